From an optimization exercise on the open Yosys and OpenROAD flow, aimed at small area, a short achievable clock period and few clock cycles per item; shortcuts taken in it are not production practice. Where RTL was checked, it was by simulation tests only, not by an equivalence proof against the original. Runs are listed by start time; runs that overlapped did not see each other's results, and the first one shown may already differ from the original design. Some runs may be left out. An edit can pass the tests and still lose a function that they never use. Function not checked in runs 2 to 9, 14, 15, 18, 19 and 21: the RTL went through the layout flow alone. Power and IR drop assume default switching activity.

==> flow/design.v <==
`timescale 1ns/1ns
package llc_geom_pkg;
  localparam int unsigned NUM_WAYS = 4;
  localparam int unsigned DEF_NUM_LINES = 16;
  localparam int unsigned DEF_TAG_WIDTH = 12;
endpackage
`timescale 1ns/1ns
package llc_op_pkg;
  localparam int unsigned MODE_W = 2;
  localparam logic [MODE_W-1:0] MODE_FLUSH = 2'b10;
  localparam logic [MODE_W-1:0] MODE_LOOKUP = 2'b11;
  localparam int unsigned TW_DIT_BIT = 0;
  localparam int unsigned TW_VAL_BIT = 1;
  localparam int unsigned TW_FLAG_BITS = 2;
endpackage
`timescale 1ns/1ns
import llc_geom_pkg::*;
import llc_op_pkg::*;
module llc_tag_store #(
  parameter int unsigned NumLines = DEF_NUM_LINES,
  parameter int unsigned TagWidth = DEF_TAG_WIDTH,
  localparam int unsigned IdxWidth = $clog2(NumLines)
) (
  input  logic                clk_i,
  input  logic                rst_n_i,
  input  logic                req_valid_i,
  output logic                req_ready_o,
  input  logic [MODE_W-1:0]   req_mode_i,
  input  logic [IdxWidth-1:0] req_index_i,
  input  logic [TagWidth-1:0] req_tag_i,
  input  logic                req_dirty_i,
  input  logic [NUM_WAYS-1:0] req_way_i,
  input  logic [NUM_WAYS-1:0] total_lock_i,
  output logic                res_valid_o,
  input  logic                res_ready_i,
  output logic [NUM_WAYS-1:0] res_way_o,
  output logic                res_hit_o,
  output logic                res_evict_o,
  output logic [TagWidth-1:0] res_evict_tag_o
);
  localparam int unsigned W = NUM_WAYS;
  logic [TagWidth-1:0] tag_q  [NumLines][W];
  logic [W-1:0]        val_q  [NumLines];
  logic [W-1:0]        dit_q  [NumLines];
  logic [2:0]          tree_q [NumLines];
  logic                ready_q;
  logic                s0_v, s1_v;
  logic                s0_lk, s1_lk;           
  logic [IdxWidth-1:0] s0_idx, s1_idx;
  logic [TagWidth-1:0] s0_tag, s1_tag;
  logic                s0_dty, s1_dty;
  logic [W-1:0]        s0_way, s1_way;
  logic [W-1:0]        s0_lock, s1_lock;
  logic [TagWidth-1:0] rd_tag [W];
  logic [W-1:0]        rd_val, rd_dit;
  logic [2:0]          rd_tree;
  logic                out_v, sk_v;
  logic [W-1:0]        sk_way;
  logic                sk_hit, sk_ev;
  logic [TagWidth-1:0] sk_etag;
  logic accept, known, pop, s1_fire, s1_load, s0_load;
  assign req_ready_o = ready_q;
  assign res_valid_o = out_v;
  assign accept  = req_valid_i & ready_q;
  assign known   = req_mode_i[1];
  assign pop     = out_v & res_ready_i;
  assign s1_fire = s1_v & ~sk_v;
  assign s1_load = ~s1_v | ~sk_v;
  assign s0_load = ~s0_v | s1_load;
  logic [W-1:0]        hit, free_w, free_low, tree_oh, usable, vict, miss_way, resp_way;
  logic [W-1:0]        tag_we_w, new_val, new_dit, esel;
  logic [1:0]          tree_way;
  logic [2:0]          new_tree;
  logic                any_hit, up_dirty, resp_hit, resp_ev;
  logic [TagWidth-1:0] resp_etag;
  logic [TagWidth-1:0] new_tag [W];
  always_comb begin
    for (int w = 0; w < W; w++) begin
      hit[w] = s1_way[w] & rd_val[w] & (rd_tag[w] == s1_tag);
    end
    any_hit  = |hit;
    free_w   = s1_way & ~rd_val;
    free_low = free_w & (~free_w + 1'b1);
    tree_way = rd_tree[0] ? {1'b1, rd_tree[2]} : {1'b0, rd_tree[1]};
    tree_oh  = W'(1) << tree_way;
    usable   = s1_way & ~s1_lock;
    vict     = (|(tree_oh & usable)) ? tree_oh : (usable & (~usable + 1'b1));
    miss_way = (|free_w) ? free_low : vict;
    resp_hit = s1_lk & any_hit;
    if (s1_lk) begin
      resp_way = any_hit ? hit : miss_way;
      esel     = miss_way;
    end else begin
      resp_way = s1_way;
      esel     = s1_way;
    end
    resp_ev   = ~resp_hit & (|(esel & rd_val & rd_dit));
    resp_etag = '0;
    for (int w = 0; w < W; w++) begin
      resp_etag = resp_etag | (rd_tag[w] & {TagWidth{esel[w] & rd_val[w]}});
    end
    resp_etag = resp_etag & {TagWidth{~resp_hit}};
    up_dirty = s1_dty & ~(|(hit & rd_dit));
    tag_we_w = (s1_lk & ~any_hit) ? miss_way : '0;
    if (s1_lk) begin
      new_val = rd_val | tag_we_w;
      new_dit = any_hit ? (rd_dit | (hit & {W{up_dirty}}))
                        : ((rd_dit & ~tag_we_w) | (tag_we_w & {W{s1_dty}}));
    end else begin
      new_val = rd_val & ~s1_way;
      new_dit = rd_dit;
    end
    for (int w = 0; w < W; w++) begin
      new_tag[w] = tag_we_w[w] ? s1_tag : rd_tag[w];
    end
    new_tree = rd_tree;
    if (s1_lk) begin
      if (|resp_way[1:0]) begin
        new_tree[0] = 1'b1;
        new_tree[1] = resp_way[0];
      end else if (|resp_way[3:2]) begin
        new_tree[0] = 1'b0;
        new_tree[2] = resp_way[2];
      end
    end
  end
  always_ff @(posedge clk_i) begin
    if (s1_fire) begin
      for (int w = 0; w < W; w++) begin
        if (tag_we_w[w]) tag_q[s1_idx][w] <= s1_tag;
      end
      dit_q[s1_idx] <= new_dit;
    end
  end
  always_ff @(posedge clk_i) begin
    if (!rst_n_i) begin
      for (int s = 0; s < NumLines; s++) begin
        val_q[s]  <= '0;
        tree_q[s] <= '0;
      end
    end else if (s1_fire) begin
      val_q[s1_idx]  <= new_val;
      tree_q[s1_idx] <= new_tree;
    end
  end
  logic                fwd;
  assign fwd = s1_v & (s1_idx == s0_idx);
  always_ff @(posedge clk_i) begin
    if (s1_load) begin
      s1_lk   <= s0_lk;
      s1_idx  <= s0_idx;
      s1_tag  <= s0_tag;
      s1_dty  <= s0_dty;
      s1_way  <= s0_way;
      s1_lock <= s0_lock;
      if (fwd) begin
        for (int w = 0; w < W; w++) rd_tag[w] <= new_tag[w];
        rd_val  <= new_val;
        rd_dit  <= new_dit;
        rd_tree <= new_tree;
      end else begin
        for (int w = 0; w < W; w++) rd_tag[w] <= tag_q[s0_idx][w];
        rd_val  <= val_q[s0_idx];
        rd_dit  <= dit_q[s0_idx];
        rd_tree <= tree_q[s0_idx];
      end
    end
    if (s0_load) begin
      s0_lk   <= req_mode_i[0];
      s0_idx  <= req_index_i;
      s0_tag  <= req_tag_i;
      s0_dty  <= req_dirty_i;
      s0_way  <= req_way_i;
      s0_lock <= total_lock_i;
    end
  end
  logic out_load, sk_in;
  assign out_load = ~out_v | pop;
  assign sk_in    = s1_fire & ~out_load;
  always_ff @(posedge clk_i) begin
    if (out_load) begin
      if (sk_v) begin
        res_way_o       <= sk_way;
        res_hit_o       <= sk_hit;
        res_evict_o     <= sk_ev;
        res_evict_tag_o <= sk_etag;
      end else begin
        res_way_o       <= resp_way;
        res_hit_o       <= resp_hit;
        res_evict_o     <= resp_ev;
        res_evict_tag_o <= resp_etag;
      end
    end
    if (sk_in) begin
      sk_way  <= resp_way;
      sk_hit  <= resp_hit;
      sk_ev   <= resp_ev;
      sk_etag <= resp_etag;
    end
  end
  logic s0_v_n, s1_v_n, out_v_n, sk_v_n;
  always_comb begin
    s0_v_n  = (accept & known) | (s0_v & ~s0_load);
    s1_v_n  = s1_load ? s0_v : s1_v;
    out_v_n = out_load ? (sk_v | s1_fire) : out_v;
    sk_v_n  = sk_in | (sk_v & ~out_load);
  end
  always_ff @(posedge clk_i) begin
    if (!rst_n_i) begin
      ready_q <= 1'b1;
      s0_v    <= 1'b0;
      s1_v    <= 1'b0;
      out_v   <= 1'b0;
      sk_v    <= 1'b0;
    end else begin
      ready_q <= ~(s0_v_n & s1_v_n & sk_v_n);
      s0_v    <= s0_v_n;
      s1_v    <= s1_v_n;
      out_v   <= out_v_n;
      sk_v    <= sk_v_n;
    end
  end
endmodule
==> flow/run.sh <==
#!/bin/bash
# synth_recipe.tcl (not shown) runs the flow's synth.tcl, then flattens the netlist and writes it again
# the make line also repeats each setting of config.mk as NAME=value (left out here)
make -C /OpenROAD-flow-scripts/flow DESIGN_CONFIG=/design/flow/config.mk WORK_HOME=/design/flow/orfs CLKGATE_MAP_FILE= SYNTH_SCRIPT=/design/flow/synth_recipe.tcl finish
==> flow/config.mk <==
export PLATFORM = sky130hd
export DESIGN_NAME = llc_tag_store
export DESIGN_NICKNAME = llc_tag_store
export VERILOG_FILES = /design/flow/design.v
export SDC_FILE = /design/flow/constraint.sdc
export NUM_CORES = 4
export LEC_CHECK = 0
export CAP_MARGIN = 20
export CORE_MARGIN = 2
export CORE_UTILIZATION = 40
export SLEW_MARGIN = 20
==> flow/constraint.sdc <==
create_clock -name core_clock -period 5.0 [get_ports {clk_i}]
set_input_delay 1.0000 -clock core_clock [delete_from_list [all_inputs] [get_ports {clk_i}]]
set_output_delay 1.0000 -clock core_clock [all_outputs]
set_load 0.01 [all_outputs]
==> summary.md, run 1 <==
| Metric | Value |
|---|---|
| Status | complete, no violations |
| Post-CTS Setup Inserts | 0 |
| Seq/Total Area, Yosys | 0.749 |
| Synthesis-stage register bit count | 1100 |
| Die width | 336 um |
| Share of post-route cells with drive strength above 1 | 0.280 |
| Initial Util | 0.403 |
| First-pass GRT wire length | 154000 um |
| DR vias | 21.5k |
| Most frequent cells in the layout | 1091 x edfxtp_1, 295 x mux4_2, 185 x nor2_1, 113 x clkbuf_16, 103 x buf_4 |
| Post-CTS sizing | 0 |
| Iter 0 DRT Violations | 2302 |
| Clk Latency, worst-skew pair | 0.70 ns |
| Worst-path cell chain | xnor2_1 > nand4_1 > nor4_4 > nor4_4 > nand3_1 > buf_4 > nor2_1 > buf_4 > mux2_2 |
| Count of pins over their slew limit | 0 |
| Async set-reset flop share out of synthesis | 0 |
| Distinct cell type count after synthesis | 78 |
| Worst Clk Skew | 0.0307 ns |
| Synthesized cell area | 44000 um^2 |
| Syn_area_per_cell | 20.7 um^2 |
| Setup Crit Path Kind | flop to flop |
| Sequential Area | 32900 um^2 |
| Critical path launch point type | flop |
| Unrepaired setup endpoints after global routing | false |
| Initial antenna violation count | 2 |
| Crit-path slowest cell | edfxtp_1 |
| Post-synth EDFFs | 1091 |
| Area Overhead vs Synth | 14.4% |
| Tmin final | 3.94 ns |
| Ports | 51 |
| CTS Buffer Depth | 3 |
| Worst hold margin | 0.422 ns |
| Drt total wl | 106000 um |
| Clock Sinks | 1100 |
| Peak fanout along the critical path | 22 |
| Num CTS Buffers | 110 |
| CP max stage delay | 0.95 ns |
| Fin. Hold Viols | 0 |
| Relative slew margins | 0.287 |
| Worst vdd ir | 0.000305 V |
| Commonest non-fill, non-tap cell in the layout | edfxtp_1 |
| GP Congestion | 0.923 |
| Worst path required time | 5.44 ns |
| Multi-input logic area | 10300 um^2 |
| Crit. End Element | flop |
| Static leakage | 0.0162 uW |
| Mapped Cells | 2128 |
| Largest net degree at the start of global routing | 94 |
| Syn nets | 2159 |
| Final setup fails | 0 |
| Arrival time at the worst endpoint | 4.38 ns |
| Vert. Die Dim | 336 um |
| Nets | 2309 |
| Final TNS setup | 0 ns |
| CTS tree | done |
| HPWL Detailed | 64800 um |
| # H-tree levels | 3 |
| Wire per inst | 27.9 um |
| Die Area | 113000 um^2 |
| Least-Margin Pin Slew | 1.07 ns |
| Port buffer count | 50 |
| Register clock-pin slew on the reported worst setup and hold paths | 0.07 ns |
| Gr ovfl total | 0 |
| Tcrit/Tclk final | 0.787 |
| Vias per inst | 5.67 |
| Max-cap violations | 0 |
| Hold-fix buffers, CTS | 0 |
| Vias in the first global route | 21.9k |
| Antenna viol nets, final | 0 |
| Top_reg_cell synth | edfxtp_1 |
| Ys Warns | 3 |
| Max Clk Rate | 0.254 GHz |
| # DRC | 0 |
| Hold WC Path Type | flop to flop |
| Core footprint | 109000 um^2 |
| Inserted Diodes | 0 |
| All-Layer GR Usage | 0.189 |
| Clock root buffer | clkbuf_16 |
| Pwr/cell area | 404 nW/um^2 |
| Fill cells | 8992 |
| Drt pass-1 iters | 6 |
| Row count | 121 |
-- synthesized netlist by cell type, types with 4 or more instances --
| cell type | n | share of area |
|---|---|---|
| edfxtp_1 | 1091 | 0.74 |
| mux4_2 | 295 | 0.15 |
| nor2_1 | 185 | 0.016 |
| nand2_1 | 90 | 0.0077 |
| mux2_2 | 53 | 0.014 |
| xnor2_1 | 49 | 0.0098 |
| clkbuf_1 | 45 | 0.0038 |
| buf_2 | 40 | 0.0046 |
| a21oi_1 | 25 | 0.0028 |
| o21ai_0 | 22 | 0.0025 |
| inv_1 | 20 | 0.0017 |
| nand3_1 | 19 | 0.0022 |
| buf_6 | 14 | 0.0036 |
| nand4_1 | 14 | 0.0020 |
| a221oi_1 | 13 | 0.0026 |
| a22o_1 | 13 | 0.0026 |
| nand2b_1 | 11 | 0.0016 |
| nor2_2 | 11 | 0.0016 |
| dfxtp_1 | 9 | 0.0041 |
| nor2b_1 | 8 | 0.0011 |
| buf_1 | 7 | 0.00060 |
| buf_4 | 6 | 0.0010 |
| nor3_1 | 5 | 0.00057 |
| a31oi_1 | 4 | 0.00057 |
-- path summary, 6_finish.rpt --
check             slack [ns]           end        from  depth (start not counted)
setup / recovery        1.06  rd_tag[1][4]  s1_tag[11]                          9
setup reg to reg        1.06  rd_tag[1][4]  s1_tag[11]                          9
hold reg to reg         0.42        s1_dty      s0_dty                          0
hold / removal          0.42        s1_dty      s0_dty                          0
-- worst max-delay path, delay by kind of cell (launching register included) --
family,cells,cell delay (ns)
muxes,1,0.35
and+or+nand+nor,5,1.65
xor gates and xnor gates,1,0.16
buffers and inverters,2,0.55
DFF,1,0.95
-- cells by family (layout without fill, tap and decap cells) --
logic type / after synthesis / after routing / share of synthesized area
AOI/OAI and AO/OA: 105 / 105 / 0.0171
xor gates and xnor gates: 52 / 52 / 0.0104
adders and majority gates: 1 / 1 / 0.000228
buffers and inverters: 139 / 384 / 0.0176
DFF: 1100 / 1100 / 0.749
muxes: 354 / 354 / 0.166
and+or+nand+nor: 377 / 377 / 0.0395
-- state kept, by name, indices dropped and copies added (netlist names), 12 cells and up, named ones only --
register	count
tag_q	768
s1_tag	12
res_evict_tag_o	12
rd_tag	48
sk_etag	12
s0_tag	12
val_q	64
tree_q	48
dit_q	64
-- layout make-up --
| type | count | area share |
|---|---|---|
| Sequential cell | 1100 | 0.655 |
| Multi-Input combinational cell | 889 | 0.204 |
| Clock buffer | 130 | 0.0575 |
| Tap cell | 1414 | 0.0352 |
| Timing Repair Buffer | 157 | 0.0269 |
| Clock inverter | 77 | 0.0201 |
| Inverter | 20 | 0.00149 |
-- report_power, final --
part | total (uW) | internal (uW) | switching (uW) | leakage [uW]
sequential | 10400 | 10300 | 142 | 0.0103
combinational | 1110 | 464 | 641 | 0.00405
clock | 8750 | 5280 | 3470 | 0.00188
total | 20300 | 16100 | 4260 | 0.0162
-- routing by layer --
| layer | vias up | track usage | share of wire |
|---|---|---|---|
| li1 | 8998 | - | - |
| met1 | 11500 | 0.263 | 0.42 |
| met2 | 790 | 0.310 | 0.49 |
| met3 | 154 | 0.0282 | 0.061 |
| met4 | 0 | 0.0571 | 0.026 |
| met5 | - | 0 | 0 |
-- metrics by stage --
stage / cells / utilization / setup WS (ns) / cell area, um^2 / total power [uW]
after floorplan: 2128 / - / 1.25 / 44000 / 11300
after global placement: 3580 / 0.426 / 1.35 / 46400 / 11700
after detailed placement: 3580 / 0.426 / 1.19 / 46400 / 11700
after CTS: 3787 / 0.461 / 1.16 / 50300 / 20500
after global routing: 3787 / 0.462 / 0.897 / 50300 / 20900
final: 3787 / 0.462 / 1.06 / 50300 / 20300
Testbench counts, summed over its fixed seeds: cycles 12,024, items 12,000.
==> run 2: changes to the inputs <==
--- a/flow/design.v
+++ b/flow/design.v
@@ -144,4 +144,22 @@
     end
   end
+  logic [NumLines-1:0] s0_oh;
+  logic [TagWidth-1:0] rsel_tag [W];
+  logic [W-1:0]        rsel_val, rsel_dit;
+  logic [2:0]          rsel_tree;
+  always_comb begin
+    s0_oh     = '0;
+    s0_oh[s0_idx] = 1'b1;
+    rsel_val  = '0;
+    rsel_dit  = '0;
+    rsel_tree = '0;
+    for (int w = 0; w < W; w++) rsel_tag[w] = '0;
+    for (int s = 0; s < NumLines; s++) begin
+      for (int w = 0; w < W; w++) rsel_tag[w] = rsel_tag[w] | (tag_q[s][w] & {TagWidth{s0_oh[s]}});
+      rsel_val  = rsel_val  | (val_q[s]  & {W{s0_oh[s]}});
+      rsel_dit  = rsel_dit  | (dit_q[s]  & {W{s0_oh[s]}});
+      rsel_tree = rsel_tree | (tree_q[s] & {3{s0_oh[s]}});
+    end
+  end
   logic                fwd;
   assign fwd = s1_v & (s1_idx == s0_idx);
@@ -160,8 +178,8 @@
         rd_tree <= new_tree;
       end else begin
-        for (int w = 0; w < W; w++) rd_tag[w] <= tag_q[s0_idx][w];
-        rd_val  <= val_q[s0_idx];
-        rd_dit  <= dit_q[s0_idx];
-        rd_tree <= tree_q[s0_idx];
+        for (int w = 0; w < W; w++) rd_tag[w] <= rsel_tag[w];
+        rd_val  <= rsel_val;
+        rd_dit  <= rsel_dit;
+        rd_tree <= rsel_tree;
       end
     end
--- a/flow/config.mk
+++ b/flow/config.mk
@@ -6,6 +6,8 @@
 export NUM_CORES = 4
 export LEC_CHECK = 0
+export ABC_CLOCK_PERIOD_IN_PS = 2500
 export CAP_MARGIN = 20
 export CORE_MARGIN = 2
-export CORE_UTILIZATION = 40
+export CORE_UTILIZATION = 50
+export SETUP_SLACK_MARGIN = 2.4
 export SLEW_MARGIN = 20
==> summary.md, run 2 <==
| Metric | Value |
|---|---|
| Status | complete, no violations |
| CP max stage delay | 0.48 ns (-0.47 ns) |
| Post-synth top area share | 0.790 (+0.0448) |
| Synthesis-stage register bit count | 1096 (-0.36%) |
| Cell taking the most area after synthesis | edfxtp_1 |
| Wire per inst | 37.7 um (+35%) |
| Arrival time at the worst endpoint | 3.45 ns (-0.93 ns) |
| Crit. End Element | flop |
| Count of pins over their slew limit | 0 (unchanged) |
| Max Clk Rate | 0.331 GHz (+30%) |
| HPWL Detailed | 74200 um (+14%) |
| Die width | 292 um (-13%) |
| Top reg by flops | tag_q |
| Dominant cells by area after synthesis | edfxtp_1 79%, a221oi_1 2.1%, a22o_1 2.1% |
| Ys Warns | 4 (+1) |
| Worst hold margin | 0.428 ns (+0.00582 ns) |
| Worst slack, placed | 0.785 ns (-0.405 ns) |
| Hold-fix buffers, CTS | 0 (unchanged) |
| Fin. Hold Viols | 0 (unchanged) |
| Nets | 2957 (+28%) |
| Drt pass-1 iters | 9 (+3) |
| Antenna viol nets, final | 0 (unchanged) |
| Worst Clk Skew | 0.0400 ns (+0.00926 ns) |
| Mapped Cells | 2420 (+14%) |
| CTS tree | done |
| Syn nets | 2455 (+14%) |
| CTS Buffer Depth | 3 (unchanged) |
| Synthesized cell area | 41500 um^2 (-5.7%) |
| # DRC | 0 (unchanged) |
| Pwr Total | 20200 uW (-0.71%) |
| Vert. Die Dim | 292 um (-13%) |
| Ports | 51 (unchanged) |
| Hold WC Path Type | flop to flop |
| Initial Util | 0.505 (+0.102) |
| Top_reg_cell synth | edfxtp_1 |
| Worst-path cell chain | inv_2 > ha_4 > nand2b_4 > o21ai_4 > a32o_4 > and2_4 > a222oi_1 > nand3_1 > nor2_2 > a32oi_2 |
| GP Congestion | 0.930 (+0.79%) |
| Area Overhead vs Synth | 34.1% |
| Pwr/cell area | 363 nW/um^2 (-10%) |
| Tmin final | 3.02 ns (-0.911 ns) |
| Top flop regs | tag_q x768, dit_q x64, val_q x64 |
| # H-tree levels | 3 (unchanged) |
| Crit-path slowest cell | edfxtp_1 |
| Seq/Total Area, Yosys | 0.792 (+0.0431) |
| Commonest non-fill, non-tap cell in the layout | edfxtp_1 |
| Clock Sinks | 1096 (-0.36%) |
| Final TNS setup | 0 ns (unchanged) |
| Max reg flops | 768 (unchanged) |
| Gr ovfl total | 0 (unchanged) |
| Clock root buffer | clkbuf_16 |
| Tcrit/Tclk final | 0.605 (-0.182) |
| Die Area | 85300 um^2 (-24%) |
| Syn_area_per_cell | 17.1 um^2 (-17%) |
| Setup slack after layout | 1.98 ns (+0.911 ns) |
| First-pass GRT wire length | 209000 um (+36%) |
| Distinct cell type count after synthesis | 61 (-22%) |
| All-Layer GR Usage | 0.352 (+0.163) |
| Largest net degree at the start of global routing | 66 (-30%) |
| Final setup fails | 0 (unchanged) |
| Register clock-pin slew on the reported worst setup and hold paths | 0.06 ns (about the same) |
| Most frequent cells in the layout | 1091 x edfxtp_1, 183 x buf_4, 124 x buf_12, 118 x clkbuf_16, 112 x buf_6 |
| Num CTS Buffers | 109 (-0.91%) |
| Share of post-route cells with drive strength above 1 | 0.367 (+0.0872) |
| Critical path launch point type | flop |
| Top cells by count, synth | 1091 x edfxtp_1, 198 x nor2_1, 101 x a221oi_1, 100 x a22o_1, 100 x clkbuf_1 |
| Vias in the first global route | 26.9k (+22%) |
| Worst path required time | 5.42 ns (-0.02 ns) |
| Drt total wl | 154000 um (+46%) |
| Port buffer count | 50 (unchanged) |
| Setup Crit Path Kind | flop to flop |
| R2R depth | 10 (+1) |
| Vias per inst | 6.89 (+21%) |
| Row count | 105 (-13%) |
| Async set-reset flop share out of synthesis | 0 (unchanged) |
| Post-synth EDFFs | 1091 (unchanged) |
| Peak fanout along the critical path | 7 (-68%) |
| Initial antenna violation count | 9 (+7) |
| DR vias | 28.1k (+31%) |
| Worst vdd ir | 0.000316 V (+3.7%) |
| Relative slew margins | 0.278 (-0.00957) |
| Unrepaired setup endpoints after global routing | true |
| Least-Margin Pin Slew | 1.08 ns (+0.0144 ns) |
| Static leakage | 0.0186 uW (+15%) |
| Most frequent cell after synthesis | edfxtp_1 |
| Core footprint | 82100 um^2 (-25%) |
| WHS Path Cells | 0 (unchanged) |
| Max-cap violations | 0 (unchanged) |
| Iter 0 DRT Violations | 4712 (+100%) |
| Clk Latency, worst-skew pair | 0.69 ns (about the same) |
## run 2: changes by cell type in the layout (fill, tap and decap cells not counted), sizes merged, moves of 46 or more
| cell | before | now |
|---|---|---|
| a22oi | 2 | 99 |
| a222oi | 1 | 73 |
| a22o | 14 | 100 |
| a21oi | 26 | 82 |
| mux4 | 295 | 0 |
| a221o | 0 | 57 |
| buf | 107 | 444 |
| a221oi | 13 | 101 |
| and3 | 5 | 58 |
| a31oi | 5 | 51 |
## run 2: report_power, final
group          internal [uW]  total (uW)  leakage [uW]  switching, uW
registers              10300       10500        0.0103            154
clock network           4220        7740       0.00164           3510
logic                    831        1960       0.00672           1130
## run 2: timing repair
item | in CTS | in global routing
setup buffers | 311 | 47
resized for setup | 590 | 206
pin swaps | 249 | 118
setup endpoints to repair | 1280 | 1115
cloned | 69 | 12
hold endpoints to repair | 0 | 0
## run 2: worst max-delay path, delay by kind of cell (launching register included)
| kind | cells | cell delay (ns) |
|---|---|---|
| flops | 1 | 0.48 |
| buf+inv | 1 | 0.13 |
| compound gates | 4 | 1.07 |
| fa+ha+maj | 1 | 0.18 |
| simple gates | 4 | 0.88 |
## run 2: final timing paths
| check | end | slack [ns] | startpoint |
|---|---|---|---|
| setup reg to reg | rd_val[2] | 1.98 | s0_idx[0] |
| hold / removal | s1_lock[0] | 0.43 | s0_lock[0] |
| hold reg to reg | s1_lock[0] | 0.43 | s0_lock[0] |
| setup / recovery | rd_val[2] | 1.98 | s0_idx[0] |
## run 2: metal layers
metal	wire length [um]	up-vias	global-route usage	share of wire
li1	-	11000	-	-
met1	53000	14300	0.443	0.34
met2	68600	2278	0.534	0.45
met3	19900	527	0.110	0.13
met4	12400	8	0.219	0.081
met5	56	-	0	0.00036
## run 2: final cells by class
type,instances,area (um^2)
antenna,6,15.0
tap,1070,1340
clock inverter,68,458
sequential,1096,32900
inverter,27,109
fill,5163,26500
timing repair buffer,509,6610
clock buffer,129,2850
multi-input combinational,1179,11400
## run 2: cells by family after synthesis
logic type,synth area share
AND/OR/NAND/NOR,0.0544
XOR/XNOR,0.0110
AO/OA/AOI/OAI,0.117
adder cells (fa/ha/maj),0.00121
buffers and inverters,0.0193
multiplexers,0.00486
flip-flops,0.792
## run 2: metrics by stage
step            util  instance area, um^2  std cells
5_1_grt        0.677                55600       4078
6_report       0.677                55600       4084
2_1_floorplan      -                42100       2420
3_3_place_gp   0.532                43700       3442
4_1_cts        0.658                54000       4019
3_5_place_dp   0.532                43700       3442
==> run 3: changes to the inputs <==
--- a/flow/config.mk
+++ b/flow/config.mk
@@ -6,8 +6,8 @@
 export NUM_CORES = 4
 export LEC_CHECK = 0
-export ABC_CLOCK_PERIOD_IN_PS = 2500
+export ABC_CLOCK_PERIOD_IN_PS = 2000
 export CAP_MARGIN = 20
 export CORE_MARGIN = 2
 export CORE_UTILIZATION = 50
-export SETUP_SLACK_MARGIN = 2.4
+export SETUP_SLACK_MARGIN = 3.0
 export SLEW_MARGIN = 20
==> summary.md, run 3 <==
| Metric | Value |
|---|---|
| Initial antenna violation count | 9 (unchanged) |
| Top cells by count, synth | 1091 x edfxtp_1, 198 x nor2_1, 101 x a221oi_1, 100 x a22o_1, 100 x clkbuf_1 |
| Syn nets | 2455 (unchanged) |
| Final Core Density | 0.710 (+0.0321) |
| Synthesis-stage register bit count | 1096 (unchanged) |
| Commonest non-fill, non-tap cell in the layout | edfxtp_1 |
| Antenna viol nets, final | 0 (unchanged) |
| Num CTS Buffers | 108 (-0.92%) |
| Relative slew margins | 0.357 (+0.0789) |
| Unrepaired setup endpoints after global routing | true |
| CTS tree | done |
| Peak fanout along the critical path | 8 (+1) |
| Hold WC Path Type | flop to flop |
| CP endpoint | rd_tree[0] |
| Area after DPL | 44000 um^2 (+0.76%) |
| Worst reg-to-reg setup slack | 1.96 ns (about the same) |
| Max Clk Rate | 0.329 GHz (-0.35%) |
| Pwr/cell area | 357 nW/um^2 (-1.4%) |
| Top reg by flops | tag_q |
| # DRC | 0 (unchanged) |
| R2r startpoint | s1_tag[3] |
| Max reg flops | 768 (unchanged) |
| Port buffer count | 50 (unchanged) |
| GP Congestion | 0.953 (+2.5%) |
| Fin. Hold Viols | 0 (unchanged) |
| Register clock-pin slew on the reported worst setup and hold paths | 0.06 ns (about the same) |
| Most frequent cell after synthesis | edfxtp_1 |
| Syn_area_per_cell | 17.1 um^2 (unchanged) |
| Critical path launch point type | flop |
| Clk Latency, worst-skew pair | 0.71 ns (+0.02 ns) |
| First-pass GRT wire length | 215000 um (+3.1%) |
| Wire per inst | 38.9 um (+3.3%) |
| Critical path startpoint | s1_tag[3] |
| Least-Margin Pin Slew | 0.965 ns (-0.118 ns) |
| Iter 0 DRT Violations | 6039 (+28%) |
| Crit. End Element | flop |
| Worst hold margin | 0.430 ns (+0.00234 ns) |
| Worst path required time | 5.53 ns (+0.11 ns) |
| Synthesized cell area | 41500 um^2 (unchanged) |
| DR vias | 29.8k (+5.7%) |
| CP max stage delay | 0.57 ns (+0.09 ns) |
| Die Area | 85300 um^2 (unchanged) |
| Ports | 51 (unchanged) |
| Setup Crit Path Kind | flop to flop |
| Count of pins over their slew limit | 0 (unchanged) |
| Async set-reset flop share out of synthesis | 0 (unchanged) |
| Cell taking the most area after synthesis | edfxtp_1 |
| Vias in the first global route | 27.8k (+3.3%) |
| CTS Buffer Depth | 3 (unchanged) |
| Die width | 292 um (unchanged) |
| HPWL Detailed | 76100 um (+2.6%) |
| Distinct cell type count after synthesis | 61 (unchanged) |
| Drt total wl | 164000 um (+6.5%) |
| Share of post-route cells with drive strength above 1 | 0.427 (+0.0602) |
| Area Overhead vs Synth | 40.4% |
| Core footprint | 82100 um^2 (unchanged) |
| Worst-path cell chain | xnor2_1 > nand3_2 > nor4_4 > buf_4 > nor4_4 > buf_4 > o211ai_4 > and4_4 > nor3_4 > buf_6 > buf_16 > a32oi_1 |
| Worst vdd ir | 0.000289 V (-8.7%) |
| Tmin final | 3.04 ns (+0.0106 ns) |
| # H-tree levels | 3 (unchanged) |
| Gr ovfl total | 0 (unchanged) |
| Largest net degree at the start of global routing | 50 (-24%) |
| Final TNS setup | 0 ns (unchanged) |
| Final setup fails | 0 (unchanged) |
| Most frequent cells in the layout | 1091 x edfxtp_1, 224 x buf_4, 152 x buf_6, 147 x buf_12, 131 x clkbuf_16 |
| Clock Sinks | 1096 (unchanged) |
| Vias per inst | 7.07 (+2.5%) |
| Ys Warns | 4 (unchanged) |
| Arrival time at the worst endpoint | 3.57 ns (+0.12 ns) |
| Crit-path slowest cell | edfxtp_1 |
| Seq/Total Area, Yosys | 0.792 (unchanged) |
| Vert. Die Dim | 292 um (unchanged) |
| Row count | 105 (unchanged) |
| Dominant cells by area after synthesis | edfxtp_1 79%, a221oi_1 2.1%, a22o_1 2.1% |
| Worst Clk Skew | 0.0301 ns (-0.00985 ns) |
| Post-synth top area share | 0.790 (unchanged) |
| All-Layer GR Usage | 0.363 (+0.0113) |
| Static leakage | 0.0197 uW (+6.0%) |
| Mapped Cells | 2420 (unchanged) |
| Drt pass-1 iters | 17 (+8) |
| Nets | 3081 (+4.2%) |
| Finished Cell Area | 58300 um^2 (+4.7%) |
| Status | complete, no violations |
| Max-cap violations | 0 (unchanged) |
| R2R depth | 12 (+2) |
| Top flop regs | tag_q x768, dit_q x64, val_q x64 |
| Top_reg_cell synth | edfxtp_1 |
| Initial Util | 0.505 (unchanged) |
| R2r endpoint | rd_tree[0] |
| Clock root buffer | clkbuf_16 |
| Post-synth EDFFs | 1091 (unchanged) |
| Tcrit/Tclk final | 0.607 (+0.00212) |
-- run 3: layout make-up --
type,instances,area (um^2)
Clock inverter,66,624
Fill cell,4677,23900
Sequential cell,1096,32900
Multi-Input combinational cell,1174,12000
Inverter,27,154
Clock buffer,137,2900
Antenna cell,2,5.00
Timing Repair Buffer,638,8390
Tap cell,1070,1340
Timing Repair inverter,1,7.51
-- run 3: how the worst min path moves through the flow --
stage / startpoint / endpoint / slack, ns / cells past startpoint
after floorplan: s0_dty / s1_dty / 0.40 / 0
after global placement: s0_way[1] / s1_way[1] / 0.41 / 0
after detailed placement: s0_lock[0] / s1_lock[0] / 0.41 / 0
after CTS: s0_way[1] / s1_way[1] / 0.43 / 0
after global routing: s0_way[1] / s1_way[1] / 0.45 / 0
final: s0_way[1] / s1_way[1] / 0.43 / 0
-- run 3: logic make-up after synthesis --
| kind of cell | count (synthesis) | synth area share |
|---|---|---|
| buffers and inverters | 189 | 0.0193 |
| AND/OR/NAND/NOR | 461 | 0.0544 |
| multiplexers | 18 | 0.00486 |
| AO/OA/AOI/OAI | 600 | 0.117 |
| XOR/XNOR | 52 | 0.0110 |
| adder cells (fa/ha/maj) | 4 | 0.00121 |
| flip-flops | 1096 | 0.792 |
-- run 3: what timing repair did --
action | in CTS | in global routing
pin swaps | 244 | 175
hold endpoints to repair | 0 | 0
setup buffers | 354 | 96
endpoints found under the setup margin | 1364 | 1302
cloned | 81 | 20
hold buffers | 0 | 0
gates resized for setup | 757 | 272
-- run 3: report_power, final --
part / switching (uW) / internal, uW
Clock: 3530 / 4670
Combinational: 1200 / 929
Sequential: 176 / 10300
-- run 3: critical path, delay by kind of cell, from the launching register on --
family          cells  cell delay, ns
simple gates        5            0.92
buf+inv             4            0.62
flops               1            0.57
xor+xnor            1            0.37
compound gates      2            0.36
-- run 3: stage by stage --
step | worst slack, ns | instances | total power, uW
after floorplan | 1.65 | 2420 | 11200
after global placement | 1.04 | 3455 | 11700
after detailed placement | 0.966 | 3455 | 11700
after CTS | 2.19 | 4093 | 20400
after global routing | 1.90 | 4209 | 21200
final | 1.96 | 4211 | 20800
-- run 3: routing by layer --
| metal | global-route usage | routed length [um] | vias to the layer above |
|---|---|---|---|
| li1 | - | - | 11300 |
| met1 | 0.475 | 55700 | 14900 |
| met2 | 0.550 | 72300 | 2788 |
| met3 | 0.103 | 23400 | 720 |
| met4 | 0.204 | 12500 | 10 |
| met5 | 0 | 79 | - |
==> run 4: changes to the inputs <==
--- a/flow/design.v
+++ b/flow/design.v
@@ -55,4 +55,11 @@
   logic [W-1:0]        rd_val, rd_dit;
   logic [2:0]          rd_tree;
+  logic [W-1:0]        f_we;
+  logic                f_eq;
+  logic                w_v;
+  logic [IdxWidth-1:0] w_idx;
+  logic [TagWidth-1:0] w_tag;
+  logic [W-1:0]        w_twe, w_val, w_dit;
+  logic [2:0]          w_tree;
   logic                out_v, sk_v;
   logic [W-1:0]        sk_way;
@@ -74,8 +81,11 @@
   logic                any_hit, up_dirty, resp_hit, resp_ev;
   logic [TagWidth-1:0] resp_etag;
-  logic [TagWidth-1:0] new_tag [W];
+  logic [TagWidth-1:0] eff_tag [W];
+  logic [W-1:0]        eq;
   always_comb begin
     for (int w = 0; w < W; w++) begin
-      hit[w] = s1_way[w] & rd_val[w] & (rd_tag[w] == s1_tag);
+      eff_tag[w] = f_we[w] ? w_tag : rd_tag[w];
+      eq[w]      = f_we[w] ? f_eq : (rd_tag[w] == s1_tag);
+      hit[w]     = s1_way[w] & rd_val[w] & eq[w];
     end
     any_hit  = |hit;
@@ -98,5 +108,5 @@
     resp_etag = '0;
     for (int w = 0; w < W; w++) begin
-      resp_etag = resp_etag | (rd_tag[w] & {TagWidth{esel[w] & rd_val[w]}});
+      resp_etag = resp_etag | (eff_tag[w] & {TagWidth{esel[w] & rd_val[w]}});
     end
     resp_etag = resp_etag & {TagWidth{~resp_hit}};
@@ -110,7 +120,4 @@
       new_val = rd_val & ~s1_way;
       new_dit = rd_dit;
-    end
-    for (int w = 0; w < W; w++) begin
-      new_tag[w] = tag_we_w[w] ? s1_tag : rd_tag[w];
     end
     new_tree = rd_tree;
@@ -126,9 +133,24 @@
   end
   always_ff @(posedge clk_i) begin
-    if (s1_fire) begin
+    if (!rst_n_i) begin
+      w_v <= 1'b0;
+    end else begin
+      w_v <= s1_fire;
+    end
+  end
+  always_ff @(posedge clk_i) begin
+    w_idx  <= s1_idx;
+    w_twe  <= tag_we_w;
+    w_val  <= new_val;
+    w_dit  <= new_dit;
+    w_tree <= new_tree;
+    if (s1_fire) w_tag <= s1_tag;
+  end
+  always_ff @(posedge clk_i) begin
+    if (w_v) begin
       for (int w = 0; w < W; w++) begin
-        if (tag_we_w[w]) tag_q[s1_idx][w] <= s1_tag;
-      end
-      dit_q[s1_idx] <= new_dit;
+        if (w_twe[w]) tag_q[w_idx][w] <= w_tag;
+      end
+      dit_q[w_idx] <= w_dit;
     end
   end
@@ -139,16 +161,14 @@
         tree_q[s] <= '0;
       end
-    end else if (s1_fire) begin
-      val_q[s1_idx]  <= new_val;
-      tree_q[s1_idx] <= new_tree;
-    end
-  end
-  logic [NumLines-1:0] s0_oh;
+    end else if (w_v) begin
+      val_q[w_idx]  <= w_val;
+      tree_q[w_idx] <= w_tree;
+    end
+  end
+  logic [NumLines-1:0] s0_oh;             
   logic [TagWidth-1:0] rsel_tag [W];
   logic [W-1:0]        rsel_val, rsel_dit;
   logic [2:0]          rsel_tree;
   always_comb begin
-    s0_oh     = '0;
-    s0_oh[s0_idx] = 1'b1;
     rsel_val  = '0;
     rsel_dit  = '0;
@@ -162,6 +182,15 @@
     end
   end
-  logic                fwd;
-  assign fwd = s1_v & (s1_idx == s0_idx);
+  logic                wm;                
+  logic [TagWidth-1:0] base_tag [W];
+  logic [W-1:0]        base_val, base_dit;
+  logic [2:0]          base_tree;
+  always_comb begin
+    for (int w = 0; w < W; w++) base_tag[w] = (wm & w_twe[w]) ? w_tag : rsel_tag[w];
+    base_val  = wm ? w_val  : rsel_val;
+    base_dit  = wm ? w_dit  : rsel_dit;
+    base_tree = wm ? w_tree : rsel_tree;
+  end
+  logic                fwd;               
   always_ff @(posedge clk_i) begin
     if (s1_load) begin
@@ -172,14 +201,17 @@
       s1_way  <= s0_way;
       s1_lock <= s0_lock;
+      f_eq    <= (s1_tag == s0_tag);
       if (fwd) begin
-        for (int w = 0; w < W; w++) rd_tag[w] <= new_tag[w];
+        for (int w = 0; w < W; w++) rd_tag[w] <= eff_tag[w];
         rd_val  <= new_val;
         rd_dit  <= new_dit;
         rd_tree <= new_tree;
+        f_we    <= tag_we_w;
       end else begin
-        for (int w = 0; w < W; w++) rd_tag[w] <= rsel_tag[w];
-        rd_val  <= rsel_val;
-        rd_dit  <= rsel_dit;
-        rd_tree <= rsel_tree;
+        for (int w = 0; w < W; w++) rd_tag[w] <= base_tag[w];
+        rd_val  <= base_val;
+        rd_dit  <= base_dit;
+        rd_tree <= base_tree;
+        f_we    <= '0;
       end
     end
@@ -187,4 +219,5 @@
       s0_lk   <= req_mode_i[0];
       s0_idx  <= req_index_i;
+      s0_oh   <= NumLines'(1) << req_index_i;
       s0_tag  <= req_tag_i;
       s0_dty  <= req_dirty_i;
@@ -218,5 +251,8 @@
   end
   logic s0_v_n, s1_v_n, out_v_n, sk_v_n;
-  always_comb begin
+  logic [IdxWidth-1:0] s0_idx_n, s1_idx_n;
+  always_comb begin
+    s0_idx_n = s0_load ? req_index_i : s0_idx;
+    s1_idx_n = s1_load ? s0_idx : s1_idx;
     s0_v_n  = (accept & known) | (s0_v & ~s0_load);
     s1_v_n  = s1_load ? s0_v : s1_v;
@@ -227,4 +263,6 @@
     if (!rst_n_i) begin
       ready_q <= 1'b1;
+      fwd     <= 1'b0;
+      wm      <= 1'b0;
       s0_v    <= 1'b0;
       s1_v    <= 1'b0;
@@ -233,4 +271,6 @@
     end else begin
       ready_q <= ~(s0_v_n & s1_v_n & sk_v_n);
+      fwd     <= s1_v_n & (s1_idx_n == s0_idx_n);
+      wm      <= s1_fire & (s1_idx == s0_idx_n);
       s0_v    <= s0_v_n;
       s1_v    <= s1_v_n;
--- a/flow/config.mk
+++ b/flow/config.mk
@@ -6,8 +6,8 @@
 export NUM_CORES = 4
 export LEC_CHECK = 0
-export ABC_CLOCK_PERIOD_IN_PS = 2000
+export ABC_CLOCK_PERIOD_IN_PS = 2500
 export CAP_MARGIN = 20
 export CORE_MARGIN = 2
-export CORE_UTILIZATION = 50
-export SETUP_SLACK_MARGIN = 3.0
+export CORE_UTILIZATION = 45
+export SETUP_SLACK_MARGIN = 2.6
 export SLEW_MARGIN = 20
==> summary.md, run 4 <==
| Metric | Value |
|---|---|
| HPWL Detailed | 80800 um (+6.2%) |
| Syn_area_per_cell | 16.5 um^2 (-3.7%) |
| Seq/Total Area, Yosys | 0.763 (-0.0290) |
| Tcrit/Tclk final | 0.549 (-0.0582) |
| Least-Margin Pin Slew | 1.05 ns (+0.0839 ns) |
| Max Clk Rate | 0.364 GHz (+11%) |
| Peak fanout along the critical path | 7 (-1) |
| Vias per inst | 6.46 (-8.6%) |
| Dominant cells by area after synthesis | edfxtp_1 75%, a22o_1 3.4%, a221oi_1 3.1% |
| Top flop regs | tag_q x768, dit_q x64, val_q x64 |
| Share of post-route cells with drive strength above 1 | 0.221 (-0.207) |
| Synthesis-stage register bit count | 1151 (+5.0%) |
| Final TNS setup | 0 ns (unchanged) |
| Die Area | 102000 um^2 (+20%) |
| Distinct cell type count after synthesis | 68 (+11%) |
| Critical path launch point type | flop |
| GP Congestion | 0.924 (-3.0%) |
| Status | complete, no violations |
| CTS Buffer Depth | 3 (unchanged) |
| Top cells by count, synth | 1116 x edfxtp_1, 198 x and2_1, 172 x a22o_1, 164 x a22oi_1, 160 x a221oi_1 |
| Post-synth top area share | 0.748 (-0.0422) |
| Worst path required time | 5.43 ns (-0.10 ns) |
| Synthesized cell area | 44800 um^2 (+8.1%) |
| Cell taking the most area after synthesis | edfxtp_1 |
| Static leakage | 0.0175 uW (-11%) |
| Worst Clk Skew | 0.0356 ns (+0.00549 ns) |
| Most frequent cells in the layout | 1116 x edfxtp_1, 171 x a22o_1, 155 x a22oi_1, 144 x a221oi_1, 137 x buf_4 |
| Finished Cell Area | 53300 um^2 (-8.5%) |
| Final setup fails | 0 (unchanged) |
| Pwr Total | 20800 uW (+0.14%) |
| Top_reg_cell synth | edfxtp_1 |
| Largest net degree at the start of global routing | 89 (+78%) |
| All-Layer GR Usage | 0.268 (-0.0955) |
| Num CTS Buffers | 113 (+4.6%) |
| Ports | 51 (unchanged) |
| Nets | 2944 (-4.4%) |
| Most frequent cell after synthesis | edfxtp_1 |
| Antenna viol nets, final | 0 (unchanged) |
| Clock root buffer | clkbuf_16 |
| Arrival time at the worst endpoint | 3.17 ns (-0.40 ns) |
| Worst vdd ir | 0.000263 V (-8.7%) |
| # DRC | 0 (unchanged) |
| Hold WC Path Type | flop to flop |
| Syn nets | 2748 (+12%) |
| Row count | 115 (+9.5%) |
| Fin. Hold Viols | 0 (unchanged) |
| Crit. End Element | flop |
| Worst reg-to-reg setup slack | 2.26 ns (+0.29 ns) |
| Relative slew margins | 0.300 (-0.0569) |
| Max-cap violations | 0 (unchanged) |
| Hold-fix buffers, CTS | 0 (unchanged) |
| Core footprint | 98600 um^2 (+20%) |
| Clk Latency, worst-skew pair | 0.70 ns (about the same) |
| Clock Sinks | 1151 (+5.0%) |
| Count of pins over their slew limit | 0 (unchanged) |
| Final Core Density | 0.541 (-0.169) |
| Drt pass-1 iters | 8 (-9) |
| Commonest non-fill, non-tap cell in the layout | edfxtp_1 |
| Port buffer count | 50 (unchanged) |
| Vias in the first global route | 27.0k (-2.6%) |
| Area Overhead vs Synth | 18.9% |
| Drt total wl | 141000 um (-14%) |
| DR vias | 27.7k (-6.8%) |
| Tmin final | 2.74 ns (-0.291 ns) |
| Initial antenna violation count | 9 (unchanged) |
| Wire per inst | 32.7 um (-16%) |
| Ys Warns | 5 (+1) |
| CTS tree | done |
| Pwr/cell area | 391 nW/um^2 (+9.4%) |
| Die width | 320 um (+9.4%) |
| Area after DPL | 47000 um^2 (+6.8%) |
| Async set-reset flop share out of synthesis | 0 (unchanged) |
| Vert. Die Dim | 320 um (+9.4%) |
| Iter 0 DRT Violations | 4206 (-30%) |
| Top reg by flops | tag_q |
| Inserted Diodes | 0 (-2) |
| Max reg flops | 768 (unchanged) |
| Register clock-pin slew on the reported worst setup and hold paths | 0.06 ns (about the same) |
| Initial Util | 0.455 (-0.0504) |
| Setup Crit Path Kind | flop to flop |
| First-pass GRT wire length | 197000 um (-8.4%) |
| # H-tree levels | 3 (unchanged) |
| Mapped Cells | 2717 (+12%) |
| Gr ovfl total | 0 (unchanged) |
| Unrepaired setup endpoints after global routing | true |
| Post-synth EDFFs | 1116 (+2.3%) |
## run 4: cell count changes after synthesis, moves of 32 or more
cell / previous run / this run
a221o_1: 57 / 1
a221oi_1: 101 / 160
a222oi_1: 73 / 0
a22o_1: 100 / 172
a22oi_1: 98 / 164
and2_1: 13 / 198
nand2_1: 89 / 44
nor2_1: 198 / 86
xor2_1: 3 / 35
## run 4: through the flow
| step | hold slack, ns | setup WS [ns] | cells |
|---|---|---|---|
| 2_1_floorplan | 0.359 | 2.61 | 2717 |
| 3_3_place_gp | 0.389 | 1.53 | 3958 |
| 3_5_place_dp | 0.389 | 1.52 | 3958 |
| 4_1_cts | 0.407 | 2.33 | 4268 |
| 5_1_grt | 0.416 | 2.12 | 4297 |
| 6_report | 0.400 | 2.26 | 4297 |
## run 4: final timing paths
| path | start | endpoint | depth (start not counted) |
|---|---|---|---|
| worst max-delay path | s1_tag[2] | rd_tree[0] | 10 |
| worst min-delay path | s1_idx[3] | w_idx[3] | 0 |
| worst max register to register | s1_tag[2] | rd_tree[0] | 10 |
| worst min register to register | s1_idx[3] | w_idx[3] | 0 |
## run 4: what timing repair did
action	4_1_cts	5_1_grt
gates resized for setup	259	114
setup buffers	96	26
pin swaps	40	36
endpoints found under the setup margin	1224	427
gates cloned	2	3
## run 4: cell families after synthesis
kind of cell,share of synthesized area
multiplexers,0.0157
buffers and inverters,0.0193
flip-flops,0.763
XOR/XNOR,0.0135
AND/OR/NAND/NOR,0.0628
AO/OA/AOI/OAI,0.125
## run 4: where the power goes
| group | switching (uW) | total (uW) | leakage [uW] | internal [uW] |
|---|---|---|---|---|
| clock | 3630 | 8710 | 0.00182 | 5090 |
| combinational | 721 | 1200 | 0.00491 | 479 |
| sequential | 233 | 10900 | 0.0108 | 10700 |
| total | 4580 | 20800 | 0.0175 | 16300 |
## run 4: worst max-delay path: stages (launching register included)
cell and delay (ns):
edfxtp_1 0.53, buf_4 0.20, buf_6 0.11, xor2_1 0.12, or4_4 0.15, o22ai_4 0.06, buf_12 0.15, nor2_4 0.32
a32oi_2 0.21, a311o_1 0.38, mux2_2 0.27
## run 4: per-layer routing
layer / up-vias / global-route usage / part of all wire
met2: 1749 / 0.424 / 0.47
met4: 4 / 0.0878 / 0.030
met3: 245 / 0.0533 / 0.11
met5: - / 0 / 0.00014
met1: 14300 / 0.374 / 0.39
li1: 11400 / - / -
## run 4: final cells by class
type	count	area, um^2
timing repair buffer	257	2570
clock inverter	62	766
tap	1287	1610
multi-input combinational	1363	11000
clock buffer	150	3000
inverter	27	120
sequential	1151	34200
fill	7680	45300
==> run 5: changes to the inputs <==
--- a/flow/config.mk
+++ b/flow/config.mk
@@ -10,4 +10,6 @@
 export CORE_MARGIN = 2
 export CORE_UTILIZATION = 45
+export CTS_CLUSTER_DIAMETER = 100
+export CTS_CLUSTER_SIZE = 30
 export SETUP_SLACK_MARGIN = 2.6
 export SLEW_MARGIN = 20
==> summary.md, run 5 <==
| Metric | Value |
|---|---|
| DR vias | 27.3k (-1.8%) |
| Unrepaired setup endpoints after global routing | true |
| Hold-fix buffers, CTS | 0 (unchanged) |
| Vias in the first global route | 26.2k (-3.0%) |
| Met2 GRT Util | 0.424 (about the same) |
| Synthesized cell area | 44800 um^2 (unchanged) |
| Drt total wl | 140000 um (-0.53%) |
| Inserted Diodes | 0 (unchanged) |
| Syn nets | 2748 (unchanged) |
| Distinct cell type count after synthesis | 68 (unchanged) |
| Peak fanout along the critical path | 6 (-1) |
| Crit. End Element | flop |
| Routing usage on met1 | 0.373 (-0.00111) |
| Synthesis-stage register bit count | 1151 (unchanged) |
| Dominant cells by area after synthesis | edfxtp_1 75%, a22o_1 3.4%, a221oi_1 3.1% |
| CTS Buffer Depth | 3 (unchanged) |
| Gr ovfl total | 0 (unchanged) |
| Least-Margin Pin Slew | 1.18 ns (+0.131 ns) |
| Core footprint | 98600 um^2 (unchanged) |
| Port buffer count | 50 (unchanged) |
| # placed instances | 3958 (unchanged) |
| Met3 Use GR | 0.0483 (-0.00500) |
| CTS tree | done |
| Die Area | 102000 um^2 (unchanged) |
| # DRC | 0 (unchanged) |
| Async set-reset flop share out of synthesis | 0 (unchanged) |
| Max reg flops | 768 (unchanged) |
| Worst-path cell chain | buf_4 > xor2_1 > nor4_2 > nand4_1 > and2_4 > nand2_1 > o31ai_4 > a311o_1 > mux2_2 |
| Final TNS setup | 0 ns (unchanged) |
| Ys Warns | 5 (unchanged) |
| Count of pins over their slew limit | 0 (unchanged) |
| First-pass GRT wire length | 195000 um (-1.2%) |
| Initial antenna violation count | 9 (unchanged) |
| Antenna viol nets, final | 0 (unchanged) |
| Tcrit/Tclk final | 0.560 (+0.0111) |
| Top_reg_cell synth | edfxtp_1 |
| Clock Sinks | 1151 (unchanged) |
| GP Congestion | 0.924 (unchanged) |
| CP max stage delay | 0.55 ns (+0.02 ns) |
| Clk Latency, worst-skew pair | 0.66 ns (-0.04 ns) |
| Iter 0 DRT Violations | 4371 (+3.9%) |
| Post-synth EDFFs | 1116 (unchanged) |
| Worst vdd ir | 0.000204 V (-23%) |
| Final setup fails | 0 (unchanged) |
| Top flop regs | tag_q x768, dit_q x64, val_q x64 |
| Static leakage | 0.0164 uW (-6.5%) |
| Die width | 320 um (unchanged) |
| Worst path required time | 5.39 ns (-0.04 ns) |
| Num CTS Buffers | 44 (-61%) |
| Seq/Total Area, Yosys | 0.763 (unchanged) |
| Non-filler cells, final | 4170 (-3.0%) |
| Top reg by flops | tag_q |
| Clock root buffer | clkbuf_16 |
| Mapped Cells | 2717 (unchanged) |
| Max-cap violations | 0 (unchanged) |
| Gate family responsible for the most delay along the worst path | simple AND/OR/NAND/NOR gates |
| Initial Util | 0.455 (unchanged) |
| Most frequent cells in the layout | 1116 x edfxtp_1, 171 x a22o_1, 157 x a22oi_1, 147 x a221oi_1, 143 x buf_4 |
| Register clock-pin slew on the reported worst setup and hold paths | 0.12 ns (+0.06 ns) |
| Most frequent cell after synthesis | edfxtp_1 |
| Buf/Inv on CP | 1 (-2) |
| Critical path launch point type | flop |
| Vias per inst | 6.54 (+1.2%) |
| Max Clk Rate | 0.357 GHz (-2.0%) |
| Vert. Die Dim | 320 um (unchanged) |
| Post-synth top area share | 0.748 (unchanged) |
| Share of post-route cells with drive strength above 1 | 0.198 (-0.0229) |
| Largest net degree at the start of global routing | 89 (unchanged) |
| All-Layer GR Usage | 0.265 (-0.00323) |
| Status | complete, no violations |
| Fill cells | 7911 (+3.0%) |
| Setup Crit Path Kind | flop to flop |
| HPWL Detailed | 80800 um (unchanged) |
| Syn_area_per_cell | 16.5 um^2 (unchanged) |
| Worst Clk Skew | 0.0422 ns (+0.00657 ns) |
| Ports | 51 (unchanged) |
| GR peak layer | met2 |
| Worst hold margin | 0.408 ns (+0.00731 ns) |
| Hold WC Path Type | flop to flop |
| Wire per inst | 33.5 um (+2.5%) |
| Relative slew margins | 0.214 (-0.0861) |
| Fin. Hold Viols | 0 (unchanged) |
| Cell taking the most area after synthesis | edfxtp_1 |
| Tmin final | 2.80 ns (+0.0554 ns) |
| Commonest non-fill, non-tap cell in the layout | edfxtp_1 |
| Top cells by count, synth | 1116 x edfxtp_1, 198 x and2_1, 172 x a22o_1, 164 x a22oi_1, 160 x a221oi_1 |
| Nets | 2886 (-2.0%) |
| Crit-path slowest cell | edfxtp_1 |
| Area Overhead vs Synth | 13.6% |
| Pwr/cell area | 330 nW/um^2 (-16%) |
| Drt pass-1 iters | 7 (-1) |
| # H-tree levels | 2 (-1) |
| Arrival time at the worst endpoint | 3.19 ns (+0.02 ns) |
| Row count | 115 (unchanged) |
run 5: repair_timing:
| item | in CTS | in global routing |
|---|---|---|
| pin swaps | 41 | 40 |
| gates resized for setup | 249 | 133 |
| endpoints found under the setup margin | 1226 | 467 |
| setup buffers | 101 | 30 |
| cloned | 4 | 3 |
run 5: metal layers:
| metal | part of all wire | wire [um] |
|---|---|---|
| met1 | 0.39 | 54700 |
| met2 | 0.47 | 65400 |
| met3 | 0.11 | 14900 |
| met4 | 0.035 | 4880 |
| met5 | 0.000071 | 10 |
run 5: through the flow:
| stage | setup slack [ns] | power (uW) | area, um^2 | utilization |
|---|---|---|---|---|
| finish | 2.20 | 16800 | 50900 | 0.517 |
| global route | 2.15 | 17200 | 50900 | 0.517 |
| CTS | 2.32 | 16700 | 50000 | 0.508 |
| detailed placement | 1.52 | 12100 | 47000 | 0.477 |
| global placement | 1.53 | 12100 | 47000 | 0.477 |
| floorplan | 2.61 | 11600 | 44800 | - |
run 5: cells by family after synthesis:
logic type,count (synthesis),synth area share
buf+inv,205,0.0193
flops,1151,0.763
compound gates,728,0.125
xor+xnor,68,0.0135
simple gates,499,0.0628
mux,66,0.0157
run 5: cell type report:
cell class	count	area, um^2	area share
multi-input cells	1363	11000	0.216
clock inverters	4	63.8	0.00125
well taps	1287	1610	0.0316
repair buffers	268	2660	0.0522
flip-flops and latches	1151	34200	0.672
clock buffers	70	1250	0.0246
inverters	27	123	0.00241
run 5: path summary, 6_finish.rpt:
check / start / end / slack, ns / depth (start not counted)
hold / removal: s1_idx[3] / w_idx[3] / 0.41 / 0
hold reg to reg: s1_idx[3] / w_idx[3] / 0.41 / 0
setup / recovery: s1_tag[2] / rd_tree[0] / 2.20 / 9
setup reg to reg: s1_tag[2] / rd_tree[0] / 2.20 / 9
run 5: report_power, final:
part | internal [uW] | switching (uW) | total [uW]
combinational | 480 | 726 | 1210
clock | 1820 | 2860 | 4680
sequential | 10700 | 229 | 10900
==> run 6: changes to the inputs <==
==> flow/design.v (replaced) <==
`timescale 1ns/1ns
package llc_geom_pkg;
  localparam int unsigned NUM_WAYS = 4;
  localparam int unsigned DEF_NUM_LINES = 16;
  localparam int unsigned DEF_TAG_WIDTH = 12;
endpackage
`timescale 1ns/1ns
package llc_op_pkg;
  localparam int unsigned MODE_W = 2;
  localparam logic [MODE_W-1:0] MODE_FLUSH = 2'b10;
  localparam logic [MODE_W-1:0] MODE_LOOKUP = 2'b11;
  localparam int unsigned TW_DIT_BIT = 0;
  localparam int unsigned TW_VAL_BIT = 1;
  localparam int unsigned TW_FLAG_BITS = 2;
endpackage
`timescale 1ns/1ns
import llc_geom_pkg::*;
import llc_op_pkg::*;
module llc_tag_store #(
  parameter int unsigned NumLines = DEF_NUM_LINES,
  parameter int unsigned TagWidth = DEF_TAG_WIDTH,
  localparam int unsigned IdxWidth = $clog2(NumLines)
) (
  input  logic                clk_i,
  input  logic                rst_n_i,
  input  logic                req_valid_i,
  output logic                req_ready_o,
  input  logic [MODE_W-1:0]   req_mode_i,
  input  logic [IdxWidth-1:0] req_index_i,
  input  logic [TagWidth-1:0] req_tag_i,
  input  logic                req_dirty_i,
  input  logic [NUM_WAYS-1:0] req_way_i,
  input  logic [NUM_WAYS-1:0] total_lock_i,
  output logic                res_valid_o,
  input  logic                res_ready_i,
  output logic [NUM_WAYS-1:0] res_way_o,
  output logic                res_hit_o,
  output logic                res_evict_o,
  output logic [TagWidth-1:0] res_evict_tag_o
);
  localparam int unsigned W = NUM_WAYS;
  logic [TagWidth-1:0] tag_q  [NumLines][W];
  logic [W-1:0]        val_q  [NumLines];
  logic [W-1:0]        dit_q  [NumLines];
  logic [2:0]          tree_q [NumLines];
  logic                ready_q;
  logic                b_v, c_v;
  logic                b_lk, c_lk;             
  logic [IdxWidth-1:0] b_idx, c_idx;
  logic [TagWidth-1:0] b_tag, c_tag;
  logic                b_dty, c_dty;
  logic [W-1:0]        b_way, c_way;
  logic [W-1:0]        b_lock, c_lock;
  logic [TagWidth-1:0] bt [W];
  logic [W-1:0]        bv, bd;
  logic [2:0]          btr;
  logic                wmb;                    
  logic                samec;                  
  logic [TagWidth-1:0] ct [W];
  logic [W-1:0]        cv, cd, c_eq, f_we;
  logic [2:0]          ctr;
  logic                w_v;
  logic [IdxWidth-1:0] w_idx;
  logic [TagWidth-1:0] w_tag;
  logic [W-1:0]        w_twe, w_val, w_dit;
  logic [2:0]          w_tree;
  logic                out_v, sk_v;
  logic [W-1:0]        sk_way;
  logic                sk_hit, sk_ev;
  logic [TagWidth-1:0] sk_etag;
  logic accept, known, pop, c_fire, c_load, b_load;
  assign req_ready_o = ready_q;
  assign res_valid_o = out_v;
  assign accept  = req_valid_i & ready_q;
  assign known   = req_mode_i[1];
  assign pop     = out_v & res_ready_i;
  assign c_fire  = c_v & ~sk_v;
  assign c_load  = ~c_v | ~sk_v;
  assign b_load  = ~b_v | c_load;
  logic [W-1:0]        hit, free_w, free_low, tree_oh, usable, vict, miss_way, resp_way;
  logic [W-1:0]        tag_we_w, new_val, new_dit, esel;
  logic [1:0]          tree_way;
  logic [2:0]          new_tree;
  logic                any_hit, up_dirty, resp_hit, resp_ev;
  logic [TagWidth-1:0] resp_etag;
  logic [TagWidth-1:0] eff_ct [W];
  always_comb begin
    for (int w = 0; w < W; w++) begin
      eff_ct[w] = f_we[w] ? w_tag : ct[w];
    end
    hit      = c_way & cv & c_eq;
    any_hit  = |hit;
    free_w   = c_way & ~cv;
    free_low = free_w & (~free_w + 1'b1);
    tree_way = ctr[0] ? {1'b1, ctr[2]} : {1'b0, ctr[1]};
    tree_oh  = W'(1) << tree_way;
    usable   = c_way & ~c_lock;
    vict     = (|(tree_oh & usable)) ? tree_oh : (usable & (~usable + 1'b1));
    miss_way = (|free_w) ? free_low : vict;
    resp_hit = c_lk & any_hit;
    if (c_lk) begin
      resp_way = any_hit ? hit : miss_way;
      esel     = miss_way;
    end else begin
      resp_way = c_way;
      esel     = c_way;
    end
    resp_ev   = ~resp_hit & (|(esel & cv & cd));
    resp_etag = '0;
    for (int w = 0; w < W; w++) begin
      resp_etag = resp_etag | (eff_ct[w] & {TagWidth{esel[w] & cv[w]}});
    end
    resp_etag = resp_etag & {TagWidth{~resp_hit}};
    up_dirty = c_dty & ~(|(hit & cd));
    tag_we_w = (c_lk & ~any_hit) ? miss_way : '0;
    if (c_lk) begin
      new_val = cv | tag_we_w;
      new_dit = any_hit ? (cd | (hit & {W{up_dirty}}))
                        : ((cd & ~tag_we_w) | (tag_we_w & {W{c_dty}}));
    end else begin
      new_val = cv & ~c_way;
      new_dit = cd;
    end
    new_tree = ctr;
    if (c_lk) begin
      if (|resp_way[1:0]) begin
        new_tree[0] = 1'b1;
        new_tree[1] = resp_way[0];
      end else if (|resp_way[3:2]) begin
        new_tree[0] = 1'b0;
        new_tree[2] = resp_way[2];
      end
    end
  end
  always_ff @(posedge clk_i) begin
    if (!rst_n_i) begin
      w_v <= 1'b0;
    end else begin
      w_v <= c_fire;
    end
  end
  always_ff @(posedge clk_i) begin
    w_idx  <= c_idx;
    w_twe  <= tag_we_w;
    w_val  <= new_val;
    w_dit  <= new_dit;
    w_tree <= new_tree;
    if (c_fire) w_tag <= c_tag;
  end
  always_ff @(posedge clk_i) begin
    if (w_v) begin
      for (int w = 0; w < W; w++) begin
        if (w_twe[w]) tag_q[w_idx][w] <= w_tag;
      end
      dit_q[w_idx] <= w_dit;
    end
  end
  always_ff @(posedge clk_i) begin
    if (!rst_n_i) begin
      for (int s = 0; s < NumLines; s++) begin
        val_q[s]  <= '0;
        tree_q[s] <= '0;
      end
    end else if (w_v) begin
      val_q[w_idx]  <= w_val;
      tree_q[w_idx] <= w_tree;
    end
  end
  logic [NumLines-1:0] in_oh;
  logic                wm_in;
  logic [TagWidth-1:0] rd_tag [W];
  logic [W-1:0]        rd_val, rd_dit;
  logic [2:0]          rd_tree;
  always_comb begin
    in_oh   = NumLines'(1) << req_index_i;
    rd_val  = '0;
    rd_dit  = '0;
    rd_tree = '0;
    for (int w = 0; w < W; w++) rd_tag[w] = '0;
    for (int s = 0; s < NumLines; s++) begin
      for (int w = 0; w < W; w++) rd_tag[w] = rd_tag[w] | (tag_q[s][w] & {TagWidth{in_oh[s]}});
      rd_val  = rd_val  | (val_q[s]  & {W{in_oh[s]}});
      rd_dit  = rd_dit  | (dit_q[s]  & {W{in_oh[s]}});
      rd_tree = rd_tree | (tree_q[s] & {3{in_oh[s]}});
    end
    wm_in = w_v & (w_idx == req_index_i);
    for (int w = 0; w < W; w++) begin
      if (wm_in & w_twe[w]) rd_tag[w] = w_tag;
    end
    if (wm_in) begin
      rd_val  = w_val;
      rd_dit  = w_dit;
      rd_tree = w_tree;
    end
  end
  logic [TagWidth-1:0] eb_tag [W];
  logic [W-1:0]        eb_val, eb_dit, eq_b;
  logic [2:0]          eb_tree;
  logic                ceq;
  always_comb begin
    for (int w = 0; w < W; w++) begin
      eb_tag[w] = (wmb & w_twe[w]) ? w_tag : bt[w];
      eq_b[w]   = (eb_tag[w] == b_tag);
    end
    eb_val  = wmb ? w_val  : bv;
    eb_dit  = wmb ? w_dit  : bd;
    eb_tree = wmb ? w_tree : btr;
    ceq     = (c_tag == b_tag);
  end
  always_ff @(posedge clk_i) begin
    if (b_load) begin
      b_lk   <= req_mode_i[0];
      b_idx  <= req_index_i;
      b_tag  <= req_tag_i;
      b_dty  <= req_dirty_i;
      b_way  <= req_way_i;
      b_lock <= total_lock_i;
      for (int w = 0; w < W; w++) bt[w] <= rd_tag[w];
      bv     <= rd_val;
      bd     <= rd_dit;
      btr    <= rd_tree;
    end else begin
      for (int w = 0; w < W; w++) bt[w] <= eb_tag[w];
      bv     <= eb_val;
      bd     <= eb_dit;
      btr    <= eb_tree;
    end
  end
  always_ff @(posedge clk_i) begin
    if (c_load) begin
      c_lk   <= b_lk;
      c_idx  <= b_idx;
      c_tag  <= b_tag;
      c_dty  <= b_dty;
      c_way  <= b_way;
      c_lock <= b_lock;
      for (int w = 0; w < W; w++) ct[w] <= eb_tag[w];
      if (samec) begin
        for (int w = 0; w < W; w++) c_eq[w] <= tag_we_w[w] ? ceq : eq_b[w];
        cv   <= new_val;
        cd   <= new_dit;
        ctr  <= new_tree;
        f_we <= tag_we_w;
      end else begin
        c_eq <= eq_b;
        cv   <= eb_val;
        cd   <= eb_dit;
        ctr  <= eb_tree;
        f_we <= '0;
      end
    end
  end
  logic out_load, sk_in;
  assign out_load = ~out_v | pop;
  assign sk_in    = c_fire & ~out_load;
  always_ff @(posedge clk_i) begin
    if (out_load) begin
      if (sk_v) begin
        res_way_o       <= sk_way;
        res_hit_o       <= sk_hit;
        res_evict_o     <= sk_ev;
        res_evict_tag_o <= sk_etag;
      end else begin
        res_way_o       <= resp_way;
        res_hit_o       <= resp_hit;
        res_evict_o     <= resp_ev;
        res_evict_tag_o <= resp_etag;
      end
    end
    if (sk_in) begin
      sk_way  <= resp_way;
      sk_hit  <= resp_hit;
      sk_ev   <= resp_ev;
      sk_etag <= resp_etag;
    end
  end
  logic                b_v_n, c_v_n, out_v_n, sk_v_n;
  logic [IdxWidth-1:0] b_idx_n, c_idx_n;
  always_comb begin
    b_idx_n = b_load ? req_index_i : b_idx;
    c_idx_n = c_load ? b_idx : c_idx;
    b_v_n   = b_load ? (accept & known) : b_v;
    c_v_n   = c_load ? b_v : c_v;
    out_v_n = out_load ? (sk_v | c_fire) : out_v;
    sk_v_n  = sk_in | (sk_v & ~out_load);
  end
  always_ff @(posedge clk_i) begin
    if (!rst_n_i) begin
      ready_q <= 1'b1;
      b_v     <= 1'b0;
      c_v     <= 1'b0;
      out_v   <= 1'b0;
      sk_v    <= 1'b0;
      wmb     <= 1'b0;
      samec   <= 1'b0;
    end else begin
      ready_q <= ~(b_v_n & c_v_n & sk_v_n);
      b_v     <= b_v_n;
      c_v     <= c_v_n;
      out_v   <= out_v_n;
      sk_v    <= sk_v_n;
      wmb     <= c_fire & (c_idx == b_idx_n);
      samec   <= c_v_n & (c_idx_n == b_idx_n);
    end
  end
endmodule
--- a/flow/config.mk
+++ b/flow/config.mk
@@ -6,5 +6,5 @@
 export NUM_CORES = 4
 export LEC_CHECK = 0
-export ABC_CLOCK_PERIOD_IN_PS = 2500
+export ABC_CLOCK_PERIOD_IN_PS = 2200
 export CAP_MARGIN = 20
 export CORE_MARGIN = 2
@@ -12,4 +12,4 @@
 export CTS_CLUSTER_DIAMETER = 100
 export CTS_CLUSTER_SIZE = 30
-export SETUP_SLACK_MARGIN = 2.6
+export SETUP_SLACK_MARGIN = 2.8
 export SLEW_MARGIN = 20
==> summary.md, run 6 <==
| Metric | Value |
|---|---|
| # H-tree levels | 2 (unchanged) |
| Max reg flops | 768 (unchanged) |
| All-Layer GR Usage | 0.332 (+0.0678) |
| Drt pass-1 iters | 6 (-1) |
| # DRC | 0 (unchanged) |
| Portion of netlist area occupied by mux cells | 0.0429 (+0.0272) |
| Vias per inst | 6.84 (+4.6%) |
| Most frequent cells in the layout | 1103 x edfxtp_1, 280 x buf_4, 174 x a22oi_1, 124 x nor2_1, 114 x and2_1 |
| R2R depth | 8 (-1) |
| Drt total wl | 188000 um (+34%) |
| CTS Buffer Depth | 3 (unchanged) |
| Critical path launch point type | input port |
| Clock root buffer | clkbuf_16 |
| Iter 0 DRT Violations | 5799 (+33%) |
| Relative slew margins | 0.337 (+0.124) |
| Synthesis-stage register bit count | 1197 (+4.0%) |
| Gr ovfl total | 0 (unchanged) |
| Post-synth EDFFs | 1103 (-1.2%) |
| Worst reg-to-reg setup slack | 2.52 ns (+0.32 ns) |
| Nets | 3462 (+20%) |
| Worst vdd ir | 0.000333 V (+64%) |
| Synthesized cell area | 47800 um^2 (+6.6%) |
| Pwr/cell area | 313 nW/um^2 (-5.1%) |
| Antenna viol nets, final | 0 (unchanged) |
| Port buffer count | 50 (unchanged) |
| Top cells by count, synth | 1103 x edfxtp_1, 191 x a22oi_1, 186 x and2_1, 147 x nor2_1, 120 x mux2_2 |
| Vias in the first global route | 31.1k (+18%) |
| Top reg by flops | tag_q |
| Fin. Hold Viols | 0 (unchanged) |
| Syn nets | 3108 (+13%) |
| Final TNS setup | 0 ns (unchanged) |
| Max Clk Rate | 0.397 GHz (+11%) |
| Seq/Total Area, Yosys | 0.732 (-0.0310) |
| Tcrit/Tclk final | 0.504 (-0.0556) |
| Gate family responsible for the most delay along the worst path | compound AO/OA/AOI/OAI gates |
| R2r endpoint | cd[0] |
| Clk Latency, worst-skew pair | 0.72 ns (+0.06 ns) |
| DR vias | 33.3k (+22%) |
| Largest family of logic cells by synthesized area | compound AO/OA/AOI/OAI gates |
| CTS tree | done |
| Buf/Inv on CP | 4 (+3) |
| Initial antenna violation count | 7 (-2) |
| Commonest non-fill, non-tap cell in the layout | edfxtp_1 |
| Sequential Area | 35000 um^2 (+2.4%) |
| Distinct cell type count after synthesis | 89 (+31%) |
| Cell taking the most area after synthesis | edfxtp_1 |
| WHS Path Cells | 0 (unchanged) |
| GP Congestion | 0.952 (+3.0%) |
| Largest net degree at the start of global routing | 78 (-12%) |
| Tmin final | 2.52 ns (-0.278 ns) |
| Crit-path slowest cell | a222oi_1 |
| Hold WC Path Type | flop to flop |
| Share of post-route cells with drive strength above 1 | 0.307 (+0.110) |
| Arrival time at the worst endpoint | 3.12 ns (-0.07 ns) |
| Count of pins over their slew limit | 0 (unchanged) |
| Final Core Density | 0.553 (+0.0363) |
| Core footprint | 105000 um^2 (+6.8%) |
| Wire per inst | 38.7 um (+15%) |
| Synthesized-area fraction occupied by xor and xnor cells | 0.0115 (-0.00191) |
| Num CTS Buffers | 46 (+4.5%) |
| HPWL Detailed | 111000 um (+37%) |
| Static leakage | 0.0196 uW (+20%) |
| Clock Sinks | 1197 (+4.0%) |
| Ys Warns | 6 (+1) |
| Dominant cells by area after synthesis | edfxtp_1 69%, dfxtp_1 3.9%, a22oi_1 3.0% |
| Worst-path cell chain | buf_16 > buf_6 > buf_12 > nor4bb_4 > buf_12 > a222oi_1 > o2111ai_2 > a211oi_4 > nor2_1 |
| Crit. End Element | flop |
| Top flop regs | tag_q x768, dit_q x64, val_q x64 |
| Worst path required time | 5.59 ns (+0.20 ns) |
| CP max stage delay | 0.53 ns (-0.02 ns) |
| Post-synthesis simple-gate area fraction | 0.0726 (+0.00975) |
| Status | complete, no violations |
| Fill cells | 8181 (+3.4%) |
| Worst hold path startpoint | c_idx[3] |
| Final setup fails | 0 (unchanged) |
| Most frequent cell after synthesis | edfxtp_1 |
| Adder-cell area share of the yosys netlist | 0.000209 (+0.000209) |
| R2r startpoint | c_way[0] |
| Crit path depth | 9 (unchanged) |
| Post-synthesis compound-gate area fraction | 0.120 (-0.00598) |
| Least-Margin Pin Slew | 0.994 ns (-0.185 ns) |
| Max-cap violations | 0 (unchanged) |
| Hold EP | w_idx[3] |
| Async set-reset flop share out of synthesis | 0 (unchanged) |
| Peak fanout along the critical path | 15 (+9) |
| Top_reg_cell synth | edfxtp_1 |
| Row count | 119 (+3.5%) |
| Vert. Die Dim | 330 um (+3.2%) |
| Post-synth top area share | 0.693 (-0.0547) |
| Setup Crit Path Kind | input port to flop |
| Hold-fix buffers, CTS | 0 (unchanged) |
| Initial Util | 0.454 (-0.000677) |
| Die width | 330 um (+3.2%) |
| Unrepaired setup endpoints after global routing | true |
| Multi-input logic area | 14200 um^2 (+30%) |
| Area Overhead vs Synth | 21.7% |
| Mapped Cells | 3077 (+13%) |
| Die Area | 109000 um^2 (+6.6%) |
| Register clock-pin slew on the reported worst setup and hold paths | 0.13 ns (about the same) |
| First-pass GRT wire length | 250000 um (+29%) |
| Syn_area_per_cell | 15.5 um^2 (-5.8%) |
| Ports | 51 (unchanged) |
| Most used cell, CP | buf_12 |
| Worst Clk Skew | 0.0469 ns (+0.00467 ns) |
run 6: cell count changes in the layout (fill, tap and decap cells not counted), moves of 34 or more:
cell / before / now
a221oi_1: 147 / 24
mux2_2: 31 / 100
nor2_1: 75 / 124
buf_12: 21 / 61
a22o_1: 171 / 84
buf_4: 143 / 280
dfxtp_1: 33 / 81
a222oi_1: 0 / 36
and3_1: 42 / 8
nand2_1: 34 / 70
run 6: power breakdown:
part           internal, uW  switching, uW  leakage [uW]  total [uW]
sequential            11100            271        0.0111       11400
clock                  1880           3130      0.000666        5000
combinational           786           1080       0.00783        1860
run 6: cells by family after synthesis:
family / Yosys count
adders and majority gates: 1
muxes: 187
and+or+nand+nor: 630
buffers and inverters: 236
AOI/OAI and AO/OA: 763
DFF: 1197
xor gates and xnor gates: 63
run 6: metrics by stage:
stage / hold WS (ns) / cells / instance area (um^2) / total power [uW] / worst slack [ns]
final: 0.386 / 4865 / 58200 / 18200 / 2.48
after detailed placement: 0.374 / 4442 / 50700 / 12800 / 0.649
after global placement: 0.366 / 4442 / 50700 / 12800 / 0.708
after floorplan: 0.359 / 3077 / 48700 / 12200 / 2.34
after global routing: 0.394 / 4862 / 58200 / 18500 / 2.48
after CTS: 0.387 / 4737 / 55900 / 17900 / 2.56
run 6: final cells by class:
class | count | area share
Timing Repair Buffer | 503 | 0.0968
Tap cell | 1391 | 0.0299
Antenna cell | 6 | 0.000258
Timing Repair inverter | 1 | 0.0000860
Clock inverter | 7 | 0.00114
Multi-Input combinational cell | 1652 | 0.245
Sequential cell | 1197 | 0.602
Clock buffer | 78 | 0.0229
Inverter | 30 | 0.00230
run 6: what timing repair did:
action,CTS,global route
setup buffers,183,110
setup endpoints to repair,1243,507
pin swaps,110,131
gates cloned,27,12
hold endpoints to repair,0,0
resized for setup,538,244
run 6: routing by layer:
layer / up-vias / global-route usage / part of all wire
met2: 2850 / 0.496 / 0.44
met5: - / 0.00174 / 0.0016
met1: 16800 / 0.435 / 0.35
met3: 601 / 0.103 / 0.14
li1: 13000 / - / -
met4: 14 / 0.183 / 0.067
run 6: worst max path at each step:
stage | startpoint | end | slack [ns]
after floorplan | c_v | samec | 2.34
after CTS | w_twe[1] | c_eq[1] | 2.56
after global placement | req_index_i[2] | bt[0][7] | 0.71
after global routing | c_way[0] | cd[0] | 2.48
after detailed placement | req_index_i[2] | bt[0][7] | 0.65
final | req_index_i[2] | bt[0][5] | 2.48
==> run 7: changes to the inputs <==
--- a/flow/design.v
+++ b/flow/design.v
@@ -56,4 +56,5 @@
   logic [2:0]          btr;
   logic                wmb;                    
+  logic                w2mb;                   
   logic                samec;                  
   logic [TagWidth-1:0] ct [W];
@@ -65,9 +66,12 @@
   logic [W-1:0]        w_twe, w_val, w_dit;
   logic [2:0]          w_tree;
-  logic                out_v, sk_v;
-  logic [W-1:0]        sk_way;
-  logic                sk_hit, sk_ev;
-  logic [TagWidth-1:0] sk_etag;
-  logic accept, known, pop, c_fire, c_load, b_load;
+  logic [TagWidth-1:0] w2_tag;
+  logic [W-1:0]        w2_twe, w2_val, w2_dit;
+  logic [2:0]          w2_tree;
+  localparam int unsigned RspW = W + 2 + TagWidth;
+  logic                out_v;
+  logic [RspW-1:0]     ring [3];
+  logic [1:0]          r_wp, r_rp, r_cnt;
+  logic accept, known, pop;
   assign req_ready_o = ready_q;
   assign res_valid_o = out_v;
@@ -75,7 +79,4 @@
   assign known   = req_mode_i[1];
   assign pop     = out_v & res_ready_i;
-  assign c_fire  = c_v & ~sk_v;
-  assign c_load  = ~c_v | ~sk_v;
-  assign b_load  = ~b_v | c_load;
   logic [W-1:0]        hit, free_w, free_low, tree_oh, usable, vict, miss_way, resp_way;
   logic [W-1:0]        tag_we_w, new_val, new_dit, esel;
@@ -137,5 +138,5 @@
       w_v <= 1'b0;
     end else begin
-      w_v <= c_fire;
+      w_v <= c_v;
     end
   end
@@ -146,5 +147,10 @@
     w_dit  <= new_dit;
     w_tree <= new_tree;
-    if (c_fire) w_tag <= c_tag;
+    w_tag  <= c_tag;
+    w2_tag  <= w_tag;
+    w2_twe  <= w_twe;
+    w2_val  <= w_val;
+    w2_dit  <= w_dit;
+    w2_tree <= w_tree;
   end
   always_ff @(posedge clk_i) begin
@@ -168,5 +174,4 @@
   end
   logic [NumLines-1:0] in_oh;
-  logic                wm_in;
   logic [TagWidth-1:0] rd_tag [W];
   logic [W-1:0]        rd_val, rd_dit;
@@ -184,13 +189,4 @@
       rd_tree = rd_tree | (tree_q[s] & {3{in_oh[s]}});
     end
-    wm_in = w_v & (w_idx == req_index_i);
-    for (int w = 0; w < W; w++) begin
-      if (wm_in & w_twe[w]) rd_tag[w] = w_tag;
-    end
-    if (wm_in) begin
-      rd_val  = w_val;
-      rd_dit  = w_dit;
-      rd_tree = w_tree;
-    end
   end
   logic [TagWidth-1:0] eb_tag [W];
@@ -200,33 +196,26 @@
   always_comb begin
     for (int w = 0; w < W; w++) begin
-      eb_tag[w] = (wmb & w_twe[w]) ? w_tag : bt[w];
+      eb_tag[w] = (wmb & w_twe[w]) ? w_tag : ((w2mb & w2_twe[w]) ? w2_tag : bt[w]);
       eq_b[w]   = (eb_tag[w] == b_tag);
     end
-    eb_val  = wmb ? w_val  : bv;
-    eb_dit  = wmb ? w_dit  : bd;
-    eb_tree = wmb ? w_tree : btr;
+    eb_val  = wmb ? w_val  : (w2mb ? w2_val  : bv);
+    eb_dit  = wmb ? w_dit  : (w2mb ? w2_dit  : bd);
+    eb_tree = wmb ? w_tree : (w2mb ? w2_tree : btr);
     ceq     = (c_tag == b_tag);
   end
   always_ff @(posedge clk_i) begin
-    if (b_load) begin
-      b_lk   <= req_mode_i[0];
-      b_idx  <= req_index_i;
-      b_tag  <= req_tag_i;
-      b_dty  <= req_dirty_i;
-      b_way  <= req_way_i;
-      b_lock <= total_lock_i;
-      for (int w = 0; w < W; w++) bt[w] <= rd_tag[w];
-      bv     <= rd_val;
-      bd     <= rd_dit;
-      btr    <= rd_tree;
-    end else begin
-      for (int w = 0; w < W; w++) bt[w] <= eb_tag[w];
-      bv     <= eb_val;
-      bd     <= eb_dit;
-      btr    <= eb_tree;
-    end
-  end
-  always_ff @(posedge clk_i) begin
-    if (c_load) begin
+    b_lk   <= req_mode_i[0];
+    b_idx  <= req_index_i;
+    b_tag  <= req_tag_i;
+    b_dty  <= req_dirty_i;
+    b_way  <= req_way_i;
+    b_lock <= total_lock_i;
+    for (int w = 0; w < W; w++) bt[w] <= rd_tag[w];
+    bv     <= rd_val;
+    bd     <= rd_dit;
+    btr    <= rd_tree;
+  end
+  always_ff @(posedge clk_i) begin
+    begin
       c_lk   <= b_lk;
       c_idx  <= b_idx;
@@ -251,38 +240,34 @@
     end
   end
-  logic out_load, sk_in;
-  assign out_load = ~out_v | pop;
-  assign sk_in    = c_fire & ~out_load;
+  logic [RspW-1:0] resp, ring_head;
+  logic            out_load, ring_empty, ring_push, ring_pop;
+  logic [1:0]      r_cnt_n;
+  assign resp       = {resp_way, resp_hit, resp_ev, resp_etag};
+  assign ring_head  = ring[r_rp];
+  assign ring_empty = (r_cnt == 2'd0);
+  assign out_load   = ~out_v | pop;
+  assign ring_pop   = out_load & ~ring_empty;
+  assign ring_push  = c_v & ~(out_load & ring_empty);
+  assign r_cnt_n    = r_cnt + 2'(ring_push) - 2'(ring_pop);
   always_ff @(posedge clk_i) begin
     if (out_load) begin
-      if (sk_v) begin
-        res_way_o       <= sk_way;
-        res_hit_o       <= sk_hit;
-        res_evict_o     <= sk_ev;
-        res_evict_tag_o <= sk_etag;
-      end else begin
-        res_way_o       <= resp_way;
-        res_hit_o       <= resp_hit;
-        res_evict_o     <= resp_ev;
-        res_evict_tag_o <= resp_etag;
-      end
-    end
-    if (sk_in) begin
-      sk_way  <= resp_way;
-      sk_hit  <= resp_hit;
-      sk_ev   <= resp_ev;
-      sk_etag <= resp_etag;
-    end
-  end
-  logic                b_v_n, c_v_n, out_v_n, sk_v_n;
-  logic [IdxWidth-1:0] b_idx_n, c_idx_n;
-  always_comb begin
-    b_idx_n = b_load ? req_index_i : b_idx;
-    c_idx_n = c_load ? b_idx : c_idx;
-    b_v_n   = b_load ? (accept & known) : b_v;
-    c_v_n   = c_load ? b_v : c_v;
-    out_v_n = out_load ? (sk_v | c_fire) : out_v;
-    sk_v_n  = sk_in | (sk_v & ~out_load);
-  end
+      {res_way_o, res_hit_o, res_evict_o, res_evict_tag_o} <= ring_empty ? resp : ring_head;
+    end
+    if (ring_push) ring[r_wp] <= resp;
+  end
+  always_ff @(posedge clk_i) begin
+    if (!rst_n_i) begin
+      r_wp  <= '0;
+      r_rp  <= '0;
+      r_cnt <= '0;
+    end else begin
+      if (ring_push) r_wp <= (r_wp == 2'd2) ? 2'd0 : r_wp + 2'd1;
+      if (ring_pop)  r_rp <= (r_rp == 2'd2) ? 2'd0 : r_rp + 2'd1;
+      r_cnt <= r_cnt_n;
+    end
+  end
+  logic b_v_n, out_v_n;
+  assign b_v_n   = accept & known;
+  assign out_v_n = out_load ? (~ring_empty | c_v) : out_v;
   always_ff @(posedge clk_i) begin
     if (!rst_n_i) begin
@@ -291,15 +276,15 @@
       c_v     <= 1'b0;
       out_v   <= 1'b0;
-      sk_v    <= 1'b0;
       wmb     <= 1'b0;
+      w2mb    <= 1'b0;
       samec   <= 1'b0;
     end else begin
-      ready_q <= ~(b_v_n & c_v_n & sk_v_n);
+      ready_q <= (3'(b_v_n) + 3'(b_v) + 3'(out_v_n) + 3'(r_cnt_n)) < 3'd4;
       b_v     <= b_v_n;
-      c_v     <= c_v_n;
+      c_v     <= b_v;
       out_v   <= out_v_n;
-      sk_v    <= sk_v_n;
-      wmb     <= c_fire & (c_idx == b_idx_n);
-      samec   <= c_v_n & (c_idx_n == b_idx_n);
+      wmb     <= c_v & (c_idx == req_index_i);
+      w2mb    <= w_v & (w_idx == req_index_i);
+      samec   <= b_v & (b_idx == req_index_i);
     end
   end
--- a/flow/config.mk
+++ b/flow/config.mk
@@ -10,6 +10,6 @@
 export CORE_MARGIN = 2
 export CORE_UTILIZATION = 45
-export CTS_CLUSTER_DIAMETER = 100
-export CTS_CLUSTER_SIZE = 30
+export CTS_CLUSTER_DIAMETER = 80
+export CTS_CLUSTER_SIZE = 22
 export SETUP_SLACK_MARGIN = 2.8
 export SLEW_MARGIN = 20
==> summary.md, run 7 <==
| Metric | Value |
|---|---|
| First-pass GRT wire length | 214000 um (-15%) |
| Clock Sinks | 1268 (+5.9%) |
| Drt pass-1 iters | 8 (+2) |
| Cell taking the most area after synthesis | edfxtp_1 |
| Max reg flops | 768 (unchanged) |
| Worst path required time | 5.40 ns (-0.19 ns) |
| Count of pins over their slew limit | 0 (unchanged) |
| Drt total wl | 154000 um (-18%) |
| CP max stage delay | 0.34 ns (-0.19 ns) |
| Commonest non-fill, non-tap cell in the layout | edfxtp_1 |
| Worst-path cell chain | buf_12 > buf_12 > nor4bb_4 > buf_4 > buf_12 > a22o_4 > a221oi_4 > o2111a_1 > nand4_1 |
| Hold EP | c_way[1] |
| Worst hold margin | 0.330 ns (-0.0557 ns) |
| Static leakage | 0.0183 uW (-6.9%) |
| Final TNS setup | 0 ns (unchanged) |
| Worst Clk Skew | 0.0344 ns (-0.0124 ns) |
| Register clock-pin slew on the reported worst setup and hold paths | 0.09 ns (-0.04 ns) |
| GP Congestion | 0.919 (-3.4%) |
| WL met1 | 59500 um (-10%) |
| Top reg by flops | tag_q |
| # DRC | 0 (unchanged) |
| Post-synth top area share | 0.635 (-0.0576) |
| Core footprint | 106000 um^2 (+0.28%) |
| R2r startpoint | c_way[0] |
| Most frequent cells in the layout | 1016 x edfxtp_1, 235 x a22oi_1, 218 x dfxtp_1, 149 x buf_4, 122 x and2_1 |
| CTS Buffer Depth | 3 (unchanged) |
| R2R depth | 6 (-2) |
| Nets | 3302 (-4.6%) |
| Gr ovfl total | 0 (unchanged) |
| Met3 WL post-DR | 15400 um (-43%) |
| Pwr Total | 20200 uW (+11%) |
| HPWL Detailed | 93100 um (-16%) |
| Tmin final | 2.45 ns (-0.0672 ns) |
| Crit-path slowest cell | nand4_1 |
| DR vias | 30.2k (-9.3%) |
| CTS tree | done |
| Least-Margin Pin Slew | 1.11 ns (+0.119 ns) |
| Worst vdd ir | 0.000301 V (-9.8%) |
| Num CTS Buffers | 68 (+48%) |
| Syn_area_per_cell | 15.4 um^2 (-0.98%) |
| Antenna viol nets, final | 0 (unchanged) |
| Max-cap violations | 0 (unchanged) |
| Ys Warns | 6 (unchanged) |
| Peak fanout along the critical path | 8 (-7) |
| Post-synth EDFFs | 1016 (-7.9%) |
| Clk Latency, worst-skew pair | 0.67 ns (-0.05 ns) |
| Most frequent cell after synthesis | edfxtp_1 |
| Tcrit/Tclk final | 0.491 (-0.0134) |
| Share of post-route cells with drive strength above 1 | 0.211 (-0.0967) |
| Hold WC Path Type | flop to flop |
| Status | complete, no violations |
| Area Overhead vs Synth | 16.1% |
| Initial antenna violation count | 10 (+3) |
| Fill cells | 8409 (+2.8%) |
| Met2 Wirelength | 72400 um (-12%) |
| Vias per inst | 6.40 (-6.4%) |
| Top_reg_cell synth | edfxtp_1 |
| Initial Util | 0.455 (+0.000840) |
| Die width | 331 um (+0.23%) |
| Max layer used | met5 |
| Worst hold path startpoint | b_way[1] |
| Arrival time at the worst endpoint | 2.85 ns (-0.27 ns) |
| Final setup fails | 0 (unchanged) |
| Relative slew margins | 0.256 (-0.0811) |
| Ports | 51 (unchanged) |
| Dominant cells by area after synthesis | edfxtp_1 64%, dfxtp_1 11%, a22oi_1 4.1% |
| Row count | 119 (unchanged) |
| Setup Crit Path Kind | input port to flop |
| Distinct cell type count after synthesis | 70 (-21%) |
| Vert. Die Dim | 331 um (+0.23%) |
| Max Clk Rate | 0.407 GHz (+2.7%) |
| Fin. Hold Viols | 0 (unchanged) |
| Die Area | 109000 um^2 (+0.46%) |
| Seq/Total Area, Yosys | 0.740 (+0.00805) |
| Port buffer count | 50 (unchanged) |
| Wire per inst | 32.8 um (-15%) |
| Unrepaired setup endpoints after global routing | true |
| Crit. End Element | flop |
| Pwr/cell area | 363 nW/um^2 (+16%) |
| Synthesized cell area | 48000 um^2 (+0.47%) |
| Vias in the first global route | 29.2k (-6.1%) |
| Top flop regs | tag_q x768, dit_q x64, val_q x64 |
| Most used cell, CP | buf_12 |
| Largest net degree at the start of global routing | 74 (-5.1%) |
| Iter 0 DRT Violations | 3667 (-37%) |
| Syn nets | 3157 (+1.6%) |
| WHS Path Cells | 0 (unchanged) |
| R2r endpoint | cd[3] |
| # H-tree levels | 3 (+1) |
| Critical path launch point type | input port |
| Worst reg-to-reg setup slack | 2.65 ns (+0.13 ns) |
| Clock root buffer | clkbuf_16 |
| Synthesis-stage register bit count | 1268 (+5.9%) |
| Top cells by count, synth | 1016 x edfxtp_1, 260 x a22oi_1, 252 x dfxtp_1, 191 x and2_1, 179 x clkbuf_1 |
| Async set-reset flop share out of synthesis | 0 (unchanged) |
| All-Layer GR Usage | 0.275 (-0.0578) |
| Mapped Cells | 3122 (+1.5%) |
-- run 7: cell count changes in the layout (fill, tap and decap cells not counted), sizes merged, moves of 48 or more --
cell    change
nand3b     +49
mux2      -103
o31a       +48
buf       -210
a22oi      +69
edfxtp     -87
a21boi     +50
dfxtp     +158
-- run 7: critical path: cells and delay by family --
kind	cells	cell delay [ns]
simple gates	2	0.50
buf+inv	4	0.54
compound gates	3	0.79
-- run 7: cells by family after synthesis --
| family | Yosys count | share of synthesized area |
|---|---|---|
| adder cells (fa/ha/maj) | 4 | 0.00120 |
| buffers and inverters | 222 | 0.0179 |
| XOR/XNOR | 74 | 0.0135 |
| flip-flops | 1268 | 0.740 |
| multiplexers | 103 | 0.0220 |
| AO/OA/AOI/OAI | 762 | 0.122 |
| AND/OR/NAND/NOR | 689 | 0.0827 |
-- run 7: repair_timing --
item,in CTS,in global routing
hold buffers,0,0
setup buffers,78,47
resized for setup,380,122
gates cloned,8,10
pin swaps,46,61
setup endpoints to repair,1121,852
-- run 7: power breakdown --
| group | switching (uW) | total (uW) | internal [uW] |
|---|---|---|---|
| sequential | 387 | 12100 | 11700 |
| combinational | 1160 | 1930 | 775 |
| clock | 3410 | 6160 | 2750 |
| total | 4950 | 20200 | 15300 |
-- run 7: worst max-delay path by stage --
stage	depth (start not counted)	slack (ns)	start	end
global placement	8	1.32	req_index_i[1]	bt[1][0]
finish	9	2.55	req_index_i[0]	bt[1][10]
detailed placement	8	1.31	req_index_i[1]	bt[1][0]
floorplan	9	2.28	res_ready_i	ready_q
global route	6	2.60	c_way[0]	cd[3]
CTS	4	2.54	w_v	tag_q[56][8]
-- run 7: through the flow --
stage	setup WS (ns)	instance area (um^2)	util	std cells
finish	2.55	55800	0.528	4716
floorplan	2.28	49100	-	3122
global route	2.60	55800	0.528	4714
CTS	2.54	54700	0.518	4657
global placement	1.32	50900	0.482	4445
detailed placement	1.31	50900	0.482	4445
-- run 7: final cells by class --
cell class              count  area [um^2]  area share
clock inverters             7         80.1     0.00144
inverters                  11         41.3    0.000740
well taps                1391         1740      0.0312
diodes                      2         5.00   0.0000897
multi-input cells        1638        13300       0.238
clock buffers             119         1980      0.0355
flip-flops and latches   1268        35600       0.639
repair buffers            280         3000      0.0537
-- run 7: per-layer routing --
metal / up-vias / track usage
met2: 1882 / 0.443
met4: 4 / 0.119
met1: 15400 / 0.367
met3: 343 / 0.0493
li1: 12600 / -
met5: - / 0
==> run 8: changes to the inputs <==
--- a/flow/config.mk
+++ b/flow/config.mk
@@ -9,5 +9,5 @@
 export CAP_MARGIN = 20
 export CORE_MARGIN = 2
-export CORE_UTILIZATION = 45
+export CORE_UTILIZATION = 55
 export CTS_CLUSTER_DIAMETER = 80
 export CTS_CLUSTER_SIZE = 22
==> summary.md, run 8 <==
| Metric | Value |
|---|---|
| Tmin final | 2.51 ns (+0.0537 ns) |
| Final setup fails | 0 (unchanged) |
| Share of post-route cells with drive strength above 1 | 0.207 (-0.00359) |
| Top_reg_cell synth | edfxtp_1 |
| Area Overhead vs Synth | 15.1% |
| Commonest non-fill, non-tap cell in the layout | edfxtp_1 |
| Top flop regs | tag_q x768, dit_q x64, val_q x64 |
| Worst path required time | 5.47 ns (+0.07 ns) |
| Syn nets | 3157 (unchanged) |
| Peak fanout along the critical path | 6 (-2) |
| Clock root buffer | clkbuf_16 |
| Synthesis-stage register bit count | 1268 (unchanged) |
| Fill cells | 6238 (-26%) |
| Mapped Cells | 3122 (unchanged) |
| Pwr/cell area | 366 nW/um^2 (+0.83%) |
| Port buffer count | 50 (unchanged) |
| Initial antenna violation count | 13 (+3) |
| Synthesized cell area | 48000 um^2 (unchanged) |
| Tcrit/Tclk final | 0.502 (+0.0107) |
| Top cells by count, synth | 1016 x edfxtp_1, 260 x a22oi_1, 252 x dfxtp_1, 191 x and2_1, 179 x clkbuf_1 |
| Hold WC Path Type | flop to flop |
| Syn_area_per_cell | 15.4 um^2 (unchanged) |
| Die width | 300 um (-9.4%) |
| Ys Warns | 6 (unchanged) |
| Row count | 108 (-9.2%) |
| Top reg by flops | tag_q |
| Multi-input logic area | 13200 um^2 (-0.61%) |
| Final TNS setup | 0 ns (unchanged) |
| Max-cap violations | 0 (unchanged) |
| Register clock-pin slew on the reported worst setup and hold paths | 0.09 ns (about the same) |
| Worst vdd ir | 0.000305 V (+1.5%) |
| WHS Path Cells | 0 (unchanged) |
| Worst-path cell chain | nor2b_4 > or4_1 > a311o_2 > buf_12 > a211oi_2 > nor3_2 > buf_4 > o22ai_2 |
| Gate family responsible for the most delay along the worst path | compound AO/OA/AOI/OAI gates |
| Arrival time at the worst endpoint | 2.98 ns (+0.13 ns) |
| Met3 Use GR | 0.0528 (+0.00349) |
| HPWL Detailed | 91800 um (-1.4%) |
| Met2 GRT Util | 0.535 (+0.0925) |
| Async set-reset flop share out of synthesis | 0 (unchanged) |
| Worst Clk Skew | 0.0270 ns (-0.00739 ns) |
| Iter 0 DRT Violations | 4039 (+10%) |
| Crit. End Element | flop |
| Status | complete, no violations |
| Seq/Total Area, Yosys | 0.740 (unchanged) |
| Drt pass-1 iters | 6 (-2) |
| Setup Crit Path Kind | flop to flop |
| Static leakage | 0.0182 uW (-0.22%) |
| Vert. Die Dim | 300 um (-9.4%) |
| Max Clk Rate | 0.399 GHz (-2.1%) |
| # H-tree levels | 3 (unchanged) |
| Relative slew margins | 0.368 (+0.111) |
| Clock Sinks | 1268 (unchanged) |
| Count of pins over their slew limit | 0 (unchanged) |
| Distinct cell type count after synthesis | 70 (unchanged) |
| All-Layer GR Usage | 0.337 (+0.0619) |
| Crit-path slowest cell | or4_1 |
| Routing usage on met1 | 0.465 (+0.0986) |
| Least-Margin Pin Slew | 0.946 ns (-0.167 ns) |
| First-pass GRT wire length | 214000 um (about the same) |
| DR vias | 30.3k (+0.25%) |
| Nets | 3295 (-0.21%) |
| Unrepaired setup endpoints after global routing | true |
| Crit path depth | 8 (-1) |
| Num CTS Buffers | 68 (unchanged) |
| Clk Latency, worst-skew pair | 0.66 ns (about the same) |
| R2R depth | 8 (+2) |
| # DRC | 0 (unchanged) |
| GP Congestion | 0.898 (-2.2%) |
| CP max stage delay | 0.51 ns (+0.17 ns) |
| Core footprint | 86600 um^2 (-18%) |
| Initial Util | 0.555 (+0.0995) |
| Vias per inst | 6.76 (+5.7%) |
| Buf/Inv on CP | 2 (-2) |
| Dominant cells by area after synthesis | edfxtp_1 64%, dfxtp_1 11%, a22oi_1 4.1% |
| Drt total wl | 154000 um (-0.29%) |
| Critical path launch point type | flop |
| Largest net degree at the start of global routing | 74 (unchanged) |
| Ports | 51 (unchanged) |
| Post-synth EDFFs | 1016 (unchanged) |
| CTS Buffer Depth | 3 (unchanged) |
| Fin. Hold Viols | 0 (unchanged) |
| Die Area | 89700 um^2 (-18%) |
| Wire per inst | 34.4 um (+5.1%) |
| Post-synth top area share | 0.635 (unchanged) |
| Final Core Density | 0.638 (+0.110) |
| Vias in the first global route | 28.6k (-1.8%) |
| Most frequent cell after synthesis | edfxtp_1 |
| Gr ovfl total | 0 (unchanged) |
| Most frequent cells in the layout | 1016 x edfxtp_1, 235 x a22oi_1, 220 x dfxtp_1, 141 x buf_4, 124 x and2_1 |
| Sequential Area | 35600 um^2 (about the same) |
| Max reg flops | 768 (unchanged) |
| Cell taking the most area after synthesis | edfxtp_1 |
| CTS tree | done |
| Antenna viol nets, final | 0 (unchanged) |
| GR peak layer | met2 |
run 8: cell counts after synthesis:
No cell type changed its count.
run 8: worst register-to-register path: stages, from the launching register on:
cell and delay [ns]:
dfxtp_4 0.36, nor2b_4 0.12, or4_1 0.51, a311o_2 0.47
buf_12 0.17, a211oi_2 0.24, nor3_2 0.08, buf_4 0.16
o22ai_2 0.21
run 8: timing repair:
item / in CTS / in global routing
setup endpoints to repair: 1121 / 842
pin swaps: 49 / 30
resized for setup: 394 / 114
hold buffers: 0 / 0
endpoints found under the hold margin: 0 / 0
gates cloned: 9 / 7
setup buffers: 87 / 21
run 8: cell families after synthesis:
kind of cell / count (synthesis) / synth area share
and+or+nand+nor: 689 / 0.0827
adders and majority gates: 4 / 0.00120
muxes: 103 / 0.0220
buffers and inverters: 222 / 0.0179
AOI/OAI and AO/OA: 762 / 0.122
xor gates and xnor gates: 74 / 0.0135
DFF: 1268 / 0.740
run 8: area by class of cell:
cell class	instances	share of cell area
multi-input cells	1638	0.239
clock buffers	112	0.0347
repair buffers	273	0.0526
inverters	11	0.000747
diodes	4	0.000181
well taps	1155	0.0261
flip-flops and latches	1268	0.644
clock inverters	11	0.00249
run 8: power by group:
part	switching (uW)	internal [uW]	total, uW
Sequential	370	11700	12100
Combinational	1210	809	2020
Clock	3380	2710	6090
run 8: worst paths after layout:
path / startpoint / end / slack (ns)
max: c_way[0] / res_evict_tag_o[8] / 2.49
min: b_way[1] / c_way[1] / 0.33
max reg2reg: c_way[0] / res_evict_tag_o[8] / 2.49
min reg2reg: b_way[1] / c_way[1] / 0.33
run 8: layer usage:
metal | share of wire | vias up
li1 | - | 12600
met1 | 0.38 | 15400
met2 | 0.47 | 1868
met3 | 0.10 | 355
met4 | 0.047 | 10
met5 | 0.00045 | -
run 8: stage by stage:
stage / instances / setup WS, ns / total power [uW] / hold slack [ns] / cell area [um^2]
floorplan: 3122 / 2.28 / 13200 / 0.310 / 49100
global placement: 4221 / 1.28 / 14000 / 0.316 / 50700
detailed placement: 4221 / 1.25 / 14000 / 0.312 / 50700
CTS: 4440 / 2.48 / 20100 / 0.328 / 54500
global route: 4468 / 2.46 / 20800 / 0.334 / 55300
finish: 4472 / 2.49 / 20200 / 0.329 / 55300
==> run 9: changes to the inputs <==
--- a/flow/config.mk
+++ b/flow/config.mk
@@ -9,7 +9,8 @@
 export CAP_MARGIN = 20
 export CORE_MARGIN = 2
-export CORE_UTILIZATION = 55
-export CTS_CLUSTER_DIAMETER = 80
-export CTS_CLUSTER_SIZE = 22
-export SETUP_SLACK_MARGIN = 2.8
+export CORE_UTILIZATION = 45
+export CTS_CLUSTER_DIAMETER = 90
+export CTS_CLUSTER_SIZE = 26
+export SETUP_SLACK_MARGIN = 2.7
 export SLEW_MARGIN = 20
+export TNS_END_PERCENT = 5
==> summary.md, run 9 <==
| Metric | Value |
|---|---|
| Static leakage | 0.0170 uW (-6.5%) |
| Die width | 331 um (+10%) |
| Initial Util | 0.455 (-0.0995) |
| Vias in the first global route | 28.2k (-1.7%) |
| Hold WC Path Type | flop to flop |
| Ports | 51 (unchanged) |
| Num CTS Buffers | 55 (-19%) |
| Area Overhead vs Synth | 10.0% |
| Ys Warns | 6 (unchanged) |
| Peak fanout along the critical path | 18 (+12) |
| Relative slew margins | 0.185 (-0.183) |
| Tcrit/Tclk final | 0.518 (+0.0168) |
| Vias per inst | 6.37 (-5.9%) |
| Commonest non-fill, non-tap cell in the layout | edfxtp_1 |
| Port buffer count | 50 (unchanged) |
| Share of post-route cells with drive strength above 1 | 0.116 (-0.0914) |
| Crit-path slowest cell | and2_0 |
| Async set-reset flop share out of synthesis | 0 (unchanged) |
| Multi-input logic area | 12200 um^2 (-7.8%) |
| Drt total wl | 148000 um (-3.9%) |
| First-pass GRT wire length | 208000 um (-2.7%) |
| Worst-path cell chain | buf_6 > buf_12 > nor2b_1 > buf_4 > and2_0 > a22o_1 > a21oi_1 > nand4_1 |
| HPWL Detailed | 92100 um (+0.28%) |
| Gr ovfl total | 0 (unchanged) |
| All-Layer GR Usage | 0.267 (-0.0699) |
| # DRC | 0 (unchanged) |
| Fin. Hold Viols | 0 (unchanged) |
| Crit. End Element | flop |
| Clock Sinks | 1268 (unchanged) |
| Fill cells | 8675 (+39%) |
| Core footprint | 106000 um^2 (+22%) |
| Syn nets | 3157 (unchanged) |
| R2r startpoint | c_way[0] |
| Top reg by flops | tag_q |
| CTS Buffer Depth | 3 (unchanged) |
| Nets | 3174 (-3.7%) |
| Unrepaired setup endpoints after global routing | true |
| Max-cap violations | 0 (unchanged) |
| Worst Clk Skew | 0.0309 ns (+0.00386 ns) |
| Critical path launch point type | input port |
| Top flop regs | tag_q x768, dit_q x64, val_q x64 |
| Top_reg_cell synth | edfxtp_1 |
| Iter 0 DRT Violations | 3985 (-1.3%) |
| Pwr/cell area | 364 nW/um^2 (-0.42%) |
| Most frequent cells in the layout | 1016 x edfxtp_1, 259 x a22oi_1, 233 x dfxtp_1, 146 x and2_1, 98 x nor2_1 |
| Antenna viol nets, final | 0 (unchanged) |
| Arrival time at the worst endpoint | 3.22 ns (+0.24 ns) |
| Synthesis-stage register bit count | 1268 (unchanged) |
| Wire per inst | 32.3 um (-6.1%) |
| Top cells by count, synth | 1016 x edfxtp_1, 260 x a22oi_1, 252 x dfxtp_1, 191 x and2_1, 179 x clkbuf_1 |
| Seq/Total Area, Yosys | 0.740 (unchanged) |
| Worst hold path startpoint | b_lock[2] |
| Final setup fails | 0 (unchanged) |
| Die Area | 109000 um^2 (+22%) |
| Worst slack, placed | 0.809 ns (-0.444 ns) |
| Final TNS setup | 0 ns (unchanged) |
| GP Congestion | 0.892 (-0.76%) |
| Critical path startpoint | req_index_i[1] |
| Count of pins over their slew limit | 0 (unchanged) |
| Tmin final | 2.59 ns (+0.0838 ns) |
| Largest net degree at the start of global routing | 81 (+9.5%) |
| Post-synth top area share | 0.635 (unchanged) |
| Clk Latency, worst-skew pair | 0.70 ns (+0.04 ns) |
| Least-Margin Pin Slew | 1.22 ns (+0.276 ns) |
| Max Clk Rate | 0.386 GHz (-3.2%) |
| CTS tree | done |
| Distinct cell type count after synthesis | 70 (unchanged) |
| Worst path required time | 5.63 ns (+0.16 ns) |
| Max reg flops | 768 (unchanged) |
| Mapped Cells | 3122 (unchanged) |
| Row count | 119 (+10%) |
| Worst hold margin | 0.330 ns (+0.000295 ns) |
| Post-synth EDFFs | 1016 (unchanged) |
| Drt pass-1 iters | 8 (+2) |
| Initial antenna violation count | 13 (unchanged) |
| # H-tree levels | 2 (-1) |
| Syn_area_per_cell | 15.4 um^2 (unchanged) |
| Vert. Die Dim | 331 um (+10%) |
| Setup Crit Path Kind | input port to flop |
| Register clock-pin slew on the reported worst setup and hold paths | 0.11 ns (+0.02 ns) |
| Worst vdd ir | 0.000302 V (-1.2%) |
| Sequential Area | 35600 um^2 (about the same) |
| Clock root buffer | clkbuf_16 |
| CP max stage delay | 0.97 ns (+0.46 ns) |
| DR vias | 29.1k (-3.7%) |
| Most frequent cell after synthesis | edfxtp_1 |
| Cell taking the most area after synthesis | edfxtp_1 |
| Setup slack after layout | 2.41 ns (-0.0838 ns) |
| Status | complete, no violations |
| Synthesized cell area | 48000 um^2 (unchanged) |
| Dominant cells by area after synthesis | edfxtp_1 64%, dfxtp_1 11%, a22oi_1 4.1% |
## run 9: cell counts after synthesis
Identical to the previous run, type by type.
## run 9: power breakdown
part           switching, uW  internal [uW]
sequential               363          11700
clock                   3220           2210
combinational           1060            642
## run 9: path summary, 6_finish.rpt
path / end / slack [ns] / depth (start not counted)
hold reg to reg: c_lock[2] / 0.33 / 0
setup reg to reg: res_evict_tag_o[4] / 2.42 / 7
hold / removal: c_lock[2] / 0.33 / 0
setup / recovery: btr[1] / 2.41 / 8
## run 9: timing repair
action	in CTS	in global routing
cloned	5	1
setup buffers	13	5
hold buffers	0	0
pin swaps	6	12
gates resized for setup	105	64
setup endpoints to repair	1045	1025
## run 9: cell families after synthesis
| family | count (synthesis) | synth area share |
|---|---|---|
| adders and majority gates | 4 | 0.00120 |
| DFF | 1268 | 0.740 |
| buffers and inverters | 222 | 0.0179 |
| muxes | 103 | 0.0220 |
| and+or+nand+nor | 689 | 0.0827 |
| xor gates and xnor gates | 74 | 0.0135 |
| AOI/OAI and AO/OA | 762 | 0.122 |
## run 9: layer usage
metal / routed length, um / GRT usage / share of wire
met4: 5000 / 0.0852 / 0.034
met5: 51 / 0 / 0.00034
met3: 14100 / 0.0475 / 0.096
met2: 70900 / 0.437 / 0.48
met1: 57900 / 0.363 / 0.39
## run 9: area by class of cell
cell class,count,share of cell area
antenna,1,0.0000473
inverter,11,0.000781
clock buffer,95,0.0295
clock inverter,6,0.00166
timing repair buffer,168,0.0312
tap,1391,0.0329
sequential,1268,0.673
multi-input combinational,1635,0.231
## run 9: metrics by stage
stage / instance area (um^2) / power, uW / std cells / util
after floorplan: 48100 / 13100 / 3122 / -
after global placement: 50400 / 13900 / 4447 / 0.478
after detailed placement: 50400 / 14000 / 4447 / 0.478
after CTS: 52600 / 19200 / 4566 / 0.498
after global routing: 52900 / 19800 / 4574 / 0.501
final: 52900 / 19200 / 4575 / 0.501
## run 9: critical path, delay by kind of cell
kind	cells	cell delay, ns
compound gates	2	0.35
buf+inv	3	0.64
simple gates	3	1.20
==> run 10: changes to the inputs <==
--- a/flow/design.v
+++ b/flow/design.v
@@ -56,5 +56,4 @@
   logic [2:0]          btr;
   logic                wmb;                    
-  logic                w2mb;                   
   logic                samec;                  
   logic [TagWidth-1:0] ct [W];
@@ -66,7 +65,4 @@
   logic [W-1:0]        w_twe, w_val, w_dit;
   logic [2:0]          w_tree;
-  logic [TagWidth-1:0] w2_tag;
-  logic [W-1:0]        w2_twe, w2_val, w2_dit;
-  logic [2:0]          w2_tree;
   localparam int unsigned RspW = W + 2 + TagWidth;
   logic                out_v;
@@ -148,9 +144,4 @@
     w_tree <= new_tree;
     w_tag  <= c_tag;
-    w2_tag  <= w_tag;
-    w2_twe  <= w_twe;
-    w2_val  <= w_val;
-    w2_dit  <= w_dit;
-    w2_tree <= w_tree;
   end
   always_ff @(posedge clk_i) begin
@@ -174,4 +165,5 @@
   end
   logic [NumLines-1:0] in_oh;
+  logic                wm_in;
   logic [TagWidth-1:0] rd_tag [W];
   logic [W-1:0]        rd_val, rd_dit;
@@ -189,4 +181,13 @@
       rd_tree = rd_tree | (tree_q[s] & {3{in_oh[s]}});
     end
+    wm_in = w_v & (w_idx == req_index_i);
+    for (int w = 0; w < W; w++) begin
+      if (wm_in & w_twe[w]) rd_tag[w] = w_tag;
+    end
+    if (wm_in) begin
+      rd_val  = w_val;
+      rd_dit  = w_dit;
+      rd_tree = w_tree;
+    end
   end
   logic [TagWidth-1:0] eb_tag [W];
@@ -196,10 +197,10 @@
   always_comb begin
     for (int w = 0; w < W; w++) begin
-      eb_tag[w] = (wmb & w_twe[w]) ? w_tag : ((w2mb & w2_twe[w]) ? w2_tag : bt[w]);
+      eb_tag[w] = (wmb & w_twe[w]) ? w_tag : bt[w];
       eq_b[w]   = (eb_tag[w] == b_tag);
     end
-    eb_val  = wmb ? w_val  : (w2mb ? w2_val  : bv);
-    eb_dit  = wmb ? w_dit  : (w2mb ? w2_dit  : bd);
-    eb_tree = wmb ? w_tree : (w2mb ? w2_tree : btr);
+    eb_val  = wmb ? w_val  : bv;
+    eb_dit  = wmb ? w_dit  : bd;
+    eb_tree = wmb ? w_tree : btr;
     ceq     = (c_tag == b_tag);
   end
@@ -277,5 +278,4 @@
       out_v   <= 1'b0;
       wmb     <= 1'b0;
-      w2mb    <= 1'b0;
       samec   <= 1'b0;
     end else begin
@@ -285,5 +285,4 @@
       out_v   <= out_v_n;
       wmb     <= c_v & (c_idx == req_index_i);
-      w2mb    <= w_v & (w_idx == req_index_i);
       samec   <= b_v & (b_idx == req_index_i);
     end
==> summary.md, run 10 <==
| Metric | Value |
|---|---|
| Status | complete, no violations |
| CTS Buffer Depth | 3 (unchanged) |
| Crit. End Element | flop |
| Final TNS setup | 0 ns (unchanged) |
| Hold-fix buffers, CTS | 0 (unchanged) |
| Most used cell, CP | a21oi_1 |
| Worst vdd ir | 0.000489 V (+62%) |
| Most frequent cell after synthesis | edfxtp_1 |
| Met2 GRT Util | 0.448 (+0.0116) |
| Synthesis-stage register bit count | 1240 (-2.2%) |
| Post-synth EDFFs | 1016 (unchanged) |
| Area Overhead vs Synth | 11.7% |
| Hold WC Path Type | flop to flop |
| # DRC | 0 (unchanged) |
| Top_reg_cell synth | edfxtp_1 |
| Port buffer count | 50 (unchanged) |
| Worst Clk Skew | 0.0266 ns (-0.00428 ns) |
| Max reg flops | 768 (unchanged) |
| Initial antenna violation count | 7 (-6) |
| Syn nets | 3062 (-3.0%) |
| Worst path required time | 5.53 ns (-0.10 ns) |
| Async set-reset flop share out of synthesis | 0 (unchanged) |
| Drt total wl | 157000 um (+5.8%) |
| Critical path launch point type | input port |
| Vert. Die Dim | 328 um (-0.86%) |
| Die width | 328 um (-0.86%) |
| R2r startpoint | w_idx[0] |
| Num CTS Buffers | 55 (unchanged) |
| Least-Margin Pin Slew | 1.04 ns (-0.181 ns) |
| Count of pins over their slew limit | 0 (unchanged) |
| GP Congestion | 0.925 (+3.7%) |
| Relative slew margins | 0.306 (+0.121) |
| Largest net degree at the start of global routing | 77 (-4.9%) |
| Met3 Use GR | 0.0664 (+0.0189) |
| # placed instances | 4366 (-1.8%) |
| Final setup fails | 0 (unchanged) |
| Non-filler cells, final | 4523 (-1.1%) |
| Top reg by flops | tag_q |
| Syn_area_per_cell | 15.6 um^2 (+1.4%) |
| Top flop regs | tag_q x768, dit_q x64, val_q x64 |
| Tmin final | 2.67 ns (+0.0813 ns) |
| Antenna viol nets, final | 0 (unchanged) |
| Setup Crit Path Kind | input port to flop |
| Top cells by count, synth | 1016 x edfxtp_1, 224 x dfxtp_1, 203 x and2_1, 192 x a22oi_1, 137 x clkbuf_1 |
| Drt pass-1 iters | 6 (-2) |
| Ys Warns | 6 (unchanged) |
| Cell taking the most area after synthesis | edfxtp_1 |
| Post-synth top area share | 0.646 (+0.0112) |
| Core footprint | 104000 um^2 (-1.7%) |
| Commonest non-fill, non-tap cell in the layout | edfxtp_1 |
| Static leakage | 0.0173 uW (+1.6%) |
| # H-tree levels | 2 (unchanged) |
| Most frequent cells in the layout | 1016 x edfxtp_1, 200 x dfxtp_1, 192 x a22oi_1, 165 x and2_1 |
| Ports | 51 (unchanged) |
| Pwr/cell area | 364 nW/um^2 (about the same) |
| First-pass GRT wire length | 220000 um (+5.8%) |
| Seq/Total Area, Yosys | 0.741 (+0.00113) |
| Die Area | 107000 um^2 (-1.7%) |
| Clock root buffer | clkbuf_16 |
| GR peak layer | met2 |
| Fin. Hold Viols | 0 (unchanged) |
| Nets | 3128 (-1.4%) |
| HPWL Detailed | 96000 um (+4.3%) |
| Wire per inst | 34.6 um (+7.0%) |
| Register clock-pin slew on the reported worst setup and hold paths | 0.11 ns (about the same) |
| Worst hold path startpoint | b_way[1] |
| Clock Sinks | 1240 (-2.2%) |
| Vias in the first global route | 28.4k (+0.98%) |
| Max-cap violations | 0 (unchanged) |
| Synthesized cell area | 47200 um^2 (-1.7%) |
| Buf/Inv on CP | 2 (-1) |
| Row count | 118 (-0.84%) |
| Initial Util | 0.455 (about the same) |
| Unrepaired setup endpoints after global routing | true |
| Iter 0 DRT Violations | 4967 (+25%) |
| DR vias | 29.4k (+1.0%) |
| CTS tree | done |
| Critical path startpoint | req_index_i[3] |
| Tcrit/Tclk final | 0.535 (+0.0163) |
| Routing usage on met1 | 0.389 (+0.0268) |
| Peak fanout along the critical path | 51 (+33) |
| Gate family responsible for the most delay along the worst path | compound AO/OA/AOI/OAI gates |
| Crit-path slowest cell | a21oi_1 |
| All-Layer GR Usage | 0.288 (+0.0213) |
| Mapped Cells | 3027 (-3.0%) |
| CP max stage delay | 0.44 ns (-0.53 ns) |
| Worst-path cell chain | buf_16 > nor4bb_4 > buf_12 > a22o_1 > a221oi_1 > o2111ai_1 > a21oi_1 > a21oi_1 |
| Arrival time at the worst endpoint | 3.21 ns (about the same) |
| Clk Latency, worst-skew pair | 0.68 ns (-0.02 ns) |
| Distinct cell type count after synthesis | 76 (+8.6%) |
| Max Clk Rate | 0.374 GHz (-3.0%) |
| Dominant cells by area after synthesis | edfxtp_1 65%, dfxtp_1 9.5%, a22oi_1 3.1% |
| Vias per inst | 6.50 (+2.2%) |
| Gr ovfl total | 0 (unchanged) |
| Share of post-route cells with drive strength above 1 | 0.152 (+0.0367) |
run 10: where the power goes:
part	leakage [uW]	switching [uW]	internal (uW)
combinational	0.00530	1010	725
clock	0.000800	3240	2300
sequential	0.0112	432	11500
total	0.0173	4680	14500
run 10: cell families (layout without fill, tap and decap cells):
| group | count (synthesis) | in the layout | share of synthesized area |
|---|---|---|---|
| AO/OA/AOI/OAI | 695 | 695 | 0.113 |
| other | 0 | 5 | 0 |
| buffers and inverters | 214 | 321 | 0.0184 |
| adder cells (fa/ha/maj) | 4 | 4 | 0.00122 |
| AND/OR/NAND/NOR | 619 | 623 | 0.0713 |
| multiplexers | 181 | 181 | 0.0406 |
| flip-flops | 1240 | 1240 | 0.741 |
| XOR/XNOR | 74 | 74 | 0.0137 |
run 10: per-stage QoR:
| step | area, um^2 | hold slack (ns) | util | total power, uW | setup slack [ns] |
|---|---|---|---|---|---|
| CTS | 52500 | 0.319 | 0.506 | 19200 | 2.40 |
| finish | 52700 | 0.320 | 0.508 | 19200 | 2.33 |
| global placement | 49800 | 0.316 | 0.479 | 13700 | 0.925 |
| floorplan | 47300 | 0.310 | - | 12900 | 2.28 |
| detailed placement | 49800 | 0.313 | 0.480 | 13700 | 0.901 |
| global route | 52700 | 0.317 | 0.508 | 19700 | 2.39 |
run 10: layout make-up:
type	instances	area [um^2]
fill	8495	51100
sequential	1240	35000
multi-input combinational	1577	12000
timing repair buffer	212	2210
tap	1380	1730
clock buffer	93	1540
clock inverter	9	151
inverter	7	26.3
antenna	5	12.5
run 10: timing repair:
action,in CTS,in global routing
endpoints found under the setup margin,939,1070
resized for setup,132,47
cloned,11,0
setup buffers,33,5
pin swaps,15,5
run 10: path summary, 6_finish.rpt:
path         depth (start not counted)  slack, ns            to
min                                  0       0.32      c_way[1]
min reg2reg                          0       0.32      c_way[1]
max                                  8       2.33      bt[1][8]
max reg2reg                          4       2.42  tag_q[54][3]
run 10: routing by layer:
metal	up-vias	wire length (um)
met5	-	0
met4	0	7530
met3	367	17900
met2	1991	71400
met1	15000	59700
li1	12000	-
Testbench counts for the RTL of run 10, summed over its fixed seeds: cycles 12,024, items 12,000.
==> run 11: changes to the inputs <==
--- a/flow/config.mk
+++ b/flow/config.mk
@@ -10,7 +10,6 @@
 export CORE_MARGIN = 2
 export CORE_UTILIZATION = 45
-export CTS_CLUSTER_DIAMETER = 90
-export CTS_CLUSTER_SIZE = 26
-export SETUP_SLACK_MARGIN = 2.7
+export CTS_CLUSTER_DIAMETER = 100
+export CTS_CLUSTER_SIZE = 30
+export SETUP_SLACK_MARGIN = 2.8
 export SLEW_MARGIN = 20
-export TNS_END_PERCENT = 5
==> summary.md, run 11 <==
| Metric | Value |
|---|---|
| Worst-path cell chain | buf_16 > buf_8 > nor4b_4 > buf_4 > a22o_1 > a221oi_2 > o2111ai_2 > a21oi_1 > a21oi_2 |
| Vert. Die Dim | 328 um (unchanged) |
| Vias per inst | 6.47 (-0.60%) |
| Critical path launch point type | input port |
| Setup slack after layout | 2.62 ns (+0.292 ns) |
| CP endpoint | bt[2][4] |
| # DRC | 0 (unchanged) |
| Worst path required time | 5.57 ns (+0.04 ns) |
| CTS tree | done |
| # H-tree levels | 2 (unchanged) |
| Tcrit/Tclk final | 0.476 (-0.0584) |
| Clock root buffer | clkbuf_16 |
| Async set-reset flop share out of synthesis | 0 (unchanged) |
| Static leakage | 0.0181 uW (+4.6%) |
| Share of post-route cells with drive strength above 1 | 0.239 (+0.0871) |
| Worst hold margin | 0.333 ns (+0.0133 ns) |
| Post-synth EDFFs | 1016 (unchanged) |
| Most frequent cells in the layout | 1016 x edfxtp_1, 187 x dfxtp_1, 183 x a22oi_1, 155 x buf_4, 118 x and2_1 |
| Gate family responsible for the most delay along the worst path | compound AO/OA/AOI/OAI gates |
| Gr ovfl total | 0 (unchanged) |
| Core footprint | 104000 um^2 (unchanged) |
| Max Clk Rate | 0.420 GHz (+12%) |
| Top_reg_cell synth | edfxtp_1 |
| Setup Crit Path Kind | input port to flop |
| Max reg flops | 768 (unchanged) |
| Unrepaired setup endpoints after global routing | true |
| Drt total wl | 161000 um (+2.6%) |
| Worst slack, placed | 1.00 ns (+0.0989 ns) |
| R2R depth | 9 (+5) |
| Syn_area_per_cell | 15.6 um^2 (unchanged) |
| Status | complete, no violations |
| Distinct cell type count after synthesis | 76 (unchanged) |
| Peak fanout along the critical path | 22 (-57%) |
| Tmin final | 2.38 ns (-0.292 ns) |
| Worst Clk Skew | 0.0582 ns (+0.0316 ns) |
| Clk Latency, worst-skew pair | 0.70 ns (+0.02 ns) |
| Largest net degree at the start of global routing | 75 (-2.6%) |
| Num CTS Buffers | 48 (-13%) |
| Top cells by count, synth | 1016 x edfxtp_1, 224 x dfxtp_1, 203 x and2_1, 192 x a22oi_1, 137 x clkbuf_1 |
| Max-cap violations | 0 (unchanged) |
| Top reg by flops | tag_q |
| Antenna viol nets, final | 0 (unchanged) |
| Initial Util | 0.455 (unchanged) |
| Cell taking the most area after synthesis | edfxtp_1 |
| Final setup fails | 0 (unchanged) |
| Die width | 328 um (unchanged) |
| First-pass GRT wire length | 223000 um (+1.2%) |
| Hold WC Path Type | flop to flop |
| Dominant cells by area after synthesis | edfxtp_1 65%, dfxtp_1 9.5%, a22oi_1 3.1% |
| Synthesis-stage register bit count | 1240 (unchanged) |
| Clock Sinks | 1240 (unchanged) |
| Worst vdd ir | 0.000259 V (-47%) |
| Mapped Cells | 3027 (unchanged) |
| R2r startpoint | ctr[2] |
| Crit path depth | 9 (+1) |
| Relative slew margins | 0.301 (-0.00469) |
| Arrival time at the worst endpoint | 2.96 ns (-0.25 ns) |
| CTS Buffer Depth | 3 (unchanged) |
| Crit-path slowest cell | buf_4 |
| Ys Warns | 6 (unchanged) |
| Port buffer count | 50 (unchanged) |
| Buf/Inv on CP | 3 (+1) |
| Hold-fix buffers, CTS | 0 (unchanged) |
| Iter 0 DRT Violations | 4604 (-7.3%) |
| Worst reg-to-reg setup slack | 2.68 ns (+0.26 ns) |
| Post-synth top area share | 0.646 (unchanged) |
| Top flop regs | tag_q x768, dit_q x64, val_q x64 |
| DR vias | 29.6k (+0.56%) |
| Wire per inst | 35.1 um (+1.4%) |
| GP Congestion | 0.894 (-3.3%) |
| Commonest non-fill, non-tap cell in the layout | edfxtp_1 |
| Most frequent cell after synthesis | edfxtp_1 |
| Crit. End Element | flop |
| Least-Margin Pin Slew | 1.05 ns (+0.00702 ns) |
| Area Overhead vs Synth | 15.8% |
| Row count | 118 (unchanged) |
| R2r endpoint | ring[2][3] |
| Critical path startpoint | req_index_i[2] |
| Register clock-pin slew on the reported worst setup and hold paths | 0.11 ns (about the same) |
| Final TNS setup | 0 ns (unchanged) |
| Ports | 51 (unchanged) |
| Seq/Total Area, Yosys | 0.741 (unchanged) |
| Final Core Density | 0.527 (+0.0188) |
| Nets | 3191 (+2.0%) |
| Vias in the first global route | 28.6k (+0.72%) |
| Pwr/cell area | 348 nW/um^2 (-4.6%) |
| Initial antenna violation count | 7 (unchanged) |
| Synthesized cell area | 47200 um^2 (unchanged) |
| Drt pass-1 iters | 6 (unchanged) |
| Count of pins over their slew limit | 0 (unchanged) |
| CP max stage delay | 0.35 ns (-0.09 ns) |
| Die Area | 107000 um^2 (unchanged) |
| HPWL Detailed | 98000 um (+2.0%) |
| Syn nets | 3062 (unchanged) |
| All-Layer GR Usage | 0.293 (+0.00482) |
| Fin. Hold Viols | 0 (unchanged) |
-- run 11: cell counts after synthesis --
Identical to the previous run, type by type.
-- run 11: worst register-to-register path: stages, from the launching register on --
cell and delay, ns:
dfxtp_4 0.38, and4b_2 0.33, buf_6 0.14, a41oi_4 0.04, buf_6 0.16, o31ai_4 0.25, nand2_4 0.16, buf_12 0.19
o221ai_4 0.32, and2_4 0.21
-- run 11: layout make-up --
class | instances | area (um^2)
Clock buffer | 83 | 1350
Inverter | 7 | 26.3
Multi-Input combinational cell | 1576 | 13300
Sequential cell | 1240 | 35100
Antenna cell | 1 | 2.50
Tap cell | 1380 | 1730
Clock inverter | 6 | 96.3
Timing Repair Buffer | 283 | 3060
Fill cell | 8357 | 49100
-- run 11: cell families after synthesis --
| family | count (synthesis) | share of synthesized area |
|---|---|---|
| buffers and inverters | 214 | 0.0184 |
| AOI/OAI and AO/OA | 695 | 0.113 |
| muxes | 181 | 0.0406 |
| and+or+nand+nor | 619 | 0.0713 |
| xor gates and xnor gates | 74 | 0.0137 |
| adders and majority gates | 4 | 0.00122 |
| DFF | 1240 | 0.741 |
-- run 11: how the worst min path moves through the flow --
| stage | from | depth (start not counted) | slack [ns] | endpoint |
|---|---|---|---|---|
| finish | b_way[3] | 0 | 0.33 | c_way[3] |
| global route | c_idx[2] | 0 | 0.34 | w_idx[2] |
| CTS | b_way[1] | 0 | 0.33 | c_way[1] |
| detailed placement | b_way[1] | 0 | 0.31 | c_way[1] |
| global placement | b_lock[0] | 0 | 0.32 | c_lock[0] |
| floorplan | b_dty | 0 | 0.31 | c_dty |
-- run 11: routing by layer --
layer	global-route usage	vias up	part of all wire
li1	-	12100	-
met1	0.391	15200	0.38
met2	0.456	1885	0.46
met3	0.0639	396	0.11
met4	0.142	2	0.059
met5	0	-	0.000044
-- run 11: where the power goes --
group	switching (uW)	internal (uW)	total [uW]	leakage, uW
Sequential	419	11500	11900	0.0112
Combinational	1140	839	1980	0.00620
Clock	3190	1920	5110	0.000689
Total	4750	14300	19000	0.0181
-- run 11: timing repair --
action	CTS	global route
setup buffers	84	30
gates resized for setup	437	157
endpoints found under the setup margin	1053	835
pin swaps	41	67
gates cloned	11	3
-- run 11: metrics by stage --
stage / cells / cell area [um^2] / power (uW)
after floorplan: 3027 / 48300 / 13000
after global placement: 4357 / 50000 / 13800
after detailed placement: 4358 / 50000 / 13800
after CTS: 4542 / 53600 / 18900
after global routing: 4575 / 54700 / 19500
final: 4576 / 54700 / 19000
==> run 12: changes to the inputs <==
--- a/flow/config.mk
+++ b/flow/config.mk
@@ -10,6 +10,6 @@
 export CORE_MARGIN = 2
 export CORE_UTILIZATION = 45
-export CTS_CLUSTER_DIAMETER = 100
-export CTS_CLUSTER_SIZE = 30
-export SETUP_SLACK_MARGIN = 2.8
+export CTS_CLUSTER_DIAMETER = 90
+export CTS_CLUSTER_SIZE = 26
+export SETUP_SLACK_MARGIN = 2.6
 export SLEW_MARGIN = 20
==> summary.md, run 12 <==
| Metric | Value |
|---|---|
| Post-synth EDFFs | 1016 (unchanged) |
| Worst vdd ir | 0.000297 V (+15%) |
| Vias in the first global route | 28.1k (-2.0%) |
| Final Core Density | 0.510 (-0.0165) |
| Core footprint | 104000 um^2 (unchanged) |
| Pwr Total | 18900 uW (-0.31%) |
| Fin. Hold Viols | 0 (unchanged) |
| All-Layer GR Usage | 0.282 (-0.0110) |
| Dominant cells by area after synthesis | edfxtp_1 65%, dfxtp_1 9.5%, a22oi_1 3.1% |
| Vias per inst | 6.48 (+0.19%) |
| HPWL Detailed | 97300 um (-0.75%) |
| Cell taking the most area after synthesis | edfxtp_1 |
| Syn nets | 3062 (unchanged) |
| Buf/Inv on CP | 2 (-1) |
| Clk Latency, worst-skew pair | 0.69 ns (about the same) |
| GP Congestion | 0.930 (+4.0%) |
| Nets | 3106 (-2.7%) |
| Top flop regs | tag_q x768, dit_q x64, val_q x64 |
| Top cells by count, synth | 1016 x edfxtp_1, 224 x dfxtp_1, 203 x and2_1, 192 x a22oi_1, 137 x clkbuf_1 |
| # DRC | 0 (unchanged) |
| # H-tree levels | 2 (unchanged) |
| Critical path launch point type | input port |
| Count of pins over their slew limit | 0 (unchanged) |
| Die width | 328 um (unchanged) |
| Largest net degree at the start of global routing | 76 (+1.3%) |
| Ys Warns | 6 (unchanged) |
| Synthesis-stage register bit count | 1240 (unchanged) |
| Top_reg_cell synth | edfxtp_1 |
| Most frequent cell after synthesis | edfxtp_1 |
| Num CTS Buffers | 53 (+10%) |
| Max-cap violations | 0 (unchanged) |
| Commonest non-fill, non-tap cell in the layout | edfxtp_1 |
| Vert. Die Dim | 328 um (unchanged) |
| Worst Clk Skew | 0.0344 ns (-0.0238 ns) |
| CP max stage delay | 0.35 ns (about the same) |
| Drt total wl | 155000 um (-3.7%) |
| Unrepaired setup endpoints after global routing | true |
| Row count | 118 (unchanged) |
| Pwr/cell area | 358 nW/um^2 (+2.9%) |
| Setup Crit Path Kind | input port to flop |
| First-pass GRT wire length | 215000 um (-3.3%) |
| Mapped Cells | 3027 (unchanged) |
| Max reg flops | 768 (unchanged) |
| Initial Util | 0.455 (unchanged) |
| Initial antenna violation count | 8 (+1) |
| CTS tree | done |
| Worst reg-to-reg setup slack | 2.59 ns (-0.09 ns) |
| Final TNS setup | 0 ns (unchanged) |
| Peak fanout along the critical path | 36 (+64%) |
| Arrival time at the worst endpoint | 2.99 ns (+0.03 ns) |
| Wire per inst | 34.4 um (-2.0%) |
| Most frequent cells in the layout | 1016 x edfxtp_1, 198 x dfxtp_1, 189 x a22oi_1, 130 x and2_1, 120 x nor2_1 |
| Iter 0 DRT Violations | 4574 (-0.65%) |
| Antenna viol nets, final | 0 (unchanged) |
| Gr ovfl total | 0 (unchanged) |
| Syn_area_per_cell | 15.6 um^2 (unchanged) |
| Clock root buffer | clkbuf_16 |
| Max Clk Rate | 0.412 GHz (-1.9%) |
| Top reg by flops | tag_q |
| Area Overhead vs Synth | 12.2% |
| Crit. End Element | flop |
| Share of post-route cells with drive strength above 1 | 0.180 (-0.0593) |
| Seq/Total Area, Yosys | 0.741 (unchanged) |
| Gate family responsible for the most delay along the worst path | compound AO/OA/AOI/OAI gates |
| Least-Margin Pin Slew | 1.06 ns (+0.00826 ns) |
| Register clock-pin slew on the reported worst setup and hold paths | 0.11 ns (about the same) |
| Async set-reset flop share out of synthesis | 0 (unchanged) |
| Ports | 51 (unchanged) |
| Drt pass-1 iters | 8 (+2) |
| DR vias | 29.1k (-1.5%) |
| Relative slew margins | 0.289 (-0.0122) |
| Die Area | 107000 um^2 (unchanged) |
| CTS Buffer Depth | 3 (unchanged) |
| Crit-path slowest cell | buf_4 |
| Hold WC Path Type | flop to flop |
| Port buffer count | 50 (unchanged) |
| Tcrit/Tclk final | 0.485 (+0.00922) |
| Worst path required time | 5.56 ns (about the same) |
| Distinct cell type count after synthesis | 76 (unchanged) |
| Worst-path cell chain | buf_12 > buf_4 > nor2b_2 > a22o_1 > a222oi_1 > o2111ai_1 > a21oi_2 > a21oi_1 |
| Post-synth top area share | 0.646 (unchanged) |
| Tmin final | 2.43 ns (+0.0461 ns) |
| Synthesized cell area | 47200 um^2 (unchanged) |
| Final setup fails | 0 (unchanged) |
| Static leakage | 0.0173 uW (-4.3%) |
| Status | complete, no violations |
| Clock Sinks | 1240 (unchanged) |
run 12: report_power, final:
group | leakage, uW | switching [uW] | internal [uW]
clock network | 0.000735 | 3170 | 2100
logic | 0.00539 | 1020 | 723
registers | 0.0112 | 447 | 11500
run 12: logic make-up after synthesis:
family | synth area share
multiplexers | 0.0406
flip-flops | 0.741
buffers and inverters | 0.0184
AO/OA/AOI/OAI | 0.113
AND/OR/NAND/NOR | 0.0713
XOR/XNOR | 0.0137
adder cells (fa/ha/maj) | 0.00122
run 12: path summary, 6_finish.rpt:
kind / to / from / cells past startpoint
worst max-delay path: bt[3][11] / req_index_i[2] / 8
worst min-delay path: c_way[1] / b_way[1] / 0
worst max register to register: res_evict_tag_o[1] / c_way[2] / 7
worst min register to register: c_way[1] / b_way[1] / 0
run 12: repair_timing:
item / in CTS / in global routing
setup buffers: 24 / 13
endpoints found under the hold margin: 0 / 0
endpoints found under the setup margin: 833 / 414
resized for setup: 187 / 103
hold buffers: 0 / 0
pin swaps: 11 / 14
gates cloned: 2 / 3
run 12: area by class of cell:
class	count	area [um^2]
Timing Repair Buffer	195	2050
Clock inverter	3	21.3
Multi-Input combinational cell	1574	12500
Inverter	7	26.3
Clock buffer	95	1530
Fill cell	8474	50900
Tap cell	1380	1730
Sequential cell	1240	35000
Antenna cell	6	15.0
run 12: per-layer routing:
metal	share of wire	vias to the layer above	wire length [um]	GRT usage
li1	-	12000	-	-
met1	0.39	14900	59800	0.387
met2	0.46	1878	70900	0.441
met3	0.11	346	16700	0.0598
met4	0.046	8	7160	0.109
met5	0.00032	-	49	0
run 12: stage by stage:
step           setup WS (ns)  std cells  hold WS (ns)  area [um^2]
6_report                2.57       4500         0.332        52900
5_1_grt                 2.53       4494         0.345        52900
4_1_cts                 2.48       4478         0.336        52400
3_5_place_dp           0.924       4354         0.315        50000
3_3_place_gp           0.961       4354         0.318        50000
2_1_floorplan           2.28       3027         0.310        48100
==> run 13: changes to the inputs <==
--- a/flow/config.mk
+++ b/flow/config.mk
@@ -12,4 +12,4 @@
 export CTS_CLUSTER_DIAMETER = 90
 export CTS_CLUSTER_SIZE = 26
-export SETUP_SLACK_MARGIN = 2.6
+export SETUP_SLACK_MARGIN = 2.45
 export SLEW_MARGIN = 20
==> summary.md, run 13 <==
| Metric | Value |
|---|---|
| Status | complete, no violations |
| Mapped Cells | 3027 (unchanged) |
| Static leakage | 0.0172 uW (-1.1%) |
| Tcrit/Tclk final | 0.522 (+0.0363) |
| DR vias | 29.2k (+0.25%) |
| Top reg by flops | tag_q |
| Max Clk Rate | 0.383 GHz (-7.0%) |
| Pwr Total | 18900 uW (about the same) |
| Sequential Area | 35000 um^2 (about the same) |
| Finished Cell Area | 52300 um^2 (-1.1%) |
| Initial antenna violation count | 7 (-1) |
| Most frequent cell after synthesis | edfxtp_1 |
| Synthesis-stage register bit count | 1240 (unchanged) |
| # H-tree levels | 2 (unchanged) |
| GP Congestion | 0.912 (-1.9%) |
| CTS tree | done |
| Seq/Total Area, Yosys | 0.741 (unchanged) |
| Ports | 51 (unchanged) |
| Syn_area_per_cell | 15.6 um^2 (unchanged) |
| Wire per inst | 34.9 um (+1.4%) |
| Cell taking the most area after synthesis | edfxtp_1 |
| Register clock-pin slew on the reported worst setup and hold paths | 0.10 ns (about the same) |
| Nets | 3104 (-0.064%) |
| Count of pins over their slew limit | 0 (unchanged) |
| Top_reg_cell synth | edfxtp_1 |
| Worst hold margin | 0.335 ns (+0.00334 ns) |
| Non-filler cells, final | 4496 (-0.089%) |
| Area Overhead vs Synth | 10.9% |
| Port buffer count | 50 (unchanged) |
| Vert. Die Dim | 328 um (unchanged) |
| Hold WC Path Type | flop to flop |
| Clock root buffer | clkbuf_16 |
| Max reg flops | 768 (unchanged) |
| Vias per inst | 6.50 (+0.34%) |
| Initial Util | 0.455 (unchanged) |
| Pwr/cell area | 362 nW/um^2 (+1.1%) |
| Syn nets | 3062 (unchanged) |
| Post-synth top area share | 0.646 (unchanged) |
| Gr ovfl total | 0 (unchanged) |
| Commonest non-fill, non-tap cell in the layout | edfxtp_1 |
| Worst path required time | 5.57 ns (about the same) |
| # DRC | 0 (unchanged) |
| Hold EP | c_lock[3] |
| Final TNS setup | 0 ns (unchanged) |
| Async set-reset flop share out of synthesis | 0 (unchanged) |
| Area after DPL | 49700 um^2 (-0.63%) |
| Worst hold path startpoint | b_lock[3] |
| Synthesized cell area | 47200 um^2 (unchanged) |
| Vias in the first global route | 28.4k (+1.1%) |
| Drt total wl | 157000 um (+1.3%) |
| Largest net degree at the start of global routing | 77 (+1.3%) |
| Crit. End Element | flop |
| First-pass GRT wire length | 219000 um (+1.7%) |
| Iter 0 DRT Violations | 4619 (+0.98%) |
| Tmin final | 2.61 ns (+0.182 ns) |
| HPWL Detailed | 97100 um (-0.16%) |
| WHS Path Cells | 0 (unchanged) |
| Least-Margin Pin Slew | 1.15 ns (+0.0958 ns) |
| Max-cap violations | 0 (unchanged) |
| Clk Latency, worst-skew pair | 0.70 ns (about the same) |
| Fill cells | 8531 (+0.67%) |
| Worst vdd ir | 0.000329 V (+11%) |
| Share of post-route cells with drive strength above 1 | 0.158 (-0.0222) |
| Unrepaired setup endpoints after global routing | true |
| Most frequent cells in the layout | 1016 x edfxtp_1, 202 x dfxtp_1, 192 x a22oi_1, 143 x and2_1, 123 x nor2_1 |
| Post-synth EDFFs | 1016 (unchanged) |
| Critical path launch point type | input port |
| Final setup fails | 0 (unchanged) |
| Setup Crit Path Kind | input port to flop |
| Worst Clk Skew | 0.0268 ns (-0.00766 ns) |
| Clock Sinks | 1240 (unchanged) |
| R2r startpoint | w_idx[3] |
| Fin. Hold Viols | 0 (unchanged) |
| R2R depth | 4 (-3) |
| Antenna viol nets, final | 0 (unchanged) |
| Dominant cells by area after synthesis | edfxtp_1 65%, dfxtp_1 9.5%, a22oi_1 3.1% |
| Row count | 118 (unchanged) |
| Die Area | 107000 um^2 (unchanged) |
| # placed instances | 4359 (+0.11%) |
| Die width | 328 um (unchanged) |
| Drt pass-1 iters | 6 (-2) |
| All-Layer GR Usage | 0.287 (+0.00518) |
| Peak fanout along the critical path | 22 (-39%) |
| Relative slew margins | 0.229 (-0.0593) |
| Core footprint | 104000 um^2 (unchanged) |
| Num CTS Buffers | 54 (+1.9%) |
| Top cells by count, synth | 1016 x edfxtp_1, 224 x dfxtp_1, 203 x and2_1, 192 x a22oi_1, 137 x clkbuf_1 |
| Distinct cell type count after synthesis | 76 (unchanged) |
| Ys Warns | 6 (unchanged) |
| R2r endpoint | tag_q[19][7] |
| Worst reg-to-reg setup slack | 2.49 ns (-0.10 ns) |
| Arrival time at the worst endpoint | 3.18 ns (+0.19 ns) |
| Top flop regs | tag_q x768, dit_q x64, val_q x64 |
| CTS Buffer Depth | 3 (unchanged) |
| Multi-input logic area | 12200 um^2 (-2.5%) |
## run 13: cell counts after synthesis
Identical to the previous run, type by type.
## run 13: layer usage
| metal | GRT usage | up-vias | wire length, um |
|---|---|---|---|
| met5 | 0.0102 | - | 188 |
| met4 | 0.117 | 6 | 7620 |
| met1 | 0.386 | 15000 | 59200 |
| met3 | 0.0656 | 363 | 17600 |
| met2 | 0.451 | 1917 | 72200 |
| li1 | - | 12000 | - |
## run 13: stage by stage
step	util	worst slack, ns
final	0.504	2.39
after detailed placement	0.479	0.563
after CTS	0.500	2.35
after floorplan	-	2.28
after global placement	0.479	0.607
after global routing	0.504	2.42
## run 13: layout make-up
class / count / area share
flip-flops and latches: 1240 / 0.669
diodes: 2 / 0.0000956
inverters: 7 / 0.000502
clock inverters: 6 / 0.00146
repair buffers: 187 / 0.0335
clock buffers: 95 / 0.0290
multi-input cells: 1579 / 0.233
well taps: 1380 / 0.0330
## run 13: what timing repair did
action,CTS,global route
cloned,6,1
hold buffers,0,0
gates resized for setup,135,87
endpoints found under the setup margin,466,636
setup buffers,17,10
pin swaps,11,7
## run 13: how the worst max path moves through the flow
stage                         from            to  slack [ns]  depth (start not counted)
finish              req_index_i[1]      bt[0][8]        2.39                          8
global route        req_index_i[3]      bt[1][8]        2.42                         10
CTS                            w_v  tag_q[19][7]        2.35                          4
detailed placement  req_index_i[1]      bt[1][8]        0.56                          9
global placement    req_index_i[1]      bt[1][8]        0.61                          9
floorplan              res_ready_i       ready_q        2.28                          9
## run 13: cells by family (layout without fill, tap and decap cells)
logic type | count (synthesis) | in the layout | synth area share
other | 0 | 2 | 0
flip-flops | 1240 | 1240 | 0.741
multiplexers | 181 | 181 | 0.0406
AO/OA/AOI/OAI | 695 | 695 | 0.113
adder cells (fa/ha/maj) | 4 | 4 | 0.00122
buffers and inverters | 214 | 295 | 0.0184
XOR/XNOR | 74 | 74 | 0.0137
AND/OR/NAND/NOR | 619 | 625 | 0.0713
## run 13: critical path, stage by stage
cell and delay (ns):
buf_8 0.23, buf_6 0.28, nor2b_1 0.13, buf_4 0.21, a22o_1 0.25, a222oi_1 0.64, nand4_1 0.21, o22a_1 0.21
## run 13: where the power goes
| part | total (uW) | switching (uW) | internal [uW] |
|---|---|---|---|
| logic | 1700 | 1010 | 682 |
| registers | 11900 | 450 | 11500 |
| clock network | 5290 | 3190 | 2110 |
| total | 18900 | 4650 | 14300 |
==> run 14: changes to the inputs <==
--- a/flow/design.v
+++ b/flow/design.v
@@ -56,7 +56,9 @@
   logic [2:0]          btr;
   logic                wmb;                    
+  logic                w2mb;                   
   logic                samec;                  
   logic [TagWidth-1:0] ct [W];
   logic [W-1:0]        cv, cd, c_eq, f_we;
+  logic [W-1:0]        c_s2, c_s3;
   logic [2:0]          ctr;
   logic                w_v;
@@ -65,4 +67,8 @@
   logic [W-1:0]        w_twe, w_val, w_dit;
   logic [2:0]          w_tree;
+  logic [TagWidth-1:0] w2_tag;
+  logic [TagWidth-1:0] w3_tag;                 
+  logic [W-1:0]        w2_twe, w2_val, w2_dit;
+  logic [2:0]          w2_tree;
   localparam int unsigned RspW = W + 2 + TagWidth;
   logic                out_v;
@@ -81,9 +87,5 @@
   logic                any_hit, up_dirty, resp_hit, resp_ev;
   logic [TagWidth-1:0] resp_etag;
-  logic [TagWidth-1:0] eff_ct [W];
   always_comb begin
-    for (int w = 0; w < W; w++) begin
-      eff_ct[w] = f_we[w] ? w_tag : ct[w];
-    end
     hit      = c_way & cv & c_eq;
     any_hit  = |hit;
@@ -104,9 +106,11 @@
     end
     resp_ev   = ~resp_hit & (|(esel & cv & cd));
-    resp_etag = '0;
+    resp_etag = (w_tag  & {TagWidth{|(esel & cv & f_we) & ~resp_hit}})
+              | (w2_tag & {TagWidth{|(esel & cv & ~f_we & c_s2) & ~resp_hit}})
+              | (w3_tag & {TagWidth{|(esel & cv & ~f_we & c_s3) & ~resp_hit}});
     for (int w = 0; w < W; w++) begin
-      resp_etag = resp_etag | (eff_ct[w] & {TagWidth{esel[w] & cv[w]}});
-    end
-    resp_etag = resp_etag & {TagWidth{~resp_hit}};
+      resp_etag = resp_etag
+                | (ct[w] & {TagWidth{esel[w] & cv[w] & ~f_we[w] & ~c_s2[w] & ~c_s3[w] & ~resp_hit}});
+    end
     up_dirty = c_dty & ~(|(hit & cd));
     tag_we_w = (c_lk & ~any_hit) ? miss_way : '0;
@@ -144,4 +148,10 @@
     w_tree <= new_tree;
     w_tag  <= c_tag;
+    w2_tag  <= w_tag;
+    w3_tag  <= w2_tag;
+    w2_twe  <= w_twe;
+    w2_val  <= w_val;
+    w2_dit  <= w_dit;
+    w2_tree <= w_tree;
   end
   always_ff @(posedge clk_i) begin
@@ -165,5 +175,4 @@
   end
   logic [NumLines-1:0] in_oh;
-  logic                wm_in;
   logic [TagWidth-1:0] rd_tag [W];
   logic [W-1:0]        rd_val, rd_dit;
@@ -181,15 +190,6 @@
       rd_tree = rd_tree | (tree_q[s] & {3{in_oh[s]}});
     end
-    wm_in = w_v & (w_idx == req_index_i);
-    for (int w = 0; w < W; w++) begin
-      if (wm_in & w_twe[w]) rd_tag[w] = w_tag;
-    end
-    if (wm_in) begin
-      rd_val  = w_val;
-      rd_dit  = w_dit;
-      rd_tree = w_tree;
-    end
-  end
-  logic [TagWidth-1:0] eb_tag [W];
+  end
+  logic [W-1:0]        b_s1, b_s2;           
   logic [W-1:0]        eb_val, eb_dit, eq_b;
   logic [2:0]          eb_tree;
@@ -197,10 +197,11 @@
   always_comb begin
     for (int w = 0; w < W; w++) begin
-      eb_tag[w] = (wmb & w_twe[w]) ? w_tag : bt[w];
-      eq_b[w]   = (eb_tag[w] == b_tag);
-    end
-    eb_val  = wmb ? w_val  : bv;
-    eb_dit  = wmb ? w_dit  : bd;
-    eb_tree = wmb ? w_tree : btr;
+      b_s1[w] = wmb & w_twe[w];
+      b_s2[w] = ~b_s1[w] & w2mb & w2_twe[w];
+      eq_b[w] = b_s1[w] ? (w_tag == b_tag) : (b_s2[w] ? (w2_tag == b_tag) : (bt[w] == b_tag));
+    end
+    eb_val  = wmb ? w_val  : (w2mb ? w2_val  : bv);
+    eb_dit  = wmb ? w_dit  : (w2mb ? w2_dit  : bd);
+    eb_tree = wmb ? w_tree : (w2mb ? w2_tree : btr);
     ceq     = (c_tag == b_tag);
   end
@@ -225,5 +226,7 @@
       c_way  <= b_way;
       c_lock <= b_lock;
-      for (int w = 0; w < W; w++) ct[w] <= eb_tag[w];
+      for (int w = 0; w < W; w++) ct[w] <= bt[w];
+      c_s2   <= b_s1;
+      c_s3   <= b_s2;
       if (samec) begin
         for (int w = 0; w < W; w++) c_eq[w] <= tag_we_w[w] ? ceq : eq_b[w];
@@ -278,4 +281,5 @@
       out_v   <= 1'b0;
       wmb     <= 1'b0;
+      w2mb    <= 1'b0;
       samec   <= 1'b0;
     end else begin
@@ -285,4 +289,5 @@
       out_v   <= out_v_n;
       wmb     <= c_v & (c_idx == req_index_i);
+      w2mb    <= w_v & (w_idx == req_index_i);
       samec   <= b_v & (b_idx == req_index_i);
     end
--- a/flow/config.mk
+++ b/flow/config.mk
@@ -12,4 +12,4 @@
 export CTS_CLUSTER_DIAMETER = 90
 export CTS_CLUSTER_SIZE = 26
-export SETUP_SLACK_MARGIN = 2.45
+export SETUP_SLACK_MARGIN = 2.7
 export SLEW_MARGIN = 20
==> summary.md, run 14 <==
| Metric | Value |
|---|---|
| Max Clk Rate | 0.385 GHz (+0.53%) |
| Crit. End Element | flop |
| Ys Warns | 4 (-2) |
| Gr ovfl total | 0 (unchanged) |
| Status | complete, no violations |
| Top cells by count, synth | 1016 x edfxtp_1, 272 x dfxtp_1, 250 x a22o_1, 236 x a221oi_1, 189 x and2_1 |
| Distinct cell type count after synthesis | 69 (-9.2%) |
| Final setup fails | 0 (unchanged) |
| Seq/Total Area, Yosys | 0.773 (+0.0315) |
| Drt pass-1 iters | 6 (unchanged) |
| Non-filler cells, final | 4340 (-3.5%) |
| Final TNS setup | 0 ns (unchanged) |
| Most used cell, CP | and3_4 |
| Tmin final | 2.60 ns (-0.0137 ns) |
| Synthesis-stage register bit count | 1288 (+3.9%) |
| Top reg by flops | tag_q |
| Area Overhead vs Synth | 12.6% |
| Largest net degree at the start of global routing | 68 (-12%) |
| Mapped Cells | 2819 (-6.9%) |
| Static leakage | 0.0172 uW (+0.10%) |
| Top_reg_cell synth | edfxtp_1 |
| Ports | 51 (unchanged) |
| Final Core Density | 0.513 (+0.00854) |
| CTS Buffer Depth | 3 (unchanged) |
| Crit-path slowest cell | or4_4 |
| Least-Margin Pin Slew | 0.986 ns (-0.165 ns) |
| Tcrit/Tclk final | 0.519 (-0.00275) |
| Antenna viol nets, final | 0 (unchanged) |
| Top flop regs | tag_q x768, dit_q x64, val_q x64 |
| Syn nets | 2854 (-6.8%) |
| Hold WC Path Type | flop to flop |
| Area after DPL | 49200 um^2 (-1.0%) |
| Row count | 117 (-0.85%) |
| Worst Clk Skew | 0.0401 ns (+0.0134 ns) |
| Worst hold margin | 0.327 ns (-0.00738 ns) |
| Initial Util | 0.455 (+0.000487) |
| R2r startpoint | c_eq[1] |
| Fin. Hold Viols | 0 (unchanged) |
| Met3 Use GR | 0.0376 (-0.0280) |
| Arrival time at the worst endpoint | 3.11 ns (-0.07 ns) |
| Initial antenna violation count | 4 (-3) |
| Most frequent cell after synthesis | edfxtp_1 |
| Post-synth EDFFs | 1016 (unchanged) |
| Unrepaired setup endpoints after global routing | true |
| Share of post-route cells with drive strength above 1 | 0.169 (+0.0113) |
| Pwr/cell area | 367 nW/um^2 (+1.4%) |
| Max reg flops | 768 (unchanged) |
| Worst-path cell chain | and3_4 > or4_4 > nand2_8 > inv_8 > o41ai_4 > and3_4 > buf_12 > a22o_4 > nor4_2 > a31oi_1 |
| Vias per inst | 6.23 (-4.2%) |
| Die Area | 106000 um^2 (-1.4%) |
| Setup Crit Path Kind | flop to flop |
| Peak fanout along the critical path | 5 (-77%) |
| Post-synth top area share | 0.656 (+0.00949) |
| Worst vdd ir | 0.000397 V (+21%) |
| Num CTS Buffers | 55 (+1.9%) |
| Routing usage on met1 | 0.336 (-0.0503) |
| First-pass GRT wire length | 189000 um (-14%) |
| Worst hold path startpoint | b_way[3] |
| Met2 GRT Util | 0.412 (-0.0389) |
| Register clock-pin slew on the reported worst setup and hold paths | 0.10 ns (about the same) |
| Relative slew margins | 0.335 (+0.106) |
| Cell taking the most area after synthesis | edfxtp_1 |
| Core footprint | 102000 um^2 (-1.6%) |
| HPWL Detailed | 76900 um (-21%) |
| Inserted Diodes | 0 (-2) |
| Fill cells | 8280 (-2.9%) |
| GR peak layer | met2 |
| Nets | 2963 (-4.5%) |
| Port buffer count | 50 (unchanged) |
| Count of pins over their slew limit | 0 (unchanged) |
| Wire per inst | 31.2 um (-11%) |
| CP max stage delay | 0.60 ns (-0.04 ns) |
| Iter 0 DRT Violations | 3340 (-28%) |
| Dominant cells by area after synthesis | edfxtp_1 66%, dfxtp_1 12%, a22o_1 4.7% |
| Most frequent cells in the layout | 1016 x edfxtp_1, 246 x a22o_1, 240 x dfxtp_1, 212 x a221oi_1, 124 x and2_1 |
| Synthesized cell area | 46500 um^2 (-1.4%) |
| Die width | 326 um (-0.72%) |
| Async set-reset flop share out of synthesis | 0 (unchanged) |
| Clock root buffer | clkbuf_16 |
| Drt total wl | 135000 um (-14%) |
| Syn_area_per_cell | 16.5 um^2 (+5.8%) |
| Clock Sinks | 1288 (+3.9%) |
| Worst path required time | 5.52 ns (-0.05 ns) |
| # DRC | 0 (unchanged) |
| # H-tree levels | 2 (unchanged) |
| GP Congestion | 0.868 (-4.8%) |
| Vert. Die Dim | 326 um (-0.72%) |
| Commonest non-fill, non-tap cell in the layout | edfxtp_1 |
| Vias in the first global route | 26.3k (-7.3%) |
| DR vias | 27.0k (-7.5%) |
| All-Layer GR Usage | 0.245 (-0.0415) |
| Critical path launch point type | flop |
| Max-cap violations | 0 (unchanged) |
| Critical path startpoint | c_eq[1] |
| Clk Latency, worst-skew pair | 0.70 ns (about the same) |
| Finished Cell Area | 52400 um^2 (+0.11%) |
| CTS tree | done |
| # placed instances | 4149 (-4.8%) |
## run 14: cell type report
| type | count | area [um^2] | area share |
|---|---|---|---|
| inverter | 7 | 33.8 | 0.000645 |
| timing repair buffer | 210 | 2130 | 0.0406 |
| tap | 1368 | 1710 | 0.0327 |
| clock buffer | 97 | 1530 | 0.0293 |
| multi-input combinational | 1366 | 10900 | 0.209 |
| clock inverter | 4 | 46.3 | 0.000884 |
| sequential | 1288 | 36000 | 0.687 |
## run 14: worst max-delay path, delay by kind of cell, from the launching register on
kind	cells	cell delay [ns]
simple gates	5	1.29
compound gates	3	0.61
flops	1	0.34
buf+inv	2	0.19
## run 14: path summary, 6_finish.rpt
| path | endpoint | slack (ns) | depth (start not counted) |
|---|---|---|---|
| max | res_evict_tag_o[4] | 2.40 | 10 |
| min | c_way[3] | 0.33 | 0 |
| max reg2reg | res_evict_tag_o[4] | 2.40 | 10 |
| min reg2reg | c_way[3] | 0.33 | 0 |
## run 14: report_power, final
part	switching [uW]	leakage [uW]	total (uW)	internal (uW)
logic	897	0.00481	1560	660
registers	415	0.0116	12300	11900
clock network	3210	0.000750	5330	2120
total	4530	0.0172	19200	14700
## run 14: repair_timing
action                                  CTS  global route
pin swaps                                28            22
endpoints found under the setup margin  904           454
cloned                                    6             4
hold buffers                              0             0
setup buffers                            50            29
gates resized for setup                 234           132
## run 14: kinds of logic (layout without fill, tap and decap cells)
family          count (synthesis)  after routing  synth area share
mux                            43             43           0.00949
compound gates                642            642             0.114
simple gates                  577            579            0.0695
buf+inv                       167            318            0.0141
fa+ha+maj                       4              4           0.00124
flops                        1288           1288             0.773
xor+xnor                       98             98            0.0185
## run 14: per-layer routing
layer  routed length, um  up-vias
met5                  11        -
met3               12500      208
met1               53200    14000
met4                3980        2
met2               65500     1403
li1                    -    11400
## run 14: metrics by stage
stage          power (uW)  setup WS [ns]
3_3_place_gp        14000           1.08
6_report            19200           2.40
2_1_floorplan       13300           2.28
5_1_grt             19700           2.34
4_1_cts             19200           2.37
3_5_place_dp        14000          0.977
==> run 15: changes to the inputs <==
--- a/flow/config.mk
+++ b/flow/config.mk
@@ -9,5 +9,5 @@
 export CAP_MARGIN = 20
 export CORE_MARGIN = 2
-export CORE_UTILIZATION = 45
+export CORE_UTILIZATION = 55
 export CTS_CLUSTER_DIAMETER = 90
 export CTS_CLUSTER_SIZE = 26
==> summary.md, run 15 <==
| Metric | Value |
|---|---|
| Iter 0 DRT Violations | 3353 (+0.39%) |
| Status | complete, no violations |
| Pwr/cell area | 372 nW/um^2 (+1.4%) |
| First-pass GRT wire length | 193000 um (+1.7%) |
| Ys Warns | 4 (unchanged) |
| Least-Margin Pin Slew | 1.02 ns (+0.0359 ns) |
| Port buffer count | 50 (unchanged) |
| Peak fanout along the critical path | 6 (+1) |
| Mapped Cells | 2819 (unchanged) |
| Nets | 2973 (+0.34%) |
| Row count | 106 (-9.4%) |
| Post-synth EDFFs | 1016 (unchanged) |
| R2r startpoint | c_way[1] |
| Antenna viol nets, final | 0 (unchanged) |
| Arrival time at the worst endpoint | 3.10 ns (about the same) |
| Vert. Die Dim | 295 um (-9.4%) |
| Area after DPL | 48900 um^2 (-0.56%) |
| Synthesis-stage register bit count | 1288 (unchanged) |
| Largest net degree at the start of global routing | 68 (unchanged) |
| Multi-input logic area | 11100 um^2 (+1.7%) |
| Final setup fails | 0 (unchanged) |
| Worst Clk Skew | 0.0283 ns (-0.0118 ns) |
| Distinct cell type count after synthesis | 69 (unchanged) |
| Top reg by flops | tag_q |
| Finished Cell Area | 52600 um^2 (+0.30%) |
| Initial Util | 0.556 (+0.101) |
| Hold WC Path Type | flop to flop |
| Share of post-route cells with drive strength above 1 | 0.176 (+0.00697) |
| Worst path required time | 5.33 ns (-0.19 ns) |
| Commonest non-fill, non-tap cell in the layout | edfxtp_1 |
| Hold EP | c_lk |
| Num CTS Buffers | 56 (+1.8%) |
| Clock root buffer | clkbuf_16 |
| Drt total wl | 138000 um (+2.2%) |
| Most frequent cells in the layout | 1016 x edfxtp_1, 247 x dfxtp_1, 241 x a22o_1, 219 x a221oi_1, 123 x and2_1 |
| WHS Path Cells | 0 (unchanged) |
| Post-synth top area share | 0.656 (unchanged) |
| Syn_area_per_cell | 16.5 um^2 (unchanged) |
| Top flop regs | tag_q x768, dit_q x64, val_q x64 |
| HPWL Detailed | 76600 um (-0.30%) |
| Tmin final | 2.77 ns (+0.175 ns) |
| Count of pins over their slew limit | 0 (unchanged) |
| Fill cells | 6001 (-28%) |
| Relative slew margins | 0.311 (-0.0242) |
| R2r endpoint | res_way_o[3] |
| Drt pass-1 iters | 5 (-1) |
| DR vias | 27.3k (+0.95%) |
| Initial antenna violation count | 3 (-1) |
| Static leakage | 0.0174 uW (+1.1%) |
| Wire per inst | 33.5 um (+7.7%) |
| Tcrit/Tclk final | 0.554 (+0.0350) |
| Setup Crit Path Kind | flop to flop |
| All-Layer GR Usage | 0.315 (+0.0699) |
| Die width | 295 um (-9.4%) |
| Crit. End Element | flop |
| Sequential Area | 36000 um^2 (about the same) |
| Unrepaired setup endpoints after global routing | true |
| Critical path launch point type | flop |
| Final TNS setup | 0 ns (unchanged) |
| Top cells by count, synth | 1016 x edfxtp_1, 272 x dfxtp_1, 250 x a22o_1, 236 x a221oi_1, 189 x and2_1 |
| Seq/Total Area, Yosys | 0.773 (unchanged) |
| Gr ovfl total | 0 (unchanged) |
| Worst vdd ir | 0.000323 V (-19%) |
| Worst hold margin | 0.333 ns (+0.00548 ns) |
| Vias in the first global route | 26.1k (-0.75%) |
| R2R depth | 7 (-3) |
| Register clock-pin slew on the reported worst setup and hold paths | 0.10 ns (about the same) |
| Worst reg-to-reg setup slack | 2.23 ns (-0.18 ns) |
| Top_reg_cell synth | edfxtp_1 |
| Fin. Hold Viols | 0 (unchanged) |
| CTS Buffer Depth | 3 (unchanged) |
| Vias per inst | 6.62 (+6.4%) |
| Most frequent cell after synthesis | edfxtp_1 |
| Core footprint | 83700 um^2 (-18%) |
| CTS tree | done |
| Ports | 51 (unchanged) |
| Syn nets | 2854 (unchanged) |
| Dominant cells by area after synthesis | edfxtp_1 66%, dfxtp_1 12%, a22o_1 4.7% |
| Inserted Diodes | 0 (unchanged) |
| Clock Sinks | 1288 (unchanged) |
| Cell taking the most area after synthesis | edfxtp_1 |
| # DRC | 0 (unchanged) |
| Clk Latency, worst-skew pair | 0.68 ns (-0.02 ns) |
| # H-tree levels | 2 (unchanged) |
| Max-cap violations | 0 (unchanged) |
| GP Congestion | 0.935 (+7.8%) |
| Max reg flops | 768 (unchanged) |
| Area Overhead vs Synth | 13.0% |
| Max Clk Rate | 0.361 GHz (-6.3%) |
| Final Core Density | 0.628 (+0.115) |
| Worst hold path startpoint | b_lk |
| Async set-reset flop share out of synthesis | 0 (unchanged) |
| Die Area | 86900 um^2 (-18%) |
| Synthesized cell area | 46500 um^2 (unchanged) |
-- run 15: cell types whose count changed in the layout (fill, tap and decap cells not counted), moves of 9 or more --
cell | before | now
buf_6 | 24 | 15
dfxtp_2 | 24 | 15
and2_2 | 40 | 17
nor2_4 | 12 | 21
and2_4 | 25 | 49
-- run 15: area by class of cell --
cell class / count / share of cell area
flip-flops and latches: 1288 / 0.685
inverters: 7 / 0.000738
clock inverters: 6 / 0.00181
repair buffers: 216 / 0.0426
multi-input cells: 1369 / 0.211
well taps: 1134 / 0.0270
clock buffers: 99 / 0.0311
-- run 15: worst max-delay path: stages, from the launching register on --
cell	delay (ns)
dfxtp_4	0.39
buf_6	0.13
nor2b_4	0.12
o41a_1	0.47
a211oi_2	0.61
or3_1	0.26
nand2_1	0.07
o21ai_0	0.39
-- run 15: power breakdown --
part | switching (uW) | leakage [uW] | internal (uW)
Clock | 3240 | 0.000831 | 2340
Sequential | 402 | 0.0116 | 11900
Combinational | 972 | 0.00492 | 670
-- run 15: how the worst max path moves through the flow --
stage                               from                 end  slack, ns  depth (start not counted)
after CTS                          cv[1]  res_evict_tag_o[7]       2.31                         11
after detailed placement  req_index_i[1]            bt[2][3]       0.97                          7
after global placement    req_index_i[1]            bt[0][1]        1.0                          7
final                           c_way[1]        res_way_o[3]       2.23                          7
after global routing            c_way[1]        res_way_o[3]       2.27                          7
after floorplan              res_ready_i             ready_q       2.28                          9
-- run 15: per-layer routing --
layer  wire length [um]  share of wire  GRT usage  vias up
li1                   -              -          -    11500
met3              12200          0.088     0.0440      233
met2              66100           0.48      0.519     1448
met1              55700           0.40      0.444    14100
met4               4160          0.030     0.0855        0
met5                  0              0          0        -
-- run 15: cells by family (layout without fill, tap and decap cells) --
logic type,after synthesis,count (layout),share of synthesized area
AND/OR/NAND/NOR,577,582,0.0695
AO/OA/AOI/OAI,642,642,0.114
flip-flops,1288,1288,0.773
buffers and inverters,167,328,0.0141
adder cells (fa/ha/maj),4,4,0.00124
XOR/XNOR,98,98,0.0185
multiplexers,43,43,0.00949
-- run 15: timing repair --
item | in CTS | in global routing
setup endpoints to repair | 1002 | 769
pin swaps | 34 | 44
setup buffers | 49 | 41
gates cloned | 11 | 2
resized for setup | 275 | 132
hold endpoints to repair | 0 | 0
hold buffers | 0 | 0
-- run 15: stage by stage --
stage	power, uW	setup slack (ns)	cells
finish	19500	2.23	4119
global route	20100	2.27	4119
CTS	19500	2.31	4076
detailed placement	14100	0.971	3911
global placement	14000	0.996	3911
floorplan	13300	2.28	2819
==> run 16: changes to the inputs <==
--- a/flow/design.v
+++ b/flow/design.v
@@ -82,5 +82,5 @@
   assign pop     = out_v & res_ready_i;
   logic [W-1:0]        hit, free_w, free_low, tree_oh, usable, vict, miss_way, resp_way;
-  logic [W-1:0]        tag_we_w, new_val, new_dit, esel;
+  logic [W-1:0]        tag_we_w, new_val, new_dit, esel, etag_sel;
   logic [1:0]          tree_way;
   logic [2:0]          new_tree;
@@ -106,11 +106,12 @@
     end
     resp_ev   = ~resp_hit & (|(esel & cv & cd));
-    resp_etag = (w_tag  & {TagWidth{|(esel & cv & f_we) & ~resp_hit}})
-              | (w2_tag & {TagWidth{|(esel & cv & ~f_we & c_s2) & ~resp_hit}})
-              | (w3_tag & {TagWidth{|(esel & cv & ~f_we & c_s3) & ~resp_hit}});
+    etag_sel  = esel & cv;
+    resp_etag = (w_tag  & {TagWidth{|(etag_sel & f_we)}})
+              | (w2_tag & {TagWidth{|(etag_sel & ~f_we & c_s2)}})
+              | (w3_tag & {TagWidth{|(etag_sel & ~f_we & c_s3)}});
     for (int w = 0; w < W; w++) begin
-      resp_etag = resp_etag
-                | (ct[w] & {TagWidth{esel[w] & cv[w] & ~f_we[w] & ~c_s2[w] & ~c_s3[w] & ~resp_hit}});
-    end
+      resp_etag = resp_etag | (ct[w] & {TagWidth{etag_sel[w] & ~f_we[w] & ~c_s2[w] & ~c_s3[w]}});
+    end
+    resp_etag = resp_etag & {TagWidth{~resp_hit}};
     up_dirty = c_dty & ~(|(hit & cd));
     tag_we_w = (c_lk & ~any_hit) ? miss_way : '0;
--- a/flow/config.mk
+++ b/flow/config.mk
@@ -9,5 +9,5 @@
 export CAP_MARGIN = 20
 export CORE_MARGIN = 2
-export CORE_UTILIZATION = 55
+export CORE_UTILIZATION = 45
 export CTS_CLUSTER_DIAMETER = 90
 export CTS_CLUSTER_SIZE = 26
==> summary.md, run 16 <==
| Metric | Value |
|---|---|
| Status | complete, no violations |
| GP Congestion | 0.875 (-6.4%) |
| Switching pwr | 4650 uW (+0.77%) |
| Inserted Diodes | 0 (unchanged) |
| Vert. Die Dim | 325 um (+10%) |
| Dominant cells by area after synthesis | edfxtp_1 66%, dfxtp_1 12%, a22o_1 4.6% |
| Fin. Hold Viols | 0 (unchanged) |
| Gr ovfl total | 0 (unchanged) |
| Hold-fix buffers, CTS | 0 (unchanged) |
| Clock Sinks | 1288 (unchanged) |
| Sequential Area | 36000 um^2 (about the same) |
| Share of post-route cells with drive strength above 1 | 0.201 (+0.0248) |
| Crit. End Element | flop |
| Num CTS Buffers | 56 (unchanged) |
| Cell-internal power | 14900 uW (+0.15%) |
| Unrepaired setup endpoints after global routing | true |
| Ys Warns | 4 (unchanged) |
| Hold WC Path Type | flop to flop |
| Clk pwr share | 0.281 (-0.005) |
| Commonest non-fill, non-tap cell in the layout | edfxtp_1 |
| Port buffer count | 50 (unchanged) |
| Wire per inst | 32.1 um (-4.3%) |
| Ports | 51 (unchanged) |
| # H-tree levels | 2 (unchanged) |
| Row count | 117 (+10%) |
| Antenna viol nets, final | 0 (unchanged) |
| Largest net degree at the start of global routing | 69 (+1.5%) |
| Arrival time at the worst endpoint | 3.02 ns (-0.08 ns) |
| Critical path startpoint | c_lock[3] |
| Static leakage | 0.0175 uW (+0.78%) |
| Initial antenna violation count | 4 (+1) |
| Top reg by flops | tag_q |
| Cell taking the most area after synthesis | edfxtp_1 |
| All-Layer GR Usage | 0.259 (-0.0566) |
| Flop pwr share | 0.630 (about the same) |
| Most frequent cell after synthesis | edfxtp_1 |
| Async set-reset flop share out of synthesis | 0 (unchanged) |
| Synthesis-stage register bit count | 1288 (unchanged) |
| Max Clk Rate | 0.384 GHz (+6.2%) |
| Fill cells | 8105 (+35%) |
| Initial Util | 0.455 (-0.101) |
| Clk Latency, worst-skew pair | 0.70 ns (+0.02 ns) |
| Worst Clk Skew | 0.0438 ns (+0.0155 ns) |
| R2r endpoint | ring[0][11] |
| Drt total wl | 140000 um (+1.2%) |
| Synthesized cell area | 46400 um^2 (-0.23%) |
| Tmin final | 2.61 ns (-0.163 ns) |
| Multi-input logic area | 11400 um^2 (+2.9%) |
| R2r startpoint | c_lock[3] |
| Clock root buffer | clkbuf_16 |
| Syn nets | 2833 (-0.74%) |
| Switching Fraction | 0.237 (+0.00112) |
| Least-Margin Pin Slew | 0.937 ns (-0.0850 ns) |
| Iter 0 DRT Violations | 3625 (+8.1%) |
| Max-cap violations | 0 (unchanged) |
| DR vias | 27.4k (+0.59%) |
| CTS Buffer Depth | 3 (unchanged) |
| Count of pins over their slew limit | 0 (unchanged) |
| Seq/Total Area, Yosys | 0.775 (+0.00181) |
| Final setup fails | 0 (unchanged) |
| Area Overhead vs Synth | 15.6% |
| Distinct cell type count after synthesis | 78 (+13%) |
| Setup Crit Path Kind | flop to flop |
| Critical path launch point type | flop |
| Final Core Density | 0.526 (-0.102) |
| Post-synth top area share | 0.657 (+0.00154) |
| Final TNS setup | 0 ns (unchanged) |
| Relative slew margins | 0.374 (+0.0632) |
| R2R depth | 9 (+2) |
| Comb power frac | 0.089 (+0.005) |
| CP endpoint | ring[0][11] |
| Top_reg_cell synth | edfxtp_1 |
| Vias per inst | 6.30 (-4.9%) |
| # DRC | 0 (unchanged) |
| CTS tree | done |
| Mapped Cells | 2798 (-0.74%) |
| Top flop regs | tag_q x768, dit_q x64, val_q x64 |
| Register clock-pin slew on the reported worst setup and hold paths | 0.10 ns (about the same) |
| Die Area | 106000 um^2 (+22%) |
| Drt pass-1 iters | 6 (+1) |
| First-pass GRT wire length | 197000 um (+2.4%) |
| Tcrit/Tclk final | 0.522 (-0.0326) |
| Pwr/cell area | 365 nW/um^2 (-1.7%) |
| HPWL Detailed | 76600 um (about the same) |
| Nets | 2980 (+0.24%) |
| Die width | 325 um (+10%) |
| Max reg flops | 768 (unchanged) |
| Syn_area_per_cell | 16.6 um^2 (+0.51%) |
| Top cells by count, synth | 1016 x edfxtp_1, 272 x dfxtp_1, 243 x a22o_1, 238 x a221oi_1, 189 x and2_1 |
| Worst path required time | 5.41 ns (+0.08 ns) |
| Peak fanout along the critical path | 6 (unchanged) |
| Post-synth EDFFs | 1016 (unchanged) |
| Most frequent cells in the layout | 1016 x edfxtp_1, 238 x a22o_1, 236 x dfxtp_1, 194 x a221oi_1, 127 x buf_4 |
| Vias in the first global route | 26.8k (+2.8%) |
| Worst vdd ir | 0.000330 V (+2.3%) |
| Core footprint | 102000 um^2 (+22%) |
| Worst reg-to-reg setup slack | 2.39 ns (+0.16 ns) |
run 16: cell types whose count changed after synthesis, moves of 6 or more:
cell	previous run	this run
nand3_1	27	10
a211oi_1	16	3
a22oi_1	0	12
nor4_1	27	15
inv_1	6	17
nand4_1	85	76
nor2_1	79	70
nor2b_1	18	9
nor3_1	24	15
a222oi_1	1	9
a22o_1	250	243
o21ai_0	51	58
a2111oi_0	0	6
nand2_1	81	75
run 16: repair_timing:
| item | in CTS | in global routing |
|---|---|---|
| pin swaps | 62 | 26 |
| setup endpoints to repair | 976 | 697 |
| gates cloned | 15 | 1 |
| gates resized for setup | 386 | 109 |
| setup buffers | 92 | 25 |
run 16: power groups by stage:
| stage | combinational [uW] | sequential (uW) | clock (uW) |
|---|---|---|---|
| after global routing | 1870 | 12400 | 5930 |
| after detailed placement | 1450 | 12600 | 0 |
| after CTS | 1650 | 12300 | 5560 |
| after floorplan | 866 | 12400 | 0 |
| after global placement | 1410 | 12600 | 0 |
| final | 1750 | 12300 | 5510 |
run 16: logic make-up (layout without fill, tap and decap cells):
logic type | Yosys count | count (layout) | share of synthesized area
compound gates | 666 | 667 | 0.118
xor+xnor | 98 | 98 | 0.0185
fa+ha+maj | 4 | 4 | 0.00124
buf+inv | 183 | 368 | 0.0154
flops | 1288 | 1288 | 0.775
mux | 41 | 41 | 0.00900
simple gates | 518 | 524 | 0.0635
run 16: cell type report:
type	instances	area share
flip-flops and latches	1288	0.672
multi-input cells	1334	0.213
clock inverters	9	0.00247
clock buffers	94	0.0292
repair buffers	247	0.0504
inverters	18	0.00135
well taps	1368	0.0319
run 16: worst min path at each step:
stage,start,endpoint,slack (ns),depth (start not counted)
2_1_floorplan,b_dty,c_dty,0.31,0
5_1_grt,b_way[0],c_way[0],0.35,0
6_report,b_way[0],c_way[0],0.33,0
3_5_place_dp,b_way[0],c_way[0],0.32,0
3_3_place_gp,b_way[0],c_way[0],0.32,0
4_1_cts,b_way[0],c_way[0],0.34,0
run 16: per-stage QoR:
| step | total power [uW] | instance area [um^2] | std cells | setup WS, ns | hold WS (ns) |
|---|---|---|---|---|---|
| floorplan | 13300 | 46700 | 2798 | 2.28 | 0.310 |
| global placement | 14000 | 49000 | 4122 | 1.19 | 0.317 |
| detailed placement | 14000 | 49000 | 4122 | 1.12 | 0.322 |
| CTS | 19500 | 52900 | 4332 | 2.40 | 0.338 |
| global route | 20200 | 53600 | 4358 | 2.32 | 0.351 |
| finish | 19600 | 53600 | 4358 | 2.39 | 0.334 |
run 16: metal layers:
| layer | GRT usage | vias up | wire (um) |
|---|---|---|---|
| met2 | 0.429 | 1545 | 67300 |
| met3 | 0.0439 | 284 | 13200 |
| met1 | 0.344 | 14100 | 53500 |
| met5 | 0 | - | 0 |
| li1 | - | 11500 | - |
| met4 | 0.0952 | 0 | 5780 |
run 16: critical path, stage by stage, from the launching register on:
cell and delay [ns]:
dfxtp_2 0.35, nand4b_1 0.26, a32oi_4 0.39, a311oi_4 0.17, buf_4 0.16, a222oi_1 0.27
buf_4 0.25, nand2_8 0.10, a22oi_2 0.20, a41oi_2 0.17
Testbench counts for the RTL of run 16, summed over its fixed seeds: cycles 12,024, items 12,000.
==> run 17: changes to the inputs <==
--- a/flow/config.mk
+++ b/flow/config.mk
@@ -6,5 +6,5 @@
 export NUM_CORES = 4
 export LEC_CHECK = 0
-export ABC_CLOCK_PERIOD_IN_PS = 2200
+export ABC_CLOCK_PERIOD_IN_PS = 2000
 export CAP_MARGIN = 20
 export CORE_MARGIN = 2
@@ -12,4 +12,4 @@
 export CTS_CLUSTER_DIAMETER = 90
 export CTS_CLUSTER_SIZE = 26
-export SETUP_SLACK_MARGIN = 2.7
+export SETUP_SLACK_MARGIN = 2.85
 export SLEW_MARGIN = 20
==> summary.md, run 17 <==
| Metric | Value |
|---|---|
| Syn_area_per_cell | 16.6 um^2 (unchanged) |
| All-Layer GR Usage | 0.258 (-0.000854) |
| Switching Fraction | 0.240 (+0.00295) |
| Max Clk Rate | 0.378 GHz (-1.5%) |
| Vert. Die Dim | 325 um (unchanged) |
| Ports | 51 (unchanged) |
| CTS Buffer Depth | 3 (unchanged) |
| Clock Sinks | 1288 (unchanged) |
| Mapped Cells | 2798 (unchanged) |
| HPWL Detailed | 80700 um (+5.4%) |
| # DRC | 0 (unchanged) |
| Antenna viol nets, final | 0 (unchanged) |
| Final setup fails | 0 (unchanged) |
| Top reg by flops | tag_q |
| Static leakage | 0.0179 uW (+2.4%) |
| Core footprint | 102000 um^2 (unchanged) |
| Iter 0 DRT Violations | 3357 (-7.4%) |
| Switching pwr | 4750 uW (+2.1%) |
| CP max stage delay | 0.35 ns (-0.04 ns) |
| Clk pwr share | 0.282 (about the same) |
| Die width | 325 um (unchanged) |
| Peak fanout along the critical path | 6 (unchanged) |
| Post-synthesis simple-gate area fraction | 0.0635 (unchanged) |
| Adder-cell area share of the yosys netlist | 0.00124 (unchanged) |
| Port buffer count | 50 (unchanged) |
| Vias per inst | 6.23 (-1.1%) |
| Worst vdd ir | 0.000342 V (+3.5%) |
| Post-synth top area share | 0.657 (unchanged) |
| Unrepaired setup endpoints after global routing | true |
| Pwr/cell area | 361 nW/um^2 (-1.1%) |
| Worst-path cell chain | nand4b_1 > a32oi_4 > a311oi_4 > buf_4 > a222oi_1 > nand2_2 > buf_12 > a22oi_2 > a41oi_2 |
| Cell taking the most area after synthesis | edfxtp_1 |
| Top cells by count, synth | 1016 x edfxtp_1, 272 x dfxtp_1, 243 x a22o_1, 238 x a221oi_1, 189 x and2_1 |
| Tmin final | 2.65 ns (+0.0387 ns) |
| Clk Latency, worst-skew pair | 0.69 ns (about the same) |
| Largest net degree at the start of global routing | 69 (unchanged) |
| Max-cap violations | 0 (unchanged) |
| Dominant cells by area after synthesis | edfxtp_1 66%, dfxtp_1 12%, a22o_1 4.6% |
| Fill cells | 7995 (-1.4%) |
| Die Area | 106000 um^2 (unchanged) |
| Register clock-pin slew on the reported worst setup and hold paths | 0.10 ns (about the same) |
| Synthesized cell area | 46400 um^2 (unchanged) |
| Hold WC Path Type | flop to flop |
| Syn nets | 2833 (unchanged) |
| Initial Util | 0.455 (unchanged) |
| Nets | 2986 (+0.20%) |
| Tcrit/Tclk final | 0.529 (+0.00773) |
| Post-synth EDFFs | 1016 (unchanged) |
| GP Congestion | 0.867 (-0.95%) |
| Num CTS Buffers | 56 (unchanged) |
| Crit-path slowest cell | dfxtp_2 |
| Top flop regs | tag_q x768, dit_q x64, val_q x64 |
| Relative slew margins | 0.381 (+0.00624) |
| Gate family responsible for the most delay along the worst path | compound AO/OA/AOI/OAI gates |
| Worst path required time | 5.41 ns (about the same) |
| Arrival time at the worst endpoint | 3.06 ns (+0.04 ns) |
| Post-synthesis compound-gate area fraction | 0.118 (unchanged) |
| Row count | 117 (unchanged) |
| Setup Crit Path Kind | flop to flop |
| Clock root buffer | clkbuf_16 |
| Share of post-route cells with drive strength above 1 | 0.254 (+0.0534) |
| DR vias | 27.2k (-0.82%) |
| Async set-reset flop share out of synthesis | 0 (unchanged) |
| Status | complete, no violations |
| Vias in the first global route | 26.6k (-0.82%) |
| Fin. Hold Viols | 0 (unchanged) |
| Drt pass-1 iters | 6 (unchanged) |
| Flop pwr share | 0.623 (-0.007) |
| First-pass GRT wire length | 197000 um (-0.22%) |
| Max reg flops | 768 (unchanged) |
| CTS tree | done |
| Initial antenna violation count | 3 (-1) |
| Pwr Total | 19800 uW (+0.89%) |
| Most frequent cell after synthesis | edfxtp_1 |
| Area Overhead vs Synth | 17.9% |
| Crit. End Element | flop |
| Wire per inst | 32.0 um (-0.40%) |
| Commonest non-fill, non-tap cell in the layout | edfxtp_1 |
| Synthesis-stage register bit count | 1288 (unchanged) |
| Drt total wl | 140000 um (-0.17%) |
| Count of pins over their slew limit | 0 (unchanged) |
| Critical path launch point type | flop |
| Final TNS setup | 0 ns (unchanged) |
| Seq/Total Area, Yosys | 0.775 (unchanged) |
| Ys Warns | 4 (unchanged) |
| Top_reg_cell synth | edfxtp_1 |
| Worst Clk Skew | 0.0359 ns (-0.00792 ns) |
| Buf/Inv on CP | 2 (unchanged) |
| Comb power frac | 0.095 (+0.006) |
| Cell-internal power | 15000 uW (+0.50%) |
| Hold-fix buffers, CTS | 0 (unchanged) |
| Distinct cell type count after synthesis | 78 (unchanged) |
| # H-tree levels | 2 (unchanged) |
| Synthesized-area fraction occupied by xor and xnor cells | 0.0185 (unchanged) |
| Largest family of logic cells by synthesized area | compound AO/OA/AOI/OAI gates |
| Most frequent cells in the layout | 1016 x edfxtp_1, 236 x a22o_1, 226 x dfxtp_1, 163 x a221oi_2, 129 x buf_4 |
| Portion of netlist area occupied by mux cells | 0.00900 (unchanged) |
| Gr ovfl total | 0 (unchanged) |
| Least-Margin Pin Slew | 0.928 ns (-0.00963 ns) |
run 17: cell counts after synthesis:
No cell type changed its count.
run 17: layer usage:
| metal | track usage | share of wire |
|---|---|---|
| met1 | 0.348 | 0.40 |
| met2 | 0.429 | 0.48 |
| met3 | 0.0440 | 0.084 |
| met4 | 0.0758 | 0.032 |
| met5 | 0 | 0.00014 |
run 17: final cells by class:
cell class / count / area (um^2) / area share
Sequential cell: 1288 / 36100 / 0.659
Multi-Input combinational cell: 1331 / 12300 / 0.226
Timing Repair Buffer: 256 / 2800 / 0.0512
Tap cell: 1368 / 1710 / 0.0313
Clock buffer: 100 / 1620 / 0.0296
Clock inverter: 6 / 92.6 / 0.00169
Inverter: 18 / 68.8 / 0.00126
Antenna cell: 1 / 2.50 / 0.0000457
run 17: power groups by stage:
stage / registers, uW / clock network, uW / logic, uW
after floorplan: 12400 / 0 / 987
after global placement: 12500 / 0 / 1550
after detailed placement: 12500 / 0 / 1590
after CTS: 12300 / 5620 / 1770
after global routing: 12300 / 5960 / 2010
final: 12300 / 5590 / 1880
run 17: repair_timing:
item / in CTS / in global routing
setup buffers: 83 / 36
pin swaps: 50 / 37
endpoints found under the setup margin: 1165 / 626
gates cloned: 7 / 1
resized for setup: 372 / 146
run 17: per-stage QoR:
| step | util | setup WS [ns] | hold slack, ns | instance area (um^2) | cells |
|---|---|---|---|---|---|
| 2_1_floorplan | - | 2.28 | 0.310 | 48600 | 2798 |
| 3_3_place_gp | 0.494 | 1.07 | 0.319 | 50400 | 4134 |
| 3_5_place_dp | 0.494 | 0.958 | 0.315 | 50400 | 4134 |
| 4_1_cts | 0.528 | 2.50 | 0.337 | 53800 | 4330 |
| 5_1_grt | 0.536 | 2.29 | 0.341 | 54700 | 4367 |
| 6_report | 0.536 | 2.35 | 0.333 | 54700 | 4368 |
run 17: path summary, 6_finish.rpt:
check                 start  slack [ns]         end  cells past startpoint
setup / recovery  c_lock[3]        2.35  ring[0][2]                      9
hold reg to reg    b_way[2]        0.33    c_way[2]                      0
hold / removal     b_way[2]        0.33    c_way[2]                      0
setup reg to reg  c_lock[3]        2.35  ring[0][2]                      9
run 17: kinds of logic after synthesis:
group           Yosys count
compound gates          666
mux                      41
xor+xnor                 98
flops                  1288
buf+inv                 183
fa+ha+maj                 4
simple gates            518
==> run 18: changes to the inputs <==
--- a/flow/design.v
+++ b/flow/design.v
@@ -59,5 +59,5 @@
   logic                samec;                  
   logic [TagWidth-1:0] ct [W];
-  logic [W-1:0]        cv, cd, c_eq, f_we;
+  logic [W-1:0]        cv, cd, c_hit, f_we;    
   logic [W-1:0]        c_s2, c_s3;
   logic [2:0]          ctr;
@@ -88,5 +88,5 @@
   logic [TagWidth-1:0] resp_etag;
   always_comb begin
-    hit      = c_way & cv & c_eq;
+    hit      = c_hit;
     any_hit  = |hit;
     free_w   = c_way & ~cv;
@@ -219,4 +219,6 @@
     btr    <= rd_tree;
   end
+  logic [W-1:0] cv_kept;
+  assign cv_kept = c_lk ? cv : (cv & ~c_way);
   always_ff @(posedge clk_i) begin
     begin
@@ -231,5 +233,7 @@
       c_s3   <= b_s2;
       if (samec) begin
-        for (int w = 0; w < W; w++) c_eq[w] <= tag_we_w[w] ? ceq : eq_b[w];
+        for (int w = 0; w < W; w++) begin
+          c_hit[w] <= b_way[w] & (tag_we_w[w] ? ceq : (cv_kept[w] & eq_b[w]));
+        end
         cv   <= new_val;
         cd   <= new_dit;
@@ -237,5 +241,5 @@
         f_we <= tag_we_w;
       end else begin
-        c_eq <= eq_b;
+        c_hit <= b_way & eb_val & eq_b;
         cv   <= eb_val;
         cd   <= eb_dit;
--- a/flow/config.mk
+++ b/flow/config.mk
@@ -6,5 +6,5 @@
 export NUM_CORES = 4
 export LEC_CHECK = 0
-export ABC_CLOCK_PERIOD_IN_PS = 2000
+export ABC_CLOCK_PERIOD_IN_PS = 2200
 export CAP_MARGIN = 20
 export CORE_MARGIN = 2
@@ -12,4 +12,4 @@
 export CTS_CLUSTER_DIAMETER = 90
 export CTS_CLUSTER_SIZE = 26
-export SETUP_SLACK_MARGIN = 2.85
+export SETUP_SLACK_MARGIN = 2.8
 export SLEW_MARGIN = 20
==> summary.md, run 18 <==
| Metric | Value |
|---|---|
| Core footprint | 103000 um^2 (+1.1%) |
| Fin. Hold Viols | 0 (unchanged) |
| Worst path required time | 5.43 ns (+0.02 ns) |
| Vert. Die Dim | 326 um (+0.30%) |
| Clock Sinks | 1288 (unchanged) |
| Distinct cell type count after synthesis | 68 (-13%) |
| Most frequent cells in the layout | 1016 x edfxtp_1, 243 x a22o_1, 221 x dfxtp_1, 212 x a221oi_1, 123 x and2_1 |
| Unrepaired setup endpoints after global routing | true |
| Crit. End Element | flop |
| Setup slack after layout | 2.41 ns (+0.0566 ns) |
| Cell-internal power | 14800 uW (-1.2%) |
| Clock root buffer | clkbuf_16 |
| Commonest non-fill, non-tap cell in the layout | edfxtp_1 |
| Worst vdd ir | 0.000299 V (-13%) |
| # DRC | 0 (unchanged) |
| Top flop regs | tag_q x768, dit_q x64, val_q x64 |
| Status | complete, no violations |
| Register clock-pin slew on the reported worst setup and hold paths | 0.10 ns (about the same) |
| Wire per inst | 31.7 um (-0.91%) |
| Die width | 326 um (+0.30%) |
| Post-synth EDFFs | 1016 (unchanged) |
| Flop pwr share | 0.635 (+0.012) |
| Clk pwr share | 0.283 (about the same) |
| First-pass GRT wire length | 194000 um (-1.5%) |
| Largest family of logic cells by synthesized area | compound AO/OA/AOI/OAI gates |
| Sequential Area | 36000 um^2 (about the same) |
| Top_reg_cell synth | edfxtp_1 |
| Portion of netlist area occupied by mux cells | 0.00667 (-0.00233) |
| Synthesized-area fraction occupied by xor and xnor cells | 0.0184 (-0.000110) |
| Critical path launch point type | flop |
| HPWL Detailed | 78400 um (-2.9%) |
| Pwr/cell area | 367 nW/um^2 (+1.5%) |
| Port buffer count | 50 (unchanged) |
| Pwr Total | 19500 uW (-1.6%) |
| CTS tree | done |
| Nets | 3008 (+0.74%) |
| Row count | 118 (+0.85%) |
| Initial Util | 0.452 (-0.00245) |
| CTS Buffer Depth | 3 (unchanged) |
| GP Congestion | 0.922 (+6.3%) |
| Post-synthesis compound-gate area fraction | 0.121 (+0.00313) |
| Post-synth top area share | 0.653 (-0.00391) |
| Vias in the first global route | 26.9k (+1.1%) |
| Comb power frac | 0.083 (-0.012) |
| Switching pwr | 4630 uW (-2.5%) |
| Seq/Total Area, Yosys | 0.770 (-0.00461) |
| Fill cells | 8266 (+3.4%) |
| Adder-cell area share of the yosys netlist | 0.00123 (-0.00000738) |
| Final TNS setup | 0 ns (unchanged) |
| Worst-path cell chain | and4bb_2 > a41oi_4 > a311o_2 > o32ai_4 > a21o_4 > a22o_1 > a211oi_2 > o22ai_1 |
| Crit-path slowest cell | dfxtp_1 |
| Ys Warns | 4 (unchanged) |
| Worst reg-to-reg setup slack | 2.41 ns (+0.06 ns) |
| Ports | 51 (unchanged) |
| Worst hold margin | 0.334 ns (+0.00111 ns) |
| Iter 0 DRT Violations | 3317 (-1.2%) |
| Count of pins over their slew limit | 0 (unchanged) |
| Tcrit/Tclk final | 0.518 (-0.0113) |
| Max reg flops | 768 (unchanged) |
| Async set-reset flop share out of synthesis | 0 (unchanged) |
| Arrival time at the worst endpoint | 3.02 ns (-0.04 ns) |
| Final Core Density | 0.514 (-0.0219) |
| Peak fanout along the critical path | 6 (unchanged) |
| Syn_area_per_cell | 16.2 um^2 (-2.1%) |
| Area Overhead vs Synth | 13.7% |
| Share of post-route cells with drive strength above 1 | 0.184 (-0.0705) |
| Worst slack, placed | 1.17 ns (+0.214 ns) |
| Gate family responsible for the most delay along the worst path | compound AO/OA/AOI/OAI gates |
| Vias per inst | 6.28 (+0.78%) |
| Final setup fails | 0 (unchanged) |
| Dominant cells by area after synthesis | edfxtp_1 65%, dfxtp_1 12%, a22o_1 4.7% |
| Top cells by count, synth | 1016 x edfxtp_1, 272 x dfxtp_1, 248 x a22o_1, 237 x a221oi_1, 188 x and2_1 |
| Max-cap violations | 0 (unchanged) |
| Num CTS Buffers | 57 (+1.8%) |
| Initial antenna violation count | 2 (-1) |
| Drt total wl | 139000 um (-0.23%) |
| Synthesized cell area | 46700 um^2 (+0.60%) |
| # H-tree levels | 2 (unchanged) |
| Switching Fraction | 0.238 (-0.00243) |
| Most frequent cell after synthesis | edfxtp_1 |
| Drt pass-1 iters | 5 (-1) |
| Largest net degree at the start of global routing | 70 (+1.4%) |
| Max Clk Rate | 0.386 GHz (+2.2%) |
| Worst Clk Skew | 0.0392 ns (+0.00336 ns) |
| CP max stage delay | 0.43 ns (+0.08 ns) |
| Synthesis-stage register bit count | 1288 (unchanged) |
| Tmin final | 2.59 ns (-0.0566 ns) |
| Clk Latency, worst-skew pair | 0.68 ns (about the same) |
| Top reg by flops | tag_q |
| Relative slew margins | 0.402 (+0.0213) |
| Multi-input logic area | 11500 um^2 (-6.9%) |
| Syn nets | 2910 (+2.7%) |
| Static leakage | 0.0174 uW (-2.9%) |
| Die Area | 106000 um^2 (+0.59%) |
| Mapped Cells | 2875 (+2.8%) |
| Post-synthesis simple-gate area fraction | 0.0681 (+0.00458) |
| Antenna viol nets, final | 0 (unchanged) |
| DR vias | 27.6k (+1.5%) |
| Cell taking the most area after synthesis | edfxtp_1 |
| Setup Crit Path Kind | flop to flop |
| Hold WC Path Type | flop to flop |
| Gr ovfl total | 0 (unchanged) |
| Hold-fix buffers, CTS | 0 (unchanged) |
| Buf/Inv on CP | 0 (-2) |
| Least-Margin Pin Slew | 0.894 ns (-0.0340 ns) |
| All-Layer GR Usage | 0.250 (-0.00751) |
run 18: power by group through the flow:
stage,Clock [uW],Sequential (uW),Combinational (uW)
final,5510,12400,1610
after global routing,5910,12400,1730
after CTS,5560,12300,1450
after detailed placement,0,12600,1420
after global placement,0,12600,1390
after floorplan,0,12400,879
run 18: kinds of logic (layout without fill, tap and decap cells):
group | count (synthesis) | in the layout
flip-flops | 1288 | 1288
AO/OA/AOI/OAI | 690 | 691
AND/OR/NAND/NOR | 584 | 585
buffers and inverters | 180 | 320
XOR/XNOR | 98 | 98
multiplexers | 31 | 31
adder cells (fa/ha/maj) | 4 | 4
other | 0 | 1
run 18: routing by layer:
layer,vias up,share of wire,global-route usage
met1,14300,0.39,0.336
met3,252,0.087,0.0355
li1,11600,-,-
met5,-,0,0
met2,1470,0.49,0.425
met4,0,0.036,0.0725
run 18: per-stage QoR:
stage	instance area (um^2)	std cells
6_report	53100	4398
3_3_place_gp	49400	4215
2_1_floorplan	47100	2875
3_5_place_dp	49400	4215
5_1_grt	53100	4397
4_1_cts	52100	4360
run 18: cell type report:
type,count,area share
Antenna cell,1,0.0000472
Clock buffer,95,0.0296
Clock inverter,8,0.00219
Inverter,14,0.000990
Multi-Input combinational cell,1409,0.217
Sequential cell,1288,0.679
Tap cell,1380,0.0325
Timing Repair Buffer,203,0.0386
run 18: final timing paths:
| kind | from | endpoint | cells after the start |
|---|---|---|---|
| min reg2reg | b_lock[0] | c_lock[0] | 0 |
| min | b_lock[0] | c_lock[0] | 0 |
| max | ctr[2] | res_evict_tag_o[5] | 8 |
| max reg2reg | ctr[2] | res_evict_tag_o[5] | 8 |
run 18: timing repair:
| item | 4_1_cts | 5_1_grt |
|---|---|---|
| cloned | 3 | 8 |
| setup buffers | 39 | 29 |
| pin swaps | 38 | 47 |
| endpoints found under the setup margin | 1151 | 516 |
| resized for setup | 373 | 144 |
| hold endpoints to repair | 0 | 0 |
==> run 19: changes to the inputs <==
--- a/flow/design.v
+++ b/flow/design.v
@@ -61,4 +61,5 @@
   logic [W-1:0]        cv, cd, c_hit, f_we;    
   logic [W-1:0]        c_s2, c_s3;
+  logic [W-1:0]        c_ulow;                
   logic [2:0]          ctr;
   logic                w_v;
@@ -82,5 +83,8 @@
   assign pop     = out_v & res_ready_i;
   logic [W-1:0]        hit, free_w, free_low, tree_oh, usable, vict, miss_way, resp_way;
-  logic [W-1:0]        tag_we_w, new_val, new_dit, esel, etag_sel;
+  logic [W-1:0]        tag_we_w, new_val, new_dit, esel;
+  logic                tree_ok;
+  logic [TagWidth-1:0] eff_tag [W];
+  logic [TagWidth-1:0] tag_tree, tag_low, lk_etag, fl_etag;
   logic [1:0]          tree_way;
   logic [2:0]          new_tree;
@@ -95,5 +99,6 @@
     tree_oh  = W'(1) << tree_way;
     usable   = c_way & ~c_lock;
-    vict     = (|(tree_oh & usable)) ? tree_oh : (usable & (~usable + 1'b1));
+    tree_ok  = |(tree_oh & usable);
+    vict     = tree_ok ? tree_oh : c_ulow;
     miss_way = (|free_w) ? free_low : vict;
     resp_hit = c_lk & any_hit;
@@ -106,11 +111,20 @@
     end
     resp_ev   = ~resp_hit & (|(esel & cv & cd));
-    etag_sel  = esel & cv;
-    resp_etag = (w_tag  & {TagWidth{|(etag_sel & f_we)}})
-              | (w2_tag & {TagWidth{|(etag_sel & ~f_we & c_s2)}})
-              | (w3_tag & {TagWidth{|(etag_sel & ~f_we & c_s3)}});
     for (int w = 0; w < W; w++) begin
-      resp_etag = resp_etag | (ct[w] & {TagWidth{etag_sel[w] & ~f_we[w] & ~c_s2[w] & ~c_s3[w]}});
+      eff_tag[w] = (w_tag  & {TagWidth{f_we[w]}})
+                 | (w2_tag & {TagWidth{~f_we[w] & c_s2[w]}})
+                 | (w3_tag & {TagWidth{~f_we[w] & c_s3[w]}})
+                 | (ct[w]  & {TagWidth{~f_we[w] & ~c_s2[w] & ~c_s3[w]}});
+    end
+    tag_tree = '0;
+    tag_low  = '0;
+    fl_etag  = '0;
+    for (int w = 0; w < W; w++) begin
+      tag_tree = tag_tree | (eff_tag[w] & {TagWidth{tree_oh[w]}});
+      tag_low  = tag_low  | (eff_tag[w] & {TagWidth{c_ulow[w]}});
+      fl_etag  = fl_etag  | (eff_tag[w] & {TagWidth{c_way[w] & cv[w]}});
     end
+    lk_etag   = (tree_ok ? tag_tree : tag_low) & {TagWidth{~(|free_w)}};
+    resp_etag = c_lk ? lk_etag : fl_etag;
     resp_etag = resp_etag & {TagWidth{~resp_hit}};
     up_dirty = c_dty & ~(|(hit & cd));
@@ -232,4 +246,5 @@
       c_s2   <= b_s1;
       c_s3   <= b_s2;
+      c_ulow <= (b_way & ~b_lock) & (~(b_way & ~b_lock) + 1'b1);
       if (samec) begin
         for (int w = 0; w < W; w++) begin
==> summary.md, run 19 <==
| Metric | Value |
|---|---|
| Worst Clk Skew | 0.0470 ns (+0.00773 ns) |
| Tcrit/Tclk final | 0.485 (-0.0327) |
| Dominant cells by area after synthesis | edfxtp_1 64%, dfxtp_1 12%, a221oi_1 4.8% |
| Status | complete, no violations |
| Clk Latency, worst-skew pair | 0.72 ns (+0.04 ns) |
| Cell taking the most area after synthesis | edfxtp_1 |
| Worst hold path startpoint | b_dty |
| Static leakage | 0.0181 uW (+3.8%) |
| Worst hold margin | 0.350 ns (+0.0159 ns) |
| Most frequent cell after synthesis | edfxtp_1 |
| Top cells by count, synth | 1016 x edfxtp_1, 276 x dfxtp_1, 263 x a221oi_1, 238 x a22o_1, 184 x and2_1 |
| # DRC | 0 (unchanged) |
| Clock root buffer | clkbuf_16 |
| HPWL Detailed | 84500 um (+7.9%) |
| CP max stage delay | 0.58 ns (+0.15 ns) |
| Num CTS Buffers | 58 (+1.8%) |
| Async set-reset flop share out of synthesis | 0 (unchanged) |
| Pwr Total | 19900 uW (+2.5%) |
| Drt total wl | 149000 um (+7.3%) |
| Syn_area_per_cell | 16.0 um^2 (-1.4%) |
| All-Layer GR Usage | 0.270 (+0.0200) |
| GP Congestion | 0.899 (-2.4%) |
| Max reg flops | 768 (unchanged) |
| R2r startpoint | ctr[1] |
| Non-filler cells, final | 4557 (+3.6%) |
| Gr ovfl total | 0 (unchanged) |
| Initial antenna violation count | 2 (unchanged) |
| Top reg by flops | tag_q |
| Clock Sinks | 1292 (+0.31%) |
| Die width | 329 um (+1.0%) |
| Register clock-pin slew on the reported worst setup and hold paths | 0.10 ns (about the same) |
| Seq/Total Area, Yosys | 0.756 (-0.0138) |
| Crit-path slowest cell | or4b_4 |
| Vert. Die Dim | 329 um (+1.0%) |
| Die Area | 108000 um^2 (+2.0%) |
| Port buffer count | 50 (unchanged) |
| Ys Warns | 5 (+1) |
| Worst-path cell chain | or4b_4 > a41oi_4 > buf_4 > buf_6 > o21ai_4 > a21o_1 > nand2b_4 > mux2_2 |
| Hold WC Path Type | flop to flop |
| Critical path launch point type | flop |
| Final setup fails | 0 (unchanged) |
| Least-Margin Pin Slew | 0.946 ns (+0.0522 ns) |
| Post-synth top area share | 0.640 (-0.0131) |
| Count of pins over their slew limit | 0 (unchanged) |
| Drt pass-1 iters | 5 (unchanged) |
| Max-cap violations | 0 (unchanged) |
| Peak fanout along the critical path | 4 (-2) |
| First-pass GRT wire length | 209000 um (+7.7%) |
| Core footprint | 105000 um^2 (+1.9%) |
| Relative slew margins | 0.368 (-0.0335) |
| Syn nets | 3010 (+3.4%) |
| Initial Util | 0.453 (+0.000832) |
| Commonest non-fill, non-tap cell in the layout | edfxtp_1 |
| Most frequent cells in the layout | 1016 x edfxtp_1, 238 x a22o_1, 229 x a221oi_1, 219 x dfxtp_1, 125 x buf_4 |
| DR vias | 29.3k (+6.0%) |
| Worst path required time | 5.47 ns (+0.04 ns) |
| Synthesis-stage register bit count | 1292 (+0.31%) |
| Unrepaired setup endpoints after global routing | true |
| Crit. End Element | flop |
| Pwr/cell area | 363 nW/um^2 (-1.1%) |
| Ports | 51 (unchanged) |
| Fin. Hold Viols | 0 (unchanged) |
| Setup Crit Path Kind | flop to flop |
| CTS Buffer Depth | 3 (unchanged) |
| R2R depth | 8 (unchanged) |
| Distinct cell type count after synthesis | 74 (+8.8%) |
| CTS tree | done |
| # H-tree levels | 2 (unchanged) |
| Top_reg_cell synth | edfxtp_1 |
| Vias in the first global route | 28.2k (+5.0%) |
| Largest net degree at the start of global routing | 71 (+1.4%) |
| WHS Path Cells | 0 (unchanged) |
| Wire per inst | 32.8 um (+3.5%) |
| Critical path startpoint | ctr[1] |
| # placed instances | 4303 (+2.1%) |
| Area Overhead vs Synth | 15.4% |
| Antenna viol nets, final | 0 (unchanged) |
| Hold EP | c_dty |
| Final TNS setup | 0 ns (unchanged) |
| Max Clk Rate | 0.412 GHz (+6.7%) |
| Row count | 119 (+0.85%) |
| Arrival time at the worst endpoint | 2.89 ns (-0.13 ns) |
| Iter 0 DRT Violations | 3820 (+15%) |
| Synthesized cell area | 47600 um^2 (+2.0%) |
| Worst vdd ir | 0.000334 V (+12%) |
| Vias per inst | 6.42 (+2.3%) |
| R2r endpoint | res_way_o[2] |
| Mapped Cells | 2975 (+3.5%) |
| Post-synth EDFFs | 1016 (unchanged) |
| Tmin final | 2.43 ns (-0.163 ns) |
| Nets | 3150 (+4.7%) |
| Top flop regs | tag_q x768, dit_q x64, val_q x64 |
| Worst reg-to-reg setup slack | 2.57 ns (+0.16 ns) |
| Area after DPL | 50300 um^2 (+1.9%) |
| Share of post-route cells with drive strength above 1 | 0.201 (+0.0174) |
| Finished Cell Area | 55000 um^2 (+3.6%) |
-- run 19: how the worst max path moves through the flow --
stage | endpoint | depth (start not counted)
2_1_floorplan | ready_q | 9
3_3_place_gp | bt[0][4] | 7
3_5_place_dp | bt[2][9] | 7
4_1_cts | res_evict_tag_o[11] | 8
5_1_grt | ctr[1] | 8
6_report | res_way_o[2] | 8
-- run 19: kinds of logic (layout without fill, tap and decap cells) --
family                   count (synthesis)  count (layout)  share of synthesized area
adder cells (fa/ha/maj)                  4               4                    0.00121
multiplexers                            43              43                    0.00938
other                                    0               3                          0
XOR/XNOR                                98              98                     0.0180
buffers and inverters                  191             375                     0.0155
AND/OR/NAND/NOR                        599             602                     0.0693
flip-flops                            1292            1292                      0.756
AO/OA/AOI/OAI                          748             749                      0.130
-- run 19: critical path, delay by kind of cell (launching register included) --
family / cells / cell delay [ns]
multiplexers: 1 / 0.26
AND/OR/NAND/NOR: 2 / 0.74
AO/OA/AOI/OAI: 3 / 0.52
buffers and inverters: 2 / 0.27
flip-flops: 1 / 0.39
-- run 19: final cells by class --
class / count / area, um^2
sequential: 1292 / 36200
fill: 8489 / 50100
clock buffer: 97 / 1610
timing repair buffer: 260 / 2870
tap: 1391 / 1740
clock inverter: 11 / 196
multi-input combinational: 1496 / 12400
inverter: 7 / 28.8
antenna: 3 / 7.51
-- run 19: metrics by stage --
| stage | utilization | setup slack, ns |
|---|---|---|
| floorplan | - | 2.28 |
| CTS | 0.517 | 2.55 |
| global placement | 0.478 | 1.03 |
| global route | 0.523 | 2.52 |
| detailed placement | 0.478 | 0.982 |
| finish | 0.523 | 2.57 |
-- run 19: routing by layer --
layer  global-route usage  wire length, um  vias to the layer above  share of wire
met4               0.0950             5720                        0          0.038
met1                0.366            59500                    15200           0.40
met2                0.444            71400                     1550           0.48
met3               0.0444            12700                      289          0.085
li1                     -                -                    12200              -
met5                    0                0                        -              0
-- run 19: repair_timing --
action / in CTS / in global routing
endpoints found under the setup margin: 1115 / 683
gates resized for setup: 477 / 77
setup buffers: 97 / 33
hold buffers: 0 / 0
pin swaps: 55 / 43
hold endpoints to repair: 0 / 0
cloned: 12 / 1
-- run 19: power breakdown --
group	total (uW)	internal (uW)	switching (uW)
registers	12400	11900	499
clock network	5740	2330	3410
logic	1770	794	973
total	19900	15100	4880
==> run 20: changes to the inputs <==
==> flow/design.v: back to that of run 10 <==
==> summary.md, run 20 <==
| Metric | Value |
|---|---|
| Status | complete, no violations |
| Finished Cell Area | 55000 um^2 (about the same) |
| Portion of netlist area occupied by mux cells | 0.0406 (+0.0312) |
| Final TNS setup | 0 ns (unchanged) |
| Top reg by flops | tag_q |
| Synthesized-area fraction occupied by xor and xnor cells | 0.0137 (-0.00429) |
| Iter 0 DRT Violations | 4743 (+24%) |
| Distinct cell type count after synthesis | 76 (+2.7%) |
| Vert. Die Dim | 328 um (-0.46%) |
| Gr ovfl total | 0 (unchanged) |
| Clock Sinks | 1240 (-4.0%) |
| Tcrit/Tclk final | 0.467 (-0.0181) |
| Synthesis-stage register bit count | 1240 (-4.0%) |
| Count of pins over their slew limit | 0 (unchanged) |
| Antenna viol nets, final | 0 (unchanged) |
| Vias in the first global route | 28.9k (+2.2%) |
| Ys Warns | 6 (+1) |
| DR vias | 29.8k (+1.9%) |
| Async set-reset flop share out of synthesis | 0 (unchanged) |
| First-pass GRT wire length | 224000 um (+7.2%) |
| Syn nets | 3062 (+1.7%) |
| Ports | 51 (unchanged) |
| Port buffer count | 50 (unchanged) |
| CTS Buffer Depth | 3 (unchanged) |
| # H-tree levels | 2 (unchanged) |
| Post-synth top area share | 0.646 (+0.00598) |
| Top flop regs | tag_q x768, dit_q x64, val_q x64 |
| Worst path required time | 5.58 ns (+0.11 ns) |
| Post-synth EDFFs | 1016 (unchanged) |
| Initial antenna violation count | 7 (+5) |
| Dominant cells by area after synthesis | edfxtp_1 65%, dfxtp_1 9.5%, a22oi_1 3.1% |
| Arrival time at the worst endpoint | 2.92 ns (+0.03 ns) |
| Core footprint | 104000 um^2 (-1.3%) |
| Wire per inst | 35.1 um (+7.2%) |
| Mapped Cells | 3027 (+1.7%) |
| Unrepaired setup endpoints after global routing | true |
| Post-synthesis simple-gate area fraction | 0.0713 (+0.00205) |
| HPWL Detailed | 98000 um (+16%) |
| Initial Util | 0.455 (+0.00155) |
| Die Area | 107000 um^2 (-0.91%) |
| Max Clk Rate | 0.428 GHz (+3.9%) |
| Row count | 118 (-0.84%) |
| Share of post-route cells with drive strength above 1 | 0.243 (+0.0413) |
| Final Core Density | 0.530 (+0.00657) |
| Critical path launch point type | input port |
| Largest net degree at the start of global routing | 75 (+5.6%) |
| Nets | 3213 (+2.0%) |
| Most frequent cell after synthesis | edfxtp_1 |
| Tmin final | 2.34 ns (-0.0906 ns) |
| Vias per inst | 6.47 (+0.83%) |
| Most frequent cells in the layout | 1016 x edfxtp_1, 186 x dfxtp_1, 183 x a22oi_1, 162 x buf_4, 121 x and2_1 |
| Least-Margin Pin Slew | 1.05 ns (+0.0992 ns) |
| Commonest non-fill, non-tap cell in the layout | edfxtp_1 |
| CTS tree | done |
| Setup Crit Path Kind | input port to flop |
| Post-synthesis compound-gate area fraction | 0.113 (-0.0169) |
| Num CTS Buffers | 54 (-6.9%) |
| Worst vdd ir | 0.000257 V (-23%) |
| Pwr/cell area | 351 nW/um^2 (-3.2%) |
| # DRC | 0 (unchanged) |
| Crit. End Element | flop |
| Fin. Hold Viols | 0 (unchanged) |
| Drt total wl | 162000 um (+8.4%) |
| Register clock-pin slew on the reported worst setup and hold paths | 0.10 ns (about the same) |
| Area after DPL | 50000 um^2 (-0.47%) |
| Worst Clk Skew | 0.0554 ns (+0.00840 ns) |
| Static leakage | 0.0183 uW (+1.3%) |
| Adder-cell area share of the yosys netlist | 0.00122 (+0.0000113) |
| Seq/Total Area, Yosys | 0.741 (-0.0150) |
| Cell taking the most area after synthesis | edfxtp_1 |
| Worst hold margin | 0.332 ns (-0.0178 ns) |
| Drt pass-1 iters | 8 (+3) |
| Clock root buffer | clkbuf_16 |
| GP Congestion | 0.894 (-0.60%) |
| Worst-path cell chain | buf_16 > buf_4 > nor2b_1 > a22o_1 > a222oi_1 > nand4_1 > o22a_1 |
| CP max stage delay | 0.64 ns (+0.06 ns) |
| Top cells by count, synth | 1016 x edfxtp_1, 224 x dfxtp_1, 203 x and2_1, 192 x a22oi_1, 137 x clkbuf_1 |
| Largest family of logic cells by synthesized area | compound AO/OA/AOI/OAI gates |
| Clk Latency, worst-skew pair | 0.71 ns (about the same) |
| Relative slew margins | 0.302 (-0.0660) |
| Hold WC Path Type | flop to flop |
| All-Layer GR Usage | 0.295 (+0.0245) |
| Crit-path slowest cell | a222oi_1 |
| Die width | 328 um (-0.46%) |
| Peak fanout along the critical path | 12 (+8) |
| Final setup fails | 0 (unchanged) |
| Synthesized cell area | 47200 um^2 (-0.92%) |
| Area Overhead vs Synth | 16.4% |
| Max reg flops | 768 (unchanged) |
| Max-cap violations | 0 (unchanged) |
| Syn_area_per_cell | 15.6 um^2 (-2.6%) |
| Top_reg_cell synth | edfxtp_1 |
## run 20: changes by cell type in the layout (fill, tap and decap cells not counted), sizes merged, moves of 35 or more
cell,change
buf,+35
a222oi,+40
a221oi,-211
a21oi,+48
a22o,-124
xnor2,-52
mux2i,+67
mux2,+71
nand4,-43
a22oi,+143
dfxtp,-52
## run 20: metrics by stage
stage / cells / setup WS (ns) / total power [uW]
6_report: 4606 / 2.66 / 19300
2_1_floorplan: 3027 / 2.28 / 13000
3_5_place_dp: 4358 / 1.00 / 13800
4_1_cts: 4557 / 2.68 / 19200
3_3_place_gp: 4357 / 0.853 / 13800
5_1_grt: 4602 / 2.61 / 19800
## run 20: area by class of cell
cell class	instances	area [um^2]
well taps	1380	1730
repair buffers	298	3230
multi-input cells	1577	13200
fillers	8304	48800
clock inverters	5	58.8
flip-flops and latches	1240	35100
diodes	4	10.0
clock buffers	95	1570
inverters	7	30.0
## run 20: report_power, final
part	internal (uW)	total (uW)	switching, uW
logic	848	1990	1150
registers	11500	11900	418
clock network	2180	5390	3210
total	14500	19300	4770
## run 20: critical path: cells and delay by family
kind,cells,cell delay (ns)
AO/OA/AOI/OAI,3,1.22
AND/OR/NAND/NOR,2,0.40
buffers and inverters,2,0.27
## run 20: what timing repair did
| action | 4_1_cts | 5_1_grt |
|---|---|---|
| setup buffers | 85 | 42 |
| cloned | 14 | 3 |
| resized for setup | 420 | 148 |
| pin swaps | 42 | 68 |
| endpoints found under the setup margin | 1052 | 823 |
| hold buffers | 0 | 0 |
## run 20: path summary, 6_finish.rpt
check                                    start        to  slack (ns)  cells after the start
worst min-delay path                      b_lk      c_lk        0.33                      0
worst max-delay path            req_index_i[1]  bt[0][8]        2.66                      7
worst min register to register            b_lk      c_lk        0.33                      0
worst max register to register           cv[1]     cd[3]        2.70                      8
## run 20: kinds of logic after synthesis
| group | Yosys count |
|---|---|
| flip-flops | 1240 |
| AO/OA/AOI/OAI | 695 |
| AND/OR/NAND/NOR | 619 |
| buffers and inverters | 214 |
| multiplexers | 181 |
| XOR/XNOR | 74 |
| adder cells (fa/ha/maj) | 4 |
## run 20: metal layers
layer	GRT usage	wire length, um	part of all wire	vias to the layer above
met3	0.0687	17500	0.11	354
met2	0.463	74500	0.46	2061
met4	0.127	8070	0.050	0
met1	0.393	61800	0.38	15200
met5	0	0	0	-
li1	-	-	-	12200
Testbench counts for the RTL of run 20, summed over its fixed seeds: cycles 12,024, items 12,000.
==> run 21: changes to the inputs <==
==> flow/design.v: back to that of run 19 <==
--- a/flow/config.mk
+++ b/flow/config.mk
@@ -6,5 +6,5 @@
 export NUM_CORES = 4
 export LEC_CHECK = 0
-export ABC_CLOCK_PERIOD_IN_PS = 2200
+export ABC_CLOCK_PERIOD_IN_PS = 2000
 export CAP_MARGIN = 20
 export CORE_MARGIN = 2
@@ -12,4 +12,4 @@
 export CTS_CLUSTER_DIAMETER = 90
 export CTS_CLUSTER_SIZE = 26
-export SETUP_SLACK_MARGIN = 2.8
+export SETUP_SLACK_MARGIN = 2.95
 export SLEW_MARGIN = 20
==> summary.md, run 21 <==
| Metric | Value |
|---|---|
| Max Clk Rate | 0.399 GHz (-6.8%) |
| R2R depth | 10 (+2) |
| Arrival time at the worst endpoint | 2.95 ns (+0.03 ns) |
| Fill cells | 8231 (-0.88%) |
| Count of pins over their slew limit | 0 (unchanged) |
| Wire per inst | 33.8 um (-3.9%) |
| Post-synth top area share | 0.640 (-0.00598) |
| Drt pass-1 iters | 5 (-3) |
| Syn nets | 3010 (-1.7%) |
| Port buffer count | 50 (unchanged) |
| Fin. Hold Viols | 0 (unchanged) |
| Top flop regs | tag_q x768, dit_q x64, val_q x64 |
| Die Area | 108000 um^2 (+0.92%) |
| Initial Util | 0.453 (-0.00155) |
| Tcrit/Tclk final | 0.501 (+0.0339) |
| R2r endpoint | res_evict_tag_o[0] |
| Critical path startpoint | ctr[0] |
| Crit. End Element | flop |
| Area Overhead vs Synth | 19.9% |
| Share of post-route cells with drive strength above 1 | 0.286 (+0.0434) |
| Gr ovfl total | 0 (unchanged) |
| # DRC | 0 (unchanged) |
| Least-Margin Pin Slew | 1.02 ns (-0.0260 ns) |
| Most used cell, CP | buf_6 |
| Iter 0 DRT Violations | 3460 (-27%) |
| Tmin final | 2.51 ns (+0.170 ns) |
| Pwr/cell area | 355 nW/um^2 (+1.0%) |
| CTS tree | done |
| Status | complete, no violations |
| Vert. Die Dim | 329 um (+0.46%) |
| Multi-input logic area | 13900 um^2 (+5.0%) |
| Clock Sinks | 1292 (+4.2%) |
| Num CTS Buffers | 58 (+7.4%) |
| Ys Warns | 5 (-1) |
| Clock root buffer | clkbuf_16 |
| Cell taking the most area after synthesis | edfxtp_1 |
| R2r startpoint | ctr[0] |
| Seq/Total Area, Yosys | 0.756 (+0.0150) |
| Static leakage | 0.0190 uW (+3.6%) |
| First-pass GRT wire length | 215000 um (-3.9%) |
| Max reg flops | 768 (unchanged) |
| Antenna viol nets, final | 0 (unchanged) |
| Post-synth EDFFs | 1016 (unchanged) |
| Worst path required time | 5.45 ns (-0.13 ns) |
| Synthesized cell area | 47600 um^2 (+0.93%) |
| Initial antenna violation count | 10 (+3) |
| Hold WC Path Type | flop to flop |
| Row count | 119 (+0.85%) |
| Clk Latency, worst-skew pair | 0.71 ns (about the same) |
| Syn_area_per_cell | 16.0 um^2 (+2.7%) |
| Drt total wl | 156000 um (-3.9%) |
| Most frequent cell after synthesis | edfxtp_1 |
| Largest net degree at the start of global routing | 71 (-5.3%) |
| Worst-path cell chain | buf_6 > or4b_4 > a41oi_4 > buf_6 > buf_12 > buf_6 > o22ai_2 > a221oi_2 > o21bai_2 > mux2_4 |
| Final setup fails | 0 (unchanged) |
| Commonest non-fill, non-tap cell in the layout | edfxtp_1 |
| Max-cap violations | 0 (unchanged) |
| Dominant cells by area after synthesis | edfxtp_1 64%, dfxtp_1 12%, a221oi_1 4.8% |
| Hold-fix buffers, CTS | 0 (unchanged) |
| Register clock-pin slew on the reported worst setup and hold paths | 0.10 ns (about the same) |
| Top cells by count, synth | 1016 x edfxtp_1, 276 x dfxtp_1, 263 x a221oi_1, 238 x a22o_1, 184 x and2_1 |
| Setup Crit Path Kind | flop to flop |
| CP max stage delay | 0.51 ns (-0.13 ns) |
| Ports | 51 (unchanged) |
| All-Layer GR Usage | 0.279 (-0.0162) |
| Synthesis-stage register bit count | 1292 (+4.2%) |
| Distinct cell type count after synthesis | 74 (-2.6%) |
| Worst Clk Skew | 0.0295 ns (-0.0259 ns) |
| HPWL Detailed | 88200 um (-10%) |
| Sequential Area | 36200 um^2 (+3.0%) |
| Worst vdd ir | 0.000342 V (+33%) |
| Worst reg-to-reg setup slack | 2.49 ns (-0.21 ns) |
| Top_reg_cell synth | edfxtp_1 |
| Worst hold margin | 0.338 ns (+0.00516 ns) |
| Vias per inst | 6.48 (about the same) |
| Crit-path slowest cell | or4b_4 |
| Unrepaired setup endpoints after global routing | true |
| Nets | 3200 (-0.40%) |
| CTS Buffer Depth | 3 (unchanged) |
| GP Congestion | 0.901 (+0.82%) |
| Top reg by flops | tag_q |
| CP endpoint | res_evict_tag_o[0] |
| DR vias | 29.8k (+0.094%) |
| Mapped Cells | 2975 (-1.7%) |
| Async set-reset flop share out of synthesis | 0 (unchanged) |
| Most frequent cells in the layout | 1016 x edfxtp_1, 239 x a221oi_2, 236 x a22o_1, 221 x dfxtp_1, 141 x buf_4 |
| # H-tree levels | 2 (unchanged) |
| Relative slew margins | 0.320 (+0.0171) |
| Critical path launch point type | flop |
| Peak fanout along the critical path | 5 (-7) |
| Final TNS setup | 0 ns (unchanged) |
| Die width | 329 um (+0.46%) |
| Core footprint | 105000 um^2 (+1.3%) |
| Vias in the first global route | 28.8k (-0.32%) |
[run 21: changes by cell type after synthesis, moves of 33 or more]
cell	before	now
a21oi_1	83	32
a221oi_1	56	263
a222oi_1	41	1
a22o_1	114	238
a22oi_1	192	48
buf_2	41	6
dfxtp_1	224	276
mux2_2	84	12
mux2i_1	97	30
nand3_1	45	12
nand4_1	32	75
xnor2_1	5	57
[run 21: metal layers]
| metal | vias to the layer above | GRT usage | part of all wire |
|---|---|---|---|
| met4 | 8 | 0.0835 | 0.035 |
| met1 | 15700 | 0.383 | 0.40 |
| met5 | - | 0 | 0.00035 |
| li1 | 12300 | - | - |
| met3 | 282 | 0.0458 | 0.084 |
| met2 | 1523 | 0.458 | 0.48 |
[run 21: cell type report]
class                   instances  share of cell area
repair buffers                306              0.0608
clock inverters                10             0.00276
clock buffers                  97              0.0291
inverters                       7            0.000547
flip-flops and latches       1292               0.633
diodes                          4            0.000175
well taps                    1391              0.0305
multi-input cells            1500               0.243
[run 21: repair_timing]
item | 4_1_cts | 5_1_grt
resized for setup | 440 | 142
setup buffers | 124 | 44
gates cloned | 10 | 9
setup endpoints to repair | 1251 | 755
endpoints found under the hold margin | 0 | 0
pin swaps | 58 | 51
[run 21: critical path, delay by kind of cell, from the launching register on]
| kind | cells | cell delay (ns) |
|---|---|---|
| DFF | 1 | 0.37 |
| AOI/OAI and AO/OA | 4 | 0.60 |
| muxes | 1 | 0.30 |
| and+or+nand+nor | 1 | 0.51 |
| buffers and inverters | 4 | 0.48 |
[run 21: where the power goes]
group,internal [uW],switching (uW)
combinational,890,1060
clock,2440,3400
sequential,11900,536
total,15300,5000
[run 21: through the flow]
step           power [uW]  setup WS, ns  std cells   util  area [um^2]
6_report            20300          2.49       4607  0.544        57100
5_1_grt             20800          2.42       4603  0.543        57100
4_1_cts             20100          2.44       4550  0.533        56100
3_5_place_dp        14300          1.12       4309  0.494        51900
3_3_place_gp        14200          1.13       4309  0.493        51900
2_1_floorplan       13500          2.28       2975      -        50100
[run 21: worst min-delay path by stage]
stage / endpoint / cells past startpoint / from / slack (ns)
2_1_floorplan: c_dty / 0 / b_dty / 0.31
3_3_place_gp: c_lk / 0 / b_lk / 0.32
3_5_place_dp: c_lk / 0 / b_lk / 0.32
4_1_cts: c_lk / 0 / b_lk / 0.34
5_1_grt: c_lk / 0 / b_lk / 0.35
6_report: c_lk / 0 / b_lk / 0.34
[run 21: logic make-up (layout without fill, tap and decap cells)]
group           after synthesis  after routing  share of synthesized area
xor+xnor                     98             98                     0.0180
flops                      1292           1292                      0.756
fa+ha+maj                     4              4                    0.00121
mux                          43             43                    0.00938
simple gates                599            606                     0.0693
other cells                   0              4                          0
compound gates              748            749                      0.130
buf+inv                     191            420                     0.0155
==> run 22: changes to the inputs <==
==> flow/design.v: back to that of run 10 <==
--- a/flow/config.mk
+++ b/flow/config.mk
@@ -6,5 +6,5 @@
 export NUM_CORES = 4
 export LEC_CHECK = 0
-export ABC_CLOCK_PERIOD_IN_PS = 2000
+export ABC_CLOCK_PERIOD_IN_PS = 2200
 export CAP_MARGIN = 20
 export CORE_MARGIN = 2
@@ -12,4 +12,4 @@
 export CTS_CLUSTER_DIAMETER = 90
 export CTS_CLUSTER_SIZE = 26
-export SETUP_SLACK_MARGIN = 2.95
+export SETUP_SLACK_MARGIN = 2.9
 export SLEW_MARGIN = 20
==> summary.md, run 22 <==
| Metric | Value |
|---|---|
| Worst-path cell chain | buf_16 > buf_16 > buf_12 > and4b_4 > buf_16 > a22oi_2 > nand4_1 > nor3_2 > a21oi_1 |
| Largest net degree at the start of global routing | 76 (+7.0%) |
| Max-cap violations | 0 (unchanged) |
| Crit-path slowest cell | nand4_1 |
| Row count | 118 (-0.84%) |
| Post-synth top area share | 0.646 (+0.00598) |
| Setup Crit Path Kind | input port to flop |
| Max Clk Rate | 0.433 GHz (+8.4%) |
| Hold WC Path Type | flop to flop |
| Clock Sinks | 1240 (-4.0%) |
| Top flop regs | tag_q x768, dit_q x64, val_q x64 |
| Cell taking the most area after synthesis | edfxtp_1 |
| All-Layer GR Usage | 0.301 (+0.0223) |
| Worst Clk Skew | 0.0267 ns (-0.00277 ns) |
| Syn nets | 3062 (+1.7%) |
| Pwr/cell area | 339 nW/um^2 (-4.4%) |
| Seq/Total Area, Yosys | 0.741 (-0.0150) |
| Status | complete, no violations |
| Tcrit/Tclk final | 0.462 (-0.0388) |
| Commonest non-fill, non-tap cell in the layout | edfxtp_1 |
| Vert. Die Dim | 328 um (-0.46%) |
| Die Area | 107000 um^2 (-0.91%) |
| Gr ovfl total | 0 (unchanged) |
| HPWL Detailed | 98700 um (+12%) |
| Register clock-pin slew on the reported worst setup and hold paths | 0.11 ns (about the same) |
| Top reg by flops | tag_q |
| Buf/Inv on CP | 4 (unchanged) |
| Fin. Hold Viols | 0 (unchanged) |
| Drt pass-1 iters | 9 (+4) |
| DR vias | 31.2k (+4.5%) |
| Drt total wl | 171000 um (+10%) |
| Dominant cells by area after synthesis | edfxtp_1 65%, dfxtp_1 9.5%, a22oi_1 3.1% |
| Antenna viol nets, final | 0 (unchanged) |
| Ports | 51 (unchanged) |
| Clk Latency, worst-skew pair | 0.69 ns (-0.02 ns) |
| Least-Margin Pin Slew | 1.15 ns (+0.132 ns) |
| Relative slew margins | 0.232 (-0.0879) |
| Synthesized cell area | 47200 um^2 (-0.92%) |
| Critical path launch point type | input port |
| First-pass GRT wire length | 228000 um (+6.1%) |
| Wire per inst | 36.1 um (+7.0%) |
| Sequential Area | 35100 um^2 (-2.9%) |
| Initial antenna violation count | 8 (-2) |
| Mapped Cells | 3027 (+1.7%) |
| Die width | 328 um (-0.46%) |
| Gate family responsible for the most delay along the worst path | simple AND/OR/NAND/NOR gates |
| Nets | 3351 (+4.7%) |
| Ys Warns | 6 (+1) |
| Area Overhead vs Synth | 21.5% |
| Max reg flops | 768 (unchanged) |
| CTS Buffer Depth | 3 (unchanged) |
| Tmin final | 2.31 ns (-0.194 ns) |
| Synthesis-stage register bit count | 1240 (-4.0%) |
| Port buffer count | 50 (unchanged) |
| Unrepaired setup endpoints after global routing | true |
| Final TNS setup | 0 ns (unchanged) |
| Vias per inst | 6.58 (+1.5%) |
| Count of pins over their slew limit | 0 (unchanged) |
| Worst vdd ir | 0.000425 V (+24%) |
| Static leakage | 0.0193 uW (+1.7%) |
| Top cells by count, synth | 1016 x edfxtp_1, 224 x dfxtp_1, 203 x and2_1, 192 x a22oi_1, 137 x clkbuf_1 |
| Vias in the first global route | 29.3k (+1.9%) |
| # DRC | 0 (unchanged) |
| Post-synth EDFFs | 1016 (unchanged) |
| Share of post-route cells with drive strength above 1 | 0.298 (+0.0117) |
| Syn_area_per_cell | 15.6 um^2 (-2.6%) |
| CP max stage delay | 0.44 ns (-0.07 ns) |
| GP Congestion | 0.928 (+3.0%) |
| Iter 0 DRT Violations | 5090 (+47%) |
| Pwr Total | 19400 uW (-4.1%) |
| Most used cell, CP | buf_16 |
| Most frequent cell after synthesis | edfxtp_1 |
| Most frequent cells in the layout | 1016 x edfxtp_1, 221 x buf_4, 185 x dfxtp_1, 165 x a22oi_1, 120 x and2_1 |
| Final setup fails | 0 (unchanged) |
| Multi-input logic area | 14100 um^2 (+1.7%) |
| Core footprint | 104000 um^2 (-1.3%) |
| Async set-reset flop share out of synthesis | 0 (unchanged) |
| Fill cells | 8027 (-2.5%) |
| Num CTS Buffers | 54 (-6.9%) |
| Arrival time at the worst endpoint | 2.88 ns (-0.07 ns) |
| CTS tree | done |
| # H-tree levels | 2 (unchanged) |
| Distinct cell type count after synthesis | 76 (+2.7%) |
| Peak fanout along the critical path | 5 (unchanged) |
| Initial Util | 0.455 (+0.00155) |
| Clock root buffer | clkbuf_16 |
| Top_reg_cell synth | edfxtp_1 |
| Crit. End Element | flop |
| Worst path required time | 5.57 ns (+0.12 ns) |
run 22: layout make-up:
type	instances	area share
flip-flops and latches	1240	0.612
clock buffers	96	0.0269
multi-input cells	1596	0.247
diodes	3	0.000131
repair buffers	417	0.0828
inverters	7	0.000567
clock inverters	5	0.000851
well taps	1380	0.0301
run 22: final timing paths:
check,start,end,slack (ns),cells after the start
max,req_index_i[3],bv[0],2.69,9
min,b_way[2],c_way[2],0.33,0
max reg2reg,c_way[3],ring[2][0],2.73,7
min reg2reg,b_way[2],c_way[2],0.33,0
run 22: report_power, final:
group / leakage (uW) / internal [uW] / total, uW / switching, uW
combinational: 0.00730 / 951 / 2170 / 1220
sequential: 0.0112 / 11500 / 11900 / 437
clock: 0.000756 / 2130 / 5340 / 3210
total: 0.0193 / 14600 / 19400 / 4870
run 22: routing by layer:
| layer | share of wire | vias up | global-route usage |
|---|---|---|---|
| li1 | - | 12500 | - |
| met1 | 0.36 | 15800 | 0.402 |
| met2 | 0.45 | 2374 | 0.467 |
| met3 | 0.12 | 505 | 0.0662 |
| met4 | 0.065 | 2 | 0.149 |
| met5 | 0.000076 | - | 0 |
run 22: kinds of logic after synthesis:
group,synth area share
DFF,0.741
AOI/OAI and AO/OA,0.113
and+or+nand+nor,0.0713
buffers and inverters,0.0184
muxes,0.0406
xor gates and xnor gates,0.0137
adders and majority gates,0.00122
run 22: stage by stage:
| stage | worst slack (ns) | instance area [um^2] | hold WS [ns] | instances | utilization |
|---|---|---|---|---|---|
| detailed placement | 1.22 | 50000 | 0.316 | 4353 | 0.482 |
| global route | 2.66 | 57300 | 0.334 | 4741 | 0.552 |
| CTS | 2.67 | 55400 | 0.334 | 4628 | 0.533 |
| finish | 2.69 | 57300 | 0.332 | 4744 | 0.552 |
| floorplan | 2.28 | 48300 | 0.310 | 3027 | - |
| global placement | 1.11 | 50000 | 0.315 | 4353 | 0.482 |
run 22: what timing repair did:
action / CTS / global route
setup endpoints to repair: 1194 / 922
gates cloned: 20 / 25
gates resized for setup: 610 / 201
hold buffers: 0 / 0
pin swaps: 143 / 130
setup buffers: 154 / 88
Testbench counts for the RTL of run 22, summed over its fixed seeds: cycles 12,024, items 12,000.
==> run 23: changes to the inputs <==
--- a/flow/config.mk
+++ b/flow/config.mk
@@ -12,4 +12,4 @@
 export CTS_CLUSTER_DIAMETER = 90
 export CTS_CLUSTER_SIZE = 26
-export SETUP_SLACK_MARGIN = 2.9
+export SETUP_SLACK_MARGIN = 2.7
 export SLEW_MARGIN = 20
==> summary.md, run 23 <==
| Metric | Value |
|---|---|
| Status | complete, no violations |
| Core footprint | 104000 um^2 (unchanged) |
| R2r startpoint | w_idx[0] |
| GP Congestion | 0.904 (-2.6%) |
| Synthesized cell area | 47200 um^2 (unchanged) |
| R2R depth | 5 (-2) |
| Area after DPL | 50000 um^2 (about the same) |
| Worst vdd ir | 0.000284 V (-33%) |
| Dominant cells by area after synthesis | edfxtp_1 65%, dfxtp_1 9.5%, a22oi_1 3.1% |
| CTS tree | done |
| Wire per inst | 34.9 um (-3.3%) |
| Worst slack, placed | 0.986 ns (-0.233 ns) |
| Relative slew margins | 0.310 (+0.0779) |
| Vias per inst | 6.50 (-1.2%) |
| Finished Cell Area | 53400 um^2 (-6.9%) |
| Critical path launch point type | input port |
| Static leakage | 0.0176 uW (-8.5%) |
| Ys Warns | 6 (unchanged) |
| Seq/Total Area, Yosys | 0.741 (unchanged) |
| HPWL Detailed | 96900 um (-1.7%) |
| Commonest non-fill, non-tap cell in the layout | edfxtp_1 |
| Fill cells | 8463 (+5.4%) |
| Top cells by count, synth | 1016 x edfxtp_1, 224 x dfxtp_1, 203 x and2_1, 192 x a22oi_1, 137 x clkbuf_1 |
| Post-synth top area share | 0.646 (unchanged) |
| Largest net degree at the start of global routing | 76 (unchanged) |
| Vert. Die Dim | 328 um (unchanged) |
| Final Core Density | 0.515 (-0.0379) |
| Nets | 3136 (-6.4%) |
| Area Overhead vs Synth | 13.2% |
| Vias in the first global route | 28.2k (-3.6%) |
| All-Layer GR Usage | 0.287 (-0.0140) |
| Tmin final | 2.37 ns (+0.0571 ns) |
| Most frequent cell after synthesis | edfxtp_1 |
| CTS Buffer Depth | 3 (unchanged) |
| Hold EP | c_way[2] |
| Final TNS setup | 0 ns (unchanged) |
| Synthesis-stage register bit count | 1240 (unchanged) |
| Drt total wl | 158000 um (-7.7%) |
| Setup slack after layout | 2.63 ns (-0.0571 ns) |
| Clock root buffer | clkbuf_16 |
| Antenna viol nets, final | 0 (unchanged) |
| Die width | 328 um (unchanged) |
| Register clock-pin slew on the reported worst setup and hold paths | 0.11 ns (about the same) |
| Unrepaired setup endpoints after global routing | true |
| Top_reg_cell synth | edfxtp_1 |
| Max-cap violations | 0 (unchanged) |
| Worst path required time | 5.60 ns (+0.03 ns) |
| Die Area | 107000 um^2 (unchanged) |
| Mapped Cells | 3027 (unchanged) |
| Peak fanout along the critical path | 14 (+9) |
| First-pass GRT wire length | 218000 um (-4.3%) |
| Worst reg-to-reg setup slack | 2.66 ns (-0.07 ns) |
| Tcrit/Tclk final | 0.474 (+0.0114) |
| Syn nets | 3062 (unchanged) |
| Top reg by flops | tag_q |
| Num CTS Buffers | 55 (+1.9%) |
| Worst Clk Skew | 0.0539 ns (+0.0271 ns) |
| Fin. Hold Viols | 0 (unchanged) |
| # H-tree levels | 2 (unchanged) |
| Clk Latency, worst-skew pair | 0.72 ns (+0.03 ns) |
| Arrival time at the worst endpoint | 2.97 ns (+0.09 ns) |
| Hold-fix buffers, CTS | 0 (unchanged) |
| Share of post-route cells with drive strength above 1 | 0.197 (-0.101) |
| Gr ovfl total | 0 (unchanged) |
| Final setup fails | 0 (unchanged) |
| Ports | 51 (unchanged) |
| Port buffer count | 50 (unchanged) |
| Distinct cell type count after synthesis | 76 (unchanged) |
| Least-Margin Pin Slew | 1.03 ns (-0.117 ns) |
| Count of pins over their slew limit | 0 (unchanged) |
| Initial antenna violation count | 7 (-1) |
| Async set-reset flop share out of synthesis | 0 (unchanged) |
| Setup Crit Path Kind | input port to flop |
| Post-synth EDFFs | 1016 (unchanged) |
| Drt pass-1 iters | 9 (unchanged) |
| # DRC | 0 (unchanged) |
| Top flop regs | tag_q x768, dit_q x64, val_q x64 |
| Most frequent cells in the layout | 1016 x edfxtp_1, 194 x dfxtp_1, 186 x a22oi_1, 135 x and2_1, 126 x nor2_1 |
| Worst hold path startpoint | b_way[2] |
| Max reg flops | 768 (unchanged) |
| DR vias | 29.4k (-5.7%) |
| Hold WC Path Type | flop to flop |
| Pwr/cell area | 358 nW/um^2 (+5.6%) |
| Iter 0 DRT Violations | 5015 (-1.5%) |
| Crit. End Element | flop |
| Syn_area_per_cell | 15.6 um^2 (unchanged) |
| Max Clk Rate | 0.422 GHz (-2.4%) |
| Row count | 118 (unchanged) |
| Initial Util | 0.455 (unchanged) |
| Clock Sinks | 1240 (unchanged) |
| WHS Path Cells | 0 (unchanged) |
| R2r endpoint | tag_q[37][2] |
| Cell taking the most area after synthesis | edfxtp_1 |
[run 23: cell count changes in the layout (fill, tap and decap cells not counted), moves of 21 or more]
cell     previous run  this run
nor2_1            103       126
buf_4             221       123
a21oi_2            24         2
buf_6              57        10
a22oi_1           165       186
a21oi_1            58        80
buf_12             51        22
a22oi_2            27         6
and2_4             85        55
[run 23: what timing repair did]
action	CTS	global route
cloned	7	5
pin swaps	20	16
hold endpoints to repair	0	0
setup buffers	32	30
resized for setup	302	105
setup endpoints to repair	978	646
[run 23: how the worst max path moves through the flow]
| stage | to | cells past startpoint | from |
|---|---|---|---|
| global placement | bt[1][8] | 9 | req_index_i[0] |
| CTS | tag_q[24][8] | 5 | w_idx[1] |
| global route | val_q[1][1] | 3 | w_idx[0] |
| detailed placement | bt[1][8] | 9 | req_index_i[0] |
| floorplan | ready_q | 9 | res_ready_i |
| finish | bt[3][5] | 8 | req_index_i[0] |
[run 23: per-stage QoR]
stage / hold WS, ns / instances / power [uW]
floorplan: 0.310 / 3027 / 13000
global placement: 0.317 / 4349 / 13700
detailed placement: 0.312 / 4349 / 13800
CTS: 0.331 / 4492 / 19000
global route: 0.337 / 4528 / 19600
finish: 0.326 / 4530 / 19100
[run 23: area by class of cell]
class | count | area (um^2) | area share
Multi-Input combinational cell | 1578 | 12700 | 0.238
Tap cell | 1380 | 1730 | 0.0323
Timing Repair Buffer | 219 | 2240 | 0.0420
Antenna cell | 2 | 5.00 | 0.0000937
Clock inverter | 9 | 121 | 0.00227
Clock buffer | 95 | 1530 | 0.0286
Sequential cell | 1240 | 35100 | 0.657
Inverter | 7 | 26.3 | 0.000492
[run 23: logic make-up after synthesis]
group                    after synthesis  share of synthesized area
flip-flops                          1240                      0.741
XOR/XNOR                              74                     0.0137
multiplexers                         181                     0.0406
buffers and inverters                214                     0.0184
AO/OA/AOI/OAI                        695                      0.113
AND/OR/NAND/NOR                      619                     0.0713
adder cells (fa/ha/maj)                4                    0.00122
[run 23: worst max-delay path: stages]
cell	delay (ns)
buf_16	0.14
buf_16	0.16
nand2_4	0.12
nor2_2	0.71
a22oi_1	0.27
o2111ai_1	0.25
nor2_1	0.06
a21oi_1	0.22
[run 23: where the power goes]
part | total [uW] | leakage [uW] | switching [uW] | internal, uW
Clock | 5390 | 0.000778 | 3240 | 2150
Sequential | 11900 | 0.0112 | 443 | 11500
Combinational | 1790 | 0.00565 | 1050 | 742
[run 23: metal layers]
metal  global-route usage  wire length [um]  vias to the layer above  part of all wire
met4                0.113              7130                        2             0.045
li1                     -                 -                    12100                 -
met2                0.451             73000                     2054              0.46
met1                0.391             59400                    15000              0.38
met5              0.00887               136                        -           0.00086
met3               0.0609             18600                      364              0.12
==> run 24: changes to the inputs <==
--- a/flow/config.mk
+++ b/flow/config.mk
@@ -9,5 +9,5 @@
 export CAP_MARGIN = 20
 export CORE_MARGIN = 2
-export CORE_UTILIZATION = 45
+export CORE_UTILIZATION = 50
 export CTS_CLUSTER_DIAMETER = 90
 export CTS_CLUSTER_SIZE = 26
==> summary.md, run 24 <==
| Metric | Value |
|---|---|
| Status | complete, no violations |
| Post-synthesis simple-gate area fraction | 0.0713 (unchanged) |
| Worst reg-to-reg setup slack | 2.53 ns (-0.13 ns) |
| Top cells by count, synth | 1016 x edfxtp_1, 224 x dfxtp_1, 203 x and2_1, 192 x a22oi_1, 137 x clkbuf_1 |
| Crit path depth | 9 (+1) |
| Port buffer count | 50 (unchanged) |
| Final TNS setup | 0 ns (unchanged) |
| Max reg flops | 768 (unchanged) |
| Cell taking the most area after synthesis | edfxtp_1 |
| Largest family of logic cells by synthesized area | compound AO/OA/AOI/OAI gates |
| Drt total wl | 156000 um (-1.1%) |
| Adder-cell area share of the yosys netlist | 0.00122 (unchanged) |
| Relative slew margins | 0.293 (-0.0166) |
| Max Clk Rate | 0.389 GHz (-7.9%) |
| Clock Sinks | 1240 (unchanged) |
| Syn_area_per_cell | 15.6 um^2 (unchanged) |
| Top flop regs | tag_q x768, dit_q x64, val_q x64 |
| Wire per inst | 35.5 um (+1.7%) |
| Worst path required time | 5.56 ns (-0.04 ns) |
| Sequential Area | 35100 um^2 (about the same) |
| Share of post-route cells with drive strength above 1 | 0.205 (+0.00794) |
| Initial antenna violation count | 4 (-3) |
| R2R depth | 6 (+1) |
| Multi-input logic area | 12800 um^2 (+1.2%) |
| Static leakage | 0.0176 uW (about the same) |
| Gate family responsible for the most delay along the worst path | compound AO/OA/AOI/OAI gates |
| GP Congestion | 0.924 (+2.2%) |
| Die Area | 96900 um^2 (-9.9%) |
| Worst hold path startpoint | b_dty |
| Vias per inst | 6.59 (+1.4%) |
| Portion of netlist area occupied by mux cells | 0.0406 (unchanged) |
| Least-Margin Pin Slew | 1.06 ns (+0.0256 ns) |
| Worst-path cell chain | buf_16 > buf_6 > nor4b_4 > buf_4 > a22o_1 > a221oi_2 > o2111ai_1 > a21oi_1 > a21oi_2 |
| Nets | 3138 (+0.064%) |
| Post-synthesis compound-gate area fraction | 0.113 (unchanged) |
| Gr ovfl total | 0 (unchanged) |
| Core footprint | 93500 um^2 (-9.9%) |
| Drt pass-1 iters | 6 (-3) |
| Hold-fix buffers, CTS | 0 (unchanged) |
| Most frequent cell after synthesis | edfxtp_1 |
| Hold WC Path Type | flop to flop |
| Post-synth top area share | 0.646 (unchanged) |
| Iter 0 DRT Violations | 4323 (-14%) |
| CTS tree | done |
| # H-tree levels | 2 (unchanged) |
| Arrival time at the worst endpoint | 3.13 ns (+0.16 ns) |
| Critical path startpoint | req_index_i[2] |
| Register clock-pin slew on the reported worst setup and hold paths | 0.10 ns (about the same) |
| CP endpoint | bt[1][0] |
| Ports | 51 (unchanged) |
| Synthesis-stage register bit count | 1240 (unchanged) |
| Post-synth EDFFs | 1016 (unchanged) |
| Tmin final | 2.57 ns (+0.203 ns) |
| Fill cells | 7285 (-14%) |
| Pwr/cell area | 358 nW/um^2 (about the same) |
| Vias in the first global route | 27.6k (-2.1%) |
| Buf/Inv on CP | 3 (+1) |
| Crit-path slowest cell | nor4b_4 |
| Commonest non-fill, non-tap cell in the layout | edfxtp_1 |
| WHS Path Cells | 0 (unchanged) |
| Peak fanout along the critical path | 18 (+4) |
| Seq/Total Area, Yosys | 0.741 (unchanged) |
| All-Layer GR Usage | 0.315 (+0.0281) |
| Tcrit/Tclk final | 0.514 (+0.0406) |
| First-pass GRT wire length | 216000 um (-1.2%) |
| Area Overhead vs Synth | 13.1% (about the same) |
| Fin. Hold Viols | 0 (unchanged) |
| Setup Crit Path Kind | input port to flop |
| R2r startpoint | w_twe[1] |
| Row count | 112 (-5.1%) |
| DR vias | 29.0k (-1.4%) |
| Top_reg_cell synth | edfxtp_1 |
| Max-cap violations | 0 (unchanged) |
| Antenna viol nets, final | 0 (unchanged) |
| CTS Buffer Depth | 3 (unchanged) |
| R2r endpoint | c_eq[1] |
| Finished Cell Area | 53400 um^2 (about the same) |
| CP max stage delay | 0.40 ns (-0.31 ns) |
| Vert. Die Dim | 311 um (-5.1%) |
| Final setup fails | 0 (unchanged) |
| Largest net degree at the start of global routing | 67 (-12%) |
| Crit. End Element | flop |
| Async set-reset flop share out of synthesis | 0 (unchanged) |
| Synthesized cell area | 47200 um^2 (unchanged) |
| Area after DPL | 49800 um^2 (-0.38%) |
| Top reg by flops | tag_q |
| Die width | 311 um (-5.1%) |
| Initial Util | 0.505 (+0.0502) |
| Syn nets | 3062 (unchanged) |
| Clock root buffer | clkbuf_16 |
| Most frequent cells in the layout | 1016 x edfxtp_1, 192 x dfxtp_1, 186 x a22oi_1, 129 x and2_1, 126 x buf_4 |
| Num CTS Buffers | 54 (-1.8%) |
| # DRC | 0 (unchanged) |
| Count of pins over their slew limit | 0 (unchanged) |
| HPWL Detailed | 96100 um (-0.84%) |
| Final Core Density | 0.571 (+0.0565) |
| Worst vdd ir | 0.000253 V (-11%) |
| Ys Warns | 6 (unchanged) |
| Dominant cells by area after synthesis | edfxtp_1 65%, dfxtp_1 9.5%, a22oi_1 3.1% |
| Distinct cell type count after synthesis | 76 (unchanged) |
| Synthesized-area fraction occupied by xor and xnor cells | 0.0137 (unchanged) |
| Worst Clk Skew | 0.0355 ns (-0.0184 ns) |
| Critical path launch point type | input port |
| Unrepaired setup endpoints after global routing | true |
| Clk Latency, worst-skew pair | 0.70 ns (-0.02 ns) |
| Mapped Cells | 3027 (unchanged) |
[run 24: cell counts after synthesis]
No cell type changed its count.
[run 24: routing by layer]
metal  global-route usage  up-vias  routed length (um)  part of all wire
li1                     -    12000                   -                 -
met2                0.490     1860               71200              0.46
met3               0.0645      363               16900              0.11
met5                    0        -                   0                 0
met4                0.131        0                7710             0.049
met1                0.435    14700               60600              0.39
[run 24: area by class of cell]
| cell class | count | area share |
|---|---|---|
| multi-input cells | 1578 | 0.241 |
| diodes | 1 | 0.0000469 |
| flip-flops and latches | 1240 | 0.657 |
| well taps | 1254 | 0.0294 |
| clock inverters | 7 | 0.00145 |
| inverters | 7 | 0.000492 |
| clock buffers | 94 | 0.0285 |
| repair buffers | 222 | 0.0424 |
[run 24: worst min-delay path by stage]
| stage | endpoint |
|---|---|
| floorplan | c_dty |
| global placement | c_way[2] |
| detailed placement | c_lk |
| CTS | c_lock[1] |
| global route | c_lock[1] |
| finish | c_dty |
[run 24: report_power, final]
part | internal (uW) | switching [uW] | total [uW]
combinational | 759 | 1080 | 1830
clock | 2160 | 3170 | 5330
sequential | 11500 | 434 | 11900
total | 14400 | 4680 | 19100
[run 24: per-stage QoR]
stage	hold slack, ns	cells	worst slack, ns	total power [uW]
after global placement	0.313	4222	0.959	13700
after CTS	0.327	4365	2.57	19000
final	0.326	4403	2.43	19100
after floorplan	0.310	3027	2.28	13000
after global routing	0.331	4402	2.51	19600
after detailed placement	0.314	4222	0.946	13800
[run 24: what timing repair did]
item                                     CTS  global route
pin swaps                                 26            35
setup buffers                             33            33
endpoints found under the setup margin  1110           908
gates cloned                               9             4
resized for setup                        324           116
[run 24: cells by family after synthesis]
kind of cell	after synthesis
fa+ha+maj	4
flops	1240
mux	181
xor+xnor	74
compound gates	695
buf+inv	214
simple gates	619
[run 24: worst reg2reg max path, stage by stage (launching register included)]
cell and delay, ns:
dfxtp_2 0.62, nand2_2 0.34, mux2_2 0.42, xor2_1 0.16
nor4_1 0.31, nand3_1 0.18, mux2i_1 0.32
==> run 25: changes to the inputs <==
==> flow/config.mk (replaced) <==
export PLATFORM = sky130hd
export DESIGN_NAME = llc_tag_store
export DESIGN_NICKNAME = llc_tag_store
export VERILOG_FILES = /design/flow/design.v
export SDC_FILE = /design/flow/constraint.sdc
export NUM_CORES = 4
export LEC_CHECK = 0
export ABC_CLOCK_PERIOD_IN_PS = 2400
export CAP_MARGIN = 20
export CORE_MARGIN = 2
export CORE_UTILIZATION = 45
export CTS_CLUSTER_DIAMETER = 85
export CTS_CLUSTER_SIZE = 24
export SETUP_SLACK_MARGIN = 2.7
export SLEW_MARGIN = 20
==> summary.md, run 25 <==
| Metric | Value |
|---|---|
| Tcrit/Tclk final | 0.465 (-0.0489) |
| Vias per inst | 6.45 (-2.1%) |
| Initial antenna violation count | 6 (+2) |
| Vert. Die Dim | 328 um (+5.3%) |
| Worst Clk Skew | 0.0225 ns (-0.0130 ns) |
| Wire per inst | 35.1 um (-1.3%) |
| Post-synth top area share | 0.646 (unchanged) |
| Crit-path slowest cell | nor2b_1 |
| Nets | 3147 (+0.29%) |
| R2r startpoint | w_v |
| Syn nets | 3062 (unchanged) |
| Clock Sinks | 1240 (unchanged) |
| Tmin final | 2.33 ns (-0.244 ns) |
| Synthesized cell area | 47200 um^2 (unchanged) |
| Cell taking the most area after synthesis | edfxtp_1 |
| Max reg flops | 768 (unchanged) |
| Least-Margin Pin Slew | 1.08 ns (+0.0214 ns) |
| Worst slack, placed | 0.986 ns (+0.0397 ns) |
| Gr ovfl total | 0 (unchanged) |
| Most frequent cells in the layout | 1016 x edfxtp_1, 194 x dfxtp_1, 186 x a22oi_1, 135 x and2_1 |
| Ports | 51 (unchanged) |
| Die Area | 107000 um^2 (+11%) |
| Arrival time at the worst endpoint | 2.95 ns (-0.18 ns) |
| Antenna viol nets, final | 0 (unchanged) |
| Worst vdd ir | 0.000277 V (+9.3%) |
| Register clock-pin slew on the reported worst setup and hold paths | 0.10 ns (about the same) |
| Comb power frac | 0.095 (about the same) |
| Setup slack after layout | 2.67 ns (+0.244 ns) |
| Gate family responsible for the most delay along the worst path | simple AND/OR/NAND/NOR gates |
| Dominant cells by area after synthesis | edfxtp_1 65%, dfxtp_1 9.5%, a22oi_1 3.1% |
| Flop pwr share | 0.622 (-0.003) |
| Most frequent cell after synthesis | edfxtp_1 |
| Vias in the first global route | 28.3k (+2.4%) |
| Clk Latency, worst-skew pair | 0.71 ns (about the same) |
| Hold-fix buffers, CTS | 0 (unchanged) |
| Unrepaired setup endpoints after global routing | true |
| Sequential Area | 35100 um^2 (about the same) |
| Pwr/cell area | 358 nW/um^2 (+0.18%) |
| Fin. Hold Viols | 0 (unchanged) |
| Top_reg_cell synth | edfxtp_1 |
| First-pass GRT wire length | 219000 um (+1.4%) |
| Top reg by flops | tag_q |
| Max-cap violations | 0 (unchanged) |
| Ys Warns | 6 (unchanged) |
| # DRC | 0 (unchanged) |
| Core footprint | 104000 um^2 (+11%) |
| Worst-path cell chain | buf_12 > nor2b_1 > nor2b_4 > a32oi_1 > o2111ai_1 > a2111oi_4 > a21oi_1 |
| CP endpoint | bt[2][10] |
| Final setup fails | 0 (unchanged) |
| Top cells by count, synth | 1016 x edfxtp_1, 224 x dfxtp_1, 203 x and2_1, 192 x a22oi_1, 137 x clkbuf_1 |
| Worst reg-to-reg setup slack | 2.67 ns (+0.14 ns) |
| Max Clk Rate | 0.430 GHz (+11%) |
| Mapped Cells | 3027 (unchanged) |
| Seq/Total Area, Yosys | 0.741 (unchanged) |
| Drt pass-1 iters | 6 (unchanged) |
| Critical path launch point type | input port |
| Port buffer count | 50 (unchanged) |
| HPWL Detailed | 96900 um (+0.85%) |
| Commonest non-fill, non-tap cell in the layout | edfxtp_1 |
| Largest net degree at the start of global routing | 76 (+13%) |
| Buf/Inv on CP | 1 (-2) |
| WHS Path Cells | 0 (unchanged) |
| Clk pwr share | 0.284 (+0.005) |
| Num CTS Buffers | 57 (+5.6%) |
| CTS tree | done |
| Critical path startpoint | req_index_i[2] |
| Relative slew margins | 0.278 (-0.0148) |
| CP max stage delay | 0.58 ns (+0.18 ns) |
| All-Layer GR Usage | 0.288 (-0.0270) |
| CTS Buffer Depth | 3 (unchanged) |
| Post-synth EDFFs | 1016 (unchanged) |
| Row count | 118 (+5.4%) |
| Crit path depth | 7 (-2) |
| Fill cells | 8453 (+16%) |
| GP Congestion | 0.904 (-2.1%) |
| # H-tree levels | 2 (unchanged) |
| Clock root buffer | clkbuf_16 |
| Setup Crit Path Kind | input port to flop |
| Top flop regs | tag_q x768, dit_q x64, val_q x64 |
| Distinct cell type count after synthesis | 76 (unchanged) |
| Multi-input logic area | 12700 um^2 (-0.85%) |
| Switching Fraction | 0.246 (+0.000730) |
| Hold WC Path Type | flop to flop |
| Worst path required time | 5.63 ns (+0.07 ns) |
| Drt total wl | 159000 um (+1.8%) |
| R2r endpoint | tag_q[46][9] |
| Final TNS setup | 0 ns (unchanged) |
| Crit. End Element | flop |
| Synthesis-stage register bit count | 1240 (unchanged) |
| Count of pins over their slew limit | 0 (unchanged) |
| Switching pwr | 4720 uW (+0.87%) |
| Die width | 328 um (+5.3%) |
| Syn_area_per_cell | 15.6 um^2 (unchanged) |
| Cell-internal power | 14500 uW (+0.47%) |
| Peak fanout along the critical path | 34 (+16) |
| Initial Util | 0.455 (-0.0502) |
| Area Overhead vs Synth | 13.5% |
| Static leakage | 0.0177 uW (+0.61%) |
| Async set-reset flop share out of synthesis | 0 (unchanged) |
| Iter 0 DRT Violations | 4438 (+2.7%) |
| R2R depth | 4 (-2) |
| DR vias | 29.3k (+0.98%) |
| Status | complete, no violations |
| Share of post-route cells with drive strength above 1 | 0.198 (-0.00616) |
==> run 25: per-stage QoR <==
| step | hold slack [ns] | total power [uW] | util | instance area, um^2 | std cells |
|---|---|---|---|---|---|
| detailed placement | 0.312 | 13800 | 0.482 | 50000 | 4349 |
| CTS | 0.331 | 19100 | 0.509 | 52800 | 4496 |
| global placement | 0.317 | 13700 | 0.482 | 50000 | 4349 |
| global route | 0.336 | 19700 | 0.516 | 53600 | 4540 |
| finish | 0.330 | 19200 | 0.516 | 53600 | 4541 |
| floorplan | 0.310 | 13000 | - | 48300 | 3027 |
==> run 25: how the worst min path moves through the flow <==
stage           from     to  slack (ns)
3_3_place_gp   b_dty  c_dty        0.32
5_1_grt         b_lk   c_lk        0.34
3_5_place_dp    b_lk   c_lk        0.31
6_report        b_lk   c_lk        0.33
4_1_cts         b_lk   c_lk        0.33
2_1_floorplan  b_dty  c_dty        0.31
==> run 25: power by group through the flow <==
stage	sequential, uW	combinational (uW)	clock (uW)
2_1_floorplan	11900	1040	0
3_3_place_gp	12200	1600	0
3_5_place_dp	12200	1620	0
4_1_cts	11900	1710	5470
5_1_grt	12000	1920	5800
6_report	11900	1820	5450
==> run 25: cell type report <==
type | count | area share
sequential | 1240 | 0.654
multi-input combinational | 1578 | 0.238
timing repair buffer | 228 | 0.0442
tap | 1380 | 0.0322
clock buffer | 105 | 0.0306
inverter | 7 | 0.000490
clock inverter | 2 | 0.000420
antenna | 1 | 0.0000467
==> run 25: per-layer routing <==
| metal | up-vias | track usage | share of wire | wire length (um) |
|---|---|---|---|---|
| li1 | 12100 | - | - | - |
| met5 | - | 0 | 0.00019 | 31 |
| met3 | 372 | 0.0719 | 0.12 | 18700 |
| met4 | 4 | 0.126 | 0.050 | 8000 |
| met1 | 14900 | 0.384 | 0.37 | 59600 |
| met2 | 1947 | 0.449 | 0.46 | 73100 |
==> run 25: what timing repair did <==
item,CTS,global route
setup buffers,33,36
endpoints found under the setup margin,982,688
gates resized for setup,300,120
pin swaps,18,21
cloned,7,7
endpoints found under the hold margin,0,0
==> run 25: cells by family (layout without fill, tap and decap cells) <==
kind of cell / Yosys count / count (layout) / share of synthesized area
flops: 1240 / 1240 / 0.741
compound gates: 695 / 695 / 0.113
simple gates: 619 / 624 / 0.0713
buf+inv: 214 / 342 / 0.0184
mux: 181 / 181 / 0.0406
xor+xnor: 74 / 74 / 0.0137
fa+ha+maj: 4 / 4 / 0.00122
other cells: 0 / 1 / 0
==> run 25: worst register-to-register path, cell delays in order, from the launching register on <==
cell and delay (ns):
dfxtp_1 0.61, nand3_1 0.36, nor2_1 0.18, buf_4 0.29, and2_2 0.53

what the ideal ports hide:
The results above use ideal ports. As a check the final layouts listed here were re-extracted and re-timed, cells and wires unchanged.
Step 1 (the two cells are an assumption about what drives the block):
set clk [get_ports {clk_i}]
set_driving_cell -lib_cell sky130_fd_sc_hd__clkbuf_16 $clk
set_driving_cell -lib_cell sky130_fd_sc_hd__buf_2 [delete_from_list [all_inputs] $clk]
Step 2 times the ports against the registers' clock, not the clock port: input delays grow and output delays shrink by t, the midpoint of the rising clock arrivals with the driver on.
a / b / c = no drivers / after step 1 / after step 2; a / b = the first two.
run | t (ns) | setup slack, ns | clock arrival spread, ns
run 1 | 0.753 | 1.064 / 1.064 / 1.064 | 0.030 / 0.030
run 2 | 0.742 | 1.976 / 1.976 / 1.817 | 0.050 / 0.049
run 3 | 0.766 | 1.965 / 1.965 / 1.405 | 0.033 / 0.033
run 4 | 0.768 | 2.256 / 2.256 / 2.155 | 0.036 / 0.037
run 5 | 0.707 | 2.201 / 2.201 / 2.146 | 0.044 / 0.044
run 6 | 0.766 | 2.479 / 2.234 / 1.468 | 0.055 / 0.056
run 7 | 0.733 | 2.546 / 2.527 / 1.794 | 0.048 / 0.048
run 8 | 0.724 | 2.492 / 2.492 / 2.035 | 0.029 / 0.030
run 9 | 0.755 | 2.408 / 2.354 / 1.599 | 0.041 / 0.040
run 10 | 0.748 | 2.327 / 2.272 / 1.524 | 0.038 / 0.039
run 11 | 0.740 | 2.619 / 2.475 / 1.735 | 0.070 / 0.070
run 12 | 0.752 | 2.573 / 2.488 / 1.737 | 0.037 / 0.037
run 13 | 0.751 | 2.391 / 2.344 / 1.593 | 0.028 / 0.028
run 14 | 0.755 | 2.405 / 2.405 / 1.972 | 0.042 / 0.042
run 15 | 0.738 | 2.230 / 2.230 / 2.001 | 0.032 / 0.031
run 16 | 0.744 | 2.392 / 2.392 / 1.967 | 0.048 / 0.048
run 17 | 0.755 | 2.354 / 2.354 / 2.108 | 0.047 / 0.046
run 18 | 0.741 | 2.410 / 2.410 / 2.048 | 0.047 / 0.048
run 19 | 0.786 | 2.574 / 2.574 / 2.085 | 0.069 / 0.069
run 20 | 0.747 | 2.664 / 2.378 / 1.631 | 0.060 / 0.060
run 21 | 0.766 | 2.495 / 2.495 / 2.129 | 0.043 / 0.043
run 22 | 0.744 | 2.689 / 2.475 / 1.731 | 0.032 / 0.031
run 23 | 0.762 | 2.632 / 2.435 / 1.673 | 0.054 / 0.054
run 24 | 0.746 | 2.429 / 2.315 / 1.568 | 0.041 / 0.041
run 25 | 0.762 | 2.673 / 2.492 / 1.731 | 0.027 / 0.027
After both steps setup and hold are still met in every run listed. For run 20, which loses most, drivers alone change the setup slack by -0.286 ns; drivers and shift together by -1.033 ns.
